Background: an optimization exercise with open tools, aiming at small area, a short achievable clock period and few clock cycles. Do not read the settings as production practice. Where RTL was checked, it was by simulation tests only, not by an equivalence proof against the original. The runs stand in the order in which they began. Some may have run side by side, so a run need not build on the results above it, and the first need not be the original design. Not every run is shown, and edits may drop behaviour that the tests do not exercise. No functional check of the RTL was part of runs 2 to 5. Power and IR drop assume default switching activity.

$ cat flow/config.mk
export PLATFORM = sky130hd
export DESIGN_NAME = earliest_finish_server_assign_top
export DESIGN_NICKNAME = earliest_finish_server_assign_top
export VERILOG_FILES = /design/flow/design.v
export SDC_FILE = /design/flow/constraint.sdc
export NUM_CORES = 4
export LEC_CHECK = 0
export CAP_MARGIN = 20
export CORE_MARGIN = 2
export CORE_UTILIZATION = 40
export SLEW_MARGIN = 20
$ cat flow/constraint.sdc
create_clock -name core_clock -period 9.0 [get_ports {clk}]
set_input_delay 1.8000 -clock core_clock [delete_from_list [all_inputs] [get_ports {clk}]]
set_output_delay 1.8000 -clock core_clock [all_outputs]
set_load 0.01 [all_outputs]
$ cat flow/design.v
package efsa_pkg;
    localparam int MAX_SERVERS = 16;
    localparam int SRV_W       = (MAX_SERVERS > 1) ? $clog2(MAX_SERVERS) : 1;
    localparam int CNT_W       = $clog2(MAX_SERVERS + 1);
    localparam int MODE_W      = 2;
    localparam int INDEX_W     = 4;
    localparam int AMOUNT_W    = 8;
    localparam int UNIT_W      = 8;
    localparam int PROD_W      = AMOUNT_W + UNIT_W;
    localparam int TIME_W      = 32;
    localparam int CFG_W       = 5;
    localparam int QUEUE_DEPTH = 2;
    localparam int QPTR_W      = $clog2(QUEUE_DEPTH);
    localparam int QCNT_W      = $clog2(QUEUE_DEPTH + 1);
    localparam int REQ_W       = MODE_W + INDEX_W + AMOUNT_W;
    localparam int RES_W       = INDEX_W + TIME_W + TIME_W + 1;
    typedef enum logic [MODE_W-1:0] {
        OP_LOAD  = 2'd0,
        OP_JOB   = 2'd1,
        OP_CLEAR = 2'd2,
        OP_NOP   = 2'd3
    } op_t;
    typedef struct packed {
        op_t                 op;
        logic [INDEX_W-1:0]  server_index;
        logic [AMOUNT_W-1:0] amount;
    } request_t;
    typedef struct packed {
        logic [INDEX_W-1:0] assigned_server;
        logic [TIME_W-1:0]  server_finish;
        logic [TIME_W-1:0]  makespan;
        logic               saturated;
    } result_t;
    function automatic logic [CNT_W-1:0] servers_in_use(input logic [CFG_W-1:0] cfg);
        logic [CNT_W-1:0] n;
        n = '0;
        if (cfg == '0)
        begin
            n = CNT_W'(1);
        end
        else if (32'(cfg) > 32'(MAX_SERVERS))
        begin
            n = CNT_W'(MAX_SERVERS);
        end
        else
        begin
            n = CNT_W'(cfg);
        end
        servers_in_use = n;
    endfunction
endpackage
module efsa_front (
    input  logic                           clk,
    input  logic                           rst_n,
    input  logic                           push,
    output logic                           full,
    input  logic [efsa_pkg::MODE_W-1:0]    mode,
    input  logic [efsa_pkg::INDEX_W-1:0]   server_index,
    input  logic [efsa_pkg::AMOUNT_W-1:0]  amount,
    output logic                           req_valid,
    output efsa_pkg::request_t             req,
    input  logic                           req_take
);
    logic [efsa_pkg::REQ_W-1:0] mem_reg [efsa_pkg::QUEUE_DEPTH];
    logic [efsa_pkg::QPTR_W-1:0]     wr_ptr_reg, wr_ptr_next;
    logic [efsa_pkg::QPTR_W-1:0]     rd_ptr_reg, rd_ptr_next;
    logic [efsa_pkg::QCNT_W-1:0]     count_reg, count_next;
    efsa_pkg::request_t              decoded;
    logic                            do_write;
    logic                            do_read;
    always_comb
    begin
        decoded.server_index = server_index;
        decoded.amount       = amount;
        unique case (mode)
            efsa_pkg::OP_LOAD:  decoded.op = efsa_pkg::OP_LOAD;
            efsa_pkg::OP_JOB:   decoded.op = efsa_pkg::OP_JOB;
            efsa_pkg::OP_CLEAR: decoded.op = efsa_pkg::OP_CLEAR;
            default:            decoded.op = efsa_pkg::OP_NOP;
        endcase
    end
    assign full      = (count_reg == efsa_pkg::QCNT_W'(efsa_pkg::QUEUE_DEPTH));
    assign req_valid = (count_reg != '0);
    assign req       = mem_reg[rd_ptr_reg];
    assign do_write  = push && !full;
    assign do_read   = req_take && req_valid;
    always_comb
    begin
        wr_ptr_next = wr_ptr_reg;
        rd_ptr_next = rd_ptr_reg;
        count_next  = count_reg;
        if (do_write)
        begin
            wr_ptr_next = (32'(wr_ptr_reg) == efsa_pkg::QUEUE_DEPTH - 1) ? '0
                        : wr_ptr_reg + efsa_pkg::QPTR_W'(1);
        end
        if (do_read)
        begin
            rd_ptr_next = (32'(rd_ptr_reg) == efsa_pkg::QUEUE_DEPTH - 1) ? '0
                        : rd_ptr_reg + efsa_pkg::QPTR_W'(1);
        end
        if (do_write && !do_read)
        begin
            count_next = count_reg + efsa_pkg::QCNT_W'(1);
        end
        else if (!do_write && do_read)
        begin
            count_next = count_reg - efsa_pkg::QCNT_W'(1);
        end
    end
    always_ff @(posedge clk or negedge rst_n)
    begin
        if (!rst_n)
        begin
            wr_ptr_reg <= '0;
            rd_ptr_reg <= '0;
            count_reg  <= '0;
        end
        else
        begin
            wr_ptr_reg <= wr_ptr_next;
            rd_ptr_reg <= rd_ptr_next;
            count_reg  <= count_next;
        end
    end
    always_ff @(posedge clk)
    begin
        if (do_write)
        begin
            mem_reg[wr_ptr_reg] <= decoded;
        end
    end
endmodule
module efsa_back (
    input  logic                          clk,
    input  logic                          rst_n,
    input  logic [efsa_pkg::CFG_W-1:0]    num_servers_cfg,
    input  logic                          req_valid,
    input  efsa_pkg::request_t            req,
    output logic                          req_take,
    input  logic                          res_space,
    output logic                          res_push,
    output efsa_pkg::result_t             res_data
);
    typedef enum logic [3:0] {
        ST_IDLE = 4'b0001,
        ST_SCAN = 4'b0010,
        ST_MUL  = 4'b0100,
        ST_ADD  = 4'b1000
    } state_t;
    state_t                            state_reg, state_next;
    logic [efsa_pkg::TIME_W-1:0]       finish_reg [efsa_pkg::MAX_SERVERS];
    logic [efsa_pkg::UNIT_W-1:0]       unit_reg   [efsa_pkg::MAX_SERVERS];
    logic [efsa_pkg::SRV_W-1:0]        chosen_reg, chosen_next;
    logic [efsa_pkg::SRV_W-1:0]        idx_reg, idx_next;
    logic [efsa_pkg::TIME_W-1:0]       best_reg, best_next;
    logic [efsa_pkg::CNT_W-1:0]        placed_reg, placed_next;
    logic [efsa_pkg::TIME_W-1:0]       longest_reg, longest_next;
    logic [efsa_pkg::AMOUNT_W-1:0]     amount_reg, amount_next;
    logic [efsa_pkg::PROD_W-1:0]       prod_reg, prod_next;
    logic [efsa_pkg::CNT_W-1:0]        n_eff;
    logic [efsa_pkg::SRV_W-1:0]        rd_idx;
    logic [efsa_pkg::TIME_W-1:0]       finish_rd;
    logic [efsa_pkg::TIME_W:0]         sum;
    logic                              sat;
    logic [efsa_pkg::TIME_W-1:0]       finish_new;
    logic                              scan_last;
    logic                              unit_we;
    logic                              fin_we;
    logic                              clear_all;
    assign n_eff      = efsa_pkg::servers_in_use(num_servers_cfg);
    assign rd_idx     = (state_reg == ST_SCAN) ? idx_reg : chosen_reg;
    assign finish_rd  = finish_reg[rd_idx];
    assign sum        = {1'b0, finish_rd} + (efsa_pkg::TIME_W + 1)'(prod_reg);
    assign sat        = sum[efsa_pkg::TIME_W];
    assign finish_new = sat ? '1 : sum[efsa_pkg::TIME_W-1:0];
    assign scan_last  = (efsa_pkg::CNT_W'(idx_reg) + efsa_pkg::CNT_W'(1)) == n_eff;
    always_comb
    begin
        state_next   = state_reg;
        chosen_next  = chosen_reg;
        idx_next     = idx_reg;
        best_next    = best_reg;
        placed_next  = placed_reg;
        longest_next = longest_reg;
        amount_next  = amount_reg;
        prod_next    = prod_reg;
        req_take     = 1'b0;
        res_push     = 1'b0;
        unit_we      = 1'b0;
        fin_we       = 1'b0;
        clear_all    = 1'b0;
        res_data.assigned_server = '0;
        res_data.server_finish   = '0;
        res_data.makespan        = longest_reg;
        res_data.saturated       = 1'b0;
        unique case (state_reg)
            ST_IDLE:
            begin
                if (req_valid && res_space)
                begin
                    req_take = 1'b1;
                    case (req.op)
                        efsa_pkg::OP_LOAD:
                        begin
                            unit_we  = (32'(req.server_index) < 32'(efsa_pkg::MAX_SERVERS));
                            res_push = 1'b1;
                        end
                        efsa_pkg::OP_CLEAR:
                        begin
                            clear_all         = 1'b1;
                            placed_next       = '0;
                            longest_next      = '0;
                            res_data.makespan = '0;
                            res_push          = 1'b1;
                        end
                        efsa_pkg::OP_JOB:
                        begin
                            amount_next = req.amount;
                            if (placed_reg < n_eff)
                            begin
                                chosen_next = efsa_pkg::SRV_W'(placed_reg);
                                placed_next = placed_reg + efsa_pkg::CNT_W'(1);
                                state_next  = ST_MUL;
                            end
                            else
                            begin
                                chosen_next = '0;
                                best_next   = finish_reg[0];
                                idx_next    = efsa_pkg::SRV_W'(1);
                                state_next  = (n_eff == efsa_pkg::CNT_W'(1)) ? ST_MUL : ST_SCAN;
                            end
                        end
                        default:
                        begin
                            res_push = 1'b1;
                        end
                    endcase
                end
            end
            ST_SCAN:
            begin
                if (finish_rd < best_reg)
                begin
                    best_next   = finish_rd;
                    chosen_next = idx_reg;
                end
                if (scan_last)
                begin
                    state_next = ST_MUL;
                end
                else
                begin
                    idx_next = idx_reg + efsa_pkg::SRV_W'(1);
                end
            end
            ST_MUL:
            begin
                prod_next  = efsa_pkg::PROD_W'(amount_reg) * efsa_pkg::PROD_W'(unit_reg[chosen_reg]);
                state_next = ST_ADD;
            end
            ST_ADD:
            begin
                fin_we = 1'b1;
                if (finish_new > longest_reg)
                begin
                    longest_next = finish_new;
                end
                res_data.assigned_server = efsa_pkg::INDEX_W'(chosen_reg);
                res_data.server_finish   = finish_new;
                res_data.makespan        = (finish_new > longest_reg) ? finish_new : longest_reg;
                res_data.saturated       = sat;
                res_push                 = 1'b1;
                state_next               = ST_IDLE;
            end
            default:
            begin
                state_next = ST_IDLE;
            end
        endcase
    end
    always_ff @(posedge clk or negedge rst_n)
    begin
        if (!rst_n)
        begin
            state_reg   <= ST_IDLE;
            placed_reg  <= '0;
            longest_reg <= '0;
            for (int i = 0; i < efsa_pkg::MAX_SERVERS; i++)
            begin
                finish_reg[i] <= '0;
            end
        end
        else
        begin
            state_reg   <= state_next;
            placed_reg  <= placed_next;
            longest_reg <= longest_next;
            if (clear_all)
            begin
                for (int i = 0; i < efsa_pkg::MAX_SERVERS; i++)
                begin
                    finish_reg[i] <= '0;
                end
            end
            else if (fin_we)
            begin
                finish_reg[chosen_reg] <= finish_new;
            end
        end
    end
    always_ff @(posedge clk)
    begin
        chosen_reg <= chosen_next;
        idx_reg    <= idx_next;
        best_reg   <= best_next;
        amount_reg <= amount_next;
        prod_reg   <= prod_next;
        if (unit_we)
        begin
            unit_reg[efsa_pkg::SRV_W'(req.server_index)] <= req.amount;
        end
    end
endmodule
module efsa_result_queue (
    input  logic              clk,
    input  logic              rst_n,
    input  logic              res_push,
    input  efsa_pkg::result_t res_data,
    output logic              res_space,
    output logic              empty,
    input  logic              pop,
    output efsa_pkg::result_t head
);
    logic [efsa_pkg::RES_W-1:0] mem_reg [efsa_pkg::QUEUE_DEPTH];
    logic [efsa_pkg::QPTR_W-1:0]     wr_ptr_reg, wr_ptr_next;
    logic [efsa_pkg::QPTR_W-1:0]     rd_ptr_reg, rd_ptr_next;
    logic [efsa_pkg::QCNT_W-1:0]     count_reg, count_next;
    logic                            do_write;
    logic                            do_read;
    assign res_space = (count_reg != efsa_pkg::QCNT_W'(efsa_pkg::QUEUE_DEPTH));
    assign empty     = (count_reg == '0);
    assign head      = mem_reg[rd_ptr_reg];
    assign do_write  = res_push && res_space;
    assign do_read   = pop && !empty;
    always_comb
    begin
        wr_ptr_next = wr_ptr_reg;
        rd_ptr_next = rd_ptr_reg;
        count_next  = count_reg;
        if (do_write)
        begin
            wr_ptr_next = (32'(wr_ptr_reg) == efsa_pkg::QUEUE_DEPTH - 1) ? '0
                        : wr_ptr_reg + efsa_pkg::QPTR_W'(1);
        end
        if (do_read)
        begin
            rd_ptr_next = (32'(rd_ptr_reg) == efsa_pkg::QUEUE_DEPTH - 1) ? '0
                        : rd_ptr_reg + efsa_pkg::QPTR_W'(1);
        end
        if (do_write && !do_read)
        begin
            count_next = count_reg + efsa_pkg::QCNT_W'(1);
        end
        else if (!do_write && do_read)
        begin
            count_next = count_reg - efsa_pkg::QCNT_W'(1);
        end
    end
    always_ff @(posedge clk or negedge rst_n)
    begin
        if (!rst_n)
        begin
            wr_ptr_reg <= '0;
            rd_ptr_reg <= '0;
            count_reg  <= '0;
        end
        else
        begin
            wr_ptr_reg <= wr_ptr_next;
            rd_ptr_reg <= rd_ptr_next;
            count_reg  <= count_next;
        end
    end
    always_ff @(posedge clk)
    begin
        if (do_write)
        begin
            mem_reg[wr_ptr_reg] <= res_data;
        end
    end
endmodule
module earliest_finish_server_assign_top (
    input  logic                           clk,
    input  logic                           rst_n,
    input  logic                           push,
    output logic                           full,
    input  logic [efsa_pkg::MODE_W-1:0]    mode,
    input  logic [efsa_pkg::INDEX_W-1:0]   server_index,
    input  logic [efsa_pkg::AMOUNT_W-1:0]  amount,
    output logic                           empty,
    input  logic                           pop,
    output logic [efsa_pkg::INDEX_W-1:0]   assigned_server,
    output logic [efsa_pkg::TIME_W-1:0]    server_finish,
    output logic [efsa_pkg::TIME_W-1:0]    makespan,
    output logic                           saturated,
    input  logic                           cfg_valid,
    output logic                           cfg_ready,
    input  logic [efsa_pkg::CFG_W-1:0]     num_servers
);
    logic [efsa_pkg::CFG_W-1:0] num_servers_reg;
    logic                       req_valid;
    efsa_pkg::request_t         req;
    logic                       req_take;
    logic                       res_space;
    logic                       res_push;
    efsa_pkg::result_t          res_data;
    efsa_pkg::result_t          head;
    assign cfg_ready = 1'b1;
    always_ff @(posedge clk or negedge rst_n)
    begin
        if (!rst_n)
        begin
            num_servers_reg <= efsa_pkg::CFG_W'(efsa_pkg::MAX_SERVERS);
        end
        else if (cfg_valid && cfg_ready)
        begin
            num_servers_reg <= num_servers;
        end
    end
    efsa_front u_front (
        .clk          (clk),
        .rst_n        (rst_n),
        .push         (push),
        .full         (full),
        .mode         (mode),
        .server_index (server_index),
        .amount       (amount),
        .req_valid    (req_valid),
        .req          (req),
        .req_take     (req_take)
    );
    efsa_back u_back (
        .clk             (clk),
        .rst_n           (rst_n),
        .num_servers_cfg (num_servers_reg),
        .req_valid       (req_valid),
        .req             (req),
        .req_take        (req_take),
        .res_space       (res_space),
        .res_push        (res_push),
        .res_data        (res_data)
    );
    efsa_result_queue u_result_queue (
        .clk       (clk),
        .rst_n     (rst_n),
        .res_push  (res_push),
        .res_data  (res_data),
        .res_space (res_space),
        .empty     (empty),
        .pop       (pop),
        .head      (head)
    );
    assign assigned_server = head.assigned_server;
    assign server_finish   = head.server_finish;
    assign makespan        = head.makespan;
    assign saturated       = head.saturated;
endmodule
$ cat flow/run.sh
#!/bin/bash
# synth_recipe.tcl (not shown) runs the flow's synth.tcl, then flattens the netlist and writes it again
# the make line also repeats each setting of config.mk as NAME=value (left out here)
make -C /OpenROAD-flow-scripts/flow DESIGN_CONFIG=/design/flow/config.mk WORK_HOME=/design/flow/orfs CLKGATE_MAP_FILE= SYNTH_SCRIPT=/design/flow/synth_recipe.tcl finish
==> summary.txt, run 1 <==
- For this run, the detailed router's first-pass iteration total came to 6.
- After synthesis, the cell types taking the most area are dfrtp_1 (31%), edfxtp_1 (24%), o21ai_0 (5.6%).
- The kind of start point of the critical path is a flip-flop.
- Of the total power, the clock network draws 0.253.
- The core region area is 0.113 mm².
- The highest clock rate is 118 MHz.
- Pin placement for this block handled 96 I/O pins.
- For the pin with the worst max-slew slack, the measured transition is 1310 ps.
- The aggregate global-route resource usage is 0.259.
- The synthesized netlist occupies a cell area of 0.0456 mm².
- The async set-reset flop share out of synthesis is 0.610.
- The flow ran to the end and the layout has no timing, DRC or antenna violations.
- The final-report max-slew violation count is 0.
- The synthesized area divided by synthesized cell count is 11.0 µm².
- Entering global routing, the biggest net connects 188 pins.
- The worst pin sits at a relative slew slack of 0.127.
- The share of total power dissipated in sequential elements is 0.347.
- The number of antenna violations at the first check in global routing is 3.
- Port buffering added 94 buffers.
- The worst slack on hold paths is 498 ps.
- Clock skew on the completed layout was measured at 47.8 ps.
- The share of synthesized area in the top cell type comes to 0.310.
- The count of mapped cells out of synthesis is 4156.
- The register with the most flip-flops in the layout has 512 of them.
- The antenna violation net count after detailed routing is 0.
- The hold violation total from the final report is 0.
- The slowest stage cell on the critical path is or4b_4.
- Across the VDD grid, the largest voltage drop is 0.597 mV.
- In this design, the stage delay of the slowest critical-path cell is 740 ps.
- Routability-driven placement finished with a final weighted congestion of 0.979.
- STA classifies the critical path endpoint as a flip-flop.
- The overall routed net length is 153000 µm.
- The final count of negative-setup-slack endpoints is 0.
- Counting along the longest clock path gives a buffer depth of 3.
- The analysis attributes to cell leakage a power of 21.6 nW.
- The horizontal extent of the die is 342 µm.
- The switching power summed over all nets is 6.25 mW.
- In this run, CTS created clock tree buffers numbering 100.
- The number of hold buffers added after CTS was 0.
- The die boundary height is 342 µm.
- Counting every sink on the clock net gives 928.
- The sum of overflow across all layers after global routing is 0.
- The via count of the first global-routing pass is 33902.
- The number of inserted filler cells in the final layout is 10293.
- The finished layout holds 5746 standard cells, fillers aside.
- The kind of cell adding the most delay to the critical path is compound AO/OA/AOI/OAI gates.
- At the end of the flow the core is filled with cells to 0.459.
- Dividing the detail-routed via count by the number of cells gives 6.06.
- The DRC violation total after the first TritonRoute iteration is 4081.
- Internal power comes to 10.5 mW.
- CTS placed an instance of clkbuf_16 at the clock tree root.
- Relative to the synthesized area, the layout overhead comes to 13.5%.
- The Yosys step of the flow raised 5 warnings.
- The detailed-placement wirelength estimate is 97700 µm.
- The level count of the clock H-tree is 3.
- The die covers 0.117 mm².
- After floorplanning, the core was divided into 123 placement rows.
- After clock tree synthesis, the clock-pin slew on the worst setup and hold paths is 70 ps.
- The critical path contains buffers and inverters numbering 6 combined.
- Counting I/O delays and the setup requirement, the final critical path takes 8470 ps.
- The most common cell in the synthesized netlist is dfrtp_1.
- The switching power as a share of total power is 0.374.
- Data on the critical path is required at its endpoint by 9480 ps.
- In the final design database the tool counted 4342 nets.
- The post-route clock period utilization is 0.941.
- Once placement finished, the instance area stood at 0.0483 mm².
- The classification of the worst-slack hold path is reg -> reg.
- The first-pass GRT wire length is 227000 µm.
- The share of the Yosys chip area taken by registers is 0.548.
- Yosys mapped the design onto 97 distinct sky130hd cell types.
- The register area is 0.0250 mm².
- Synthesis inferred 928 register bits.
- The summed negative setup slack over all endpoints is 0 ps.
- In the final layout, the multi-input gates occupy 0.0187 mm².
- The worst setup path category is reg -> reg.
- Including well taps, the total number of placed cells is 5553.
- The initial utilization of the core area, before any placement, comes to 0.404.
- TritonCTS built the clock tree.
- Among all flip-flop cells after synthesis, the most frequent one is dfrtp_1.
- Dividing the detail-routed wire length by the instance count gives 26.6 µm.
- Across all layers, the routed design uses 34809 vias.
- The fraction of final layout cells sized beyond drive strength 1 is 0.129.
- Dividing total power by cell area gives a power density of 323 mW/mm².
- Of the total power, combinational logic draws 0.400.
- Ranked by instance count, the synthesized netlist is headed by dfrtp_1 (564), o21ai_0 (513), a21oi_1 (481), edfxtp_1 (358), nand2_1 (296).
- The synthesized design spends more area on one cell type than any other, namely dfrtp_1.
- The cell area after layout is 0.0517 mm².
- Counting flops with a built-in enable in the synthesized netlist gives 358.
- The setup check on the worst reg-to-reg path leaves a slack of 530 ps.
- Setup repair after global routing left no endpoint under its margin.
- The post-synthesis net count is 4340.
- Data on the critical path arrives at its endpoint at 8950 ps.
- Across the run, the number of max-cap violations was 0.
- After detailed routing, the number of remaining DRC violations is 0.
- Along the worst path, the maximum fanout reaches 47.
- Clock latency on the worst-skew pair, taken at its later pin, is 720 ps.
[metrics by stage]
stage / power, mW / setup slack [ps]
after floorplan: 10.4 / 1650
after global placement: 12.5 / 634
after detailed placement: 12.6 / 524
after CTS: 16.8 / 516
after global routing: 17.8 / 56.6
final: 16.7 / 527
[worst paths after layout]
kind | to | startpoint | cells after the start
min | u_back.finish_reg[4][30]$_DFFE_PN0P_ | u_back.finish_reg[4][30]$_DFFE_PN0P_ | 1
max reg2reg | u_result_queue.mem_reg[1][7]$_DFFE_PP_ | u_back.state_reg[3]$_DFFE_PN0P_ | 30
min in group asynchronous | u_back.finish_reg[2][16]$_DFFE_PN0P_ | rst_n | 1
max in group asynchronous | u_back.finish_reg[4][7]$_DFFE_PN0P_ | rst_n | 3
min reg2reg | u_back.finish_reg[4][30]$_DFFE_PN0P_ | u_back.finish_reg[4][30]$_DFFE_PN0P_ | 1
max | u_result_queue.mem_reg[1][7]$_DFFE_PP_ | u_back.state_reg[3]$_DFFE_PN0P_ | 30
[power by group through the flow]
stage | clock network, mW | logic, mW | registers, mW
floorplan | 0 | 4.75 | 5.63
global placement | 0 | 6.61 | 5.88
detailed placement | 0 | 6.68 | 5.88
CTS | 4.28 | 6.74 | 5.81
global route | 4.46 | 7.45 | 5.87
finish | 4.22 | 6.69 | 5.81
[area by class of cell]
class                           count  share of cell area
Sequential cell                   928               0.483
Multi-Input combinational cell   2721               0.362
Clock buffer                      135              0.0543
Timing Repair Buffer              228              0.0404
Tap cell                         1500              0.0363
Inverter                          179              0.0130
Clock inverter                     53              0.0110
Antenna cell                        2           0.0000967
[logic make-up (layout without fill, tap and decap cells)]
kind of cell | after synthesis | after routing | share of synthesized area
AOI/OAI and AO/OA | 1394 | 1394 | 0.181
xor gates and xnor gates | 46 | 46 | 0.00900
muxes | 215 | 215 | 0.0632
adders and majority gates | 160 | 160 | 0.0500
DFF | 928 | 928 | 0.548
and+or+nand+nor | 905 | 905 | 0.103
other | 1 | 3 | 0.0000823
buffers and inverters | 507 | 595 | 0.0455
[metal layers]
| layer | wire length, µm | track usage | vias to the layer above |
|---|---|---|---|
| li1 | - | - | 15275 |
| met1 | 62500 | 0.350 | 17547 |
| met2 | 70400 | 0.402 | 1621 |
| met3 | 12800 | 0.0506 | 364 |
| met4 | 7220 | 0.121 | 2 |
| met5 | 13 | 0 | - |
[what timing repair did]
item,CTS,global route
resized for setup,0,1
endpoints found under the setup margin,0,33
setup buffers,0,2
[layout by cell type (no fill, tap or decap), types with 18 or more instances in the layout]
cell	synthesis	layout
a21oi_1	481	481
clkbuf_1	236	21
nand3_1	158	157
a21o_1	29	29
nor3_1	24	24
xnor2_1	31	31
mux2i_1	39	36
clkinv_2	0	18
inv_1	178	178
clkdlybuf4s50_1	0	93
nand2b_1	29	29
nor2_4	20	36
buf_4	6	123
a31oi_1	29	29
edfxtp_1	358	358
a221oi_1	49	49
dfrtp_1	564	563
a22oi_1	84	84
fa_1	37	37
and2_1	56	55
nor2_1	137	121
ha_1	123	123
a22o_1	67	67
mux4_2	40	40
mux2_2	122	122
nand2_1	296	296
nor2b_1	24	23
nand4_1	41	41
o21ai_0	513	513
clkbuf_16	0	103
and3_1	25	24
Testbench counts, summed over its fixed seeds: cycles 45,168.
==> run 2: changes to the inputs <==
==> flow/design.v (replaced) <==
package efsa_pkg;
    localparam int MAX_SERVERS = 16;
    localparam int SRV_W       = (MAX_SERVERS > 1) ? $clog2(MAX_SERVERS) : 1;
    localparam int CNT_W       = $clog2(MAX_SERVERS + 1);
    localparam int MODE_W      = 2;
    localparam int INDEX_W     = 4;
    localparam int AMOUNT_W    = 8;
    localparam int UNIT_W      = 8;
    localparam int PROD_W      = AMOUNT_W + UNIT_W;
    localparam int TIME_W      = 32;
    localparam int CFG_W       = 5;
    localparam int QUEUE_DEPTH = 2;
    localparam int QPTR_W      = $clog2(QUEUE_DEPTH);
    localparam int QCNT_W      = $clog2(QUEUE_DEPTH + 1);
    localparam int REQ_W       = MODE_W + INDEX_W + AMOUNT_W;
    localparam int RES_W       = INDEX_W + TIME_W + TIME_W + 1;
    typedef enum logic [MODE_W-1:0] {
        OP_LOAD  = 2'd0,
        OP_JOB   = 2'd1,
        OP_CLEAR = 2'd2,
        OP_NOP   = 2'd3
    } op_t;
    typedef struct packed {
        op_t                 op;
        logic [INDEX_W-1:0]  server_index;
        logic [AMOUNT_W-1:0] amount;
    } request_t;
    typedef struct packed {
        logic [INDEX_W-1:0] assigned_server;
        logic [TIME_W-1:0]  server_finish;
        logic [TIME_W-1:0]  makespan;
        logic               saturated;
    } result_t;
    function automatic logic [CNT_W-1:0] servers_in_use(input logic [CFG_W-1:0] cfg);
        logic [CNT_W-1:0] n;
        n = '0;
        if (cfg == '0)
        begin
            n = CNT_W'(1);
        end
        else if (32'(cfg) > 32'(MAX_SERVERS))
        begin
            n = CNT_W'(MAX_SERVERS);
        end
        else
        begin
            n = CNT_W'(cfg);
        end
        servers_in_use = n;
    endfunction
endpackage
module earliest_finish_server_assign_top (
    input  logic                           clk,
    input  logic                           rst_n,
    input  logic                           push,
    output logic                           full,
    input  logic [efsa_pkg::MODE_W-1:0]    mode,
    input  logic [efsa_pkg::INDEX_W-1:0]   server_index,
    input  logic [efsa_pkg::AMOUNT_W-1:0]  amount,
    output logic                           empty,
    input  logic                           pop,
    output logic [efsa_pkg::INDEX_W-1:0]   assigned_server,
    output logic [efsa_pkg::TIME_W-1:0]    server_finish,
    output logic [efsa_pkg::TIME_W-1:0]    makespan,
    output logic                           saturated,
    input  logic                           cfg_valid,
    output logic                           cfg_ready,
    input  logic [efsa_pkg::CFG_W-1:0]     num_servers
);
    localparam int NS = efsa_pkg::MAX_SERVERS;
    localparam int TW = efsa_pkg::TIME_W;
    localparam int SW = efsa_pkg::SRV_W;
    localparam int CW = efsa_pkg::CNT_W;
    logic [efsa_pkg::CFG_W-1:0]    cfg_reg;
    logic [CW-1:0]                 placed_reg;
    logic [TW-1:0]                 longest_reg;
    logic [SW-1:0]                 l_idx  [NS];    
    logic [TW-1:0]                 l_fin  [NS];    
    logic                          l_done [NS];    
    logic [efsa_pkg::UNIT_W-1:0]   unit_reg [NS];
    logic [efsa_pkg::UNIT_W-1:0]   head_unit;      
    logic                          rq_valid;
    logic [efsa_pkg::MODE_W-1:0]   rq_mode;
    logic [SW-1:0]                 rq_idx;
    logic [efsa_pkg::AMOUNT_W-1:0] rq_amt;
    logic                          res_valid;
    logic [SW-1:0]                 res_srv;
    logic [TW-1:0]                 res_fin;
    logic                          res_sat;
    logic [CW-1:0] n_eff;
    logic          resorting;
    logic          res_ok;
    logic          adv;
    logic          is_load, is_job, is_clear;
    logic          do_job, do_load, do_clear, do_step, do_insert;
    assign n_eff     = efsa_pkg::servers_in_use(cfg_reg);
    assign resorting = !l_done[0];
    assign res_ok    = !res_valid || pop;
    assign is_load   = (rq_mode == efsa_pkg::OP_LOAD);
    assign is_job    = (rq_mode == efsa_pkg::OP_JOB);
    assign is_clear  = (rq_mode == efsa_pkg::OP_CLEAR);
    assign adv       = rq_valid && res_ok && !(is_job && resorting);
    assign do_job    = adv && is_job;
    assign do_load   = adv && is_load;
    assign do_clear  = adv && is_clear;
    assign do_step   = resorting && !do_clear;
    assign do_insert = do_job || do_step;
    assign full      = rq_valid && !adv;
    assign cfg_ready = 1'b1;
    assign empty     = !res_valid;
    logic [SW-1:0]                  c;
    logic [efsa_pkg::PROD_W-1:0]    prod;
    logic [TW:0]                    sum;
    logic                           sat;
    logic [TW-1:0]                  fin_new;
    logic [TW-1:0]                  k_fin;
    logic                           k_inact, k_pl;
    assign c       = l_idx[0];
    assign prod    = efsa_pkg::PROD_W'(rq_amt) * efsa_pkg::PROD_W'(head_unit);
    assign sum     = {1'b0, l_fin[0]} + (TW + 1)'(prod);
    assign sat     = sum[TW];
    assign fin_new = sat ? '1 : sum[TW-1:0];
    assign k_fin   = resorting ? l_fin[0] : fin_new;
    assign k_inact = (CW'(c) >= n_eff);
    assign k_pl    = resorting ? (CW'(c) < placed_reg) : 1'b1;
    logic [NS-2:0] ahead;
    always_comb
    begin
        for (int j = 0; j < NS - 1; j++)
        begin
            logic e_inact, e_pl;
            e_inact = (CW'(l_idx[j+1]) >= n_eff);
            e_pl    = (CW'(l_idx[j+1]) < placed_reg);
            if (!l_done[j+1])
                ahead[j] = 1'b1;
            else if (e_inact != k_inact)
                ahead[j] = !e_inact;
            else if (e_pl != k_pl)
                ahead[j] = !e_pl;
            else
                ahead[j] = ({l_fin[j+1], l_idx[j+1]} < {k_fin, c});
        end
    end
    logic [NS-1:0] take_next, take_key;
    always_comb
    begin
        for (int j = 0; j < NS; j++)
        begin
            take_next[j] = (j < NS - 1) ? ahead[j] : 1'b0;
            take_key[j]  = !take_next[j] && ((j == 0) ? 1'b1 : ahead[j-1]);
        end
    end
    always_ff @(posedge clk or negedge rst_n)
    begin
        if (!rst_n)
        begin
            cfg_reg     <= efsa_pkg::CFG_W'(NS);
            placed_reg  <= '0;
            longest_reg <= '0;
            rq_valid    <= 1'b0;
            res_valid   <= 1'b0;
            for (int j = 0; j < NS; j++)
            begin
                l_idx[j]  <= SW'(j);
                l_fin[j]  <= '0;
                l_done[j] <= 1'b1;
            end
        end
        else
        begin
            if (cfg_valid)
            begin
                cfg_reg <= num_servers;
            end
            if (push && !full)
                rq_valid <= 1'b1;
            else if (adv)
                rq_valid <= 1'b0;
            if (adv)
                res_valid <= 1'b1;
            else if (pop)
                res_valid <= 1'b0;
            if (do_clear)
            begin
                placed_reg  <= '0;
                longest_reg <= '0;
                for (int j = 0; j < NS; j++)
                begin
                    l_idx[j]  <= SW'(j);
                    l_fin[j]  <= '0;
                    l_done[j] <= 1'b1;
                end
            end
            else if (cfg_valid)
            begin
                for (int j = 0; j < NS; j++)
                    l_done[j] <= 1'b0;
            end
            else
            begin
                if (do_job)
                begin
                    if (placed_reg < n_eff)
                        placed_reg <= placed_reg + CW'(1);
                    if (fin_new > longest_reg)
                        longest_reg <= fin_new;
                end
                if (do_insert)
                begin
                    for (int j = 0; j < NS; j++)
                    begin
                        if (take_next[j])
                        begin
                            l_idx[j]  <= l_idx[j+1];
                            l_fin[j]  <= l_fin[j+1];
                            l_done[j] <= l_done[j+1];
                        end
                        else if (take_key[j])
                        begin
                            l_idx[j]  <= c;
                            l_fin[j]  <= k_fin;
                            l_done[j] <= 1'b1;
                        end
                    end
                end
            end
        end
    end
    always_ff @(posedge clk)
    begin
        if (push && !full)
        begin
            rq_mode <= mode;
            rq_idx  <= server_index;
            rq_amt  <= amount;
        end
        if (adv)
        begin
            res_srv <= do_job ? c : '0;
            res_fin <= do_job ? fin_new : '0;
            res_sat <= do_job && sat;
        end
        if (do_load)
        begin
            unit_reg[rq_idx] <= rq_amt;
        end
    end
    logic [SW-1:0]               nh_idx;
    logic [efsa_pkg::UNIT_W-1:0] u_e1, u_h0;
    assign u_e1 = (do_load && rq_idx == l_idx[1]) ? rq_amt : unit_reg[l_idx[1]];
    assign u_h0 = (do_load && rq_idx == l_idx[0]) ? rq_amt : head_unit;
    always_ff @(posedge clk)
    begin
        if (do_clear)
            head_unit <= unit_reg[0];
        else if (do_insert && ahead[0] && !cfg_valid)
            head_unit <= u_e1;
        else
            head_unit <= u_h0;
    end
    assign assigned_server = res_srv;
    assign server_finish   = res_fin;
    assign makespan        = longest_reg;
    assign saturated       = res_sat;
endmodule
==> run 2 against run 1 <==
  * Final cell count is 40% higher
  * Core utilization up 0.45 points
  * Global-route usage rose by 0.76 points
  * Sequential share of layout area down 15 points
  * Synthesized area rose by 25%
  * Clock-buffer cell count grew 3
  * Die area grew 25%
==> summary.txt, run 2 <==
- The final count of negative-setup-slack endpoints is 0.
- The number of warnings printed during yosys synthesis is 4.
- The highest layer touched by signal routing is met5.
- After the last flow step, the layout net total stands at 6825.
- The highest clock rate is 115 MHz.
- The CTS tree is done.
- The clock latency on the worst-skew pair is 760 ps.
- The number of cells on the worst reg-to-reg path is 29.
- The startpoint of the lowest-slack register-to-register path is rq_amt[1]$_DFFE_PP_.
- The least setup slack across all paths after layout is 336 ps.
- The number of antenna violations at the first check in global routing was 4.
- The core region is 0.142 mm².
- Yosys mapped a number of flops with a built-in enable equal to 187.
- The worst setup path category is reg -> reg.
- Entering global routing, the biggest net connects 186 pins.
- The hold violation total from the final report is 0.
- Across the whole layout, storage elements account for 0.0216 mm².
- For this block, wires on met1 add up to 87300 µm.
- Dividing the detail-routed wire length by the instance count gives 24.4 µm.
- The async set-reset flop share out of synthesis is 0.773.
- After layout, the minimum clock period comes to 8660 ps.
- Detailed placement finished with a half-perimeter wire length of 143000 µm.
- The share of the Yosys chip area taken by registers is 0.379.
- The synthesis-to-layout area growth is 15.0%.
- Fill cells in the final layout number 13356.
- For this block, the initial DRC count from the detailed router was 4364.
- Between clock sinks in the finished design, the worst skew comes to 59.1 ps.
- Yosys attributes the largest share of cell area to dfrtp_1 (26%), ha_1 (15%), edfxtp_1 (9.8%).
- The number of max-capacitance violations reported is 0.
- The top cell types in the final layout, fill and taps aside, are ha_1 (683), a21oi_1 (610), dfrtp_1 (587).
- 96 I/O pins were placed.
- The run finished with no timing, DRC or antenna violations.
- The area taken by multi-input logic gates is 0.0332 mm².
- The fraction of final layout cells sized beyond drive strength 1 is 0.112.
- Clock tree synthesis inserted a total of 98 buffers.
- The number of synthesized register bits is 823.
- The number of buffer cells added on primary ports is 94.
- The vias per cell is 5.93.
- The aggregate global-route resource usage is 0.267.
- The max-slew headroom at the worst pin is 0.113.
- The clock transition time at the flip-flop clock pins of the worst setup and hold paths is 60 ps.
- Following the worst setup path forward leads to its endpoint at l_fin[12][22]$_DFFE_PN0P_.
- In the finished design, the share of the clock period the worst path needs comes to 0.963.
- The number of different library cells used by synthesis comes to 101.
- CTS saw 823 sinks.
- The via count of the first global-routing pass came to 46752.
- For this run, the slowest stage of the critical path takes 600 ps.
- Sorting the synthesized cells by how often they occur yields ha_1 (683), a21oi_1 (621), dfrtp_1 (587), mux2i_1 (484), o21ai_0 (465).
- The most critical setup path has its startpoint at rq_amt[1]$_DFFE_PP_.
- The summed negative setup slack over all endpoints is 0 ps.
- The die covers 0.146 mm².
- The placed instance count is 7844.
- The horizontal extent of the die is 382 µm.
- The overall routed net length is 196000 µm.
- The sum of overflow across all layers after global routing is 0.
- The first global-routing pass estimated 300000 µm of wire.
- The initial standard-cell utilization of the core is 0.403.
- The routed layout has 47701 vias.
- The final-report max-slew violation count came to 0.
- The transition time at the pin with the least slew margin is 1330 ps.
- STA puts the critical path data required time at 9610 ps.
- Detailed routing placed a total of 13200 µm of wire on met3.
- The detailed-routed wire length on met2 is 87600 µm.
- The classification of the worst-slack hold path is reg -> reg.
- The sort of element at the end of the critical path is a flip-flop.
- For the worst setup path, the data arrival time is 9270 ps.
- The count of nets left with antenna violations once routing finished came out at 0.
- The finished layout holds 8044 standard cells, fillers aside.
- The largest buffer count on any clock path is 3.
- The mapped netlist covers 0.0570 mm².
- Leaving out fill and tap cells, the most frequent cell in the layout is ha_1.
- The endpoint identified for the worst register-to-register timing path is l_fin[12][22]$_DFFE_PN0P_.
- The synthesized area divided by synthesized cell count is 9.61 µm².
- The slowest stage cell on the critical path is o21ai_0.
- The largest driver fanout on the critical path is 18.
- The H-tree was split into 3 levels.
- The worst slack at placement is -137 ps.
- The die boundary height is 382 µm.
- Counting every instance in the synthesized netlist gives 5937.
- The kind of start point of the critical path is a flip-flop.
- After detailed routing, the number of remaining DRC violations is 0.
- For flop-to-flop paths, the worst setup slack is 340 ps.
- The number of flip-flops in the largest register is 512.
- The share of synthesized area in the top cell type comes to 0.258.
- In the post-synthesis netlist, the cell with the most instances is ha_1.
- At the end of routability-driven placement, the weighted congestion stood at 0.929.
- CTS placed an instance of clkbuf_16 at the clock tree root.
- Among all flip-flop cells after synthesis, the most frequent one is dfrtp_1.
- The number of standard-cell rows in the floorplan is 138.
- The largest area contributor in the netlist is dfrtp_1.
- The first detailed-routing pass ran for 6 iterations.
- Synthesis produced a netlist with a net count of 6694.
-- run 2: changes by cell type after synthesis, sizes merged, moves of 142 or more --
cell	before	now
nor2	160	450
mux2i	47	484
ha	123	683
a21oi	482	624
a21o	29	178
edfxtp	358	187
nand2	296	448
-- run 2: critical path: cells and delay by family, from the launching register on --
family,cells,cell delay (ps)
mux,3,760
buf+inv,7,1390
simple gates,5,1340
fa+ha+maj,6,2640
flops,1,480
compound gates,8,1910
-- run 2: how the worst min path moves through the flow --
| stage | startpoint | endpoint | slack [ps] | depth (start not counted) |
|---|---|---|---|---|
| 2_1_floorplan | l_fin[2][17]$_DFFE_PN0P_ | l_fin[2][17]$_DFFE_PN0P_ | 480 | 1 |
| 4_1_cts | l_fin[15][19]$_DFFE_PN0P_ | l_fin[15][19]$_DFFE_PN0P_ | 530 | 2 |
| 6_report | l_fin[15][19]$_DFFE_PN0P_ | l_fin[15][19]$_DFFE_PN0P_ | 530 | 2 |
| 3_3_place_gp | l_fin[15][19]$_DFFE_PN0P_ | l_fin[15][19]$_DFFE_PN0P_ | 510 | 2 |
| 5_1_grt | l_fin[2][28]$_DFFE_PN0P_ | l_fin[2][28]$_DFFE_PN0P_ | 560 | 1 |
| 3_5_place_dp | l_fin[15][19]$_DFFE_PN0P_ | l_fin[15][19]$_DFFE_PN0P_ | 520 | 2 |
-- run 2: area by class of cell --
type	count	share of cell area
clock buffers	138	0.0432
flip-flops and latches	823	0.329
well taps	1890	0.0361
diodes	2	0.0000763
multi-input cells	4483	0.507
repair buffers	408	0.0599
clock inverters	46	0.0102
inverters	254	0.0147
-- run 2: metal layers --
metal / global-route usage / up-vias
li1: - / 21955
met1: 0.371 / 23585
met3: 0.0440 / 437
met4: 0.107 / 4
met5: 0 / -
met2: 0.412 / 1720
-- run 2: logic make-up (layout without fill, tap and decap cells) --
group	Yosys count	count (layout)	share of synthesized area
buffers and inverters	633	846	0.0472
DFF	823	823	0.379
other	1	3	0.0000657
adders and majority gates	739	739	0.168
muxes	536	536	0.103
AOI/OAI and AO/OA	1644	1645	0.173
and+or+nand+nor	1529	1530	0.125
xor gates and xnor gates	32	32	0.00491
-- run 2: per-stage QoR --
step	cell area, µm²	hold WS, ps	util
6_report	65600	528	0.463
4_1_cts	65200	534	0.461
3_5_place_dp	61700	520	0.436
5_1_grt	65600	557	0.463
2_1_floorplan	57000	479	-
3_3_place_gp	61700	509	0.436
-- run 2: timing repair --
action,CTS,global route
hold buffers,0,0
gates resized for setup,1,44
endpoints found under the setup margin,25,572
cloned,1,1
pin swaps,1,3
setup buffers,0,12
Power of run 2 is not shown: the default activity estimate is doubtful for this run.
==> run 3: changes to the inputs <==
--- a/flow/design.v
+++ b/flow/design.v
@@ -69,58 +69,114 @@
 );
     localparam int NS = efsa_pkg::MAX_SERVERS;
     localparam int TW = efsa_pkg::TIME_W;
+    localparam int HW = TW / 2;
     localparam int SW = efsa_pkg::SRV_W;
     localparam int CW = efsa_pkg::CNT_W;
-    logic [efsa_pkg::CFG_W-1:0]    cfg_reg;
-    logic [CW-1:0]                 placed_reg;
-    logic [TW-1:0]                 longest_reg;
-    logic [SW-1:0]                 l_idx  [NS];    
-    logic [TW-1:0]                 l_fin  [NS];    
-    logic                          l_done [NS];    
-    logic [efsa_pkg::UNIT_W-1:0]   unit_reg [NS];
-    logic [efsa_pkg::UNIT_W-1:0]   head_unit;      
-    logic                          rq_valid;
-    logic [efsa_pkg::MODE_W-1:0]   rq_mode;
-    logic [SW-1:0]                 rq_idx;
-    logic [efsa_pkg::AMOUNT_W-1:0] rq_amt;
-    logic                          res_valid;
-    logic [SW-1:0]                 res_srv;
-    logic [TW-1:0]                 res_fin;
-    logic                          res_sat;
+    localparam int UW = efsa_pkg::UNIT_W;
+    localparam int AW = efsa_pkg::AMOUNT_W;
+    localparam int PW = efsa_pkg::PROD_W;
+    function automatic logic [1:0] ltne(input logic [23:0] a, input logic [23:0] b,
+                                        input int lo, input int w);
+        logic [1:0] hi_r, lo_r;
+        if (w == 1)
+        begin
+            ltne = {b[lo], a[lo] ^ b[lo]};
+        end
+        else
+        begin
+            hi_r = ltne(a, b, lo + w / 2, w - w / 2);
+            lo_r = ltne(a, b, lo, w / 2);
+            ltne = {hi_r[0] ? hi_r[1] : lo_r[1], hi_r[0] | lo_r[0]};
+        end
+    endfunction
+    function automatic logic lt_w(input logic [23:0] a, input logic [23:0] b, input int w);
+        logic [1:0] r;
+        r = ltne(a, b, 0, w);
+        lt_w = r[1] & r[0];
+    endfunction
+    function automatic logic [2*PW-1:0] csa(input logic [PW-1:0] x, input logic [PW-1:0] y,
+                                            input logic [PW-1:0] z);
+        csa = {((x & y) | (x & z) | (y & z)) << 1, x ^ y ^ z};
+    endfunction
+    function automatic logic [PW-1:0] mul8(input logic [AW-1:0] a, input logic [UW-1:0] b);
+        logic [PW-1:0]   r0, r1, r2, r3, r4, r5, r6, r7;
+        logic [2*PW-1:0] t0, t1, t2, t3, t4, t5;
+        r0 = b[0] ? (PW'(a) << 0) : '0;
+        r1 = b[1] ? (PW'(a) << 1) : '0;
+        r2 = b[2] ? (PW'(a) << 2) : '0;
+        r3 = b[3] ? (PW'(a) << 3) : '0;
+        r4 = b[4] ? (PW'(a) << 4) : '0;
+        r5 = b[5] ? (PW'(a) << 5) : '0;
+        r6 = b[6] ? (PW'(a) << 6) : '0;
+        r7 = b[7] ? (PW'(a) << 7) : '0;
+        t0 = csa(r0, r1, r2);
+        t1 = csa(r3, r4, r5);
+        t2 = csa(t0[PW-1:0], t0[2*PW-1:PW], t1[PW-1:0]);
+        t3 = csa(t1[2*PW-1:PW], r6, r7);
+        t4 = csa(t2[PW-1:0], t2[2*PW-1:PW], t3[PW-1:0]);
+        t5 = csa(t4[PW-1:0], t4[2*PW-1:PW], t3[2*PW-1:PW]);
+        mul8 = t5[PW-1:0] + t5[2*PW-1:PW];
+    endfunction
+    logic [efsa_pkg::CFG_W-1:0] cfg_reg;
+    logic [CW-1:0]              placed_reg;
+    logic [TW-1:0]              longest_reg;
+    logic [SW-1:0]              l_idx  [NS];    
+    logic [TW-1:0]              l_fin  [NS];    
+    logic                       l_done [NS];    
+    logic [UW-1:0]              unit_reg [NS];
+    logic [UW-1:0]              head_unit;      
+    logic [UW-1:0]              e1_unit;        
+    logic [PW-1:0]              prod_reg;       
+    logic                       f0_valid, f1_valid;
+    logic [efsa_pkg::MODE_W-1:0] f0_mode, f1_mode;
+    logic [SW-1:0]              f0_idx, f1_idx;
+    logic [AW-1:0]              f0_amt, f1_amt;
+    logic                       res_valid;
+    logic [SW-1:0]              res_srv;
+    logic [TW-1:0]              res_fin;
+    logic                       res_sat;
     logic [CW-1:0] n_eff;
     logic          resorting;
     logic          res_ok;
-    logic          adv;
+    logic          exec;
+    logic          acc;
+    logic          mv1;
     logic          is_load, is_job, is_clear;
-    logic          do_job, do_load, do_clear, do_step, do_insert;
+    logic          do_job, do_load, do_clear, do_step, do_ins;
     assign n_eff     = efsa_pkg::servers_in_use(cfg_reg);
     assign resorting = !l_done[0];
     assign res_ok    = !res_valid || pop;
-    assign is_load   = (rq_mode == efsa_pkg::OP_LOAD);
-    assign is_job    = (rq_mode == efsa_pkg::OP_JOB);
-    assign is_clear  = (rq_mode == efsa_pkg::OP_CLEAR);
-    assign adv       = rq_valid && res_ok && !(is_job && resorting);
-    assign do_job    = adv && is_job;
-    assign do_load   = adv && is_load;
-    assign do_clear  = adv && is_clear;
-    assign do_step   = resorting && !do_clear;
-    assign do_insert = do_job || do_step;
-    assign full      = rq_valid && !adv;
+    assign is_load   = (f0_mode == efsa_pkg::OP_LOAD);
+    assign is_job    = (f0_mode == efsa_pkg::OP_JOB);
+    assign is_clear  = (f0_mode == efsa_pkg::OP_CLEAR);
+    assign exec      = f0_valid && res_ok && !(is_job && resorting);
+    assign do_job    = exec && is_job;
+    assign do_load   = exec && is_load;
+    assign do_clear  = exec && is_clear;
+    assign do_step   = resorting && !do_clear && !cfg_valid;
+    assign do_ins    = do_job || do_step;
+    assign mv1       = f1_valid && (!f0_valid || exec);
+    assign full      = f1_valid && !mv1;
+    assign acc       = push && !full;
     assign cfg_ready = 1'b1;
     assign empty     = !res_valid;
-    logic [SW-1:0]                  c;
-    logic [efsa_pkg::PROD_W-1:0]    prod;
-    logic [TW:0]                    sum;
-    logic                           sat;
-    logic [TW-1:0]                  fin_new;
-    logic [TW-1:0]                  k_fin;
-    logic                           k_inact, k_pl;
+    logic [SW-1:0]   c;
+    logic [TW-1:0]   h;
+    logic [PW-1:0]   p;
+    logic [HW:0]     s_lo;
+    logic            cy;
+    logic [HW:0]     h_hi1;
+    logic            sat;
+    logic [TW-1:0]   fin_new;
+    logic            k_inact, k_pl;
     assign c       = l_idx[0];
-    assign prod    = efsa_pkg::PROD_W'(rq_amt) * efsa_pkg::PROD_W'(head_unit);
-    assign sum     = {1'b0, l_fin[0]} + (TW + 1)'(prod);
-    assign sat     = sum[TW];
-    assign fin_new = sat ? '1 : sum[TW-1:0];
-    assign k_fin   = resorting ? l_fin[0] : fin_new;
+    assign h       = l_fin[0];
+    assign p       = resorting ? '0 : prod_reg;
+    assign s_lo    = {1'b0, h[HW-1:0]} + (HW + 1)'(p);
+    assign cy      = s_lo[HW];
+    assign h_hi1   = {1'b0, h[TW-1:HW]} + (HW + 1)'(1);
+    assign sat     = cy && h_hi1[HW];
+    assign fin_new = sat ? '1 : {(cy ? h_hi1[HW-1:0] : h[TW-1:HW]), s_lo[HW-1:0]};
     assign k_inact = (CW'(c) >= n_eff);
     assign k_pl    = resorting ? (CW'(c) < placed_reg) : 1'b1;
     logic [NS-2:0] ahead;
@@ -128,9 +184,20 @@
     begin
         for (int j = 0; j < NS - 1; j++)
         begin
-            logic e_inact, e_pl;
+            logic          e_inact, e_pl;
+            logic [HW-1:0] e_hi;
+            logic          lt0, eq0, eq1, lt_lo, lt_hi, eq_hi, fin_lt;
             e_inact = (CW'(l_idx[j+1]) >= n_eff);
             e_pl    = (CW'(l_idx[j+1]) < placed_reg);
+            e_hi    = l_fin[j+1][TW-1:HW];
+            lt0     = lt_w(24'(e_hi), 24'(h[TW-1:HW]), HW);
+            eq0     = (e_hi == h[TW-1:HW]);
+            eq1     = (e_hi == h_hi1[HW-1:0]);
+            lt_lo   = lt_w(24'({l_fin[j+1][HW-1:0], l_idx[j+1]}), 24'({s_lo[HW-1:0], c}), HW + SW);
+            lt_hi   = cy ? (lt0 || eq0) : lt0;
+            eq_hi   = cy ? eq1 : eq0;
+            fin_lt  = sat ? (!(&l_fin[j+1]) || (l_idx[j+1] < c))
+                          : (lt_hi || (eq_hi && lt_lo));
             if (!l_done[j+1])
                 ahead[j] = 1'b1;
             else if (e_inact != k_inact)
@@ -138,7 +205,7 @@
             else if (e_pl != k_pl)
                 ahead[j] = !e_pl;
             else
-                ahead[j] = ({l_fin[j+1], l_idx[j+1]} < {k_fin, c});
+                ahead[j] = fin_lt;
         end
     end
     logic [NS-1:0] take_next, take_key;
@@ -150,6 +217,26 @@
             take_key[j]  = !take_next[j] && ((j == 0) ? 1'b1 : ahead[j-1]);
         end
     end
+    logic [TW-1:0] room;
+    logic          grow;
+    assign room = longest_reg - h;
+    assign grow = (room[TW-1:HW] == '0) && lt_w(24'(room[HW-1:0]), 24'(p), HW);
+    logic [AW-1:0] amt_next;
+    logic [UW-1:0] u_a, u_b, u_e2;
+    logic          ld_f, cl_f;
+    logic          sel_a;
+    logic          hold_p;
+    logic [PW-1:0] prod_a, prod_b;
+    assign amt_next = (f0_valid && is_job && resorting) ? f0_amt : f1_amt;
+    assign hold_p   = f0_valid && is_job && !resorting && !exec;
+    assign ld_f     = f0_valid && is_load;
+    assign cl_f     = f0_valid && is_clear;
+    assign u_a      = (ld_f && f0_idx == l_idx[1]) ? f0_amt : e1_unit;
+    assign u_b      = cl_f ? unit_reg[0] : (ld_f && f0_idx == c) ? f0_amt : head_unit;
+    assign u_e2     = (ld_f && f0_idx == l_idx[2]) ? f0_amt : unit_reg[l_idx[2]];
+    assign sel_a    = do_ins && ahead[0];
+    assign prod_a   = mul8(amt_next, u_a);
+    assign prod_b   = mul8(amt_next, u_b);
     always_ff @(posedge clk or negedge rst_n)
     begin
         if (!rst_n)
@@ -157,7 +244,8 @@
             cfg_reg     <= efsa_pkg::CFG_W'(NS);
             placed_reg  <= '0;
             longest_reg <= '0;
-            rq_valid    <= 1'b0;
+            f0_valid    <= 1'b0;
+            f1_valid    <= 1'b0;
             res_valid   <= 1'b0;
             for (int j = 0; j < NS; j++)
             begin
@@ -172,11 +260,10 @@
             begin
                 cfg_reg <= num_servers;
             end
-            if (push && !full)
-                rq_valid <= 1'b1;
-            else if (adv)
-                rq_valid <= 1'b0;
-            if (adv)
+            if (exec || !f0_valid)
+                f0_valid <= f1_valid;
+            f1_valid <= acc || (f1_valid && !mv1);
+            if (exec)
                 res_valid <= 1'b1;
             else if (pop)
                 res_valid <= 1'b0;
@@ -202,10 +289,10 @@
                 begin
                     if (placed_reg < n_eff)
                         placed_reg <= placed_reg + CW'(1);
-                    if (fin_new > longest_reg)
+                    if (grow)
                         longest_reg <= fin_new;
                 end
-                if (do_insert)
+                if (do_ins)
                 begin
                     for (int j = 0; j < NS; j++)
                     begin
@@ -218,7 +305,7 @@
                         else if (take_key[j])
                         begin
                             l_idx[j]  <= c;
-                            l_fin[j]  <= k_fin;
+                            l_fin[j]  <= fin_new;
                             l_done[j] <= 1'b1;
                         end
                     end
@@ -228,13 +315,19 @@
     end
     always_ff @(posedge clk)
     begin
-        if (push && !full)
+        if (exec || !f0_valid)
         begin
-            rq_mode <= mode;
-            rq_idx  <= server_index;
-            rq_amt  <= amount;
+            f0_mode <= f1_mode;
+            f0_idx  <= f1_idx;
+            f0_amt  <= f1_amt;
         end
-        if (adv)
+        if (acc)
+        begin
+            f1_mode <= mode;
+            f1_idx  <= server_index;
+            f1_amt  <= amount;
+        end
+        if (exec)
         begin
             res_srv <= do_job ? c : '0;
             res_fin <= do_job ? fin_new : '0;
@@ -242,21 +335,17 @@
         end
         if (do_load)
         begin
-            unit_reg[rq_idx] <= rq_amt;
+            unit_reg[f0_idx] <= f0_amt;
         end
-    end
-    logic [SW-1:0]               nh_idx;
-    logic [efsa_pkg::UNIT_W-1:0] u_e1, u_h0;
-    assign u_e1 = (do_load && rq_idx == l_idx[1]) ? rq_amt : unit_reg[l_idx[1]];
-    assign u_h0 = (do_load && rq_idx == l_idx[0]) ? rq_amt : head_unit;
-    always_ff @(posedge clk)
-    begin
-        if (do_clear)
-            head_unit <= unit_reg[0];
-        else if (do_insert && ahead[0] && !cfg_valid)
-            head_unit <= u_e1;
+        head_unit <= sel_a ? u_a : u_b;
+        if (cl_f)
+            e1_unit <= unit_reg[1];
+        else if (do_ins)
+            e1_unit <= ahead[1] ? u_e2 : ahead[0] ? u_b : u_a;
         else
-            head_unit <= u_h0;
+            e1_unit <= u_a;
+        if (!hold_p)
+            prod_reg <= sel_a ? prod_a : prod_b;
     end
     assign assigned_server = res_srv;
     assign server_finish   = res_fin;
==> run 3 against run 2 <==
  * Critical path type unchanged
  * Via count is 35% higher
  * Synthesized area rose by 17%
  * Fmax grew 19%
  * Cell area is 13% higher
  * Still clean
  * Synthesized cell count increased by 21%
  * Clock-buffer cell count is the same
  * Clock skew is 2.0 ps lower
  * Worst hold slack worse by 100 ps
  * Critical path depth decreased by 13
  * Global-route usage rose by 12 points
  * Routed wire length rose by 71%
==> summary.txt, run 3 <==
- At the pin with the least slew margin, the transition time is 1290 ps.
- The DRC violation total after the first TritonRoute iteration is 9473.
- The number of synthesized register bits is 862.
- STA classifies the critical path endpoint as a flip-flop.
- The via count of the first global-routing pass is 60162.
- The critical path ends at l_fin[10][26]$_DFFE_PN0P_.
- The most critical setup path has its startpoint at l_done[0]$_DFFE_PN1P_.
- The number of antenna violations at the first check in global routing is 17.
- The worst register-to-register path has a depth of 16.
- The flow ran to the end and the layout has no timing, DRC or antenna violations.
- Counting every instance in the synthesized netlist gives 7208.
- The largest buffer count on any clock path is 3.
- The CTS tree is done.
- The pin count of the biggest net entering global routing is 120.
- The die is 412 µm tall.
- In this run the worst path has a maximum fanout of 34.
- The antenna violation net count after detailed routing is 0.
- After detailed routing, the average wire length per cell comes to 35.9 µm.
- The post-route clock period utilization is 0.807.
- Static timing analysis puts the maximum clock frequency at 138 MHz.
- The classification of the worst-slack hold path is reg -> reg.
- Setup repair after global routing left no endpoint under its margin.
- STA puts the critical path data required time at 9670 ps.
- By area the synthesized netlist is led by dfrtp_1 (22%), edfxtp_1 (9.4%), ha_1 (5.2%).
- The clock latency on the worst-skew pair is 800 ps.
- The number of buffers inserted to repair setup after CTS is 0.
- The Yosys step of the flow raised 4 warnings.
- The count of instances resized after the clock tree is built is 0.
- The area growth from synthesis to layout is 11.2%.
- The clock transition time at the flip-flop clock pins of the worst setup and hold paths is 60 ps.
- Final hold analysis gives a worst-case slack of 425 ps.
- Counting flops with a built-in enable in the synthesized netlist gives 209.
- Across every metal layer, demand over resource in global routing totals 0.385.
- The summed instance area of the synthesized netlist is 0.0667 mm².
- The count of buffers added on input and output ports is 94.
- The number of flip-flops in the largest register is 512.
- The share of the Yosys chip area taken by registers is 0.339.
- The placed instances occupy a cell area of 0.0704 mm².
- The terminus of the critical flop-to-flop path is l_fin[10][26]$_DFFE_PN0P_.
- The hold violation total from the final report came to 0.
- The final-report max-slew violation count was 0.
- The finished cells cover 0.0742 mm².
- The TritonCTS sink count is 862.
- Of the post-synthesis cell area, the dominant cell type holds 0.220.
- The max-slew headroom at the worst pin is 0.133.
- For the final database, setup skew stands at 57.1 ps.
- The congestion estimate from routability-driven global placement came to 1.05.
- Leaving out fill and tap cells, the most frequent cells in the layout are nor2_1 (608), dfrtp_1 (579), nand2_1 (434).
- The largest total area in the synthesized netlist belongs to dfrtp_1.
- Counting the buffers created by CTS gives 105.
- The core region area is 0.165 mm².
- At the placement stage, the worst setup path has a slack of 1950 ps.
- The overall routed net length is 335000 µm.
- The worst reg-to-reg setup slack is 1740 ps.
- The data arrival time of the critical path is 7940 ps.
- The number of standard-cell rows in the floorplan is 149.
- Setup violations remaining at the end of the flow were counted as 0.
- The least setup slack across all paths after layout is 1740 ps.
- Counting instances in the post-synthesis netlist gives the leading cell types as nor2_1 (623), dfrtp_1 (588), nand2_1 (441), clkbuf_1 (375), xnor2_1 (358).
- Leaving out fill and tap cells, the most frequent cell in the layout is nor2_1.
- The startpoint of the lowest-slack register-to-register path is l_done[0]$_DFFE_PN1P_.
- Once detailed placement completed, the half-perimeter wirelength came to 239000 µm.
- The die footprint is 0.170 mm².
- When the netlist entered floorplanning its net count stood at 7587.
- The H-tree was split into 3 levels.
- The most common cell in the synthesized netlist is nor2_1.
- The fraction of final layout cells sized beyond drive strength 1 is 0.112.
- The number of buffers inserted by hold repair at cts is 0.
- The initial utilization of the core area, before any placement, comes to 0.404.
- The kind of start point of the critical path is a flip-flop.
- After detailed routing, the number of vias per cell comes to 6.90.
- The synthesized area divided by synthesized cell count is 9.26 µm².
- Before antenna repair, the detailed router went through 7 iterations.
- The horizontal extent of the die is 412 µm.
- The tool flagged a number of max-cap violations equal to 0.
- The vias after detailed routing is 64461.
- The total overflow left after global routing is 0.
- CTS placed an instance of clkbuf_16 at the clock tree root.
- The count of distinct cell types in the synthesized netlist is 121.
- The most used flip-flop cell after synthesis is dfrtp_1.
- The summed negative setup slack over all endpoints is 0 ps.
- The boundary pin count is 96.
- For this run, design rule violations remaining after detail routing come to 0.
- The first-pass GRT wire length is 470000 µm.
- The async set-reset flop share out of synthesis is 0.739.
- The critical path is of the reg -> reg type.
- The final critical path time including I/O delays and setup is 7260 ps.
- The net count of the finished layout is 7432.
[run 3: cell types whose count changed after synthesis, sizes merged, moves of 159 or more]
| cell | previous run | this run |
|---|---|---|
| ha | 683 | 275 |
| xnor2 | 20 | 364 |
| a21oi | 624 | 334 |
| mux2i | 484 | 257 |
| o21ai | 487 | 288 |
| nor2 | 450 | 627 |
| xor2 | 12 | 182 |
| o2bb2ai | 6 | 165 |
[run 3: how the worst min path moves through the flow]
stage                         start                    to  slack [ps]  depth (start not counted)
6_report       f1_mode[0]$_DFFE_PP_  f0_mode[0]$_DFFE_PP_         430                          0
5_1_grt        f1_mode[0]$_DFFE_PP_  f0_mode[0]$_DFFE_PP_         440                          0
3_3_place_gp   f1_mode[0]$_DFFE_PP_  f0_mode[0]$_DFFE_PP_         410                          0
3_5_place_dp   f1_mode[0]$_DFFE_PP_  f0_mode[0]$_DFFE_PP_         410                          0
4_1_cts        f1_mode[0]$_DFFE_PP_  f0_mode[0]$_DFFE_PP_         430                          0
2_1_floorplan   f1_idx[0]$_DFFE_PP_   f0_idx[0]$_DFFE_PP_         400                          0
[run 3: critical path, stage by stage, from the launching register on]
cell,delay [ps]
dfstp_2,520
and2_1,220
ha_1,200
fa_1,480
a211oi_2,470
nor4_2,160
or4_1,550
a21boi_1,780
nor2_2,120
buf_4,380
or2_2,410
a21oi_1,600
nand4_1,270
o211ai_4,590
or2_1,290
nand2_1,600
o2bb2ai_1,370
[run 3: stage by stage]
| stage | instances | utilization |
|---|---|---|
| 4_1_cts | 9326 | 0.448 |
| 5_1_grt | 9332 | 0.449 |
| 3_5_place_dp | 9131 | 0.426 |
| 3_3_place_gp | 9130 | 0.425 |
| 2_1_floorplan | 7208 | - |
| 6_report | 9343 | 0.449 |
[run 3: cell families after synthesis]
| family | Yosys count | share of synthesized area |
|---|---|---|
| XOR/XNOR | 577 | 0.0831 |
| multiplexers | 364 | 0.0633 |
| adder cells (fa/ha/maj) | 504 | 0.0979 |
| AO/OA/AOI/OAI | 1878 | 0.205 |
| flip-flops | 862 | 0.339 |
| AND/OR/NAND/NOR | 2079 | 0.154 |
| other | 1 | 0.0000562 |
| buffers and inverters | 943 | 0.0583 |
[run 3: cell type report]
cell class / count / area, µm²
Fill cell: 15740 / 91100
Sequential cell: 862 / 22600
Clock inverter: 57 / 802
Inverter: 315 / 1180
Tap cell: 2189 / 2740
Clock buffer: 138 / 2910
Timing Repair Buffer: 366 / 3110
Multi-Input combinational cell: 5403 / 40800
Antenna cell: 13 / 32.5
[run 3: per-layer routing]
| metal | wire [µm] | vias to the layer above | global-route usage | part of all wire |
|---|---|---|---|---|
| met1 | 124000 | 31892 | 0.482 | 0.37 |
| met2 | 138000 | 4867 | 0.552 | 0.41 |
| met3 | 42900 | 1342 | 0.129 | 0.13 |
| li1 | - | 26338 | - | - |
| met5 | 159 | - | 0 | 0.00047 |
| met4 | 29700 | 22 | 0.276 | 0.089 |
Power of run 3 is not shown: the default activity estimate is doubtful for this run.
==> run 4: changes to the inputs <==
--- a/flow/design.v
+++ b/flow/design.v
@@ -75,7 +75,8 @@
     localparam int UW = efsa_pkg::UNIT_W;
     localparam int AW = efsa_pkg::AMOUNT_W;
     localparam int PW = efsa_pkg::PROD_W;
-    function automatic logic [1:0] ltne(input logic [23:0] a, input logic [23:0] b,
+    localparam int MW = efsa_pkg::MODE_W;
+    function automatic logic [1:0] ltne(input logic [39:0] a, input logic [39:0] b,
                                         input int lo, input int w);
         logic [1:0] hi_r, lo_r;
         if (w == 1)
@@ -89,7 +90,7 @@
             ltne = {hi_r[0] ? hi_r[1] : lo_r[1], hi_r[0] | lo_r[0]};
         end
     endfunction
-    function automatic logic lt_w(input logic [23:0] a, input logic [23:0] b, input int w);
+    function automatic logic lt_w(input logic [39:0] a, input logic [39:0] b, input int w);
         logic [1:0] r;
         r = ltne(a, b, 0, w);
         lt_w = r[1] & r[0];
@@ -118,17 +119,19 @@
         mul8 = t5[PW-1:0] + t5[2*PW-1:PW];
     endfunction
     logic [efsa_pkg::CFG_W-1:0] cfg_reg;
-    logic [CW-1:0]              placed_reg;
     logic [TW-1:0]              longest_reg;
-    logic [SW-1:0]              l_idx  [NS];    
-    logic [TW-1:0]              l_fin  [NS];    
-    logic                       l_done [NS];    
+    logic [SW-1:0]              l_idx   [NS];   
+    logic [TW-1:0]              l_fin   [NS];   
+    logic                       l_done  [NS];   
+    logic                       l_inact [NS];   
+    logic                       l_pl    [NS];   
     logic [UW-1:0]              unit_reg [NS];
     logic [UW-1:0]              head_unit;      
     logic [UW-1:0]              e1_unit;        
     logic [PW-1:0]              prod_reg;       
+    logic [2:0]                 fw_reg;         
     logic                       f0_valid, f1_valid;
-    logic [efsa_pkg::MODE_W-1:0] f0_mode, f1_mode;
+    logic [MW-1:0]              f0_mode, f1_mode;
     logic [SW-1:0]              f0_idx, f1_idx;
     logic [AW-1:0]              f0_amt, f1_amt;
     logic                       res_valid;
@@ -139,8 +142,8 @@
     logic          resorting;
     logic          res_ok;
     logic          exec;
-    logic          acc;
     logic          mv1;
+    logic          acc;
     logic          is_load, is_job, is_clear;
     logic          do_job, do_load, do_clear, do_step, do_ins;
     assign n_eff     = efsa_pkg::servers_in_use(cfg_reg);
@@ -154,56 +157,51 @@
     assign do_load   = exec && is_load;
     assign do_clear  = exec && is_clear;
     assign do_step   = resorting && !do_clear && !cfg_valid;
-    assign do_ins    = do_job || do_step;
+    assign do_ins    = (do_job && !cfg_valid) || do_step;
     assign mv1       = f1_valid && (!f0_valid || exec);
     assign full      = f1_valid && !mv1;
     assign acc       = push && !full;
     assign cfg_ready = 1'b1;
     assign empty     = !res_valid;
-    logic [SW-1:0]   c;
-    logic [TW-1:0]   h;
-    logic [PW-1:0]   p;
-    logic [HW:0]     s_lo;
-    logic            cy;
-    logic [HW:0]     h_hi1;
-    logic            sat;
-    logic [TW-1:0]   fin_new;
-    logic            k_inact, k_pl;
+    logic [SW-1:0] c;
+    logic [TW-1:0] h;
+    logic [PW-1:0] p;
+    logic [HW:0]   s_lo;
+    logic          cy;
+    logic [HW:0]   h_hi1;
+    logic [HW-1:0] s_hi;
+    logic          sat;
+    logic [TW-1:0] fin_new;
+    logic          k_inact, k_pl;
     assign c       = l_idx[0];
-    assign h       = l_fin[0];
+    assign h       = l_pl[0] ? l_fin[0] : '0;
     assign p       = resorting ? '0 : prod_reg;
     assign s_lo    = {1'b0, h[HW-1:0]} + (HW + 1)'(p);
     assign cy      = s_lo[HW];
     assign h_hi1   = {1'b0, h[TW-1:HW]} + (HW + 1)'(1);
+    assign s_hi    = cy ? h_hi1[HW-1:0] : h[TW-1:HW];
     assign sat     = cy && h_hi1[HW];
-    assign fin_new = sat ? '1 : {(cy ? h_hi1[HW-1:0] : h[TW-1:HW]), s_lo[HW-1:0]};
-    assign k_inact = (CW'(c) >= n_eff);
-    assign k_pl    = resorting ? (CW'(c) < placed_reg) : 1'b1;
+    assign fin_new = sat ? '1 : {s_hi, s_lo[HW-1:0]};
+    assign k_inact = resorting ? (CW'(c) >= n_eff) : 1'b0;
+    assign k_pl    = resorting ? l_pl[0] : 1'b1;
     logic [NS-2:0] ahead;
     always_comb
     begin
         for (int j = 0; j < NS - 1; j++)
         begin
-            logic          e_inact, e_pl;
-            logic [HW-1:0] e_hi;
-            logic          lt0, eq0, eq1, lt_lo, lt_hi, eq_hi, fin_lt;
-            e_inact = (CW'(l_idx[j+1]) >= n_eff);
-            e_pl    = (CW'(l_idx[j+1]) < placed_reg);
-            e_hi    = l_fin[j+1][TW-1:HW];
-            lt0     = lt_w(24'(e_hi), 24'(h[TW-1:HW]), HW);
-            eq0     = (e_hi == h[TW-1:HW]);
-            eq1     = (e_hi == h_hi1[HW-1:0]);
-            lt_lo   = lt_w(24'({l_fin[j+1][HW-1:0], l_idx[j+1]}), 24'({s_lo[HW-1:0], c}), HW + SW);
-            lt_hi   = cy ? (lt0 || eq0) : lt0;
-            eq_hi   = cy ? eq1 : eq0;
-            fin_lt  = sat ? (!(&l_fin[j+1]) || (l_idx[j+1] < c))
-                          : (lt_hi || (eq_hi && lt_lo));
+            logic idx_lt, fin_lt;
+            idx_lt = (l_idx[j+1] < c);
+            fin_lt = sat ? (!(&l_fin[j+1]) || idx_lt)
+                         : lt_w(40'({l_fin[j+1], l_idx[j+1]}), 40'({s_hi, s_lo[HW-1:0], c}),
+                                TW + SW);
             if (!l_done[j+1])
                 ahead[j] = 1'b1;
-            else if (e_inact != k_inact)
-                ahead[j] = !e_inact;
-            else if (e_pl != k_pl)
-                ahead[j] = !e_pl;
+            else if (l_inact[j+1] != k_inact)
+                ahead[j] = !l_inact[j+1];
+            else if (l_pl[j+1] != k_pl)
+                ahead[j] = !l_pl[j+1];
+            else if (!k_pl)
+                ahead[j] = idx_lt;
             else
                 ahead[j] = fin_lt;
         end
@@ -220,7 +218,7 @@
     logic [TW-1:0] room;
     logic          grow;
     assign room = longest_reg - h;
-    assign grow = (room[TW-1:HW] == '0) && lt_w(24'(room[HW-1:0]), 24'(p), HW);
+    assign grow = (room[TW-1:HW] == '0) && lt_w(40'(room[HW-1:0]), 40'(p), HW);
     logic [AW-1:0] amt_next;
     logic [UW-1:0] u_a, u_b, u_e2;
     logic          ld_f, cl_f;
@@ -231,35 +229,60 @@
     assign hold_p   = f0_valid && is_job && !resorting && !exec;
     assign ld_f     = f0_valid && is_load;
     assign cl_f     = f0_valid && is_clear;
-    assign u_a      = (ld_f && f0_idx == l_idx[1]) ? f0_amt : e1_unit;
-    assign u_b      = cl_f ? unit_reg[0] : (ld_f && f0_idx == c) ? f0_amt : head_unit;
-    assign u_e2     = (ld_f && f0_idx == l_idx[2]) ? f0_amt : unit_reg[l_idx[2]];
+    assign u_a      = fw_reg[1] ? f0_amt : e1_unit;
+    assign u_b      = cl_f ? unit_reg[0] : fw_reg[0] ? f0_amt : head_unit;
+    assign u_e2     = fw_reg[2] ? f0_amt : unit_reg[l_idx[2]];
     assign sel_a    = do_ins && ahead[0];
     assign prod_a   = mul8(amt_next, u_a);
     assign prod_b   = mul8(amt_next, u_b);
+    logic          nf0_new, nf0_ld;
+    logic [SW-1:0] nf0_idx;
+    logic [2:0]    fw_next;
+    assign nf0_new = exec || !f0_valid;
+    assign nf0_ld  = nf0_new ? (f1_valid && f1_mode == efsa_pkg::OP_LOAD) : ld_f;
+    assign nf0_idx = nf0_new ? f1_idx : f0_idx;
+    always_comb
+    begin
+        for (int k = 0; k < 3; k++)
+        begin
+            logic eq_here, eq_next, eq_key, eq_clr;
+            eq_here = (nf0_idx == l_idx[k]);
+            eq_next = (nf0_idx == l_idx[k+1]);
+            eq_key  = (nf0_idx == c);
+            eq_clr  = (nf0_idx == SW'(k));
+            if (do_clear)
+                fw_next[k] = nf0_ld && eq_clr;
+            else if (do_ins && take_next[k])
+                fw_next[k] = nf0_ld && eq_next;
+            else if (do_ins && take_key[k])
+                fw_next[k] = nf0_ld && eq_key;
+            else
+                fw_next[k] = nf0_ld && eq_here;
+        end
+    end
     always_ff @(posedge clk or negedge rst_n)
     begin
         if (!rst_n)
         begin
             cfg_reg     <= efsa_pkg::CFG_W'(NS);
-            placed_reg  <= '0;
             longest_reg <= '0;
             f0_valid    <= 1'b0;
             f1_valid    <= 1'b0;
             res_valid   <= 1'b0;
+            fw_reg      <= '0;
             for (int j = 0; j < NS; j++)
             begin
-                l_idx[j]  <= SW'(j);
-                l_fin[j]  <= '0;
-                l_done[j] <= 1'b1;
+                l_idx[j]   <= SW'(j);
+                l_done[j]  <= 1'b1;
+                l_inact[j] <= 1'b0;
+                l_pl[j]    <= 1'b0;
             end
         end
         else
         begin
             if (cfg_valid)
-            begin
                 cfg_reg <= num_servers;
-            end
+            fw_reg <= fw_next;
             if (exec || !f0_valid)
                 f0_valid <= f1_valid;
             f1_valid <= acc || (f1_valid && !mv1);
@@ -268,14 +291,17 @@
             else if (pop)
                 res_valid <= 1'b0;
             if (do_clear)
-            begin
-                placed_reg  <= '0;
                 longest_reg <= '0;
+            else if (do_job && grow)
+                longest_reg <= fin_new;
+            if (do_clear)
+            begin
                 for (int j = 0; j < NS; j++)
                 begin
-                    l_idx[j]  <= SW'(j);
-                    l_fin[j]  <= '0;
-                    l_done[j] <= 1'b1;
+                    l_idx[j]   <= SW'(j);
+                    l_done[j]  <= 1'b1;
+                    l_inact[j] <= (CW'(j) >= n_eff);
+                    l_pl[j]    <= 1'b0;
                 end
             end
             else if (cfg_valid)
@@ -283,31 +309,23 @@
                 for (int j = 0; j < NS; j++)
                     l_done[j] <= 1'b0;
             end
-            else
+            else if (do_ins)
             begin
-                if (do_job)
-                begin
-                    if (placed_reg < n_eff)
-                        placed_reg <= placed_reg + CW'(1);
-                    if (grow)
-                        longest_reg <= fin_new;
-                end
-                if (do_ins)
+                for (int j = 0; j < NS; j++)
                 begin
-                    for (int j = 0; j < NS; j++)
+                    if (take_next[j])
                     begin
-                        if (take_next[j])
-                        begin
-                            l_idx[j]  <= l_idx[j+1];
-                            l_fin[j]  <= l_fin[j+1];
-                            l_done[j] <= l_done[j+1];
-                        end
-                        else if (take_key[j])
-                        begin
-                            l_idx[j]  <= c;
-                            l_fin[j]  <= fin_new;
-                            l_done[j] <= 1'b1;
-                        end
+                        l_idx[j]   <= l_idx[j+1];
+                        l_done[j]  <= l_done[j+1];
+                        l_inact[j] <= l_inact[j+1];
+                        l_pl[j]    <= l_pl[j+1];
+                    end
+                    else if (take_key[j])
+                    begin
+                        l_idx[j]   <= c;
+                        l_done[j]  <= 1'b1;
+                        l_inact[j] <= k_inact;
+                        l_pl[j]    <= k_pl;
                     end
                 end
             end
@@ -315,6 +333,16 @@
     end
     always_ff @(posedge clk)
     begin
+        if (do_ins)
+        begin
+            for (int j = 0; j < NS; j++)
+            begin
+                if (take_next[j])
+                    l_fin[j] <= l_fin[j+1];
+                else if (take_key[j])
+                    l_fin[j] <= fin_new;
+            end
+        end
         if (exec || !f0_valid)
         begin
             f0_mode <= f1_mode;
@@ -334,9 +362,7 @@
             res_sat <= do_job && sat;
         end
         if (do_load)
-        begin
             unit_reg[f0_idx] <= f0_amt;
-        end
         head_unit <= sel_a ? u_a : u_b;
         if (cl_f)
             e1_unit <= unit_reg[1];
==> run 4 against run 3 <==
  * Critical path depth up 4
  * Still clean
  * Non-clock buffer count fell by 84
  * Sequential share of layout area is 8.5 points higher
  * Sequential cell count is 29 higher
  * Synthesized cell count fell by 15%
  * Routed wire length decreased by 33%
  * Final cell count decreased by 13%
  * Die area decreased by 11%
  * Register-to-register slack got worse by 880 ps
  * Worst setup slack worse by 880 ps
==> summary.txt, run 4 <==
- For the worst-skew pair, the clock arrives at the later sink with an insertion delay of 750 ps.
- The TritonCTS sink count is 891.
- The initialized floorplan defines 141 standard-cell rows.
- The sum of overflow across all layers after global routing is 0.
- For the pin with the worst max-slew slack, the measured transition is 1160 ps.
- The final net count is 6376.
- The clock transition time at the flip-flop clock pins of the worst setup and hold paths is 60 ps.
- After floorplanning, the core was sized to cover 0.147 mm².
- The final count of negative-setup-slack endpoints is 0.
- Counting the fill cells in the layout gives 13918.
- The initial utilization of the core area, before any placement, comes to 0.402.
- Summing over every cut layer, the via total after detailed routing is 50832.
- The aggregate global-route resource usage is 0.286.
- Once detailed placement completed, the half-perimeter wirelength came to 170000 µm.
- The largest total area in the synthesized netlist belongs to edfxtp_1.
- The number of gates resized after CTS was 0.
- The most used flip-flop cell after synthesis is edfxtp_1.
- Averaged over all synthesized cells, the footprint is 9.68 µm².
- The async set-reset flop share out of synthesis is 0.173.
- The count of mapped cells out of synthesis is 6132.
- The highest clock rate is 123 MHz.
- Once detail routing completed, the nets flagged for antenna violations numbered 0.
- The commonest cells after synthesis are edfxtp_1 (717), nand2_1 (625), nor2_1 (609), o21ai_0 (461), a21oi_1 (448).
- Of the post-synthesis cell area, the part taken by muxes is 0.0472.
- Hold repair after CTS inserted 0 buffers.
- Of all nets on the critical path, the largest fanout is 65.
- Routability-driven placement finished with a final weighted congestion of 1.02.
- The largest individual stage delay along the critical path comes from the cell dfstp_2.
- The worst setup path is captured at a flip-flop.
- Setup repair after global routing left no endpoint under its margin.
- The number of antenna violations at the first check in global routing is 10.
- TritonCTS built the clock tree.
- The library cells used most frequently in the layout, excluding fill and tap cells, are edfxtp_1 (717), nand2_1 (623), nor2_1 (602).
- The area growth from synthesis to layout is 11.8%.
- The final critical path time including I/O delays and setup is 8140 ps.
- The classification of the worst-slack hold path is reg -> reg.
- Dividing the final minimum period by the clock period gives 0.904.
- The level count of the clock H-tree is 3.
- For this run, the slowest stage of the critical path takes 870 ps.
- Counting flops and latches in the post-synthesis netlist gives 891.
- The most common cell in the synthesized netlist is edfxtp_1.
- The pin count of the biggest net entering global routing is 86.
- In this run, CTS created clock tree buffers numbering 104.
- The die footprint is 0.151 mm².
- The dominant combinational cell family by area after synthesis is compound AO/OA/AOI/OAI gates.
- Wires add up to 224000 µm.
- The register with the most flip-flops in the layout has 512 of them.
- The final setup skew is 56.7 ps.
- STA puts the critical path data required time at 9610 ps.
- The library cell used most frequently in the layout, excluding fill and tap cells, is edfxtp_1.
- The DRC violation total after the first TritonRoute iteration is 6376.
- The summed negative setup slack over all endpoints is 0 ps.
- Of the total synthesized cell area, the portion taken by XOR and XNOR cells is 0.0536.
- The post-synthesis net count is 6397.
- The largest buffer count on any clock path is 3.
- The hold violation total from the final report is 0.
- The number of flops mapped to enable cells by yosys is 717.
- The flow ran to the end and the layout has no timing, DRC or antenna violations.
- Of the synthesized area, sequential elements account for 0.436.
- After detailed routing, the average wire length per cell comes to 27.5 µm.
- The boundary pin count is 96.
- The horizontal extent of the die is 389 µm.
- The Yosys step of the flow raised 6 warnings.
- The kind of start point of the critical path is a flip-flop.
- The first detailed-routing pass took 8 iterations.
- The most frequent cell on the critical path is buf_4.
- After detailed routing, the number of vias per cell comes to 6.25.
- The count of buffering cells on the critical path with inverters included is 3.
- The number of buffer cells added on primary ports is 94.
- The cell area that synthesis handed to floorplanning was 0.0593 mm².
- The first global-routing pass estimated 323000 µm of wire.
- In this run the post-CTS setup repair buffer count came out at 0.
- The data arrival time of the critical path is 8750 ps.
- Of the cells placed in the final design, the portion with a size suffix greater than 1 is 0.103.
- The max-slew headroom at the worst pin is 0.202.
- In the post-synthesis netlist, the biggest area contributors are edfxtp_1 (36%), dfrtp_1 (4.4%), nand2_1 (4.0%).
- Clock tree synthesis selected as its root buffer the cell clkbuf_16.
- From bottom edge to top edge, the die measures 389 µm.
- The area fraction in and, or, nand and nor cells after synthesis is 0.158.
- The number of max-capacitance violations reported is 0.
- The worst setup path category is reg -> reg.
- Synthesis instantiated 117 different standard cells from the library.
- The compound-gate portion of the synthesized area is 0.185.
- Traced cell by cell, the critical path runs through and2_1, ha_1, a21o_1, a211oi_1, o21ai_1, a22oi_4, nor2_2, buf_4, xnor2_4, buf_4, xnor2_1, or3_1, or4_1, nor4bb_1, a2111o_1, nand3_2, buf_4, nor3_1, a22oi_1, o21ai_0.
- The adder-cell area share of the yosys netlist is 0.0731.
- The final-report max-slew violation count is 0.
- The number of remaining DRC errors is 0.
- Grouping stages by cell kind, the critical path spends the most delay in simple AND/OR/NAND/NOR gates.
- The via count of the first global-routing pass came to 47252.
- The area share of the largest cell type after synthesis is 0.363.
-- run 4: cell count changes after synthesis, moves of 86 or more --
cell / before / now
edfxtp_1: 209 / 717
dfrtp_1: 588 / 105
o21ai_0: 276 / 461
nand2_1: 441 / 625
o2bb2ai_1: 165 / 8
mux2i_1: 257 / 110
xor2_1: 182 / 39
xnor2_1: 358 / 233
a21oi_1: 325 / 448
clkbuf_1: 375 / 257
ha_1: 275 / 161
nand3_1: 178 / 89
a21o_1: 126 / 40
-- run 4: kinds of logic after synthesis --
family,count (synthesis)
other,1
buffers and inverters,710
adder cells (fa/ha/maj),313
multiplexers,217
XOR/XNOR,308
flip-flops,891
AND/OR/NAND/NOR,1994
AO/OA/AOI/OAI,1698
-- run 4: per-stage QoR --
step                worst slack, ps  utilization  cells  hold WS (ps)  area, µm²
detailed placement             1180        0.426   7933           446      62800
global route                    447        0.450   8130           483      66400
global placement               1280        0.426   7932           436      62800
floorplan                      1500            -   6132           426      59300
finish                          860        0.450   8136           461      66400
CTS                            1120        0.450   8128           466      66300
-- run 4: final cells by class --
cell class,instances,area (µm²),area share
tap,1930,2410,0.0364
inverter,301,1130,0.0171
sequential,891,25800,0.389
clock inverter,69,781,0.0118
timing repair buffer,282,2410,0.0363
multi-input combinational,4531,31000,0.467
antenna,6,15.0,0.000226
clock buffer,126,2760,0.0415
-- run 4: worst paths after layout --
check | start | to | slack [ps] | cells after the start
hold reg to reg | f1_amt[1]$_DFFE_PP_ | f0_amt[1]$_DFFE_PN_ | 460 | 0
max in group asynchronous | rst_n | longest_reg[18]$_DFFE_PN0P_ | 6540 | 2
hold / removal | f1_amt[1]$_DFFE_PP_ | f0_amt[1]$_DFFE_PN_ | 460 | 0
min in group asynchronous | rst_n | l_idx[10][0]$_DFFE_PN0P_ | 1160 | 1
setup / recovery | l_done[0]$_DFFE_PN1P_ | l_idx[10][2]$_DFFE_PN0P_ | 860 | 20
setup reg to reg | l_done[0]$_DFFE_PN1P_ | l_idx[10][2]$_DFFE_PN0P_ | 860 | 20
-- run 4: metal layers --
| layer | vias up | GRT usage | part of all wire |
|---|---|---|---|
| li1 | 22676 | - | - |
| met1 | 25085 | 0.375 | 0.40 |
| met2 | 2533 | 0.446 | 0.45 |
| met3 | 526 | 0.0672 | 0.095 |
| met4 | 12 | 0.138 | 0.055 |
| met5 | - | 0 | 0.00036 |
Power of run 4 is left out: the tool's default activity adds up to more than one toggle a clock period on the data nets, which glitch-free logic cannot reach.
==> run 5: changes to the inputs <==
--- a/flow/config.mk
+++ b/flow/config.mk
@@ -8,4 +8,5 @@
 export CAP_MARGIN = 20
 export CORE_MARGIN = 2
 export CORE_UTILIZATION = 40
+export SETUP_SLACK_MARGIN = 3.5
 export SLEW_MARGIN = 20
==> run 5 against run 4 <==
  * Now fails the layout checks on max-capacitance violations, max-slew violations
  * Synthesized area unchanged
  * Die area unchanged
  * Core utilization up 13 points
  * First-iteration DRC count up 69%
  * Routed wire length up 32%
  * Non-clock buffer count up 754
  * Clock-buffer cell count down 9
  * Final cell count up 9.5%
  * Critical path depth up 5
  * Worst hold slack better by 25 ps
  * Via count up 20%
  * Fmax up 33%
  * Critical path type unchanged
  * Largest cell class unchanged
==> summary.txt, run 5 <==
- The run finished, with violations left.
- The run did not pass the layout checks because of max-capacitance violations, max-slew violations.
- The sort of element at the end of the critical path is a flip-flop.
- The number of inserted filler cells in the final layout is 11631.
- The CTS tree is done.
- The die boundary height is 389 µm.
- The share of the Yosys chip area taken by registers is 0.436.
- The DRC violation total after the first TritonRoute iteration is 10791.
- Measured along the x axis, the die boundary spans 389 µm.
- The kind of start point of the critical path is a flip-flop.
- The H-tree generated during clock tree synthesis spans 3 levels.
- Of the total synthesized cell area, the portion taken by full adders, half adders and majority gates is 0.0731.
- Counting flops with a built-in enable in the synthesized netlist gives 717.
- The number of remaining DRC errors is 0.
- The count of cells in the finished layout, fillers not included, comes to 8909.
- The post-route clock period utilization is 0.680.
- The dominant combinational cell family by area after synthesis is compound AO/OA/AOI/OAI gates.
- CTS placed an instance of clkbuf_16 at the clock tree root.
- The first-pass iteration count of the detailed router is 10.
- Across every metal layer, demand over resource in global routing totals 0.340.
- At the pin with the least slew margin, the transition time is 1510 ps.
- The vias after detailed routing is 60751.
- The share of synthesized area in the top cell type comes to 0.363.
- Of all cell types, the one taking the most synthesized area is edfxtp_1.
- The detailed-placement wirelength estimate is 172000 µm.
- The summed negative setup slack over all endpoints is 0 ps.
- In the synthesized netlist, the cells that appear most often are edfxtp_1 (717), nand2_1 (625), nor2_1 (609), o21ai_0 (461), a21oi_1 (448).
- The classification of the worst-slack hold path is reg -> reg.
- The number of antenna violations at the first check in global routing is 10.
- The clock arrives with 79.5 ps of skew.
- Setup repair after global routing could not meet its margin everywhere.
- The die footprint is 0.151 mm².
- After detailed routing, the number of vias per cell comes to 6.82.
- The max-slew headroom at the worst pin is -0.00706.
- The summed instance area of the synthesized netlist is 0.0593 mm².
- At the end of routability-driven placement, the weighted congestion stood at 1.04.
- Compared with the post-synthesis result, the final layout area differs by 43.6%.
- The wire length on met1 is 105000 µm.
- The worst setup path category is reg -> reg.
- Summed over all layers, the global routing overflow is 0.
- The pin count of the biggest net entering global routing is 76.
- The hold violation total from the final report is 0.
- By instance count, the leading cell after synthesis is edfxtp_1.
- Of the total synthesized cell area, the portion taken by XOR and XNOR cells is 0.0536.
- The core region area is 0.147 mm².
- The final net count is 7147.
- Synthesis instantiated 117 different standard cells from the library.
- The final-report max-slew violation count is 9.
- Yosys attributes the largest share of cell area to edfxtp_1 (36%), dfrtp_1 (4.4%), nand2_1 (4.0%).
- The number of flip-flops in the largest register is 512.
- The overall routed net length is 295000 µm.
- The detailed-route wire length per cell is 33.1 µm.
- The synthesized area divided by synthesized cell count is 9.68 µm².
- For this configuration, the core starts out at a cell density of 0.402.
- The via count of the first global-routing pass came to 53118.
- The highest metal layer used by the detailed router is met5.
- The total clock buffers created by CTS is 104.
- After technology mapping, the gate count stands at 6132.
- The startpoint of the lowest-slack register-to-register path is l_done[0]$_DFFE_PN1P_.
- The data required time of the critical path is 9640 ps.
- The critical path starts at l_done[0]$_DFFE_PN1P_.
- Clock-pin slew was measured on the worst setup and hold paths at 70 ps.
- Of the total synthesized cell area, the portion taken by AND, OR, NAND and NOR gates is 0.158.
- For this run, asynchronously set or reset flops after synthesis account for 0.173.
- Setup violations remaining at the end of the flow were counted as 0.
- The compound-gate portion of the synthesized area is 0.185.
- The Yosys step of the flow raised 6 warnings.
- The largest driver fanout on the critical path is 6.
- The boundary pin count is 96.
- The number of synthesized register bits is 891.
- The area taken by multi-input logic gates is 0.0382 mm².
- The detailed-routed wire length on met2 is 119000 µm.
- Leaving out fill and tap cells, the most frequent cells in the layout are edfxtp_1 (717), nand2_1 (448), nor2_1 (408).
- The highest clock rate is 163 MHz.
- The final critical path time including I/O delays and setup is 6120 ps.
- In this run the core area contains 141 standard-cell rows.
- In the final layout, the share of cells above drive strength 1 is 0.363.
- The clock latency on the worst-skew pair is 810 ps.
- Counting along the longest clock path gives a buffer depth of 3.
- The data arrival time of the critical path is 6760 ps.
- The portion of netlist area occupied by mux cells is 0.0472.
- Including well taps, the total number of placed cells is 7939.
- The first-pass GRT wire length is 377000 µm.
- The most common cell after layout, fill and taps aside is edfxtp_1.
- The register area is 0.0259 mm².
- The count of nets left with antenna violations once routing finished came out at 0.
- Summed over all nets, wire length on met3 after detailed routing comes to 46400 µm.
- The tool flagged a number of max-cap violations equal to 1.
- After clock tree synthesis, the flow added hold-fix buffers numbering 0.
- Counting every net in the synthesized netlist gives 6397.
- The predominant post-synthesis flop cell is edfxtp_1.
- The TritonCTS sink count is 891.
- The worst hold path begins at l_pl[5]$_DFFE_PN0P_.
- Buffers placed on the I/O ports in this run total 94.
-- run 5: worst max-delay path, cell delays in order, from the launching register on --
cell and delay [ps]:
dfstp_4 670, buf_6 160, and2_4 150, inv_2 40, fa_2 350, and3b_2 300
buf_6 110, a221oi_4 70, buf_4 140, or3b_4 430, a21oi_4 160, buf_12 150
nor2_4 50, buf_12 130, maj3_1 350, a211oi_2 340, o221ai_1 350, nand4_1 180
nor4bb_4 530, a2111o_1 240, buf_6 130, nand3_4 170, buf_6 200, nor3_4 310
a22oi_2 160, o31ai_4 80
-- run 5: what timing repair did --
action / in CTS / in global routing
gates cloned: 95 / 101
resized for setup: 1040 / 1349
setup buffers: 415 / 156
endpoints found under the setup margin: 1128 / 1126
pin swaps: 248 / 294
-- run 5: worst paths after layout --
| path | endpoint | slack (ps) | cells past startpoint |
|---|---|---|---|
| max in group asynchronous | l_idx[10][2]$_DFFE_PN0P_ | 6620 | 2 |
| min reg2reg | l_pl[4]$_DFFE_PN0P_ | 490 | 1 |
| min | l_pl[4]$_DFFE_PN0P_ | 490 | 1 |
| max | l_idx[10][0]$_DFFE_PN0P_ | 2880 | 25 |
| max reg2reg | l_idx[10][0]$_DFFE_PN0P_ | 2880 | 25 |
| min in group asynchronous | l_idx[5][3]$_DFFE_PN0P_ | 960 | 1 |
-- run 5: kinds of logic after synthesis --
logic type / count (synthesis)
buffers and inverters: 710
AOI/OAI and AO/OA: 1698
xor gates and xnor gates: 308
muxes: 217
other: 1
and+or+nand+nor: 1994
adders and majority gates: 313
DFF: 891
-- run 5: routing by layer --
layer | track usage | vias up
li1 | - | 24401
met3 | 0.0909 | 1396
met4 | 0.204 | 8
met2 | 0.502 | 5411
met1 | 0.446 | 29535
met5 | 0 | -
-- run 5: area by class of cell --
cell class                      count  share of cell area
Sequential cell                   891               0.303
Antenna cell                       11            0.000323
Multi-Input combinational cell   4547               0.448
Inverter                          301              0.0137
Timing Repair inverter              1           0.0000881
Tap cell                         1930              0.0283
Clock buffer                      117              0.0316
Timing Repair Buffer             1036               0.166
Clock inverter                     75             0.00885
-- run 5: stage by stage --
| step | utilization | worst slack [ps] | cell area, µm² | hold WS, ps |
|---|---|---|---|---|
| after floorplan | - | 3330 | 60000 | 427 |
| after global placement | 0.428 | 1420 | 63200 | 456 |
| after detailed placement | 0.428 | 1230 | 63200 | 474 |
| after CTS | 0.521 | 3220 | 76900 | 486 |
| after global routing | 0.578 | 2870 | 85200 | 506 |
| final | 0.578 | 2880 | 85200 | 486 |
Power of run 5 is left out for the same reason.
==> run 6: changes to the inputs <==
--- a/flow/design.v
+++ b/flow/design.v
@@ -99,6 +99,46 @@
                                             input logic [PW-1:0] z);
         csa = {((x & y) | (x & z) | (y & z)) << 1, x ^ y ^ z};
     endfunction
+    function automatic logic [PW-1:0] add_ks(input logic [PW-1:0] a, input logic [PW-1:0] b);
+        logic [PW-1:0] g, t, g0, t0, x;
+        g = a & b;
+        t = a ^ b;
+        x = t;
+        for (int lv = 0; (1 << lv) < PW; lv++)
+        begin
+            g0 = g;
+            t0 = t;
+            for (int i = 0; i < PW; i++)
+            begin
+                if (i >= (1 << lv))
+                begin
+                    g[i] = g0[i] | (t0[i] & g0[i - (1 << lv)]);
+                    t[i] = t0[i] & t0[i - (1 << lv)];
+                end
+            end
+        end
+        add_ks = x ^ {g[PW-2:0], 1'b0};
+    endfunction
+    function automatic logic [PW-1:0] mul8r4(input logic [AW-1:0] a, input logic [AW+1:0] a3,
+                                             input logic [UW-1:0] b);
+        logic [PW-1:0]   r [4];
+        logic [2*PW-1:0] t0, t1;
+        for (int k = 0; k < 4; k++)
+        begin
+            case (b[2*k +: 2])
+                2'd0: r[k] = '0;
+                2'd1: r[k] = PW'(a) << (2 * k);
+                2'd2: r[k] = PW'(a) << (2 * k + 1);
+                default: r[k] = PW'(a3) << (2 * k);
+            endcase
+        end
+        t0 = csa(r[0], r[1], r[2]);
+        t1 = csa(t0[PW-1:0], t0[2*PW-1:PW], r[3]);
+        mul8r4 = add_ks(t1[PW-1:0], t1[2*PW-1:PW]);
+    endfunction
+    function automatic logic [AW+1:0] times3(input logic [AW-1:0] a);
+        times3 = (AW + 2)'(a) + ((AW + 2)'(a) << 1);
+    endfunction
     function automatic logic [PW-1:0] mul8(input logic [AW-1:0] a, input logic [UW-1:0] b);
         logic [PW-1:0]   r0, r1, r2, r3, r4, r5, r6, r7;
         logic [2*PW-1:0] t0, t1, t2, t3, t4, t5;
@@ -116,12 +156,13 @@
         t3 = csa(t1[2*PW-1:PW], r6, r7);
         t4 = csa(t2[PW-1:0], t2[2*PW-1:PW], t3[PW-1:0]);
         t5 = csa(t4[PW-1:0], t4[2*PW-1:PW], t3[2*PW-1:PW]);
-        mul8 = t5[PW-1:0] + t5[2*PW-1:PW];
+        mul8 = add_ks(t5[PW-1:0], t5[2*PW-1:PW]);
     endfunction
     logic [efsa_pkg::CFG_W-1:0] cfg_reg;
     logic [TW-1:0]              longest_reg;
     logic [SW-1:0]              l_idx   [NS];   
-    logic [TW-1:0]              l_fin   [NS];   
+    logic [TW-1:0]              l_fin0;         
+    logic [TW-1:0]              l_fin   [1:NS-1];  
     logic                       l_done  [NS];   
     logic                       l_inact [NS];   
     logic                       l_pl    [NS];   
@@ -129,6 +170,9 @@
     logic [UW-1:0]              head_unit;      
     logic [UW-1:0]              e1_unit;        
     logic [PW-1:0]              prod_reg;       
+    logic [AW-1:0]              pamt_reg;       
+    logic [AW+1:0]              pamt3_reg;      
+    logic [HW:0]                hi1_reg;        
     logic [2:0]                 fw_reg;         
     logic                       f0_valid, f1_valid;
     logic [MW-1:0]              f0_mode, f1_mode;
@@ -174,11 +218,11 @@
     logic [TW-1:0] fin_new;
     logic          k_inact, k_pl;
     assign c       = l_idx[0];
-    assign h       = l_pl[0] ? l_fin[0] : '0;
-    assign p       = resorting ? '0 : prod_reg;
+    assign h       = l_fin0;
+    assign p       = prod_reg;
     assign s_lo    = {1'b0, h[HW-1:0]} + (HW + 1)'(p);
     assign cy      = s_lo[HW];
-    assign h_hi1   = {1'b0, h[TW-1:HW]} + (HW + 1)'(1);
+    assign h_hi1   = hi1_reg;
     assign s_hi    = cy ? h_hi1[HW-1:0] : h[TW-1:HW];
     assign sat     = cy && h_hi1[HW];
     assign fin_new = sat ? '1 : {s_hi, s_lo[HW-1:0]};
@@ -189,30 +233,35 @@
     begin
         for (int j = 0; j < NS - 1; j++)
         begin
-            logic idx_lt, fin_lt;
+            logic       idx_lt, fin_lt, lt0, eq0, eq1, lt_lo;
+            logic       same_in, same_pl, force1, use_fin;
+            logic [1:0] r_hi;
             idx_lt = (l_idx[j+1] < c);
+            r_hi   = ltne(40'(l_fin[j+1][TW-1:HW]), 40'(h[TW-1:HW]), 0, HW);
+            lt0    = r_hi[1] && r_hi[0];
+            eq0    = !r_hi[0];
+            eq1    = (l_fin[j+1][TW-1:HW] == h_hi1[HW-1:0]);
+            lt_lo  = lt_w(40'({l_fin[j+1][HW-1:0], l_idx[j+1]}), 40'({s_lo[HW-1:0], c}), HW + SW);
             fin_lt = sat ? (!(&l_fin[j+1]) || idx_lt)
-                         : lt_w(40'({l_fin[j+1], l_idx[j+1]}), 40'({s_hi, s_lo[HW-1:0], c}),
-                                TW + SW);
-            if (!l_done[j+1])
-                ahead[j] = 1'b1;
-            else if (l_inact[j+1] != k_inact)
-                ahead[j] = !l_inact[j+1];
-            else if (l_pl[j+1] != k_pl)
-                ahead[j] = !l_pl[j+1];
-            else if (!k_pl)
-                ahead[j] = idx_lt;
-            else
-                ahead[j] = fin_lt;
+                         : cy ? (eq0 || (eq1 && lt_lo)) : (lt0 || (eq0 && lt_lo));
+            same_in  = (l_inact[j+1] == k_inact);
+            same_pl  = (l_pl[j+1] == k_pl);
+            force1   = !l_done[j+1]
+                    || (!same_in && !l_inact[j+1])
+                    || (same_in && !same_pl && !l_pl[j+1])
+                    || (same_in && same_pl && !k_pl && idx_lt);
+            use_fin  = l_done[j+1] && same_in && same_pl && k_pl;
+            ahead[j] = force1 || (use_fin && fin_lt);
         end
     end
-    logic [NS-1:0] take_next, take_key;
+    logic [NS-1:0] take_next, take_key, l_we;
     always_comb
     begin
         for (int j = 0; j < NS; j++)
         begin
             take_next[j] = (j < NS - 1) ? ahead[j] : 1'b0;
-            take_key[j]  = !take_next[j] && ((j == 0) ? 1'b1 : ahead[j-1]);
+            l_we[j]      = (j == 0) ? 1'b1 : ahead[j-1];
+            take_key[j]  = l_we[j] && !take_next[j];
         end
     end
     logic [TW-1:0] room;
@@ -225,7 +274,7 @@
     logic          sel_a;
     logic          hold_p;
     logic [PW-1:0] prod_a, prod_b;
-    assign amt_next = (f0_valid && is_job && resorting) ? f0_amt : f1_amt;
+    assign amt_next = pamt_reg;
     assign hold_p   = f0_valid && is_job && !resorting && !exec;
     assign ld_f     = f0_valid && is_load;
     assign cl_f     = f0_valid && is_clear;
@@ -233,8 +282,11 @@
     assign u_b      = cl_f ? unit_reg[0] : fw_reg[0] ? f0_amt : head_unit;
     assign u_e2     = fw_reg[2] ? f0_amt : unit_reg[l_idx[2]];
     assign sel_a    = do_ins && ahead[0];
-    assign prod_a   = mul8(amt_next, u_a);
-    assign prod_b   = mul8(amt_next, u_b);
+    logic done_next0;
+    assign done_next0 = do_clear || (!cfg_valid && (do_ins ? (!take_next[0] || l_done[1])
+                                                           : l_done[0]));
+    assign prod_a   = mul8r4(amt_next, pamt3_reg, u_a);
+    assign prod_b   = mul8r4(amt_next, pamt3_reg, u_b);
     logic          nf0_new, nf0_ld;
     logic [SW-1:0] nf0_idx;
     logic [2:0]    fw_next;
@@ -260,6 +312,21 @@
                 fw_next[k] = nf0_ld && eq_here;
         end
     end
+    logic          nf0_job;
+    logic [AW-1:0] pamt_next;
+    assign nf0_job   = nf0_new ? (f1_valid && f1_mode == efsa_pkg::OP_JOB) : (f0_valid && is_job);
+    assign pamt_next = (nf0_job && !done_next0) ? (nf0_new ? f1_amt : f0_amt)
+                                                : (acc ? amount : f1_amt);
+    logic [AW+1:0] pamt3_next;
+    assign pamt3_next = (nf0_job && !done_next0) ? (nf0_new ? times3(f1_amt) : times3(f0_amt))
+                                                 : (acc ? times3(amount) : times3(f1_amt));
+    logic [HW:0] hi1_next, hi1_shift;
+    logic [HW-1:0] hi_shift;
+    assign hi_shift  = l_pl[1] ? l_fin[1][TW-1:HW] : '0;
+    assign hi1_shift = {1'b0, hi_shift} + (HW + 1)'(1);
+    assign hi1_next  = take_next[0] ? hi1_shift
+                     : sat ? {1'b1, {HW{1'b0}}}
+                     : cy  ? ({1'b0, hi1_reg[HW-1:0]} + (HW + 1)'(1)) : hi1_reg;
     always_ff @(posedge clk or negedge rst_n)
     begin
         if (!rst_n)
@@ -270,6 +337,8 @@
             f1_valid    <= 1'b0;
             res_valid   <= 1'b0;
             fw_reg      <= '0;
+            l_fin0      <= '0;
+            hi1_reg     <= (HW + 1)'(1);
             for (int j = 0; j < NS; j++)
             begin
                 l_idx[j]   <= SW'(j);
@@ -296,6 +365,8 @@
                 longest_reg <= fin_new;
             if (do_clear)
             begin
+                l_fin0  <= '0;
+                hi1_reg <= (HW + 1)'(1);
                 for (int j = 0; j < NS; j++)
                 begin
                     l_idx[j]   <= SW'(j);
@@ -311,6 +382,11 @@
             end
             else if (do_ins)
             begin
+                if (take_next[0])
+                    l_fin0 <= l_pl[1] ? l_fin[1] : '0;
+                else
+                    l_fin0 <= fin_new;
+                hi1_reg <= hi1_next;
                 for (int j = 0; j < NS; j++)
                 begin
                     if (take_next[j])
@@ -320,7 +396,7 @@
                         l_inact[j] <= l_inact[j+1];
                         l_pl[j]    <= l_pl[j+1];
                     end
-                    else if (take_key[j])
+                    else if (l_we[j])
                     begin
                         l_idx[j]   <= c;
                         l_done[j]  <= 1'b1;
@@ -335,11 +411,11 @@
     begin
         if (do_ins)
         begin
-            for (int j = 0; j < NS; j++)
+            for (int j = 1; j < NS; j++)
             begin
                 if (take_next[j])
                     l_fin[j] <= l_fin[j+1];
-                else if (take_key[j])
+                else if (l_we[j])
                     l_fin[j] <= fin_new;
             end
         end
@@ -370,7 +446,11 @@
             e1_unit <= ahead[1] ? u_e2 : ahead[0] ? u_b : u_a;
         else
             e1_unit <= u_a;
-        if (!hold_p)
+        pamt_reg  <= pamt_next;
+        pamt3_reg <= pamt3_next;
+        if (!done_next0)
+            prod_reg <= '0;
+        else if (!hold_p)
             prod_reg <= sel_a ? prod_a : prod_b;
     end
     assign assigned_server = res_srv;
--- a/flow/config.mk
+++ b/flow/config.mk
@@ -5,8 +5,9 @@
 export SDC_FILE = /design/flow/constraint.sdc
 export NUM_CORES = 4
 export LEC_CHECK = 0
+export ABC_AREA = 1
 export CAP_MARGIN = 20
 export CORE_MARGIN = 2
 export CORE_UTILIZATION = 40
-export SETUP_SLACK_MARGIN = 3.5
+export SETUP_SLACK_MARGIN = 2.5
 export SLEW_MARGIN = 20
==> run 6 against run 5 <==
  * The run now finishes clean
  * Cell area fell by 16%
  * Via count grew 3.3%
  * Global-route usage fell by 3.8 points
  * Clock skew is 15 ps higher
  * Critical path depth fell by 15
  * Worst setup slack lost 58 ps
  * Routed wire length fell by 12%
  * Highest routed layer unchanged
==> summary.txt, run 6 <==
- The clock transition time at the flip-flop clock pins of the worst setup and hold paths is 60 ps.
- Setup violations remaining at the end of the flow were counted as 0.
- The number of flip-flops in the largest register is 480.
- The vias after detailed routing is 62771.
- The core region area is 0.162 mm².
- The horizontal extent of the die is 408 µm.
- The worst-case reg-to-reg path depth is 21.
- The summed negative setup slack over all endpoints is 0 ps.
- The pin count of the biggest net entering global routing is 133.
- The post-synthesis net count is 8854.
- The async set-reset flop share out of synthesis is 0.219.
- The critical path crosses 10 cells after its start point.
- The kind of cell adding the most delay to the critical path is buffers and inverters.
- The initial utilization of the core area, before any placement, comes to 0.402.
- The critical path goes through clkdlybuf4s50_1, nor2_1, inv_1, nand3_1, inv_2, nor2_1, buf_4, inv_2, nor2_1, clkdlybuf4s50_1.
- The initialized floorplan defines 148 standard-cell rows.
- Once layout is complete, the utilization of the core stands at 0.442.
- The most common cell in the synthesized netlist is nand2_1.
- The CTS tree is done.
- After synthesis, the netlist uses 83 different library cells.
- The worst setup path category is in -> out.
- The number of warnings printed during yosys synthesis is 8.
- The number of buffers inserted to repair setup after CTS is 0.
- Detailed placement finished with a half-perimeter wire length of 186000 µm.
- TritonCTS created 107 clock buffers.
- The final setup skew is 95.0 ps.
- Using the TritonRoute via totals, the vias-per-cell ratio works out to 5.82.
- The fraction of final layout cells sized beyond drive strength 1 is 0.0696.
- The first-pass iteration count of the detailed router is 10.
- In the synthesized netlist the dominant register cell turns out to be edfxtp_1.
- The largest area contributor in the netlist is edfxtp_1.
- In this run the most critical hold path is launched from l_idx[9][0]$_DFFE_PN1P_.
- The level count of the clock H-tree is 3.
- Yosys mapped a number of flops with a built-in enable equal to 653.
- Together, buffers and inverters on the worst path number 6.
- The die is 408 µm tall.
- The end point of the worst hold path is l_idx[9][0]$_DFFE_PN1P_.
- The largest buffer count on any clock path is 3.
- The smallest clock period supported by the final layout is computed as 6180 ps.
- The slowest stage cell on the critical path is clkdlybuf4s50_1.
- The post-route clock period utilization is 0.686.
- The synthesized netlist occupies a cell area of 0.0652 mm².
- The cell chosen for the clock root is clkbuf_16.
- The via count of the first global-routing pass was 58046.
- The detail route stage leaves a number of antenna-violating nets equal to 0.
- The transition time at the pin with the least slew margin is 1280 ps.
- The hold violation total from the final report is 0.
- The commonest cells after synthesis are nand2_1 (2143), inv_1 (882), nor2_1 (816), edfxtp_1 (653), o21ai_0 (644).
- Input and output buffers added on the ports amount to 94.
- The overall routed net length is 260000 µm.
- The detailed-route wire length per cell is 24.1 µm.
- At the worst endpoint, the required time is 7200 ps.
- A synthesized cell averages 7.58 µm².
- Counting every sink on the clock net gives 925.
- The classification of the worst-slack hold path is reg -> reg.
- Derived from the worst setup path, the maximum achievable clock frequency is 162 MHz.
- The library cell used most frequently in the layout, excluding fill and tap cells, is nand2_1.
- The number of antenna violations at the first check in global routing is 7.
- The area share of the largest cell type after synthesis is 0.301.
- In the routed design, unresolved DRC markers number 0.
- The sort of element at the end of the critical path is a primary output.
- In the layout the commonest cells are nand2_1 (2141), inv_1 (879), nor2_1 (801).
- The count of mapped cells out of synthesis is 8604.
- The synthesis-to-layout area growth is 10.2%.
- The floorplan step defined a die boundary enclosing 0.166 mm².
- The data arrival time of the critical path is 4380 ps.
- The flow ran to the end and the layout has no timing, DRC or antenna violations.
- The number of diodes is 0.
- The most frequent cell on the critical path is nor2_1.
- The number of synthesized register bits is 925.
- The startpoint of the lowest-slack register-to-register path is l_fin0[5]$_DFFE_PN0P_.
- The final net count is 8778.
- The boundary pin count is 96.
- The number of buffers inserted by hold repair at cts is 0.
- The worst register-to-register path ends at l_fin[1][12]$_DFFE_PP_.
- At the later pin of the worst-skew pair, clock insertion delay measures 800 ps.
- Along the worst path, the maximum fanout reaches 26.
- The number of max-capacitance violations reported is 0.
- Across all register-to-register paths, the minimum setup slack is 2900 ps.
- The kind of start point of the critical path is an input pin.
- In this run, the number of DRC markers left after iteration 0 of detailed routing was 7218.
- The largest incremental delay on the critical path is 590 ps.
- Measured against its own limit, the worst slew margin works out to 0.136.
- The first global-routing pass estimated 380000 µm of wire.
- The worst hold path was traced through 2 stages.
- By area the synthesized netlist is led by edfxtp_1 (30%), nand2_1 (12%), dfrtp_1 (5.9%).
- The final-report max-slew violation count is 0.
- The fraction of the yosys area taken by sequential cells is 0.401.
- The aggregate global-route resource usage is 0.302.
- Setup repair after global routing left no endpoint under its margin.
- The routability congestion estimate is 0.991.
- Global routing finished with a remaining overflow of 0.
[run 6: cell count changes after synthesis, sizes merged, moves of 67 or more]
cell / change
nand3: +414
a21oi: -185
nand2: +1582
o21ai: +482
nor2: +215
and2: -67
clkbuf: -73
maj3: -71
inv: +612
mux2i: -108
buf: +83
[run 6: metal layers]
metal / share of wire / up-vias / global-route usage / wire length (µm)
met5: 0.00012 / - / 0 / 31
met1: 0.41 / 30128 / 0.392 / 105000
met4: 0.054 / 6 / 0.140 / 13900
met3: 0.083 / 724 / 0.0494 / 21400
li1: - / 28943 / - / -
met2: 0.46 / 2970 / 0.492 / 119000
[run 6: stage by stage]
step           hold slack [ps]  worst slack, ps  cell area, µm²  std cells
4_1_cts                    473             2820           71800      10791
6_report                   471             2820           71900      10794
3_5_place_dp               465             2700           68100      10591
3_3_place_gp               465             2700           68000      10589
2_1_floorplan              426             3640           65200       8604
5_1_grt                    495             2580           71900      10794
[run 6: area by class of cell]
cell class,instances,area (µm²)
Clock buffer,134,2810
Tap cell,2175,2720
Clock inverter,66,880
Timing Repair Buffer,234,2090
Inverter,927,3480
Sequential cell,925,26100
Multi-Input combinational cell,6333,33700
Fill cell,16453,90500
[run 6: worst max-delay path by stage]
stage                                      to  slack (ps)            startpoint
finish                                   full        2820                   pop
global route        prod_reg[14]$_SDFFE_PN0N_        2580  f0_mode[1]$_DFFE_PN_
CTS                                      full        2820                   pop
detailed placement        l_pl[0]$_DFFE_PN0P_        2700                   pop
global placement       l_fin0[15]$_DFFE_PN0P_        2700                   pop
floorplan                                full        3640                   pop
[run 6: repair_timing]
action	4_1_cts	5_1_grt
setup endpoints to repair	0	1
hold endpoints to repair	0	0
resized for setup	0	2
[run 6: logic make-up after synthesis]
logic type                 after synthesis  synth area share
AOI/OAI and AO/OA                     1663             0.147
xor gates and xnor gates               362            0.0498
adders and majority gates              227            0.0473
buffers and inverters                 1346            0.0854
DFF                                    925             0.401
muxes                                    3          0.000480
other                                    1         0.0000575
and+or+nand+nor                       4077             0.269
[run 6: worst reg2reg max path, stage by stage, from the launching register on]
cell	delay (ps)
dfrtp_1	400
ha_1	410
nand2_2	130
inv_1	40
nand2_1	90
nand2_1	70
nand2_2	110
nand3_4	100
nand2_2	90
nand2_1	60
nand2_2	80
nand2_1	60
a21o_2	400
inv_4	390
nor2_4	70
inv_2	690
nor2_1	130
nand2_2	130
nand3_4	240
nand2_4	550
nand2_4	480
nand2_2	930
Testbench counts for the RTL of run 6, summed over its fixed seeds: cycles 6,064.
Power of run 6 is left out for the same reason.
==> run 7: changes to the inputs <==
--- a/flow/config.mk
+++ b/flow/config.mk
@@ -9,5 +9,4 @@
 export CAP_MARGIN = 20
 export CORE_MARGIN = 2
 export CORE_UTILIZATION = 40
-export SETUP_SLACK_MARGIN = 2.5
 export SLEW_MARGIN = 20
==> run 7 against run 6 <==
  * Still clean
  * Non-clock buffer count unchanged
  * Fmax fell by 0.33%
  * Cell area about the same
  * First-iteration DRC count is 0.30% lower
  * Routed wire length hardly changed
  * Global-route usage unchanged
  * Sequential cell count is the same
  * Core utilization about the same
  * Sequential share of layout area hardly changed
  * Critical path type unchanged
==> summary.txt, run 7 <==
- The share of synthesized area in the top cell type comes to 0.301.
- By area the synthesized netlist is led by edfxtp_1 (30%), nand2_1 (12%), dfrtp_1 (5.9%).
- After clock tree synthesis, the repair step resized 0 gates.
- The data required time of the critical path is 7200 ps.
- Yosys mapped a number of flops with a built-in enable equal to 653.
- The most common cell after layout, fill and taps aside is nand2_1.
- The total clock buffers created by CTS is 107.
- Routability-driven placement finished with a final weighted congestion of 0.991.
- The largest buffer count on any clock path is 3.
- The startpoint of the lowest-slack register-to-register path is l_fin0[5]$_DFFE_PN0P_.
- When the netlist entered floorplanning its net count stood at 8854.
- After synthesis the netlist holds a flip-flop and latch count of 925.
- The depth of the worst hold-timing path is 2.
- In the post-synthesis netlist, the cell with the most instances is nand2_1.
- The final-report max-slew violation count is 0.
- Pin placement for this block handled 96 I/O pins.
- In this run the tightest slew margin relative to its limit is 0.137.
- The netlist uses 83 different library cells.
- The vias per cell is 5.81.
- In this run the number of H-tree levels came out at 3.
- The first global-routing pass estimated 380000 µm of wire.
- Entering global routing, the biggest net connects 133 pins.
- Across all register-to-register paths, the minimum setup slack is 2940 ps.
- For this block, the initial DRC count from the detailed router was 7196.
- At the worst endpoint, the arrival time is 4400 ps.
- The largest driver fanout on the critical path is 26.
- The via count of the first global-routing pass is 58046.
- The sort of element at the end of the critical path is a primary output.
- The worst hold path begins at l_idx[9][0]$_DFFE_PN1P_.
- The number of buffers inserted by hold repair at cts is 0.
- The CTS tree is done.
- The worst setup path is of the in -> out kind.
- The worst-case reg-to-reg path depth is 21.
- The core region area is 0.162 mm².
- The run finished with no timing, DRC or antenna violations.
- At the end of the flow the core is filled with cells to 0.443.
- The first detailed-routing pass ran for 8 iterations.
- Leaving out fill and tap cells, the most frequent cells in the layout are nand2_1 (2141), inv_1 (879), nor2_1 (801).
- The transition time at the pin with the least slew margin is 1280 ps.
- The final count of negative-setup-slack endpoints is 0.
- For this run, the register share of the synthesized area comes to 0.401.
- The number of antenna violations at the first check in global routing was 7.
- The number of remaining DRC errors is 0.
- The clock drives 925 sinks.
- The synthesized area divided by synthesized cell count is 7.58 µm².
- Clock tree synthesis selected as its root buffer the cell clkbuf_16.
- In the synthesized netlist the dominant register cell turns out to be edfxtp_1.
- The final net count is 8778.
- The async set-reset flop share out of synthesis is 0.219.
- The count of mapped cells out of synthesis is 8604.
- In the final layout, the share of cells above drive strength 1 is 0.0695.
- The register with the most flip-flops in the layout has 480 of them.
- The initial standard-cell utilization of the core is 0.402.
- The end point of the worst hold path is l_idx[9][0]$_DFFE_PN1P_.
- The hold violation total from the final report is 0.
- Yosys printed 8 warnings.
- Counting the fill cells in the layout gives 16449.
- Global routing finished with a remaining overflow of 0.
- The detailed-placement wirelength estimate is 186000 µm.
- The number of buffer cells added on primary ports is 94.
- The overall routed net length is 260000 µm.
- The largest area contributor in the netlist is edfxtp_1.
- The clock transition time at the flip-flop clock pins of the worst setup and hold paths is 60 ps.
- STA classifies the critical path startpoint as an input pin.
- The horizontal extent of the die is 408 µm.
- The number of standard-cell rows in the floorplan is 148.
- The routed design could run at a clock period as short as 6200 ps.
- The die covers 0.166 mm².
- The number of max-capacitance violations reported is 0.
- The vias after detailed routing is 62705.
- The summed negative setup slack over all endpoints is 0 ps.
- Relative to the synthesized area, the layout overhead comes to 10.2%.
- The number of buffers inserted to repair setup after CTS is 0.
- The die boundary height is 408 µm.
- The worst register-to-register path ends at l_fin[1][12]$_DFFE_PP_.
- The summed instance area of the synthesized netlist is 0.0652 mm².
- For this run, the top clock speed supported by timing is 161 MHz.
- The tightest min-delay check is of the reg -> reg type.
- The detail route stage leaves a number of antenna-violating nets equal to 0.
- Setup repair after global routing left no endpoint under its margin.
- By count the netlist is led by nand2_1 (2143), inv_1 (882), nor2_1 (816), edfxtp_1 (653), o21ai_0 (644).
- After detailed routing, the average wire length per cell comes to 24.1 µm.
- The post-route clock period utilization is 0.689.
- Clock latency on the worst-skew pair, taken at its later pin, is 800 ps.
- The final setup skew is 95.2 ps.
- Across every metal layer, demand over resource in global routing totals 0.302.
-- run 7: cell types whose count changed in the layout (fill, tap and decap cells not counted) --
cell     before  now
o21ai_0     643  644
o21ai_2       9    8
diode_2       0    3
-- run 7: stage by stage --
step | hold slack (ps) | instances | instance area (µm²) | setup WS, ps
2_1_floorplan | 426 | 8604 | 65200 | 3640
3_3_place_gp | 465 | 10589 | 68000 | 2700
3_5_place_dp | 465 | 10591 | 68100 | 2700
4_1_cts | 473 | 10791 | 71800 | 2820
5_1_grt | 495 | 10794 | 71900 | 2440
6_report | 471 | 10797 | 71900 | 2800
-- run 7: kinds of logic (layout without fill, tap and decap cells) --
family,Yosys count,after routing,share of synthesized area
buf+inv,1346,1361,0.0854
simple gates,4077,4077,0.269
other cells,1,4,0.0000575
fa+ha+maj,227,227,0.0473
xor+xnor,362,362,0.0498
compound gates,1663,1663,0.147
flops,925,925,0.401
mux,3,3,0.000480
-- run 7: layout make-up --
class,instances,area [µm²],area share
Tap cell,2175,2720,0.0379
Antenna cell,3,7.51,0.000104
Clock buffer,134,2810,0.0391
Timing Repair Buffer,234,2090,0.0291
Clock inverter,66,880,0.0122
Multi-Input combinational cell,6333,33700,0.470
Inverter,927,3480,0.0485
Sequential cell,925,26100,0.364
-- run 7: layer usage --
metal / track usage / share of wire / up-vias
li1: - / - / 28933
met1: 0.392 / 0.40 / 30090
met2: 0.492 / 0.46 / 2949
met3: 0.0494 / 0.083 / 727
met4: 0.140 / 0.053 / 6
met5: 0 / 0.00012 / -
-- run 7: worst max-delay path by stage --
stage / startpoint / depth (start not counted) / end / slack [ps]
after floorplan: pop / 8 / full / 3640
final: pop / 10 / full / 2800
after detailed placement: pop / 16 / l_pl[0]$_DFFE_PN0P_ / 2700
after global routing: f0_mode[1]$_DFFE_PN_ / 24 / prod_reg[14]$_SDFFE_PN0N_ / 2440
after CTS: pop / 10 / full / 2820
after global placement: pop / 16 / l_fin0[15]$_DFFE_PN0P_ / 2700
-- run 7: critical path, stage by stage --
cell             delay [ps]
clkdlybuf4s50_1         400
nor2_1                  280
inv_1                   100
nand3_1                 190
inv_2                    60
nor2_1                  110
buf_4                   280
inv_2                   300
nor2_1                  290
clkdlybuf4s50_1         590
Power of run 7 is left out for the same reason.
==> run 8: changes to the inputs <==
--- a/flow/design.v
+++ b/flow/design.v
@@ -203,7 +203,7 @@
     assign do_step   = resorting && !do_clear && !cfg_valid;
     assign do_ins    = (do_job && !cfg_valid) || do_step;
     assign mv1       = f1_valid && (!f0_valid || exec);
-    assign full      = f1_valid && !mv1;
+    assign full      = f1_valid && f0_valid && ((res_valid && !pop) || (is_job && resorting));
     assign acc       = push && !full;
     assign cfg_ready = 1'b1;
     assign empty     = !res_valid;
@@ -242,7 +242,7 @@
             eq0    = !r_hi[0];
             eq1    = (l_fin[j+1][TW-1:HW] == h_hi1[HW-1:0]);
             lt_lo  = lt_w(40'({l_fin[j+1][HW-1:0], l_idx[j+1]}), 40'({s_lo[HW-1:0], c}), HW + SW);
-            fin_lt = sat ? (!(&l_fin[j+1]) || idx_lt)
+            fin_lt = sat ? (!(eq0 && (&l_fin[j+1][HW-1:0])) || idx_lt)
                          : cy ? (eq0 || (eq1 && lt_lo)) : (lt0 || (eq0 && lt_lo));
             same_in  = (l_inact[j+1] == k_inact);
             same_pl  = (l_pl[j+1] == k_pl);
--- a/flow/config.mk
+++ b/flow/config.mk
@@ -9,4 +9,5 @@
 export CAP_MARGIN = 20
 export CORE_MARGIN = 2
 export CORE_UTILIZATION = 40
+export SETUP_SLACK_MARGIN = 3.5
 export SLEW_MARGIN = 20
==> run 8 against run 7 <==
  * Still clean
  * Via count fell by 3.5%
  * Worst setup slack improved by 820 ps
  * Sequential share of layout area rose by 0.69 points
  * Fmax rose by 15%
  * Worst hold slack better by 6.2 ps
  * Clock-buffer cell count up 27
  * Synthesized area down 2.2%
  * Critical path type is now reg -> reg
  * Critical endpoint is now l_fin[10][5]$_DFFE_PP_
==> summary.txt, run 8 <==
- The CTS tree is done.
- The transition time at the pin with the least slew margin is 1360 ps.
- STA classifies the critical path endpoint as a flip-flop.
- The first detailed-routing pass ran for 8 iterations.
- The final count of negative-setup-slack endpoints is 0.
- The tightest min-delay check is of the reg -> reg type.
- The start point of the critical path is l_fin0[22]$_DFFE_PN0P_.
- The cell chosen for the clock root is clkbuf_16.
- The die is 403 µm tall.
- The data arrival time of the critical path is 5760 ps.
- The flow ran to the end and the layout has no timing, DRC or antenna violations.
- The via count of the first global-routing pass is 56726.
- Derived from the worst setup path, the maximum achievable clock frequency is 186 MHz.
- The post-synthesis net count is 8610.
- Excluding fillers, the count of instances in the completed layout stands at 10473.
- The wire length on met1 is 98400 µm.
- The worst register-to-register path ends at l_fin[10][5]$_DFFE_PP_.
- In this run the standard cell core region covers 0.158 mm².
- The number of remaining DRC errors is 0.
- The worst register-to-register path begins at l_fin0[22]$_DFFE_PN0P_.
- The vias after detailed routing is 60489.
- The post-route clock period utilization is 0.598.
- Counting cells, the worst reg-to-reg path comes to 17.
- The setup path with the least slack is of type reg -> reg.
- Of the cells placed in the final design, the portion with a size suffix greater than 1 is 0.0733.
- The number of warnings printed during yosys synthesis is 8.
- In the post-synthesis netlist, the biggest area contributors are edfxtp_1 (31%), nand2_1 (13%), o21ai_0 (7.1%).
- Among all flip-flop cells after synthesis, the most frequent one is edfxtp_1.
- The area share of the largest cell type after synthesis is 0.307.
- After technology mapping, the gate count stands at 8360.
- The kind of start point of the critical path is a flip-flop.
- Counting the fill cells in the layout gives 15747.
- Summed over all layers, the routed wires come to 246000 µm.
- The async set-reset flop share out of synthesis is 0.219.
- The highest metal layer used by the detailed router is met5.
- The tightest hold path in the finished design has a slack of 477 ps.
- The total overflow left after global routing is 0.
- Entering global routing, the biggest net connects 136 pins.
- In the routed layout, each cell is associated on average with a via count of 5.78.
- The tool flagged a number of max-cap violations equal to 0.
- For the final database, setup skew stands at 69.7 ps.
- The most common cell in the synthesized netlist is nand2_1.
- The register with the most flip-flops in the layout has 480 of them.
- The summed instance area of the synthesized netlist is 0.0638 mm².
- Setup repair after global routing could not meet its margin everywhere.
- Setup slack on the critical path of the routed design comes to 3620 ps.
- The depth of the worst hold-timing path is 2.
- The clock passes through at most 3 buffers.
- In this run the register-to-register setup slack is 3620 ps.
- Measured against its own limit, the worst slew margin works out to 0.0821.
- Along the worst path, the maximum fanout reaches 72.
- For this design, the CTS-stage hold fixing added 0 buffers.
- The commonest cells after synthesis are nand2_1 (2285), o21ai_0 (902), inv_1 (807), nor2_1 (690), edfxtp_1 (653).
- Including well taps, the total number of placed cells is 10250.
- The detailed-placement wirelength estimate is 179000 µm.
- In this run the remaining antenna-violating nets after routing total 0.
- CTS saw 925 sinks.
- The number of standard-cell rows in the floorplan is 146.
- The number of synthesized register bits is 925.
- The number of antenna violations at the first check in global routing is 1.
- The most common cell after layout, fill and taps aside is nand2_1.
- The synthesized area divided by synthesized cell count is 7.63 µm².
- The summed negative setup slack over all endpoints is 0 ps.
- Data on the critical path is required at its endpoint by 9380 ps.
- The congestion estimate from routability-driven global placement came to 0.971.
- The largest area contributor in the netlist is edfxtp_1.
- The total clock buffers created by CTS is 111.
- The initial standard-cell utilization of the core is 0.403.
- The hold violation total from the final report came to 0.
- The count of distinct cell types in the synthesized netlist is 78.
- Yosys mapped a number of flops with a built-in enable equal to 653.
- The synthesis-to-layout area growth is 10.6%.
- The clock tree synthesis step divided the H-tree into 3 levels.
- The clock transition time at the flip-flop clock pins of the worst setup and hold paths is 60 ps.
- In the layout the commonest cells are nand2_1 (2274), o21ai_0 (902), inv_1 (799).
- The detailed-route wire length per cell is 23.5 µm.
- The final-report max-slew violation count is 0.
- The final net count is 8558.
- The launch point of the worst hold path is l_inact[12]$_DFFE_PN0P_.
- The horizontal extent of the die is 403 µm.
- Detailed routing placed a total of 19500 µm of wire on met3.
- The fraction of the yosys area taken by sequential cells is 0.410.
- The end point of the worst hold path is l_inact[12]$_DFFE_PN0P_.
- The die covers 0.163 mm².
- Before CTS, the worst setup slack after placement is 2180 ps.
- The DRC violation total after the first TritonRoute iteration is 6746.
- The final critical path time including I/O delays and setup is 5380 ps.
- During I/O placement, the number of pins put on the boundary was 96.
- The number of diodes is 0.
- The clock latency on the worst-skew pair is 780 ps.
- After detailed routing, the met2 layer carries 114000 µm of wire.
- The first-pass GRT wire length is 363000 µm.
- The number of buffer cells added on primary ports is 94.
- The aggregate global-route resource usage is 0.294.
==> run 8: worst max path at each step <==
stage,endpoint,cells past startpoint
floorplan,l_fin[10][0]$_DFFE_PP_,10
global route,prod_reg[14]$_SDFFE_PN0N_,30
detailed placement,l_idx[1][3]$_DFFE_PN0P_,16
global placement,l_idx[1][1]$_DFFE_PN0P_,16
CTS,full,9
finish,l_fin[10][5]$_DFFE_PP_,17
==> run 8: final cells by class <==
| type | instances | area, µm² | share of cell area |
|---|---|---|---|
| timing repair inverter | 4 | 27.5 | 0.000390 |
| multi-input combinational | 6176 | 32700 | 0.464 |
| sequential | 925 | 26100 | 0.371 |
| inverter | 842 | 3190 | 0.0452 |
| clock inverter | 45 | 542 | 0.00768 |
| timing repair buffer | 248 | 2190 | 0.0310 |
| clock buffer | 161 | 3120 | 0.0443 |
| tap | 2072 | 2590 | 0.0367 |
==> run 8: logic make-up after synthesis <==
| family | Yosys count | synth area share |
|---|---|---|
| AOI/OAI and AO/OA | 1734 | 0.155 |
| xor gates and xnor gates | 358 | 0.0493 |
| adders and majority gates | 226 | 0.0482 |
| buffers and inverters | 1259 | 0.0814 |
| DFF | 925 | 0.410 |
| muxes | 4 | 0.000628 |
| other | 1 | 0.0000588 |
| and+or+nand+nor | 3853 | 0.255 |
==> run 8: critical path: stages (launching register included) <==
cell	delay, ps
dfrtp_1	890
inv_2	80
buf_4	300
nand2_1	140
nand2_1	60
nor3_1	270
nand3_1	240
nor3_1	480
nand2_1	400
nand2_1	300
nand2_1	110
nand2_1	90
nand2_1	190
nand2_2	140
buf_4	550
o21ai_1	220
inv_1	120
buf_6	320
==> run 8: stage by stage <==
| stage | util | area [µm²] |
|---|---|---|
| after floorplan | - | 63800 |
| after global placement | 0.420 | 66500 |
| after detailed placement | 0.420 | 66500 |
| after CTS | 0.444 | 70400 |
| after global routing | 0.445 | 70500 |
| final | 0.445 | 70500 |
==> run 8: repair_timing <==
action	4_1_cts	5_1_grt
gates cloned	4	1
pin swaps	1	0
resized for setup	32	40
endpoints found under the setup margin	342	457
setup buffers	7	4
==> run 8: metal layers <==
metal	track usage	up-vias
met1	0.373	28875
met2	0.486	2837
met5	0	-
li1	-	28055
met3	0.0471	720
met4	0.146	2
Testbench counts for the RTL of run 8, summed over its fixed seeds: cycles 6,064.
Power of run 8 is not shown: the default activity estimate is doubtful for this run.
==> run 9: changes to the inputs <==
--- a/flow/config.mk
+++ b/flow/config.mk
@@ -8,6 +8,6 @@
 export ABC_AREA = 1
 export CAP_MARGIN = 20
 export CORE_MARGIN = 2
-export CORE_UTILIZATION = 40
+export CORE_UTILIZATION = 55
 export SETUP_SLACK_MARGIN = 3.5
 export SLEW_MARGIN = 20
==> run 9 against run 8 <==
  * First-iteration DRC count rose by 15%
  * Critical path depth shrank 8
  * Register-to-register slack better by 50 ps
  * Core utilization increased by 16 points
  * Cell area down 1.3%
  * Clock skew decreased by 7.2 ps
  * Final cell count fell by 5.5%
  * Critical endpoint is now full
  * Fmax shrank 1.5%
  * Non-clock buffer count fell by 2
  * Worst setup slack worse by 84 ps
  * Still clean
==> summary.txt, run 9 <==
- The flow ran to the end and the layout has no timing, DRC or antenna violations.
- The kind of start point of the critical path is an input pin.
- The region available for standard cell placement spans 0.115 mm².
- In this run, synthesis produced a sequential element count of 925.
- The library cell used most frequently in the layout, excluding fill and tap cells, is nand2_1.
- The routability congestion estimate is 0.998.
- For the final routed database, the setup TNS stands at 0 ps.
- The predominant post-synthesis flop cell is edfxtp_1.
- Before CTS, the worst setup slack after placement is 1820 ps.
- In the layout the commonest cells are nand2_1 (2274), o21ai_0 (902), inv_1 (797).
- The worst setup path is of the in -> out kind.
- The via count of the first global-routing pass is 56516.
- The async set-reset flop share out of synthesis is 0.219.
- The number of clock buffers added by TritonCTS is 107.
- Max-cap violations in this run came to 0.
- The H-tree generated during clock tree synthesis spans 3 levels.
- The CTS tree is done.
- Dividing the detail-routed wire length by the instance count gives 24.2 µm.
- Clock tree synthesis found a total of 925 sinks.
- The number of antenna violations at the first check in global routing was 3.
- The count of distinct cell types in the synthesized netlist is 78.
- The tightest min-delay check is of the reg -> reg type.
- In this run the tool buffered the top-level ports with 94 buffer cells.
- The register with the most flip-flops in the layout has 480 of them.
- Along the worst path, the maximum fanout reaches 13.
- By area the synthesized netlist is led by edfxtp_1 (31%), nand2_1 (13%), o21ai_0 (7.1%).
- The count of nets left with antenna violations once routing finished came out at 0.
- The final setup skew is 62.5 ps.
- Entering global routing, the biggest net connects 124 pins.
- The number of diodes is 0.
- The max-slew headroom at the worst pin is 0.227.
- The area share of the largest cell type after synthesis is 0.307.
- Setup repair after global routing could not meet its margin everywhere.
- Dividing the final minimum period by the clock period gives 0.607.
- When the netlist entered floorplanning its net count stood at 8610.
- Clock-pin slew was measured on the worst setup and hold paths at 60 ps.
- The cell sitting at the root of the clock tree is a clkbuf_16.
- The least setup slack across all paths after layout is 3540 ps.
- The final-report max-slew violation count is 0.
- The largest individual stage delay along the critical path comes from the cell clkdlybuf4s50_1.
- The data required time of the critical path is 7200 ps.
- The vias per cell is 6.18.
- The commonest cells after synthesis are nand2_1 (2285), o21ai_0 (902), inv_1 (807), nor2_1 (690), edfxtp_1 (653).
- The hold violation total from the final report came to 0.
- The most common cell in the synthesized netlist is nand2_1.
- The final standard cell utilization of the core is 0.607.
- The synthesized netlist occupies a cell area of 0.0638 mm².
- The data arrival time of the critical path is 3660 ps.
- The number of remaining DRC errors is 0.
- 96 I/O pins were placed.
- The number of standard-cell rows in the floorplan is 124.
- After technology mapping, the gate count stands at 8360.
- The first global-routing pass estimated 355000 µm of wire.
- In the global route stage, overall resource usage came out at 0.397.
- Timing would allow up to 183 MHz.
- A synthesized cell averages 7.63 µm².
- For this block, the initial DRC count from the detailed router was 7767.
- Counting flops with a built-in enable in the synthesized netlist gives 653.
- For this run, the slowest stage of the critical path takes 390 ps.
- The first detailed-routing pass took 6 iterations.
- The detailed-placement wirelength estimate is 176000 µm.
- The total overflow left after global routing is 0.
- After detailed routing, the total wire length is 240000 µm.
- Relative to the synthesized area, the layout overhead comes to 9.17%.
- The die boundary height is 345 µm.
- Setup violations remaining at the end of the flow were counted as 0.
- The share of the Yosys chip area taken by registers is 0.410.
- The number of warnings printed during yosys synthesis is 8.
- The fraction of final layout cells sized beyond drive strength 1 is 0.0732.
- The die footprint is 0.119 mm².
- The clock latency on the worst-skew pair is 760 ps.
- The largest buffer count on any clock path is 3.
- The detailed router placed 61138 vias in this run.
- Hold is met by 476 ps.
- The largest area contributor in the netlist is edfxtp_1.
- The final net count is 8551.
- The final critical path time including I/O delays and setup is 5460 ps.
- Measured along the x axis, the die boundary spans 345 µm.
- For this configuration, the core starts out at a cell density of 0.556.
- At the pin with the least slew margin, the transition time is 1160 ps.
- Traced cell by cell, the critical path runs through clkdlybuf4s50_1, or2_2, nand2_2, inv_1, nor2_2, buf_6, inv_1, nor2_1, dlygate4sd2_1.
- The sort of element at the end of the critical path is a primary output.
- Among the stages of the critical path, the cell type that occurs most often is inv_1.
==> run 9: cell counts after synthesis <==
No cell type changed its count.
==> run 9: layout make-up <==
| cell class | count | area, µm² |
|---|---|---|
| clock buffer | 147 | 2990 |
| sequential | 925 | 26100 |
| timing repair buffer | 246 | 2170 |
| multi-input combinational | 6177 | 32700 |
| timing repair inverter | 2 | 12.5 |
| fill | 10461 | 45000 |
| tap | 1512 | 1890 |
| clock inverter | 49 | 527 |
| inverter | 842 | 3190 |
==> run 9: path summary, 6_finish.rpt <==
| path | start | end | slack, ps | cells past startpoint |
|---|---|---|---|---|
| hold / removal | l_idx[14][1]$_DFFE_PN1P_ | l_idx[14][1]$_DFFE_PN1P_ | 480 | 2 |
| max in group asynchronous | rst_n | l_idx[9][1]$_DFFE_PN0P_ | 6560 | 2 |
| min in group asynchronous | rst_n | longest_reg[27]$_DFFE_PN0P_ | 1030 | 1 |
| setup reg to reg | f0_mode[0]$_DFFE_PN_ | prod_reg[14]$_SDFFE_PN0N_ | 3670 | 28 |
| hold reg to reg | l_idx[14][1]$_DFFE_PN1P_ | l_idx[14][1]$_DFFE_PN1P_ | 480 | 2 |
| setup / recovery | pop | full | 3540 | 9 |
==> run 9: per-layer routing <==
layer  share of wire  routed length [µm]  global-route usage  vias to the layer above
li1                -                   -                   -                    28043
met1            0.40               95900               0.540                    28887
met2            0.44              105000               0.612                     3504
met3            0.11               26500              0.0768                      702
met4           0.052               12500               0.182                        2
met5        0.000038                   9                   0                        -
==> run 9: critical path, delay by kind of cell <==
family / cells / cell delay [ps]
simple gates: 4 / 830
buf+inv: 5 / 1030
==> run 9: cells by family (layout without fill, tap and decap cells) <==
logic type,Yosys count,count (layout),synth area share
buffers and inverters,1259,1286,0.0814
and+or+nand+nor,3853,3854,0.255
AOI/OAI and AO/OA,1734,1734,0.155
adders and majority gates,226,226,0.0482
muxes,4,4,0.000628
xor gates and xnor gates,358,358,0.0493
other,1,1,0.0000588
DFF,925,925,0.410
==> run 9: repair_timing <==
action / 4_1_cts / 5_1_grt
setup buffers: 3 / 7
hold buffers: 0 / 0
resized for setup: 31 / 46
pin swaps: 2 / 2
setup endpoints to repair: 541 / 579
gates cloned: 3 / 1
==> run 9: per-stage QoR <==
stage / cell area, µm² / cells
CTS: 69400 / 9892
finish: 69600 / 9900
floorplan: 63800 / 8360
detailed placement: 65700 / 9690
global placement: 65700 / 9690
global route: 69600 / 9900
Power of run 9 is not shown: the default activity estimate is doubtful for this run.
==> run 10: changes to the inputs <==
--- a/flow/config.mk
+++ b/flow/config.mk
@@ -9,5 +9,5 @@
 export CAP_MARGIN = 20
 export CORE_MARGIN = 2
 export CORE_UTILIZATION = 55
-export SETUP_SLACK_MARGIN = 3.5
+export SETUP_SLACK_MARGIN = 4.0
 export SLEW_MARGIN = 20
==> run 10 against run 9 <==
  * Clock skew up 2.4 ps
  * Via count increased by 1.4%
  * Register-to-register slack gained 380 ps
  * Routed wire length is 0.79% higher
  * Synthesized cell count unchanged
  * Fmax increased by 10%
  * Die area unchanged
  * Critical path depth increased by 7
  * Critical endpoint is now l_fin[15][30]$_DFFE_PP_
  * Global-route usage decreased by 0.54 points
  * Core utilization grew 1.3 points
  * Non-clock buffer count grew 65
  * Still clean on timing, DRC and antenna
==> summary.txt, run 10 <==
- TritonCTS built the clock tree.
- The core region area is 0.115 mm².
- The vias after detailed routing is 62012.
- The initial standard-cell utilization of the core is 0.556.
- The most frequent cell on the critical path is nand2_1.
- The worst setup path is of the reg -> reg kind.
- The boundary pin count is 96.
- The sort of element at the end of the critical path is a flip-flop.
- Of the available clock period, the critical path in the final layout requires 0.550.
- Of the synthesized area, sequential elements account for 0.410.
- In this run the number of H-tree levels came out at 3.
- The final-report max-slew violation count was 0.
- The first-pass GRT wire length is 351000 µm.
- The number of antenna violations at the first check in global routing is 3.
- For this run, the total global-route usage over all layers was measured as 0.391.
- The largest buffer count on any clock path is 3.
- The summed instance area of the synthesized netlist is 0.0638 mm².
- The cell chosen for the clock root is clkbuf_16.
- Measured along the y axis, the die boundary spans 345 µm.
- The routability congestion estimate is 0.996.
- The floorplan has 124 rows.
- In the layout the commonest cells are nand2_1 (2264), o21ai_0 (886), inv_1 (785).
- Entering global routing, the biggest net connects 129 pins.
- Setup repair after global routing could not meet its margin everywhere.
- In this run, CTS created clock tree buffers numbering 105.
- The later pin in the worst-skew pair is clocked with a latency of 750 ps.
- The synthesis-to-layout area growth is 11.5%.
- The number of placed instances, taps included, is 9692.
- The data required time of the critical path is 9370 ps.
- The number of flops mapped to enable cells by yosys is 653.
- The largest driver fanout on the critical path is 35.
- Synthesis produced 8360 cells.
- The detailed-route wire length per cell is 24.2 µm.
- In this run, synthesis produced a sequential element count of 925.
- Counting I/O delays and the setup requirement, the final critical path takes 4950 ps.
- The TritonCTS sink count is 925.
- STA puts the critical path data arrival time at 5310 ps.
- Measured along the x axis, the die boundary spans 345 µm.
- The detailed-placement wirelength estimate is 173000 µm.
- The final setup skew is 64.9 ps.
- The async set-reset flop share out of synthesis is 0.219.
- Each instance of the synthesized netlist takes up on average 7.63 µm².
- The most common cell in the synthesized netlist is nand2_1.
- The highest clock rate is 202 MHz.
- The fraction of final layout cells sized beyond drive strength 1 is 0.0912.
- The clock transition time at the flip-flop clock pins of the worst setup and hold paths is 60 ps.
- The max-slew headroom at the worst pin is 0.238.
- The hold violation total from the final report was 0.
- After synthesis, the most frequently instantiated cells are nand2_1 (2285), o21ai_0 (902), inv_1 (807), nor2_1 (690), edfxtp_1 (653).
- The number of remaining DRC errors is 0.
- The count of distinct cell types in the synthesized netlist is 78.
- The first-pass iteration count of the detailed router is 10.
- The classification of the worst-slack hold path is reg -> reg.
- The instance area after placement is 0.0657 mm².
- The sum of overflow across all layers after global routing is 0.
- The DRC violation total after the first TritonRoute iteration is 7580.
- At the pin with the least slew margin, the transition time is 1140 ps.
- Dividing the detail-routed via count by the number of cells gives 6.22.
- The count of placed standard cells in the final layout, fillers left out is 9974.
- The register with the most flip-flops in the layout has 480 of them.
- The largest individual stage delay along the critical path comes from the cell dfrtp_1.
- In this design, the stage delay of the slowest critical-path cell is 610 ps.
- Ranked by total cell area, the synthesized netlist is headed by edfxtp_1 (31%), nand2_1 (13%), o21ai_0 (7.1%).
- In this run the remaining antenna-violating nets after routing total 0.
- Yosys printed 8 warnings.
- The post-synthesis net count is 8610.
- The signal on the critical path passes through clkinvlp_4, buf_4, nand2_1, nand4_1, nor2_1, inv_1, nor3_2, nor2_1, a21oi_1, nand2_1, nand2_1, nand3_4, nand2_8, nand2_2, clkinv_1, buf_6.
- Summing all non-filler instances in the final layout gives an area of 0.0711 mm².
- The die covers 0.119 mm².
- The library cell used most frequently in the layout, excluding fill and tap cells, is nand2_1.
- The area share of the largest cell type after synthesis is 0.307.
- The number of max-capacitance violations reported is 0.
- The flow ran to the end and the layout has no timing, DRC or antenna violations.
- The kind of start point of the critical path is a flip-flop.
- The final net count is 8620.
- The count of buffers added on input and output ports is 94.
- In the synthesized netlist the dominant register cell turns out to be edfxtp_1.
- The via count of the first global-routing pass is 55780.
- Summed over all layers, the routed wires come to 241000 µm.
- The largest area contributor in the netlist is edfxtp_1.
- The summed negative setup slack over all endpoints is 0 ps.
- The final count of negative-setup-slack endpoints is 0.
-- run 10: cell counts after synthesis --
Identical to the previous run, type by type.
-- run 10: repair_timing --
action                                 CTS  global route
endpoints found under the hold margin    0             0
gates cloned                             7             9
setup endpoints to repair              993           807
gates resized for setup                114           165
hold buffers                             0             0
pin swaps                               12            48
setup buffers                           26            41
-- run 10: worst max-delay path, delay by kind of cell, from the launching register on --
| family | cells | cell delay [ps] |
|---|---|---|
| simple gates | 10 | 2210 |
| buf+inv | 5 | 1420 |
| flops | 1 | 610 |
| compound gates | 1 | 240 |
-- run 10: cells by family after synthesis --
kind of cell / Yosys count / synth area share
simple gates: 3853 / 0.255
xor+xnor: 358 / 0.0493
other cells: 1 / 0.0000588
buf+inv: 1259 / 0.0814
flops: 925 / 0.410
fa+ha+maj: 226 / 0.0482
mux: 4 / 0.000628
compound gates: 1734 / 0.155
-- run 10: area by class of cell --
class / count / area, µm²
diodes: 1 / 2.50
clock buffers: 128 / 2770
clock inverters: 70 / 841
fillers: 10267 / 43500
inverters: 842 / 3240
multi-input cells: 6182 / 33200
flip-flops and latches: 925 / 26200
well taps: 1512 / 1890
repair buffers: 311 / 2950
repair inverters: 3 / 18.8
-- run 10: path summary, 6_finish.rpt --
kind / from / to / slack (ps) / cells after the start
min in group asynchronous: rst_n / longest_reg[27]$_DFFE_PN0P_ / 1060 / 1
worst max register to register: l_fin0[25]$_DFFE_PN0P_ / l_fin[15][30]$_DFFE_PP_ / 4050 / 16
worst min register to register: f0_amt[4]$_DFF_P_ / unit_reg[1][4]$_DFFE_PP_ / 470 / 0
max in group asynchronous: rst_n / l_idx[9][2]$_DFFE_PN0P_ / 6570 / 2
worst min-delay path: f0_amt[4]$_DFF_P_ / unit_reg[1][4]$_DFFE_PP_ / 470 / 0
worst max-delay path: l_fin0[25]$_DFFE_PN0P_ / l_fin[15][30]$_DFFE_PP_ / 4050 / 16
-- run 10: through the flow --
stage | setup WS, ps | hold WS [ps] | utilization
floorplan | 4020 | 439 | -
global placement | 2050 | 463 | 0.573
detailed placement | 1890 | 469 | 0.573
CTS | 4000 | 477 | 0.610
global route | 3810 | 476 | 0.620
finish | 4050 | 474 | 0.620
-- run 10: metal layers --
layer / wire [µm] / vias to the layer above / track usage
met2: 106000 / 3534 / 0.609
met3: 26700 / 643 / 0.0735
met1: 97700 / 29608 / 0.537
met5: 41 / - / 0
met4: 11100 / 6 / 0.161
li1: - / 28221 / -
Power of run 10 is not shown: the default activity estimate is doubtful for this run.
==> run 11: changes to the inputs <==
--- a/flow/config.mk
+++ b/flow/config.mk
@@ -9,5 +9,5 @@
 export CAP_MARGIN = 20
 export CORE_MARGIN = 2
 export CORE_UTILIZATION = 55
-export SETUP_SLACK_MARGIN = 4.0
+export SETUP_SLACK_MARGIN = 4.5
 export SLEW_MARGIN = 20
==> run 11 against run 10 <==
  * Via count up 2.4%
  * Fmax is 0.46% lower
  * Critical path depth grew 12
  * Non-clock buffer count grew 68
  * Final cell count up 0.90%
  * Synthesized cell count unchanged
  * Worst setup slack worse by 23 ps
  * First-iteration DRC count rose by 16%
  * Die area stayed put
  * Core utilization rose by 1.5 points
  * Sequential share of layout area is 0.85 points lower
  * Cell area rose by 2.4%
==> summary.txt, run 11 <==
- The hold violation total from the final report is 0.
- The core region is 0.115 mm².
- Setup slack on the worst reg-to-reg path comes out at 4030 ps.
- TritonCTS built the clock tree.
- The detailed-route wire length per cell is 25.9 µm.
- The vias per cell is 6.31.
- The slowest stage cell on the critical path is fa_1.
- Setup repair after global routing could not meet its margin everywhere.
- Summing every instance area after synthesis gives 0.0638 mm².
- The number of nets in the synthesized netlist is 8610.
- The clock passes through at most 3 buffers.
- The total overflow left after global routing is 0.
- Buffers placed on the I/O ports in this run total 94.
- The largest single stage delay on the critical path is 550 ps.
- The sort of element at the end of the critical path is a flip-flop.
- The largest area contributor in the netlist is edfxtp_1.
- The total clock buffers created by CTS is 104.
- The predominant post-synthesis flop cell is edfxtp_1.
- Timing would allow up to 201 MHz.
- The die footprint is 0.119 mm².
- The end point of the worst hold path is l_inact[12]$_DFFE_PN0P_.
- The final count of negative-setup-slack endpoints is 0.
- The area taken by multi-input logic gates is 0.0341 mm².
- Counting I/O delays and the setup requirement, the final critical path takes 4970 ps.
- The die is 345 µm tall.
- The register area is 0.0262 mm².
- The xor and xnor fraction of the mapped netlist area is 0.0493.
- Of the post-synthesis cell area, the dominant cell type holds 0.307.
- Counting flops with a built-in enable in the synthesized netlist gives 653.
- The first-pass GRT wire length is 364000 µm.
- Hold repair after CTS inserted 0 buffers.
- The count of distinct cell types in the synthesized netlist is 78.
- For the worst-skew pair, the clock arrives at the later sink with an insertion delay of 730 ps.
- The startpoint of the lowest-slack register-to-register path is f0_valid$_DFFE_PN0N_.
- A synthesized cell averages 7.63 µm².
- The DRC violation total after the first TritonRoute iteration is 8769.
- The summed negative setup slack over all endpoints is 0 ps.
- The run finished with no timing, DRC or antenna violations.
- For this run, the register share of the synthesized area comes to 0.410.
- The largest driver fanout on the critical path is 12.
- The number of antenna violations at the first check in global routing was 4.
- For this run, the number of Yosys warnings is 8.
- The aggregate global-route resource usage is 0.410.
- Of the total synthesized cell area, the portion taken by full adders, half adders and majority gates is 0.0482.
- The boundary pin count is 96.
- The cell chosen for the clock root is clkbuf_16.
- The portion of netlist area occupied by mux cells is 0.000628.
- The initial standard-cell utilization of the core is 0.556.
- Leaving out fill and tap cells, the most frequent cell in the layout is nand2_1.
- For the worst setup path, the data required time is 9590 ps.
- Leaving out fill and tap cells, the most frequent cells in the layout are nand2_1 (2252), o21ai_0 (883), inv_1 (776).
- The overall routed net length is 260000 µm.
- The worst setup path is launched from a flip-flop.
- The worst setup path category is reg -> reg.
- The compound-gate portion of the synthesized area is 0.155.
- The horizontal extent of the die is 345 µm.
- The H-tree was split into 3 levels.
- The routability congestion estimate is 0.985.
- After synthesis, the share of flip-flops with an asynchronous set or reset is 0.219.
- In the post-synthesis netlist, the biggest area contributors are edfxtp_1 (31%), nand2_1 (13%), o21ai_0 (7.1%).
- Of the cells placed in the final design, the portion with a size suffix greater than 1 is 0.107.
- For the pin with the worst max-slew slack, the measured transition is 1180 ps.
- The first-pass iteration count of the detailed router is 9.
- The post-route clock period utilization is 0.552.
- The most common cell in the synthesized netlist is nand2_1.
- The cell family contributing the most delay on the critical path is buffers and inverters.
- The area fraction in and, or, nand and nor cells after synthesis is 0.255.
- The final net count is 8712.
- The final setup skew is 37.2 ps.
- For this run, design rule violations remaining after detail routing come to 0.
- The clock transition time at the flip-flop clock pins of the worst setup and hold paths is 70 ps.
- The number of buffers and inverters on the critical path is 16.
- The number of inserted filler cells in the final layout is 10145.
- The commonest cells after synthesis are nand2_1 (2285), o21ai_0 (902), inv_1 (807), nor2_1 (690), edfxtp_1 (653).
- The launch point of the worst hold path is l_inact[12]$_DFFE_PN0P_.
- The detailed-placement wirelength estimate is 177000 µm.
- The dominant combinational cell family by area after synthesis is simple AND/OR/NAND/NOR gates.
- The number of standard-cell rows in the floorplan is 124.
- Measured in cells, the most critical reg-to-reg path has a length of 28.
- Entering global routing, the biggest net connects 122 pins.
- Counting instances, the worst hold path has a depth of 2.
- The TritonCTS sink count is 925.
- The synthesis-to-layout area growth is 14.2%.
- The number of max-capacitance violations reported is 0.
- The endpoint identified for the worst register-to-register timing path is prod_reg[8]$_SDFFE_PN0N_.
- The count of mapped cells out of synthesis is 8360.
- The most frequent cell on the critical path is buf_4.
- The final-report max-slew violation count is 0.
- For the worst setup path, the data arrival time is 5560 ps.
- The path class of the tightest hold or removal check is reg -> reg.
- The via count of the first global-routing pass came to 57037.
- The antenna violation net count after detailed routing is 0.
- The number of flip-flops in the largest register is 480.
- The vias after detailed routing is 63509.
- Headroom to the max-slew limit came out at 0.206.
- The synthesized design contains 925 register bits.
-- run 11: through the flow --
step / area, µm² / util / setup WS [ps] / std cells / hold WS [ps]
after global placement: 65800 / 0.574 / 2710 / 9687 / 463
after CTS: 71100 / 0.620 / 4120 / 9982 / 482
after floorplan: 63900 / - / 4490 / 8360 / 439
final: 72800 / 0.635 / 4030 / 10064 / 484
after detailed placement: 65800 / 0.574 / 2580 / 9687 / 465
after global routing: 72800 / 0.635 / 3830 / 10061 / 496
-- run 11: logic make-up after synthesis --
| kind of cell | count (synthesis) |
|---|---|
| buf+inv | 1259 |
| mux | 4 |
| other cells | 1 |
| simple gates | 3853 |
| fa+ha+maj | 226 |
| compound gates | 1734 |
| xor+xnor | 358 |
| flops | 925 |
-- run 11: area by class of cell --
type | instances | area share
Antenna cell | 3 | 0.000103
Clock buffer | 127 | 0.0379
Clock inverter | 66 | 0.00923
Inverter | 842 | 0.0448
Multi-Input combinational cell | 6204 | 0.468
Sequential cell | 925 | 0.359
Tap cell | 1512 | 0.0260
Timing Repair Buffer | 379 | 0.0538
Timing Repair inverter | 6 | 0.000653
-- run 11: layer usage --
metal,share of wire,vias to the layer above,GRT usage,wire (µm)
met4,0.052,6,0.199,13600
met5,0.00013,-,0,34
met1,0.39,30087,0.548,101000
met2,0.42,4184,0.624,111000
li1,-,28454,-,-
met3,0.13,778,0.102,35100
-- run 11: worst max-delay path by stage --
| stage | startpoint | to | slack [ps] | cells after the start |
|---|---|---|---|---|
| 2_1_floorplan | f0_valid$_DFFE_PN0N_ | prod_reg[14]$_SDFFE_PN0N_ | 4490 | 30 |
| 3_3_place_gp | pop | pamt3_reg[3]$_DFF_P_ | 2710 | 19 |
| 4_1_cts | f0_mode[0]$_DFFE_PN_ | prod_reg[14]$_SDFFE_PN0N_ | 4120 | 29 |
| 5_1_grt | f0_valid$_DFFE_PN0N_ | prod_reg[14]$_SDFFE_PN0N_ | 3830 | 31 |
| 6_report | f0_valid$_DFFE_PN0N_ | prod_reg[8]$_SDFFE_PN0N_ | 4030 | 28 |
| 3_5_place_dp | pop | pamt3_reg[3]$_DFF_P_ | 2580 | 19 |
-- run 11: worst min-delay path, stage by stage (launching register included) --
cell	delay, ps
dfrtp_1	350
nand2_1	50
nand2_1	50
-- run 11: timing repair --
| action | 4_1_cts | 5_1_grt |
|---|---|---|
| pin swaps | 34 | 37 |
| endpoints found under the setup margin | 1169 | 1053 |
| gates resized for setup | 225 | 172 |
| hold endpoints to repair | 0 | 0 |
| cloned | 18 | 36 |
| setup buffers | 84 | 43 |
Power of run 11 is not shown: the default activity estimate is doubtful for this run.
==> run 12: changes to the inputs <==
--- a/flow/design.v
+++ b/flow/design.v
@@ -174,10 +174,10 @@
     logic [AW+1:0]              pamt3_reg;      
     logic [HW:0]                hi1_reg;        
     logic [2:0]                 fw_reg;         
-    logic                       f0_valid, f1_valid;
-    logic [MW-1:0]              f0_mode, f1_mode;
-    logic [SW-1:0]              f0_idx, f1_idx;
-    logic [AW-1:0]              f0_amt, f1_amt;
+    logic                       f0_valid, f1_valid, f2_valid;
+    logic [MW-1:0]              f0_mode, f1_mode, f2_mode;
+    logic [SW-1:0]              f0_idx, f1_idx, f2_idx;
+    logic [AW-1:0]              f0_amt, f1_amt, f2_amt;
     logic                       res_valid;
     logic [SW-1:0]              res_srv;
     logic [TW-1:0]              res_fin;
@@ -187,6 +187,8 @@
     logic          res_ok;
     logic          exec;
     logic          mv1;
+    logic          f1_free;
+    logic [AW-1:0] f1_amt_next;
     logic          acc;
     logic          is_load, is_job, is_clear;
     logic          do_job, do_load, do_clear, do_step, do_ins;
@@ -203,8 +205,10 @@
     assign do_step   = resorting && !do_clear && !cfg_valid;
     assign do_ins    = (do_job && !cfg_valid) || do_step;
     assign mv1       = f1_valid && (!f0_valid || exec);
-    assign full      = f1_valid && f0_valid && ((res_valid && !pop) || (is_job && resorting));
-    assign acc       = push && !full;
+    assign f1_free   = !f1_valid || mv1;
+    assign full      = f2_valid;
+    assign acc       = push && !f2_valid;
+    assign f1_amt_next = f1_free ? (f2_valid ? f2_amt : amount) : f1_amt;
     assign cfg_ready = 1'b1;
     assign empty     = !res_valid;
     logic [SW-1:0] c;
@@ -316,10 +320,10 @@
     logic [AW-1:0] pamt_next;
     assign nf0_job   = nf0_new ? (f1_valid && f1_mode == efsa_pkg::OP_JOB) : (f0_valid && is_job);
     assign pamt_next = (nf0_job && !done_next0) ? (nf0_new ? f1_amt : f0_amt)
-                                                : (acc ? amount : f1_amt);
+                                                : f1_amt_next;
     logic [AW+1:0] pamt3_next;
     assign pamt3_next = (nf0_job && !done_next0) ? (nf0_new ? times3(f1_amt) : times3(f0_amt))
-                                                 : (acc ? times3(amount) : times3(f1_amt));
+                                                 : times3(f1_amt_next);
     logic [HW:0] hi1_next, hi1_shift;
     logic [HW-1:0] hi_shift;
     assign hi_shift  = l_pl[1] ? l_fin[1][TW-1:HW] : '0;
@@ -335,6 +339,7 @@
             longest_reg <= '0;
             f0_valid    <= 1'b0;
             f1_valid    <= 1'b0;
+            f2_valid    <= 1'b0;
             res_valid   <= 1'b0;
             fw_reg      <= '0;
             l_fin0      <= '0;
@@ -354,7 +359,15 @@
             fw_reg <= fw_next;
             if (exec || !f0_valid)
                 f0_valid <= f1_valid;
-            f1_valid <= acc || (f1_valid && !mv1);
+            if (f1_free)
+            begin
+                f1_valid <= f2_valid || acc;
+                f2_valid <= 1'b0;
+            end
+            else if (acc)
+            begin
+                f2_valid <= 1'b1;
+            end
             if (exec)
                 res_valid <= 1'b1;
             else if (pop)
@@ -425,12 +438,24 @@
             f0_idx  <= f1_idx;
             f0_amt  <= f1_amt;
         end
-        if (acc)
+        if (f1_free && f2_valid)
+        begin
+            f1_mode <= f2_mode;
+            f1_idx  <= f2_idx;
+            f1_amt  <= f2_amt;
+        end
+        else if (f1_free && acc)
         begin
             f1_mode <= mode;
             f1_idx  <= server_index;
             f1_amt  <= amount;
         end
+        if (!f2_valid)
+        begin
+            f2_mode <= mode;
+            f2_idx  <= server_index;
+            f2_amt  <= amount;
+        end
         if (exec)
         begin
             res_srv <= do_job ? c : '0;
==> run 12 against run 11 <==
  * Critical path type unchanged
  * Synthesized cell count shrank 0.24%
  * Core utilization grew 0.22 points
  * Sequential cell count increased by 15
  * Worst hold slack got worse by 16 ps
  * Final cell count hardly changed
  * Sequential share of layout area is essentially flat
  * Highest routed layer unchanged
  * Register-to-register slack improved by 260 ps
  * Still clean on timing, DRC and antenna
  * Fmax is 5.4% higher
  * Cell area grew 1.6%
  * Critical endpoint is now prod_reg[15]$_SDFFE_PN0N_
  * Critical path depth fell by 3
==> summary.txt, run 12 <==
- The run finished with no timing, DRC or antenna violations.
- By count the netlist is led by nand2_1 (2170), inv_1 (848), o21ai_0 (739), nor2_1 (710), edfxtp_1 (667).
- The floorplan step defined a core boundary enclosing 0.116 mm².
- The final-report max-slew violation count is 0.
- The final critical path time including I/O delays and setup is 4710 ps.
- The routability congestion estimate is 0.976.
- Relative to the synthesized area, the layout overhead comes to 14.9%.
- The via count of the first global-routing pass is 57991.
- The root buffer cell chosen for the clock tree is clkbuf_16.
- The pin count of the biggest net entering global routing is 122.
- In this run the worst path has a maximum fanout of 7.
- The tool flagged a number of max-cap violations equal to 0.
- The detailed router finished its first iteration with 9317 violations.
- The number of remaining DRC errors is 0.
- The clock latency on the worst-skew pair is 740 ps.
- The number of standard-cell rows in the floorplan is 125.
- The final net count is 8690.
- The vias after detailed routing is 63911.
- The hold violation total from the final report is 0.
- Dividing the detail-routed via count by the number of cells gives 6.35.
- In the layout the commonest cells are nand2_1 (2135), inv_1 (821), o21ai_0 (716).
- Of all cell types, the one taking the most synthesized area is edfxtp_1.
- Summing every instance area after synthesis gives 0.0643 mm².
- After clock tree synthesis, the clock-pin slew on the worst setup and hold paths is 60 ps.
- The initial standard-cell utilization of the core is 0.554.
- Yosys instantiated no cell more often than nand2_1.
- The total clock buffers created by CTS is 109.
- Ranked by total cell area, the synthesized netlist is headed by edfxtp_1 (31%), nand2_1 (13%), dfrtp_1 (6.0%).
- The clock passes through at most 3 buffers.
- In this run the worst hold path is classified as reg -> reg.
- The post-synthesis net count is 8590.
- Of the available clock period, the critical path in the final layout requires 0.524.
- The fraction of the yosys area taken by sequential cells is 0.413.
- Summed over all failing endpoints, the final setup total negative slack is 0 ps.
- The die footprint is 0.120 mm².
- The transition time at the pin with the least slew margin is 1160 ps.
- The die boundary height is 346 µm.
- Buffers placed on the I/O ports in this run total 94.
- In the final layout, the share of cells above drive strength 1 is 0.107.
- The synthesized design contains 667 enable-type register cells.
- The highest clock rate is 212 MHz.
- In the synthesized netlist the dominant register cell turns out to be edfxtp_1.
- The sort of element at the end of the critical path is a flip-flop.
- Of all flip-flops after synthesis, the portion carrying an async set or reset was 0.217.
- Between clock sinks in the finished design, the worst skew comes to 18.7 ps.
- The kind of start point of the critical path is a flip-flop.
- Synthesis produced 8340 cells.
- CTS built an H-tree with a depth of 3.
- The worst pin sits at a relative slew slack of 0.224.
- The number of synthesized register bits is 940.
- The pre-antenna-repair detailed-routing pass consisted of 8 iterations.
- In this run, distinct cell masters in the synthesized netlist total 80.
- The number of flip-flops in the largest register is 480.
- Setup violations remaining at the end of the flow were counted as 0.
- The worst slack on hold paths is 468 ps.
- After detailed routing, the average wire length per cell comes to 26.2 µm.
- The sum of overflow across all layers after global routing is 0.
- The number of antenna violations at the first check in global routing is 9.
- The count of nets left with antenna violations once routing finished came out at 0.
- The first-pass GRT wire length is 368000 µm.
- The floorplan step set the die width to 346 µm.
- The area share of the largest cell type after synthesis is 0.311.
- The aggregate global-route resource usage is 0.407.
- For this design the top-level I/O count stands at 96.
- The data arrival time of the critical path is 5380 ps.
- Setup repair after global routing could not meet its margin everywhere.
- The worst setup path category is reg -> reg.
- TritonCTS built the clock tree.
- The data required time of the critical path is 9670 ps.
- Yosys printed 8 warnings.
- On the worst path, the slowest cell contributes a delay of 590 ps.
- Detailed placement ended at an HPWL of 173000 µm.
- Averaged over all synthesized cells, the footprint is 7.71 µm².
- On the critical path, the stage with the largest delay is an instance of fa_1.
- The TritonCTS sink count is 940.
- Buffers inserted to repair hold after CTS numbered 0.
- After detailed routing, the total wire length is 264000 µm.
- Leaving out fill and tap cells, the most frequent cell in the layout is nand2_1.
run 12: changes by cell type in the layout (fill, tap and decap cells not counted), sizes merged, moves of 17 or more:
cell,previous run,this run
o22ai,130,147
a221oi,11,28
xnor2,234,215
buf,269,239
inv,819,863
clkinvlp,33,15
nand2,2364,2280
run 12: final timing paths:
check | from | slack [ps] | cells past startpoint | to
max | f0_mode[0]$_DFFE_PN_ | 4290 | 25 | prod_reg[15]$_SDFFE_PN0N_
min | l_idx[9][0]$_DFFE_PN1P_ | 470 | 2 | l_idx[9][0]$_DFFE_PN1P_
max reg2reg | f0_mode[0]$_DFFE_PN_ | 4290 | 25 | prod_reg[15]$_SDFFE_PN0N_
min reg2reg | l_idx[9][0]$_DFFE_PN1P_ | 470 | 2 | l_idx[9][0]$_DFFE_PN1P_
max in group asynchronous | rst_n | 6700 | 2 | l_idx[10][0]$_DFFE_PN0P_
min in group asynchronous | rst_n | 1060 | 1 | res_valid$_DFFE_PN0P_
run 12: metrics by stage:
| step | instances | util | instance area (µm²) | setup WS [ps] |
|---|---|---|---|---|
| after floorplan | 8340 | - | 64500 | 4040 |
| after global placement | 9669 | 0.572 | 66400 | 2680 |
| after detailed placement | 9670 | 0.572 | 66400 | 2650 |
| after CTS | 9938 | 0.616 | 71500 | 4400 |
| after global routing | 10060 | 0.637 | 73900 | 4040 |
| final | 10063 | 0.637 | 73900 | 4290 |
run 12: logic make-up (layout without fill, tap and decap cells):
group,count (synthesis),in the layout,synth area share
adders and majority gates,226,226,0.0478
DFF,940,940,0.413
buffers and inverters,1295,1442,0.0848
other,1,4,0.0000583
and+or+nand+nor,3759,3808,0.249
muxes,7,7,0.00121
AOI/OAI and AO/OA,1789,1789,0.160
xor gates and xnor gates,323,323,0.0440
run 12: area by class of cell:
class / instances / area [µm²]
Timing Repair Buffer: 349 / 3780
Clock inverter: 65 / 598
Fill cell: 10156 / 42100
Tap cell: 1524 / 1910
Multi-Input combinational cell: 6154 / 34600
Clock buffer: 142 / 2970
Antenna cell: 3 / 7.51
Sequential cell: 940 / 26600
Timing Repair inverter: 1 / 8.76
Inverter: 885 / 3440
run 12: per-layer routing:
| metal | global-route usage | up-vias | wire [µm] |
|---|---|---|---|
| met2 | 0.629 | 4269 | 112000 |
| met3 | 0.0870 | 980 | 34200 |
| met5 | 0 | - | 54 |
| met1 | 0.532 | 30109 | 98900 |
| met4 | 0.231 | 8 | 18200 |
| li1 | - | 28545 | - |
run 12: timing repair:
action,4_1_cts,5_1_grt
endpoints found under the setup margin,1185,1115
gates resized for setup,215,184
cloned,21,45
setup buffers,40,77
pin swaps,38,62
run 12: critical path: cells and delay by family, from the launching register on:
| kind | cells | cell delay [ps] |
|---|---|---|
| buffers and inverters | 4 | 330 |
| XOR/XNOR | 1 | 160 |
| AND/OR/NAND/NOR | 9 | 1130 |
| adder cells (fa/ha/maj) | 3 | 1350 |
| flip-flops | 1 | 450 |
| AO/OA/AOI/OAI | 8 | 1200 |
Testbench counts for the RTL of run 12, summed over its fixed seeds: cycles 6,064.
Power of run 12 is not shown: default switching activity piles up to over one toggle a cycle in this logic, so the estimate is an artifact.
==> run 13: changes to the inputs <==
--- a/flow/config.mk
+++ b/flow/config.mk
@@ -9,5 +9,5 @@
 export CAP_MARGIN = 20
 export CORE_MARGIN = 2
 export CORE_UTILIZATION = 55
-export SETUP_SLACK_MARGIN = 4.5
+export SETUP_SLACK_MARGIN = 4.0
 export SLEW_MARGIN = 20
==> run 13 against run 12 <==
  * Still clean
  * Critical path depth decreased by 10
  * Clock-buffer cell count is 7 lower
  * Core utilization decreased by 2.5 points
  * Largest cell class unchanged
==> summary.txt, run 13 <==
- The worst register-to-register path ends at l_fin[14][25]$_DFFE_PP_.
- The worst reg-to-reg setup slack is 4160 ps.
- The clock transition time at the flip-flop clock pins of the worst setup and hold paths is 60 ps.
- The number of antenna violations at the first check in global routing was 2.
- Setup repair after global routing could not meet its margin everywhere.
- The number of flops mapped to enable cells by yosys is 667.
- The data arrival time of the critical path is 5590 ps.
- The first global-routing pass estimated 360000 µm of wire.
- The aggregate global-route resource usage is 0.395.
- Detailed placement finished with a half-perimeter wire length of 174000 µm.
- Between clock sinks in the finished design, the worst skew comes to 45.8 ps.
- The highest clock rate is 199 MHz.
- The synthesized design contains 940 register bits.
- Of the post-synthesis cell area, the dominant cell type holds 0.311.
- Summing all flip-flop and latch instances after layout gives 0.0266 mm².
- After filler insertion, the fill cell instance count of the layout stands at 10506.
- The count of distinct cell types in the synthesized netlist is 80.
- The summed instance area of the synthesized netlist is 0.0643 mm².
- Entering global routing, the biggest net connects 121 pins.
- The kind of start point of the critical path is an input pin.
- The floorplan step set the die width to 346 µm.
- Counting instances, the worst hold path has a depth of 2.
- The routability congestion estimate is 0.998.
- The share of the Yosys chip area taken by registers is 0.413.
- For this block, the via count after detailed routing is 61947.
- In this run the number of H-tree levels came out at 3.
- At the later pin of the worst-skew pair, clock insertion delay measures 740 ps.
- The via count of the first global-routing pass is 57195.
- Counting every sink on the clock net gives 940.
- The critical path goes through clkdlybuf4s50_1, nor2_4, inv_1, nand3_4, clkinvlp_4, buf_8, nand2_4, a21oi_1, nor2_4, clkinv_2, nand2_1, buf_4, nand2_4, inv_2, o22ai_1.
- For this design, the CTS-stage hold fixing added 0 buffers.
- For this run, the number of Yosys warnings is 8.
- The critical path ends at hi1_reg[6]$_DFFE_PN0P_.
- In the final timing run, aggregate negative setup slack is 0 ps.
- The largest incremental delay on the critical path is 570 ps.
- In this run the tool buffered the top-level ports with 94 buffer cells.
- The total overflow left after global routing is 0.
- The die boundary height is 346 µm.
- The tool flagged a number of max-cap violations equal to 0.
- The cell count after synthesis came out at 8340.
- In the synthesized netlist the dominant register cell turns out to be edfxtp_1.
- The critical path is of the in -> reg type.
- The async set-reset flop share out of synthesis is 0.217.
- The pre-antenna-repair detailed-routing pass consisted of 9 iterations.
- The floorplan step defined a die boundary enclosing 0.120 mm².
- For the worst flop-to-flop path, the logic depth is 20.
- The transition time at the pin with the least slew margin is 1230 ps.
- The final layout contains 8561 nets.
- Tracing the worst setup path back leads to its startpoint at pop.
- The hold violation total from the final report came to 0.
- The initial standard-cell utilization of the core is 0.554.
- The number of nets handed over by synthesis was 8590.
- The synthesis-to-layout area growth is 10.4%.
- The startpoint of the lowest-slack register-to-register path is l_idx[0][0]$_DFFE_PN0P_.
- The largest driver fanout on the critical path is 40.
- The largest area contributor in the netlist is edfxtp_1.
- The vias per cell is 6.24.
- The data required time of the critical path is 9570 ps.
- In the final layout, the share of cells above drive strength 1 is 0.0851.
- The synthesized area divided by synthesized cell count is 7.71 µm².
- The sort of element at the end of the critical path is a flip-flop.
- The number of standard-cell rows in the floorplan is 125.
- Ranked by total cell area, the synthesized netlist is headed by edfxtp_1 (31%), nand2_1 (13%), dfrtp_1 (6.0%).
- The run finished with no timing, DRC or antenna violations.
- Grouping stages by cell kind, the critical path spends the most delay in buffers and inverters.
- Sorting the synthesized cells by how often they occur yields nand2_1 (2170), inv_1 (848), o21ai_0 (739), nor2_1 (710), edfxtp_1 (667).
- The detailed-route wire length per cell is 24.7 µm.
- The cell depth of the worst setup path is 15.
- The largest buffer count on any clock path is 3.
- The classification of the worst-slack hold path is reg -> reg.
- Setup violations remaining at the end of the flow were counted as 0.
- The region available for standard cell placement spans 0.116 mm².
- The largest individual stage delay along the critical path comes from the cell clkinv_2.
- Of the available clock period, the critical path in the final layout requires 0.558.
- The total clock buffers created by CTS is 106.
- For this design the top-level I/O count stands at 96.
- In the layout the commonest cells are nand2_1 (2152), inv_1 (834), o21ai_0 (732).
- The most common cell after layout, fill and taps aside is nand2_1.
- The final-report max-slew violation count came to 0.
- In the final layout, the multi-input gates occupy 0.0332 mm².
- The most common cell in the synthesized netlist is nand2_1.
- The routed design could run at a clock period as short as 5020 ps.
- In the routed design, unresolved DRC markers number 0.
- The antenna violation net count after detailed routing is 0.
- The DRC violation total after the first TritonRoute iteration is 7469.
- The CTS tree is done.
- Clock tree synthesis selected as its root buffer the cell clkbuf_16.
- The routed design has 246000 µm of wire.
- The max-slew headroom at the worst pin is 0.180.
- The count of buffering cells on the critical path with inverters included is 7.
- The register with the most flip-flops in the layout has 480 of them.
run 13: final cells by class:
cell class / instances / area share
clock buffers: 135 / 0.0396
multi-input cells: 6113 / 0.468
clock inverters: 66 / 0.00867
inverters: 885 / 0.0475
well taps: 1524 / 0.0269
diodes: 3 / 0.000106
repair buffers: 265 / 0.0348
flip-flops and latches: 940 / 0.375
run 13: what timing repair did:
item,CTS,global route
setup endpoints to repair,759,770
cloned,2,9
pin swaps,3,17
gates resized for setup,78,102
setup buffers,4,37
run 13: metal layers:
metal / GRT usage / vias to the layer above / share of wire
li1: - / 28186 / -
met1: 0.511 / 29193 / 0.38
met4: 0.230 / 0 / 0.066
met3: 0.0793 / 894 / 0.11
met2: 0.618 / 3674 / 0.44
met5: 0 / - / 0
run 13: worst min path at each step:
stage / startpoint / to / slack (ps)
after floorplan: f1_mode[1]$_DFFE_PP_ / f0_mode[1]$_DFFE_PN_ / 430
after global placement: l_idx[9][0]$_DFFE_PN1P_ / l_idx[9][0]$_DFFE_PN1P_ / 460
after detailed placement: l_idx[9][0]$_DFFE_PN1P_ / l_idx[9][0]$_DFFE_PN1P_ / 460
after CTS: l_idx[7][0]$_DFFE_PN1P_ / l_idx[7][0]$_DFFE_PN1P_ / 470
after global routing: l_idx[9][0]$_DFFE_PN1P_ / l_idx[9][0]$_DFFE_PN1P_ / 500
final: l_idx[7][0]$_DFFE_PN1P_ / l_idx[7][0]$_DFFE_PN1P_ / 470
run 13: cells by family after synthesis:
logic type | count (synthesis) | synth area share
muxes | 7 | 0.00121
and+or+nand+nor | 3759 | 0.249
buffers and inverters | 1295 | 0.0848
DFF | 940 | 0.413
AOI/OAI and AO/OA | 1789 | 0.160
other | 1 | 0.0000583
adders and majority gates | 226 | 0.0478
xor gates and xnor gates | 323 | 0.0440
run 13: worst reg2reg max path, stage by stage (launching register included):
cell and delay, ps:
dfrtp_1 370, buf_6 200, inv_1 90, buf_4 370, ha_1 330, inv_1 60
nand2_1 40, a21oi_1 120, o21bai_1 80, a21oi_1 240, nor3_4 80, buf_4 220
ha_1 330, nand4_1 300, a31oi_1 300, nand3_2 220, nand2_2 140, buf_12 270
nand2_2 270, nand2_1 180, buf_8 260
run 13: per-stage QoR:
step / setup slack (ps) / cells / hold slack [ps] / util / area [µm²]
global route: 3820 / 9928 / 495 / 0.612 / 71000
floorplan: 3870 / 8340 / 426 / - / 64400
global placement: 2330 / 9674 / 458 / 0.571 / 66300
detailed placement: 2360 / 9675 / 461 / 0.571 / 66300
finish: 3980 / 9931 / 471 / 0.612 / 71000
CTS: 3980 / 9882 / 473 / 0.604 / 70100
Power of run 13 is left out for the same reason.

-- re-timing with driven ports --
The results above use ideal ports. As a check the final layouts listed here were re-extracted and re-timed, cells and wires unchanged.
Step 1 (the two cells are an assumption about what drives the block):
set clk [get_ports {clk}]
set_driving_cell -lib_cell sky130_fd_sc_hd__clkbuf_16 $clk
set_driving_cell -lib_cell sky130_fd_sc_hd__buf_2 [delete_from_list [all_inputs] $clk]
Step 2 adds t to the input delays and takes it off the output delays; t is the mean of the earliest and latest rising clock arrival at the registers after step 1. Input paths then give back, and output paths get back, about the clock's delay inside the block.
Three values: ideal, step 1, step 2; two values: the first two.
run | t (ns) | setup slack, ns | pins driven straight from the clock port
run 1 | 0.758 | 0.527 / 0.527 / 0.527 | 1
run 2 | 0.806 | 0.336 / 0.336 / 0.336 | 1
run 3 | 0.857 | 1.737 / 1.737 / 1.737 | 1
run 4 | 0.805 | 0.860 / 0.860 / 0.860 | 1
run 5 | 0.846 | 2.881 / 2.881 / 2.881 | 1
run 6 | 0.834 | 2.823 / 2.800 / 2.615 | 1
run 7 | 0.834 | 2.802 / 2.779 / 2.585 | 1
run 8 | 0.827 | 3.620 / 3.599 / 3.139 | 1
run 9 | 0.809 | 3.536 / 3.508 / 3.089 | 1
run 10 | 0.789 | 4.054 / 4.051 / 3.494 | 1
run 11 | 0.788 | 4.031 / 4.031 / 3.911 | 1
run 12 | 0.815 | 4.288 / 4.288 / 3.977 | 1
run 13 | 0.797 | 3.979 / 4.038 / 3.241 | 1
For run 13, which loses most, drivers alone change the setup slack by +0.059 ns; drivers and shift together by -0.738 ns.
